Source: an optimization exercise on an open RTL-to-GDS flow (aim: small area). Production flows keep margins and buffers that such runs may drop. Only simulation tests tie the RTL to the original design; equivalence was not proved. The runs stand in the order in which they began. Some may have run side by side, so a run need not build on the results above it, and the first need not be the original design. Some runs may be left out. An edit can pass the tests and still lose a function that they never use. Power and IR drop assume default switching activity.

==> flow/design.v <==
`default_nettype none
package isaPkg;
	typedef logic [15:0] word_t;
	typedef logic [3:0] regAddr_t;
	typedef logic [1:0] regPrefix_t;
	typedef enum logic [3:0] {
		opLw   = 4'b0001,
		opSw   = 4'b0010,
		opJmp  = 4'b0011,
		opBeq  = 4'b0100,
		opBnq  = 4'b0101,
		opAdd  = 4'b1000,
		opAddi = 4'b1001,
		opNand = 4'b1011,
		opSub  = 4'b1100,
		opOr   = 4'b1111
	} opcode_t;
	localparam regPrefix_t baseRegPrefix = 2'b10;
	localparam regPrefix_t dataRegPrefix = 2'b11;
	typedef struct packed {
		opcode_t opcode;
		regAddr_t rs1;
		regAddr_t rs2;
		regAddr_t rd;
		regAddr_t baseReg;
		regAddr_t memReg;
		word_t simm8;
		word_t memOffset;
		word_t jumpOffset;
	} instrFields_t;
endpackage
`default_nettype wire
`default_nettype none
package ctrlPkg;
	typedef enum logic [1:0] {
		aluAdd,
		aluSub,
		aluNand,
		aluOr
	} aluOp_t;
	typedef enum logic [1:0] {
		srcPc,
		srcRs1,
		srcRd,
		srcBase
	} srcA_t;
	typedef enum logic [2:0] {
		srcRs2,
		srcOne,
		srcSimm8,
		srcMemOffset,
		srcJumpOffset
	} srcB_t;
	typedef struct packed {
		aluOp_t aluOp;
		srcA_t srcA;
		srcB_t srcB;
		logic pcWrite;
		logic pcFromReg;
		logic branchEq;
		logic branchNe;
		logic irWrite;
		logic regWrite;
		logic regDstRd;
		logic memToReg;
		logic memRead;
		logic memWrite;
	} ctrlSig_t;
	localparam ctrlSig_t ctrlIdle = '0;
endpackage
`default_nettype wire
`timescale 1ns/100ps
`default_nettype none
module instrDecode (
	input wire clk,
	input wire rst,
	input wire isaPkg::word_t instr,
	input wire irWrite,
	output isaPkg::instrFields_t fields
);
	isaPkg::word_t irReg;
	always_ff @(posedge clk or posedge rst) begin
		if (rst) begin
			irReg <= '0;
		end else if (irWrite) begin
			irReg <= instr;
		end
	end
	always_comb begin
		fields.opcode = isaPkg::opcode_t'(irReg[15:12]);
		fields.rd = irReg[11:8];
		fields.rs1 = irReg[7:4];
		fields.rs2 = irReg[3:0];
		fields.baseReg = {isaPkg::baseRegPrefix, irReg[9:8]};
		fields.memReg = {isaPkg::dataRegPrefix, irReg[11:10]};
		fields.simm8 = {{8{irReg[7]}}, irReg[7:0]};
		fields.memOffset = {{7{irReg[7]}}, irReg[7:0], 1'b0};
		fields.jumpOffset = {{4{irReg[11]}}, irReg[11:0]};
	end
endmodule
`default_nettype wire
`timescale 1ns/100ps
`default_nettype none
module regFile (
	input wire clk,
	input wire rst,
	input wire isaPkg::instrFields_t fields,
	input wire regWrite,
	input wire regDstRd,
	input wire memToReg,
	input wire isaPkg::word_t aluOutReg,
	input wire isaPkg::word_t mdrReg,
	output isaPkg::word_t rs1Data,
	output isaPkg::word_t rs2Data,
	output isaPkg::word_t rdData,
	output isaPkg::word_t baseData,
	output isaPkg::word_t memDataReg
);
	isaPkg::word_t regs [16];
	isaPkg::regAddr_t wrAddr;
	isaPkg::word_t wrData;
	assign wrAddr = regDstRd ? fields.rd : fields.memReg;
	assign wrData = memToReg ? mdrReg : aluOutReg;
	always_ff @(posedge clk or posedge rst) begin
		if (rst) begin
			for (int i = 0; i < 16; i++) begin
				regs[i] <= '0;
			end
		end else if (regWrite && wrAddr != '0) begin
			regs[wrAddr] <= wrData;
		end
	end
	assign rs1Data = regs[fields.rs1];
	assign rs2Data = regs[fields.rs2];
	assign rdData = regs[fields.rd];
	assign baseData = regs[fields.baseReg];
	assign memDataReg = regs[fields.memReg];
endmodule
`default_nettype wire
`timescale 1ns/100ps
`default_nettype none
module executeUnit #(
	parameter isaPkg::word_t resetPc = '0
) (
	input wire clk,
	input wire rst,
	input wire ctrlPkg::ctrlSig_t ctrl,
	input wire isaPkg::instrFields_t fields,
	input wire isaPkg::word_t rs1Data,
	input wire isaPkg::word_t rs2Data,
	input wire isaPkg::word_t rdData,
	input wire isaPkg::word_t baseData,
	input wire isaPkg::word_t dataRdData,
	output isaPkg::word_t instrAddr,
	output isaPkg::word_t aluOutReg,
	output isaPkg::word_t mdrReg
);
	isaPkg::word_t pc;
	isaPkg::word_t opA;
	isaPkg::word_t opB;
	isaPkg::word_t aluResult;
	logic zero;
	logic branchTaken;
	always_comb begin
		case (ctrl.srcA)
			ctrlPkg::srcRs1: opA = rs1Data;
			ctrlPkg::srcRd: opA = rdData;
			ctrlPkg::srcBase: opA = baseData;
			default: opA = pc;
		endcase
		case (ctrl.srcB)
			ctrlPkg::srcOne: opB = 16'd1;
			ctrlPkg::srcSimm8: opB = fields.simm8;
			ctrlPkg::srcMemOffset: opB = fields.memOffset;
			ctrlPkg::srcJumpOffset: opB = fields.jumpOffset;
			default: opB = rs2Data;
		endcase
	end
	always_comb begin
		case (ctrl.aluOp)
			ctrlPkg::aluSub: aluResult = opA - opB;
			ctrlPkg::aluNand: aluResult = ~(opA & opB);
			ctrlPkg::aluOr: aluResult = opA | opB;
			default: aluResult = opA + opB;
		endcase
	end
	assign zero = (aluResult == '0);
	assign branchTaken = (ctrl.branchEq && zero) || (ctrl.branchNe && !zero);
	always_ff @(posedge clk or posedge rst) begin
		if (rst) begin
			pc <= resetPc;
		end else if (ctrl.pcWrite) begin
			pc <= aluResult;
		end else if (ctrl.pcFromReg && branchTaken) begin
			pc <= rdData;
		end
	end
	always_ff @(posedge clk) begin
		aluOutReg <= aluResult;
		mdrReg <= dataRdData;
	end
	assign instrAddr = pc;
endmodule
`default_nettype wire
`timescale 1ns/100ps
`default_nettype none
module cpuControl (
	input wire clk,
	input wire rst,
	input wire isaPkg::opcode_t opcode,
	output ctrlPkg::ctrlSig_t ctrl
);
	typedef enum logic [3:0] {
		fetch,
		decode,
		exR,
		exAddi,
		exBranchEq,
		exBranchNe,
		exJmp,
		exMem,
		memLoad,
		memStore,
		writeAlu,
		writeLoad
	} state_t;
	state_t state;
	state_t nextState;
	function automatic ctrlPkg::aluOp_t rTypeOp(isaPkg::opcode_t op);
		case (op)
			isaPkg::opSub: rTypeOp = ctrlPkg::aluSub;
			isaPkg::opNand: rTypeOp = ctrlPkg::aluNand;
			isaPkg::opOr: rTypeOp = ctrlPkg::aluOr;
			default: rTypeOp = ctrlPkg::aluAdd;
		endcase
	endfunction
	always_ff @(posedge clk or posedge rst) begin
		if (rst) begin
			state <= fetch;
		end else begin
			state <= nextState;
		end
	end
	always_comb begin
		nextState = fetch;
		case (state)
			fetch: nextState = decode;
			decode: begin
				case (opcode)
					isaPkg::opAdd, isaPkg::opSub, isaPkg::opNand, isaPkg::opOr: nextState = exR;
					isaPkg::opAddi: nextState = exAddi;
					isaPkg::opBeq: nextState = exBranchEq;
					isaPkg::opBnq: nextState = exBranchNe;
					isaPkg::opJmp: nextState = exJmp;
					isaPkg::opLw, isaPkg::opSw: nextState = exMem;
					default: nextState = fetch;
				endcase
			end
			exR, exAddi: nextState = writeAlu;
			exMem: nextState = (opcode == isaPkg::opLw) ? memLoad : memStore;
			memLoad: nextState = writeLoad;
			default: nextState = fetch;
		endcase
	end
	always_comb begin
		ctrl = ctrlPkg::ctrlIdle;
		case (state)
			fetch: begin
				ctrl.srcB = ctrlPkg::srcOne;
				ctrl.pcWrite = 1'b1;
				ctrl.irWrite = 1'b1;
			end
			exR: begin
				ctrl.aluOp = rTypeOp(opcode);
				ctrl.srcA = ctrlPkg::srcRs1;
			end
			exAddi: begin
				ctrl.srcA = ctrlPkg::srcRd;
				ctrl.srcB = ctrlPkg::srcSimm8;
			end
			exBranchEq, exBranchNe: begin
				ctrl.aluOp = ctrlPkg::aluSub;
				ctrl.srcA = ctrlPkg::srcRs1;
				ctrl.pcFromReg = 1'b1;
				ctrl.branchEq = (state == exBranchEq);
				ctrl.branchNe = (state == exBranchNe);
			end
			exJmp: begin
				ctrl.srcB = ctrlPkg::srcJumpOffset;
				ctrl.pcWrite = 1'b1;
			end
			exMem: begin
				ctrl.srcA = ctrlPkg::srcBase;
				ctrl.srcB = ctrlPkg::srcMemOffset;
			end
			memLoad: ctrl.memRead = 1'b1;
			memStore: ctrl.memWrite = 1'b1;
			writeAlu: begin
				ctrl.regWrite = 1'b1;
				ctrl.regDstRd = 1'b1;
			end
			writeLoad: begin
				ctrl.regWrite = 1'b1;
				ctrl.memToReg = 1'b1;
			end
			default: ctrl = ctrlPkg::ctrlIdle;
		endcase
	end
endmodule
`default_nettype wire
`timescale 1ns/100ps
`default_nettype none
module cpuTop #(
	parameter isaPkg::word_t resetPc = '0
) (
	input wire clk,
	input wire rst,
	input wire isaPkg::word_t instr,
	output isaPkg::word_t instrAddr,
	output isaPkg::word_t dataAddr,
	output isaPkg::word_t dataWrData,
	output logic dataWrite,
	output logic dataRead,
	input wire isaPkg::word_t dataRdData
);
	ctrlPkg::ctrlSig_t ctrl;
	isaPkg::instrFields_t fields;
	isaPkg::word_t rs1Data;
	isaPkg::word_t rs2Data;
	isaPkg::word_t rdData;
	isaPkg::word_t baseData;
	isaPkg::word_t memDataReg;
	isaPkg::word_t aluOutReg;
	isaPkg::word_t mdrReg;
	cpuControl cpuControl_i (
		.clk(clk),
		.rst(rst),
		.opcode(fields.opcode),
		.ctrl(ctrl)
	);
	instrDecode instrDecode_i (
		.clk(clk),
		.rst(rst),
		.instr(instr),
		.irWrite(ctrl.irWrite),
		.fields(fields)
	);
	regFile regFile_i (
		.clk(clk),
		.rst(rst),
		.fields(fields),
		.regWrite(ctrl.regWrite),
		.regDstRd(ctrl.regDstRd),
		.memToReg(ctrl.memToReg),
		.aluOutReg(aluOutReg),
		.mdrReg(mdrReg),
		.rs1Data(rs1Data),
		.rs2Data(rs2Data),
		.rdData(rdData),
		.baseData(baseData),
		.memDataReg(memDataReg)
	);
	executeUnit #(
		.resetPc(resetPc)
	) executeUnit_i (
		.clk(clk),
		.rst(rst),
		.ctrl(ctrl),
		.fields(fields),
		.rs1Data(rs1Data),
		.rs2Data(rs2Data),
		.rdData(rdData),
		.baseData(baseData),
		.dataRdData(dataRdData),
		.instrAddr(instrAddr),
		.aluOutReg(aluOutReg),
		.mdrReg(mdrReg)
	);
	assign dataAddr = aluOutReg;
	assign dataWrData = memDataReg;
	assign dataWrite = ctrl.memWrite;
	assign dataRead = ctrl.memRead;
endmodule
`default_nettype wire
==> flow/run.sh <==
#!/bin/bash
# synth_recipe.tcl (not shown) runs the flow's synth.tcl, then flattens the netlist and writes it again
# the make line also repeats each setting of config.mk as NAME=value (left out here)
make -C /OpenROAD-flow-scripts/flow DESIGN_CONFIG=/design/flow/config.mk WORK_HOME=/design/flow/orfs CLKGATE_MAP_FILE= SYNTH_SCRIPT=/design/flow/synth_recipe.tcl finish
==> flow/config.mk <==
export PLATFORM = sky130hd
export DESIGN_NAME = cpuTop
export DESIGN_NICKNAME = cpuTop
export VERILOG_FILES = /design/flow/design.v
export SDC_FILE = /design/flow/constraint.sdc
export NUM_CORES = 4
export LEC_CHECK = 0
export CAP_MARGIN = 20
export CORE_MARGIN = 2
export CORE_UTILIZATION = 40
export SLEW_MARGIN = 20
==> flow/constraint.sdc <==
create_clock -name core_clock -period 10.0 [get_ports {clk}]
set_input_delay 2.0000 -clock core_clock [delete_from_list [all_inputs] [get_ports {clk}]]
set_output_delay 2.0000 -clock core_clock [all_outputs]
set_load 0.01 [all_outputs]
==> results of run 1 <==
worst register-to-register path: stages (launching register included):
cell,delay (ns)
dfrtp_2,0.92
buf_4,0.64
nor2_1,0.33
a22o_1,0.27
a222oi_1,0.35
a31oi_1,0.18
nor3_1,0.42
ha_1,0.30
nor2_1,0.08
xor2_1,0.19
ha_1,0.37
a21oi_1,0.21
o21ai_0,0.17
o41ai_1,0.59
o21ba_2,0.22
xnor2_1,0.06
o221a_2,0.29
o21bai_1,0.21
nor4_1,0.26
nor4b_2,0.30
nand4_2,0.17
xnor2_2,0.18
a21oi_2,0.66
a221o_1,0.27
cell type report:
| type | count | area [µm²] |
|---|---|---|
| fill | 5329 | 30200 |
| antenna | 3 | 7.51 |
| multi-input combinational | 1927 | 13000 |
| tap | 748 | 936 |
| sequential | 324 | 7970 |
| clock inverter | 13 | 83.8 |
| inverter | 44 | 169 |
| timing repair buffer | 167 | 1520 |
| clock buffer | 57 | 1130 |
registers in the layout, indices dropped and copies added (netlist names):
register                 count
regFile_i.regs             256
executeUnit_i.aluOutReg     16
executeUnit_i.mdrReg        16
executeUnit_i.pc            16
instrDecode_i.irReg         16
cpuControl_i.state           4
layer usage:
metal  up-vias  global-route usage [%]
li1       9433                       -
met1     11500                    58.3
met2      1809                    65.2
met3       545                    13.4
met4         4                    34.0
met5         -                    1.30
cell families (layout without fill, tap and decap cells):
kind of cell / Yosys count / count (layout)
compound gates: 891 / 891
xor+xnor: 27 / 27
fa+ha+maj: 23 / 23
buf+inv: 297 / 281
flops: 324 / 324
mux: 187 / 187
other cells: 0 / 3
simple gates: 799 / 799
layout by cell type (no fill, tap or decap), types with 41 or more instances in the layout:
| master | count |
|---|---|
| buf_4 | 80 |
| nor2_1 | 124 |
| clkdlybuf4s50_1 | 83 |
| dfrtp_1 | 280 |
| mux2_2 | 47 |
| a21oi_1 | 132 |
| a22oi_1 | 48 |
| clkbuf_16 | 41 |
| mux2i_1 | 97 |
| nand2_1 | 308 |
| nor2b_1 | 42 |
| o21ai_0 | 303 |
| a31oi_1 | 43 |
| nand3_1 | 54 |
| a22o_1 | 46 |
worst max path at each step:
stage	start	to	slack, ns	cells past startpoint
after floorplan	instrDecode_i.irReg[7]$_DFFE_PP0P_	executeUnit_i.pc[0]$_DFFE_PP0P_	3.96	31
after global placement	instrDecode_i.irReg[2]$_DFFE_PP0P_	executeUnit_i.pc[2]$_DFFE_PP0P_	2.71	23
after detailed placement	instrDecode_i.irReg[2]$_DFFE_PP0P_	executeUnit_i.pc[13]$_DFFE_PP0P_	2.53	23
after CTS	instrDecode_i.irReg[2]$_DFFE_PP0P_	executeUnit_i.pc[13]$_DFFE_PP0P_	2.47	23
after global routing	instrDecode_i.irReg[2]$_DFFE_PP0P_	executeUnit_i.pc[13]$_DFFE_PP0P_	1.82	23
final	instrDecode_i.irReg[2]$_DFFE_PP0P_	executeUnit_i.pc[0]$_DFFE_PP0P_	2.28	23
through the flow:
stage / std cells / area (µm²)
after floorplan: 2548 / 22200
after global placement: 3209 / 23600
after detailed placement: 3209 / 23600
after CTS: 3279 / 24800
after global routing: 3280 / 24800
final: 3283 / 24800
==> reports/results.txt, run 1 <==
fin crit share - 77.2%
Final Core Density - 45.1%
Worst Hold Launch - regFile_i.regs[0][9]$_DFFE_PP0P_
top cells by area, synth - dfrtp_1, o21ai_0, nand2_1, mux2i_1, mux4_2
crit path cell chain - buf_4 > nor2_1 > a22o_1 > a222oi_1 > a31oi_1 > nor3_1 > ha_1 > nor2_1 > xor2_1 > ha_1 > a21oi_1 > o21ai_0 > o41ai_1 > o21ba_2 > xnor2_1 > o221a_2 > o21bai_1 > nor4_1 > nor4b_2 > nand4_2 > xnor2_2 > a21oi_2 > a221o_1
Post-synth ARST share - 90.1%
Post-CTS Resized - 0
CP delay by family, top - compound AO/OA/AOI/OAI gates
die area - 0.0574 mm²
Hold Violations, Final - 0
compound-gate portion of the synthesized area - 27.1%
adder-cell share of the synthesized area - 1.33%
min cycle time layout - 7.72 ns
grt ovf - 0
xor/xnor cell area share of the yosys netlist - 1.10%
postcts setup bufs - 0
Synth Flop Type - dfrtp_1
via count - 23300
Crit Path Category - reg -> reg
R2R depth - 23
Initial Utilization - 40.4%
achievable frequency - 0.129 GHz
Final Routed Wirelength - 132000 µm
initial antenna violation count - 9
Post-Syn Nets - 2605
synthesized area per cell - 8.72 µm²
cell at the slowest stage of the critical path - dfrtp_2
Syn-to-layout area delta - 11.8%
largest net degree at the start of global routing - 134
Critical Path AT - 8.23 ns
critical path peak fanout - 43
CP required - 10.51 ns
Clock transition at path regs - 0.07 ns
MaxCap Viol Count - 0
layout cell share with drive strength beyond 1 - 12.1%
dpl ws - 2.53 ns
Num CTS Buffers - 39
Rel. slew slack - 15.9%
first-pass GRT wire length - 180000 µm
status - finished clean
H-tree depth - 2
CTS root buffer - clkbuf_16
CP Launch Type - register
register area share after synthesis - 35.8%
Post-CTS Hold Fix Bufs - 0
drt wl/cell - 40.3 µm
Via density - 7.09
Synth top area share - 32.9%
#FFs+latches synth - 324
Syn Std Cell Area - 0.0222 mm²
uppermost routed layer - met5
Worst Hold Depth - 0
post-synthesis mux area share - 10.5%
Synth warnings - 5
insertion delay to the later sink of the worst-skew pair - 0.58 ns
die width - 240 µm
DRT iter0 DRCs - 3898
hold slack - 0.456 ns
ANT nets after route - 0
Slew Viols, Final - 0
cell with the most instances after synthesis - nand2_1
total track usage - 45.7%
CTS max path bufs - 3
Worst Hold End - regFile_i.regs[0][9]$_DFFE_PP0P_
final setup margin - 2.28 ns
Worst Max-Slew Pin Slew - 1.26 ns
nets@finish - 2560
Final setup viols - 0
max incr delay on CP - 0.92 ns
met3 routed wirelength - 15200 µm
final setup TNS - 0 ns
# clock sinks - 324
# IOs - 84
CTS tree - done
row count - 86
R2R Path End - executeUnit_i.pc[0]$_DFFE_PP0P_
Synth top cells by count - nand2_1, o21ai_0, dfrtp_1
Final Skew - 0.0260 ns
reg-to-reg slack, setup - 2.28 ns
Buffers on Ports - 83
DR WL met2 - 53900 µm
# DRC - 0
Simple-Gate Fraction of Synth Area - 18.1%
vias in the first global route - 21800
Yosys cell types - 107
die span in y - 240 µm
main combinational cell family by area after synthesis - compound AO/OA/AOI/OAI gates
Crit. End Element - register
WP buf/inv - 1
GPL Wtd Cong - 1.09
Worst Hold Class - reg -> reg
core area - 0.0550 mm²
EDFF count, synth - 0
Synth Instances - 2548
Critical R2R Launch - instrDecode_i.irReg[2]$_DFFE_PP0P_
cell accounting for the most synthesized area - dfrtp_1
Post-Route M1 WL - 51000 µm
TritonRoute pass-1 iters - 9
RSZ-0062 raised after global routing - false
dpl hpwl - 94400 µm
Power of run 1 is not shown: the default activity estimate is doubtful for this run.
==> inputs of run 2 (changes only) <==
==> flow/design.v (replaced) <==
`timescale 1ns/100ps
`default_nettype none
module cpuTop #(
	parameter logic [15:0] resetPc = '0
) (
	input wire clk,
	input wire rst,
	input wire [15:0] instr,
	output logic [15:0] instrAddr,
	output logic [15:0] dataAddr,
	output logic [15:0] dataWrData,
	output logic dataWrite,
	output logic dataRead,
	input wire [15:0] dataRdData
);
	localparam logic [2:0] sClr = 3'd0;   
	localparam logic [2:0] sEx  = 3'd1;   
	localparam logic [2:0] sBr  = 3'd2;   
	localparam logic [2:0] sLw  = 3'd3;   
	localparam logic [2:0] sSw  = 3'd4;   
	localparam logic [2:0] sInc = 3'd5;   
	logic [2:0] state;
	logic [1:0] phase;
	logic [15:0] regs [1:15];
	logic [15:0] pc;
	logic [15:0] xr;        
	logic aluC, incC, eqF;
	wire [3:0] op = instr[15:12];
	wire [3:0] rd = instr[11:8];
	wire [3:0] rs1 = instr[7:4];
	wire [3:0] rs2 = instr[3:0];
	wire ex = (state == sEx);
	wire isAddi = (op == 4'b1001);
	wire isMem = (op[3:2] == 2'b00) & (op[1:0] == 2'b01 || op[1:0] == 2'b10);
	wire isLw = (op == 4'b0001);
	wire isJmp = (op == 4'b0011);
	wire isBr = (op[3:1] == 3'b010);
	wire isAluR = (op == 4'b1000) || (op == 4'b1011) || (op == 4'b1100) || (op == 4'b1111);
	logic [3:0] selA;
	always_comb begin
		if (ex && isMem) selA = {2'b10, instr[9:8]};
		else if ((ex && isAddi) || state == sBr) selA = rd;
		else selA = rs1;
	end
	wire [3:0] portA = (selA == 4'd0) ? 4'd0 : regs[selA][3:0];
	wire [3:0] portB = (rs2 == 4'd0) ? 4'd0 : regs[rs2][3:0];
	logic [3:0] pcNib, immNib;
	always_comb begin
		case (phase)
			2'd0: pcNib = pc[3:0];
			2'd1: pcNib = pc[7:4];
			2'd2: pcNib = pc[11:8];
			default: pcNib = pc[15:12];
		endcase
	end
	always_comb begin
		immNib = 4'd0;
		if (isJmp) begin
			case (phase)
				2'd0: immNib = instr[3:0];
				2'd1: immNib = instr[7:4];
				2'd2: immNib = instr[11:8];
				default: immNib = {4{instr[11]}};
			endcase
		end else if (isMem) begin
			case (phase)
				2'd0: immNib = {instr[2:0], 1'b0};
				2'd1: immNib = instr[6:3];
				default: immNib = {4{instr[7]}};
			endcase
		end else begin
			case (phase)
				2'd0: immNib = instr[3:0];
				2'd1: immNib = instr[7:4];
				default: immNib = {4{instr[7]}};
			endcase
		end
	end
	wire doSub = ex & (isAluR & (op == 4'b1100));
	wire doNand = ex & (op == 4'b1011);
	wire doOr = ex & (op == 4'b1111);
	wire [3:0] aluA = (ex && isJmp) ? pcNib : portA;
	logic [3:0] aluB;
	always_comb begin
		if (state == sBr) aluB = 4'd0;
		else if (ex && (isAluR || isBr)) aluB = portB;
		else aluB = immNib;
	end
	wire cin = (phase == 2'd0) ? (doSub | (ex & isJmp)) : aluC;
	wire [4:0] sum = {1'b0, aluA} + {1'b0, doSub ? ~aluB : aluB} + {4'd0, cin};
	logic [3:0] aluY;
	always_comb begin
		if (doNand) aluY = ~(aluA & aluB);
		else if (doOr) aluY = aluA | aluB;
		else aluY = sum[3:0];
	end
	wire eqNib = (aluA == aluB);
	wire eqAll = eqNib & ((phase == 2'd0) | eqF);
	wire taken = (op[0] ? !eqAll : eqAll);
	wire incCin = (phase == 2'd0) ? 1'b1 : incC;
	wire [4:0] inc = {1'b0, pcNib} + {4'd0, incCin};
	logic [3:0] wrNib;
	logic [15:0] wrEn;
	always_comb begin
		wrEn = '0;
		wrNib = aluY;
		case (state)
			sClr: begin
				wrEn = '1;
				wrNib = 4'd0;
			end
			sEx: if (isAluR || isAddi) wrEn[rd] = 1'b1;
			sLw: begin
				wrEn[{2'b11, instr[11:10]}] = 1'b1;
				case (phase)
					2'd0: wrNib = dataRdData[3:0];
					2'd1: wrNib = dataRdData[7:4];
					2'd2: wrNib = dataRdData[11:8];
					default: wrNib = dataRdData[15:12];
				endcase
			end
			default: ;
		endcase
	end
	always_ff @(posedge clk) begin
		for (int i = 1; i < 16; i++) begin
			regs[i] <= {wrEn[i] ? wrNib : regs[i][3:0], regs[i][15:4]};
		end
	end
	logic [3:0] xNib;
	always_comb begin
		case (phase)
			2'd0: xNib = resetPc[3:0];
			2'd1: xNib = resetPc[7:4];
			2'd2: xNib = resetPc[11:8];
			default: xNib = resetPc[15:12];
		endcase
		if (state == sClr) ;  
		else if ((ex && (isMem || isJmp)) || state == sBr) xNib = aluY;
		else xNib = inc[3:0];
	end
	wire holdX = (state == sLw);
	wire [15:0] xNext = {xNib, xr[15:4]};
	always_ff @(posedge clk) begin
		if (!holdX) xr <= xNext;
		aluC <= sum[4];
		incC <= inc[4];
		eqF <= eqAll;
	end
	wire last = (phase == 2'd3);
	logic ldPc;
	logic [2:0] nextState;
	always_comb begin
		ldPc = 1'b0;
		nextState = sEx;
		case (state)
			sClr: ldPc = 1'b1;
			sEx: begin
				if (isMem) nextState = isLw ? sLw : sSw;
				else if (isBr && taken) nextState = sBr;
				else ldPc = 1'b1;
			end
			sLw: nextState = sInc;
			default: ldPc = 1'b1;
		endcase
	end
	always_ff @(posedge clk) begin
		if (last && ldPc) pc <= xNext;
	end
	always_ff @(posedge clk or posedge rst) begin
		if (rst) begin
			state <= sClr;
			phase <= 2'd0;
		end else begin
			phase <= phase + 2'd1;
			if (last) state <= nextState;
		end
	end
	assign instrAddr = pc;
	assign dataAddr = xr;
	assign dataRead = (state == sLw);
	assign dataWrite = (state == sSw) && (phase == 2'd0);
	always_comb begin
		case (instr[11:10])
			2'd0: dataWrData = regs[12];
			2'd1: dataWrData = regs[13];
			2'd2: dataWrData = regs[14];
			default: dataWrData = regs[15];
		endcase
	end
endmodule
`default_nettype wire
==> reports/results.txt, run 2 <==
placed insts - 1216 (was 3209)
DRT iter0 DRCs - 808 (was 3898)
GR Util met1 - 27.2% (was 58.3%)
Crit Path Category - in -> reg (was reg -> reg)
EDFF count, synth - 32 (was 0)
insertion delay to the later sink of the worst-skew pair - 0.54 ns (was 0.58 ns)
CTS tree - done (unchanged)
row count - 58 (was 86)
CTS max path bufs - 3 (unchanged)
Post-synth ARST share - 1.79% (was 90.1%)
# IOs - 84 (unchanged)
Critical R2R Launch - state[2]$_DFFE_PP0P_ (was instrDecode_i.irReg[2]$_DFFE_PP0P_)
max FFs per register - 240 (was 256)
Post-CTS Hold Fix Bufs - 0 (unchanged)
Largest regs - regs x240, pc x16, xr x16
Final Skew - 0.0133 ns (was 0.0260 ns)
Fill cells - 2275 (was 5329)
R2R depth - 12 (was 23)
commonest non-fill, non-tap cells in the layout - dfxtp_1, clkdlybuf4s50_1, mux2_2 (was nand2_1, o21ai_0, dfrtp_1)
grt met2 use - 32.0% (was 65.2%)
vias in the first global route - 6877 (was 21800)
cell accounting for the most synthesized area - dfxtp_1 (was dfrtp_1)
initial antenna violation count - 0 (was 9)
Critical Path AT - 7.00 ns (was 8.23 ns)
Yosys cell types - 76 (was 107)
CP required - 10.48 ns (was 10.51 ns)
Synth Instances - 846 (was 2548)
dpl ws - 3.06 ns (was 2.53 ns)
ANT nets after route - 0 (unchanged)
GPL Wtd Cong - 0.965 (was 1.09)
core area - 0.0253 mm² (was 0.0550 mm²)
worst setup path start - instr[12] (was instrDecode_i.irReg[2]$_DFFE_PP0P_)
Slew Viols, Final - 0 (unchanged)
peak supply drop - 0.000190 V
final setup TNS - 0 ns (unchanged)
Hold Violations, Final - 0 (unchanged)
first-pass GRT wire length - 40900 µm (was 180000 µm)
total track usage - 20.0% (was 45.7%)
via count - 7039 (was 23300)
Initial Utilization - 40.8% (was 40.4%)
dpl hpwl - 19700 µm (was 94400 µm)
TritonRoute pass-1 iters - 6 (was 9)
RSZ-0062 raised after global routing - false (unchanged)
Power Dens Cells - 306 mW/mm²
Num CTS Buffers - 26 (was 39)
Non-Filler Instances - 1264 (was 3283)
die width - 165 µm (was 240 µm)
Final setup viols - 0 (unchanged)
most used routing layer - met2 (unchanged)
Worst Hold Class - reg -> reg (unchanged)
Synth top cells by count - dfxtp_1, mux2_2, a21oi_1 (was nand2_1, o21ai_0, dfrtp_1)
diodes inserted - 0 (was 3)
Register Area - 0.00595 mm² (was 0.00797 mm²)
fin crit share - 65.2% (was 77.2%)
status - finished clean (unchanged)
crit path to - regs[5][13]$_DFF_P_ (was executeUnit_i.pc[0]$_DFFE_PP0P_)
CTS root buffer - clkbuf_16 (unchanged)
critical path peak fanout - 15 (was 43)
register area share after synthesis - 57.7% (was 35.8%)
Synth warnings - 18 (was 5)
# clock sinks - 280 (was 324)
Syn-to-layout area delta - 19.2% (was 11.8%)
Area after DPL - 0.0113 mm² (was 0.0236 mm²)
Most flops, register - regs (was regFile_i.regs)
largest net degree at the start of global routing - 29 (was 134)
synthesized area per cell - 12.2 µm² (was 8.72 µm²)
Post-CTS Resized - 0 (unchanged)
H-tree depth - 1 (was 2)
top cells by area, synth - dfxtp_1, edfxtp_1, mux2_2, mux4_2, ha_1 (was dfrtp_1, o21ai_0, nand2_1, mux2i_1, mux4_2)
reg-to-reg slack, setup - 5.27 ns (was 2.28 ns)
layout cell share with drive strength beyond 1 - 18.4% (was 12.1%)
leakage power - 4.83 nW
cell with the most instances after synthesis - dfxtp_1 (was nand2_1)
Synth top area share - 47.2% (was 32.9%)
nets@finish - 974 (was 2560)
# DRC - 0 (unchanged)
Rel. slew slack - 26.0% (was 15.9%)
post-route cell area - 0.0123 mm² (was 0.0248 mm²)
die area - 0.0271 mm² (was 0.0574 mm²)
Synth Flop Type - dfxtp_1 (was dfrtp_1)
most common cell after layout, fill and taps aside - dfxtp_1 (was nand2_1)
Crit. End Element - register (unchanged)
final setup margin - 3.48 ns (was 2.28 ns)
drt wl/cell - 21.6 µm (was 40.3 µm)
#FFs+latches synth - 280 (was 324)
min cycle time layout - 6.52 ns (was 7.72 ns)
R2R Path End - regs[5][13]$_DFF_P_ (was executeUnit_i.pc[0]$_DFFE_PP0P_)
Worst Max-Slew Pin Slew - 1.11 ns (was 1.26 ns)
Post-Syn Nets - 906 (was 2605)
Final Routed Wirelength - 27200 µm (was 132000 µm)
GRT met3 Usage - 3.82% (was 13.4%)
Buffers on Ports - 83 (unchanged)
Syn Std Cell Area - 0.0103 mm² (was 0.0222 mm²)
postcts setup bufs - 0 (unchanged)
Via density - 5.57 (was 7.09)
achievable frequency - 0.153 GHz (was 0.129 GHz)
MaxCap Viol Count - 0 (unchanged)
Multi-input gate area - 0.00401 mm² (was 0.0130 mm²)
grt ovf - 0 (unchanged)
hold slack - 0.315 ns (was 0.456 ns)
Clock transition at path regs - 0.07 ns (about the same)
CP Launch Type - primary input (was register)
die span in y - 165 µm (was 240 µm)
==> run 2: changes by cell type after synthesis, sizes merged, moves of 43 or more <==
cell | previous run | this run
dfrtp | 292 | 5
o21ai | 306 | 21
nand2 | 319 | 40
dfxtp | 32 | 243
clkbuf | 140 | 30
buf | 113 | 20
mux2i | 106 | 14
nor2 | 129 | 45
a21oi | 133 | 51
a22o | 46 | 3
==> run 2: how the worst min path moves through the flow <==
stage                                     from              endpoint  slack, ns  cells after the start
after floorplan            regs[10][4]$_DFF_P_   regs[10][0]$_DFF_P_       0.31                      0
after global placement     regs[6][12]$_DFF_P_    regs[6][8]$_DFF_P_       0.31                      0
after detailed placement  regs[11][14]$_DFF_P_  regs[11][10]$_DFF_P_       0.31                      0
after CTS                  regs[11][7]$_DFF_P_   regs[11][3]$_DFF_P_       0.31                      0
after global routing      regs[10][14]$_DFF_P_  regs[10][10]$_DFF_P_       0.33                      0
final                      regs[11][7]$_DFF_P_   regs[11][3]$_DFF_P_       0.31                      0
==> run 2: area by class of cell <==
class / instances / area share (%)
inverter: 19 / 0.580
clock buffer: 33 / 6.00
multi-input combinational: 497 / 32.6
sequential: 280 / 48.4
timing repair buffer: 90 / 7.15
clock inverter: 15 / 1.88
tap: 330 / 3.36
==> run 2: kinds of logic after synthesis <==
group	share of synthesized area [%]
AOI/OAI and AO/OA	12.8
xor gates and xnor gates	0.680
adders and majority gates	3.30
buffers and inverters	3.63
DFF	57.7
muxes	12.9
and+or+nand+nor	8.96
==> run 2: metrics by stage <==
stage | power (mW) | utilization (%)
finish | 3.76 | 48.7
floorplan | 2.29 | -
global route | 3.93 | 48.7
CTS | 3.77 | 48.7
detailed placement | 2.69 | 44.8
global placement | 2.68 | 44.8
==> run 2: critical path, stage by stage <==
cell and delay, ns:
clkdlybuf4s50_1 0.56, inv_1 0.08, ha_1 0.31, or4b_4 0.47, or2_4 0.30, nand2_8 0.11
o32ai_2 0.13, a222oi_1 0.41, nand3_1 0.19, o31a_1 0.33, fa_1 0.48, fa_1 0.50
a21oi_1 0.09, o22ai_2 0.75, mux2_2 0.29
==> run 2: metal layers <==
metal / wire length [µm] / share of wire (%)
met5: 0 / 0
met4: 996 / 3.7
met3: 2180 / 8.0
met2: 12000 / 44
met1: 12100 / 44
==> run 2: power breakdown <==
part	switching (mW)	internal (mW)
Sequential	0.286	1.63
Combinational	0.364	0.393
Clock	0.424	0.656
==> inputs of run 3 (changes only) <==
--- a/flow/config.mk
+++ b/flow/config.mk
@@ -7,2 +7,3 @@
 export LEC_CHECK = 0
+export ABC_AREA = 1
 export CAP_MARGIN = 20
==> reports/results.txt, run 3 <==
status - finished clean (unchanged)
# clock sinks - 280 (unchanged)
Post-synth ARST share - 1.79% (unchanged)
Post-CTS Resized - 0 (unchanged)
Critical Path AT - 7.07 ns (was 7.00 ns)
diodes inserted - 0 (unchanged)
Synth Flop Type - dfxtp_1 (unchanged)
Via density - 5.00 (was 5.57)
Rel. slew slack - 27.1% (was 26.0%)
H-tree depth - 1 (unchanged)
Largest regs - regs x240, pc x16, xr x16 (unchanged)
largest net degree at the start of global routing - 22 (was 29)
Syn Std Cell Area - 0.0101 mm² (was 0.0103 mm²)
CP Launch Type - primary input (unchanged)
Post-Syn Nets - 1189 (was 906)
die area - 0.0265 mm² (was 0.0271 mm²)
Post-CTS Hold Fix Bufs - 0 (unchanged)
peak supply drop - 0.000151 V (was 0.000190 V)
compound-gate portion of the synthesized area - 10.8% (was 12.8%)
max FFs per register - 240 (unchanged)
#FFs+latches synth - 280 (unchanged)
reg-to-reg slack, setup - 5.24 ns (was 5.27 ns)
Crit. End Element - register (unchanged)
EDFF count, synth - 32 (unchanged)
Power Dens Cells - 310 mW/mm² (was 306 mW/mm²)
row count - 58 (unchanged)
die span in y - 163 µm (was 165 µm)
grt ovf - 0 (unchanged)
Synth top cells by count - nand2_1, dfxtp_1, inv_1 (was dfxtp_1, mux2_2, a21oi_1)
TritonRoute pass-1 iters - 7 (was 6)
Crit Path Category - in -> reg (unchanged)
adder-cell share of the synthesized area - 3.38% (was 3.30%)
RSZ-0062 raised after global routing - false (unchanged)
Buffers on Ports - 83 (unchanged)
Most flops, register - regs (unchanged)
Final setup viols - 0 (unchanged)
top cells by area, synth - dfxtp_1, nand2_1, edfxtp_1, inv_1, nor2_1 (was dfxtp_1, edfxtp_1, mux2_2, mux4_2, ha_1)
hold slack - 0.321 ns (was 0.315 ns)
initial antenna violation count - 0 (unchanged)
postcts setup bufs - 0 (unchanged)
Hold Violations, Final - 0 (unchanged)
vias in the first global route - 7714 (was 6877)
min cycle time layout - 6.62 ns (was 6.52 ns)
achievable frequency - 0.151 GHz (was 0.153 GHz)
GPL Wtd Cong - 0.991 (was 0.965)
Simple-Gate Fraction of Synth Area - 19.9% (was 8.96%)
Worst Hold Class - reg -> reg (unchanged)
main combinational cell family by area after synthesis - simple AND/OR/NAND/NOR gates (was multiplexers)
xor/xnor cell area share of the yosys netlist - 0.684% (was 0.680%)
via count - 7814 (was 7039)
first-pass GRT wire length - 43400 µm (was 40900 µm)
final setup TNS - 0 ns (unchanged)
leakage power - 5.32 nW (was 4.83 nW)
CP required - 10.45 ns (was 10.48 ns)
Final Skew - 0.0126 ns (was 0.0133 ns)
Slew Viols, Final - 0 (unchanged)
Initial Utilization - 40.3% (was 40.8%)
drt wl/cell - 18.2 µm (was 21.6 µm)
Yosys cell types - 39 (was 76)
post-synthesis mux area share - 0% (was 12.9%)
Num CTS Buffers - 27 (was 26)
# DRC - 0 (unchanged)
Clock transition at path regs - 0.06 ns (was 0.07 ns)
nets@finish - 1274 (was 974)
register area share after synthesis - 59.1% (was 57.7%)
ANT nets after route - 0 (unchanged)
CTS tree - done (unchanged)
Final Routed Wirelength - 28500 µm (was 27200 µm)
cell with the most instances after synthesis - nand2_1 (was dfxtp_1)
CTS root buffer - clkbuf_16 (unchanged)
# IOs - 84 (unchanged)
fin crit share - 66.2% (was 65.2%)
Worst Max-Slew Pin Slew - 1.09 ns (was 1.11 ns)
core area - 0.0250 mm² (was 0.0253 mm²)
synthesized area per cell - 8.92 µm² (was 12.2 µm²)
Synth Instances - 1129 (was 846)
die width - 163 µm (was 165 µm)
MaxCap Viol Count - 0 (unchanged)
total track usage - 21.7% (was 20.0%)
Syn-to-layout area delta - 19.6% (was 19.2%)
insertion delay to the later sink of the worst-skew pair - 0.54 ns (about the same)
Synth top area share - 48.3% (was 47.2%)
CTS max path bufs - 3 (unchanged)
cell accounting for the most synthesized area - dfxtp_1 (unchanged)
DRT iter0 DRCs - 549 (was 808)
most common cell after layout, fill and taps aside - nand2_1 (was dfxtp_1)
dpl hpwl - 21400 µm (was 19700 µm)
commonest non-fill, non-tap cells in the layout - nand2_1, dfxtp_1, inv_1 (was dfxtp_1, clkdlybuf4s50_1, mux2_2)
Synth warnings - 18 (unchanged)
layout cell share with drive strength beyond 1 - 6.01% (was 18.4%)
critical path peak fanout - 15 (unchanged)
run 3: cell types whose count changed after synthesis, sizes merged, moves of 18 or more:
cell,before,now
o21ai,21,87
a22oi,22,0
nor2,45,110
inv,18,114
mux2,72,0
o22ai,13,31
nand3,18,70
clkbuf,30,12
nand2,40,273
run 3: worst max-delay path, stage by stage:
cell,delay (ns)
clkdlybuf4s50_1,0.56
inv_1,0.06
ha_1,0.29
nand3_2,0.16
inv_2,0.10
nand2_1,0.24
nand3_1,0.26
nand2_1,0.07
nand2_1,0.15
nor2_1,0.21
nand2_1,0.13
nor2_1,0.05
nor2_1,0.13
nand2_1,0.06
nor2_1,0.18
o21bai_1,0.14
fa_1,0.48
fa_1,0.42
xor2_1,0.17
nand2_1,0.07
o21ai_1,0.07
a21oi_1,0.11
o22ai_2,0.74
nand2_1,0.09
o21ai_0,0.12
run 3: stage by stage:
stage          cells  setup slack [ns]  utilization [%]  power (mW)  area, µm²
5_1_grt         1562              2.81             48.2        3.94      12000
2_1_floorplan   1129              3.92                -        2.33      10100
3_3_place_gp    1515              2.95             44.7        2.74      11200
3_5_place_dp    1515              2.83             44.7        2.75      11200
6_report        1562              3.38             48.2        3.74      12000
4_1_cts         1562              3.39             48.2        3.75      12000
run 3: kinds of logic (layout without fill, tap and decap cells):
logic type / count (synthesis) / count (layout)
flip-flops: 280 / 280
AO/OA/AOI/OAI: 189 / 189
XOR/XNOR: 7 / 7
adder cells (fa/ha/maj): 26 / 26
AND/OR/NAND/NOR: 481 / 481
buffers and inverters: 146 / 249
run 3: report_power, final:
group	leakage (nW)	switching, mW	internal [mW]	total [mW]
Combinational	2.47	0.532	0.290	0.822
Clock	0.427	0.409	0.586	0.995
Sequential	2.42	0.248	1.67	1.92
Total	5.32	1.19	2.55	3.74
run 3: metal layers:
layer  track usage (%)  vias to the layer above  routed length (µm)
met5                 0                        -                   0
met4              8.81                        0                1090
met3              3.72                       64                1800
met2              35.8                      282               12600
met1              28.3                     3596               12900
li1                  -                     3872                   -
run 3: final cells by class:
type                            instances  area [µm²]
Clock buffer                           40         774
Clock inverter                          7        96.3
Fill cell                            2404       12900
Inverter                              114         428
Multi-Input combinational cell        703        3510
Sequential cell                       280        5950
Tap cell                              330         413
Timing Repair Buffer                   88         868
run 3: final timing paths:
path,startpoint,endpoint,cells after the start
hold reg to reg,regs[5][9]$_DFF_P_,regs[5][5]$_DFF_P_,0
setup / recovery,instr[12],regs[9][14]$_DFF_P_,25
setup reg to reg,state[2]$_DFFE_PP0P_,regs[9][14]$_DFF_P_,23
max in group asynchronous,rst,state[0]$_DFFE_PP0P_,2
hold / removal,regs[5][9]$_DFF_P_,regs[5][5]$_DFF_P_,0
min in group asynchronous,rst,phase[1]$_DFF_PP0_,2
==> inputs of run 4 (changes only) <==
--- a/flow/config.mk
+++ b/flow/config.mk
@@ -11,2 +11,3 @@
 export CORE_UTILIZATION = 40
+export CTS_BUF_LIST = sky130_fd_sc_hd__clkbuf_4
 export SLEW_MARGIN = 20
==> reports/results.txt, run 4 <==
status - finished clean (unchanged)
Post-synth ARST share - 1.79% (unchanged)
peak supply drop - 0.000149 V (was 0.000151 V)
Crit. End Element - register (unchanged)
row count - 58 (unchanged)
leakage power - 5.43 nW (was 5.32 nW)
largest net degree at the start of global routing - 22 (unchanged)
initial antenna violation count - 1 (was 0)
via count - 8085 (was 7814)
max FFs per register - 240 (unchanged)
Post-Route M1 WL - 13000 µm (was 12900 µm)
Power Dens Cells - 307 mW/mm² (was 310 mW/mm²)
CTS root buffer - clkbuf_4 (was clkbuf_16)
Most flops, register - regs (unchanged)
top cells by area, synth - dfxtp_1, nand2_1, edfxtp_1, inv_1, nor2_1 (unchanged)
# DRC - 0 (unchanged)
Synth top area share - 48.3% (unchanged)
met3 routed wirelength - 1590 µm (was 1800 µm)
max incr delay on CP - 0.76 ns (was 0.74 ns)
commonest non-fill, non-tap cells in the layout - nand2_1, dfxtp_1, inv_1 (unchanged)
Synth Instances - 1129 (unchanged)
Yosys cell types - 39 (unchanged)
Worst Max-Slew Pin Slew - 1.14 ns (was 1.09 ns)
EDFF count, synth - 32 (unchanged)
CTS max path bufs - 3 (unchanged)
Worst Hold Depth - 0 (unchanged)
drt wl/cell - 17.6 µm (was 18.2 µm)
nets@finish - 1315 (was 1274)
most common cell after layout, fill and taps aside - nand2_1 (unchanged)
TritonRoute pass-1 iters - 5 (was 7)
adder-cell share of the synthesized area - 3.38% (unchanged)
Worst Hold Class - reg -> reg (unchanged)
achievable frequency - 0.153 GHz (was 0.151 GHz)
first-pass GRT wire length - 44000 µm (was 43400 µm)
critical path peak fanout - 15 (unchanged)
die area - 0.0265 mm² (unchanged)
Initial Utilization - 40.3% (unchanged)
Synth warnings - 18 (unchanged)
vias in the first global route - 8034 (was 7714)
Levels on crit path - 25 (unchanged)
die width - 163 µm (unchanged)
Final Routed Wirelength - 28800 µm (was 28500 µm)
compound-gate portion of the synthesized area - 10.8% (unchanged)
MaxCap Viol Count - 0 (unchanged)
power share of the clock group - 26.0% (was 26.6%)
min cycle time layout - 6.55 ns (was 6.62 ns)
CP required - 10.55 ns (was 10.45 ns)
Simple-Gate Fraction of Synth Area - 19.9% (unchanged)
synthesized area per cell - 8.92 µm² (unchanged)
final setup TNS - 0 ns (unchanged)
Post-CTS Resized - 0 (unchanged)
Internal Power - 2.50 mW (was 2.55 mW)
Synth top cells by count - nand2_1, dfxtp_1, inv_1 (unchanged)
uppermost routed layer - met4 (unchanged)
Sequential Power Share - 51.8% (was 51.4%)
Num CTS Buffers - 68 (was 27)
cell accounting for the most synthesized area - dfxtp_1 (unchanged)
layout cell share with drive strength beyond 1 - 11.0% (was 6.01%)
Synth Flop Type - dfxtp_1 (unchanged)
ANT nets after route - 0 (unchanged)
post-route cell area - 0.0121 mm² (was 0.0120 mm²)
Sw Ratio - 32.7% (was 31.8%)
Syn Std Cell Area - 0.0101 mm² (unchanged)
Post-Syn Nets - 1189 (unchanged)
CP delay by family, top - simple AND/OR/NAND/NOR gates (unchanged)
cell with the most instances after synthesis - nand2_1 (unchanged)
Critical Path AT - 7.10 ns (was 7.07 ns)
Final Skew - 0.0636 ns (was 0.0126 ns)
H-tree depth - 3 (was 1)
#FFs+latches synth - 280 (unchanged)
CTS tree - done (unchanged)
DRT iter0 DRCs - 467 (was 549)
fin crit share - 65.5% (was 66.2%)
Clock transition at path regs - 0.06 ns (about the same)
GPL Wtd Cong - 0.991 (unchanged)
Crit Path Category - in -> reg (unchanged)
post-synthesis mux area share - 0% (unchanged)
xor/xnor cell area share of the yosys netlist - 0.684% (unchanged)
Fill cells - 2462 (was 2404)
dpl hpwl - 21400 µm (unchanged)
die span in y - 163 µm (unchanged)
Multi-input gate area - 0.00351 mm² (unchanged)
Hold Violations, Final - 0 (unchanged)
cell at the slowest stage of the critical path - o22ai_2 (unchanged)
Area after DPL - 0.0112 mm² (unchanged)
main combinational cell family by area after synthesis - simple AND/OR/NAND/NOR gates (unchanged)
Buffers on Ports - 83 (unchanged)
Psw - 1.21 mW (was 1.19 mW)
total track usage - 22.2% (was 21.7%)
CP Launch Type - primary input (unchanged)
postcts setup bufs - 0 (unchanged)
insertion delay to the later sink of the worst-skew pair - 0.68 ns (was 0.54 ns)
R2R depth - 23 (unchanged)
Post-CTS Hold Fix Bufs - 0 (unchanged)
# clock sinks - 280 (unchanged)
core area - 0.0250 mm² (unchanged)
Via density - 4.94 (was 5.00)
Register Area - 0.00595 mm² (unchanged)
RSZ-0062 raised after global routing - false (unchanged)
Logic pwr share - 22.2% (was 22.0%)
Rel. slew slack - 23.8% (was 27.1%)
WP buf/inv - 3 (unchanged)
register area share after synthesis - 59.1% (unchanged)
grt ovf - 0 (unchanged)
Largest regs - regs x240, pc x16, xr x16 (unchanged)
CP most frequent cell - nand2_1 (unchanged)
Final setup viols - 0 (unchanged)
DR WL met2 - 12900 µm (was 12600 µm)
# IOs - 84 (unchanged)
Slew Viols, Final - 0 (unchanged)
Syn-to-layout area delta - 20.0% (was 19.6%)
==> run 4: changes by cell type in the layout (fill, tap and decap cells not counted), moves of 2 or more <==
cell / delta
clkbuf_4: +100
clkbuf_16: -27
clkinv_1: +10
clkbuf_1: -8
clkbuf_8: -5
clkinv_2: +2
inv_6: -2
==> run 4: path summary, 6_finish.rpt <==
check	start	to	slack, ns
min in group asynchronous	rst	phase[1]$_DFF_PP0_	1.51
max in group asynchronous	rst	state[0]$_DFFE_PP0P_	8.31
worst min-delay path	regs[1][15]$_DFF_P_	regs[1][11]$_DFF_P_	0.28
worst max-delay path	instr[12]	regs[13][14]$_DFF_P_	3.45
worst max register to register	state[2]$_DFFE_PP0P_	regs[13][14]$_DFF_P_	5.17
worst min register to register	regs[1][15]$_DFF_P_	regs[1][11]$_DFF_P_	0.28
==> run 4: kinds of logic (layout without fill, tap and decap cells) <==
group | Yosys count | after routing
AND/OR/NAND/NOR | 481 | 481
other | 0 | 1
adder cells (fa/ha/maj) | 26 | 26
buffers and inverters | 146 | 321
XOR/XNOR | 7 | 7
AO/OA/AOI/OAI | 189 | 189
flip-flops | 280 | 280
==> run 4: stage by stage <==
stage	hold WS [ns]	total power, mW	setup WS, ns	instances	utilization (%)
2_1_floorplan	0.310	2.33	3.92	1129	-
3_3_place_gp	0.310	2.74	2.95	1515	44.7
3_5_place_dp	0.312	2.75	2.83	1515	44.7
4_1_cts	0.262	3.73	3.52	1634	48.4
5_1_grt	0.275	3.93	2.94	1635	48.4
6_report	0.283	3.71	3.45	1635	48.4
==> run 4: layout make-up <==
| cell class | instances | area share [%] |
|---|---|---|
| sequential | 280 | 49.3 |
| clock buffer | 100 | 6.21 |
| tap | 330 | 3.42 |
| multi-input combinational | 703 | 29.0 |
| timing repair buffer | 88 | 7.19 |
| clock inverter | 19 | 1.32 |
| inverter | 114 | 3.54 |
| antenna | 1 | 0.0207 |
==> run 4: worst register-to-register path, cell delays in order, from the launching register on <==
cell and delay, ns:
dfrtp_1 0.39, inv_2 0.10, nand2_1 0.11, nor2_4 0.15, nand2_1 0.27, nand3_1 0.26
nand2_1 0.07, nand2_1 0.16, nor2_1 0.21, nand2_1 0.13, nor2_1 0.05, nor2_1 0.12
nand2_1 0.06, nor2_1 0.18, o21bai_1 0.14, fa_1 0.48, fa_1 0.42, xor2_1 0.17
nand2_1 0.06, o21ai_1 0.07, a21oi_1 0.12, o22ai_2 0.76, nand2_1 0.12, o21ai_1 0.10
==> run 4: per-layer routing <==
layer | track usage [%] | up-vias
li1 | - | 4008
met1 | 28.1 | 3713
met2 | 35.7 | 285
met3 | 4.33 | 79
met4 | 12.3 | 0
met5 | 0 | -
==> run 4: power groups by stage <==
| stage | Combinational (mW) | Sequential, mW | Clock [mW] |
|---|---|---|---|
| floorplan | 0.503 | 1.82 | 0 |
| global placement | 0.814 | 1.93 | 0 |
| detailed placement | 0.813 | 1.94 | 0 |
| CTS | 0.819 | 1.92 | 0.996 |
| global route | 0.914 | 1.97 | 1.05 |
| finish | 0.824 | 1.92 | 0.966 |
==> inputs of run 5 (changes only) <==
--- a/flow/config.mk
+++ b/flow/config.mk
@@ -11,3 +11,3 @@
 export CORE_UTILIZATION = 40
-export CTS_BUF_LIST = sky130_fd_sc_hd__clkbuf_4
+export CTS_BUF_LIST = sky130_fd_sc_hd__clkbuf_2
 export SLEW_MARGIN = 20
==> reports/results.txt, run 5 <==
status - finished clean (unchanged)
peak supply drop - 0.000126 V (was 0.000149 V)
max FFs per register - 240 (unchanged)
first-pass GRT wire length - 43900 µm (was 44000 µm)
total track usage - 22.1% (was 22.2%)
Crit Path Category - in -> out (was in -> reg)
min cycle time layout - 6.50 ns (was 6.55 ns)
Multi-input gate area - 0.00351 mm² (unchanged)
commonest non-fill, non-tap cells in the layout - nand2_1, dfxtp_1, inv_1 (unchanged)
# DRC - 0 (unchanged)
RSZ-0062 raised after global routing - false (unchanged)
CP Launch Type - primary input (unchanged)
largest net degree at the start of global routing - 22 (unchanged)
layout cell share with drive strength beyond 1 - 11.1% (was 11.0%)
row count - 58 (unchanged)
die area - 0.0265 mm² (unchanged)
Slew Viols, Final - 0 (unchanged)
Power Dens Cells - 297 mW/mm² (was 307 mW/mm²)
die width - 163 µm (unchanged)
Register Area - 0.00595 mm² (unchanged)
MaxCap Viol Count - 0 (unchanged)
initial antenna violation count - 1 (unchanged)
max incr delay on CP - 0.78 ns (was 0.76 ns)
Synth top area share - 48.3% (unchanged)
H-tree depth - 3 (unchanged)
postcts setup bufs - 0 (unchanged)
via count - 8086 (was 8085)
Syn-to-layout area delta - 17.5% (was 20.0%)
# IOs - 84 (unchanged)
Post-Syn Nets - 1189 (unchanged)
DRT iter0 DRCs - 471 (was 467)
Synth warnings - 18 (unchanged)
#FFs+latches synth - 280 (unchanged)
final setup margin - 3.50 ns (was 3.45 ns)
synthesized area per cell - 8.92 µm² (unchanged)
Post-CTS Resized - 0 (unchanged)
Internal Power - 2.30 mW (was 2.50 mW)
Syn Std Cell Area - 0.0101 mm² (unchanged)
Fill cells - 2477 (was 2462)
Largest regs - regs x240, pc x16, xr x16 (unchanged)
Crit. End Element - output pin (was register)
Psw - 1.21 mW (about the same)
Final Skew - 0.108 ns (was 0.0636 ns)
Synth Flop Type - dfxtp_1 (unchanged)
Logic pwr share - 23.4% (was 22.2%)
insertion delay to the later sink of the worst-skew pair - 0.85 ns (was 0.68 ns)
TritonRoute pass-1 iters - 5 (unchanged)
Final setup viols - 0 (unchanged)
Via density - 4.95 (was 4.94)
core area - 0.0250 mm² (unchanged)
Hold Violations, Final - 0 (unchanged)
Worst Hold Class - reg -> reg (unchanged)
Critical Path AT - 4.50 ns (was 7.10 ns)
GPL Wtd Cong - 0.991 (unchanged)
Sequential Power Share - 54.6% (was 51.8%)
power share of the clock group - 22.0% (was 26.0%)
Sw Ratio - 34.4% (was 32.7%)
critical path peak fanout - 14 (was 15)
register area share after synthesis - 59.1% (unchanged)
achievable frequency - 0.154 GHz (was 0.153 GHz)
vias in the first global route - 8036 (was 8034)
cell at the slowest stage of the critical path - clkdlybuf4s50_1 (was o22ai_2)
cell accounting for the most synthesized area - dfxtp_1 (unchanged)
Synth Instances - 1129 (unchanged)
Post-CTS Hold Fix Bufs - 0 (unchanged)
fin crit share - 65.0% (was 65.5%)
Worst Max-Slew Pin Slew - 1.14 ns (about the same)
Post-synth ARST share - 1.79% (unchanged)
CP required - 8.00 ns (was 10.55 ns)
grt ovf - 0 (unchanged)
final setup TNS - 0 ns (unchanged)
die span in y - 163 µm (unchanged)
Initial Utilization - 40.3% (unchanged)
# clock sinks - 280 (unchanged)
Synth top cells by count - nand2_1, dfxtp_1, inv_1 (unchanged)
Rel. slew slack - 23.8% (about the same)
CTS root buffer - clkbuf_2 (was clkbuf_4)
CTS tree - done (unchanged)
Yosys cell types - 39 (unchanged)
most common cell after layout, fill and taps aside - nand2_1 (unchanged)
Final Routed Wirelength - 28800 µm (about the same)
EDFF count, synth - 32 (unchanged)
ANT nets after route - 0 (unchanged)
dpl ws - 2.83 ns (unchanged)
crit path cell chain - clkdlybuf4s50_1 > inv_1 > nor2_1 > buf_4 > inv_1 > o22ai_1 > a21oi_1 > o21ai_0 > clkdlybuf4s50_1
top cells by area, synth - dfxtp_1, nand2_1, edfxtp_1, inv_1, nor2_1 (unchanged)
drt wl/cell - 17.6 µm (about the same)
cell with the most instances after synthesis - nand2_1 (unchanged)
CTS max path bufs - 3 (unchanged)
Clock transition at path regs - 0.10 ns (was 0.06 ns)
leakage power - 5.38 nW (was 5.43 nW)
Num CTS Buffers - 68 (unchanged)
nets@finish - 1315 (unchanged)
dpl hpwl - 21400 µm (unchanged)
Buffers on Ports - 83 (unchanged)
Most flops, register - regs (unchanged)
-- run 5: cell count changes in the layout (fill, tap and decap cells not counted), sizes merged --
cell / change
clkbuf: +1
clkinv: -2
-- run 5: layout make-up --
cell class	count	share of cell area (%)
sequential	280	50.3
clock inverter	17	1.28
clock buffer	101	4.27
multi-input combinational	703	29.7
antenna	1	0.0212
timing repair buffer	88	7.34
tap	330	3.49
inverter	114	3.62
-- run 5: layer usage --
metal	global-route usage (%)	wire length, µm	vias to the layer above	part of all wire (%)
met5	0	0	-	0
met4	12.2	1290	0	4.5
met3	4.43	1830	74	6.4
met2	35.4	12800	314	44
met1	28.1	12900	3692	45
li1	-	-	4006	-
-- run 5: power by group through the flow --
stage          Sequential [mW]  Combinational [mW]  Clock [mW]
6_report                  1.92               0.823       0.773
4_1_cts                   1.91               0.819       0.800
3_5_place_dp              1.94               0.813           0
5_1_grt                   1.96               0.914       0.853
2_1_floorplan             1.82               0.503           0
3_3_place_gp              1.93               0.814           0
-- run 5: critical path, delay by kind of cell --
| kind | cells | cell delay [ns] |
|---|---|---|
| buf+inv | 5 | 1.97 |
| compound gates | 3 | 0.36 |
| simple gates | 1 | 0.15 |
-- run 5: stage by stage --
| stage | instances | cell area (µm²) | util (%) | power (mW) | hold slack [ns] |
|---|---|---|---|---|---|
| after floorplan | 1129 | 10100 | - | 2.33 | 0.310 |
| after detailed placement | 1515 | 11200 | 44.7 | 2.75 | 0.312 |
| after global placement | 1515 | 11200 | 44.7 | 2.74 | 0.310 |
| after CTS | 1633 | 11800 | 47.4 | 3.53 | 0.240 |
| final | 1634 | 11800 | 47.4 | 3.51 | 0.256 |
| after global routing | 1634 | 11800 | 47.4 | 3.73 | 0.250 |
-- run 5: logic make-up after synthesis --
family / Yosys count / synth area share (%)
compound gates: 189 / 10.8
xor+xnor: 7 / 0.684
fa+ha+maj: 26 / 3.38
buf+inv: 146 / 6.10
flops: 280 / 59.1
simple gates: 481 / 19.9
-- run 5: worst paths after layout --
check / slack [ns] / from / cells after the start / endpoint
worst min register to register: 0.26 / regs[1][4]$_DFF_P_ / 0 / regs[1][0]$_DFF_P_
max in group asynchronous: 8.47 / rst / 2 / state[0]$_DFFE_PP0P_
worst max-delay path: 3.50 / instr[11] / 9 / dataWrData[0]
min in group asynchronous: 1.34 / rst / 2 / phase[1]$_DFF_PP0_
worst max register to register: 5.13 / state[2]$_DFFE_PP0P_ / 23 / regs[13][14]$_DFF_P_
worst min-delay path: 0.26 / regs[1][4]$_DFF_P_ / 0 / regs[1][0]$_DFF_P_
==> inputs of run 6 (changes only) <==
==> flow/flow/run.sh (new file) <==
#!/bin/bash
set -uo pipefail
W=$(pwd)
R=$W/orfs/results/$FLOW_PLATFORM/cpuTop/base

# 1. reference: the standard synthesis
bash standard.sh synth > $W/synth_standard.log 2>&1 || exit 1
cp $R/1_2_yosys.v $W/reference_1_2_yosys.v

# same synthesis scripts, own ABC script
cp -r $FLOW_HOME/scripts $W/myscripts
cp $W/flow/abc_area.script $W/myscripts/abc_area.script
rm -rf $W/orfs
if bash standard.sh synth SCRIPTS_DIR=$W/myscripts > $W/synth_own.log 2>&1 \
	&& python3 $W/flow/cmpregs.py $W/reference_1_2_yosys.v $R/1_2_yosys.v > $W/cmpregs.log 2>&1; then
	echo "using own synthesis"
else
	echo "own synthesis unusable; using the standard synthesis"
	rm -rf $W/orfs
	bash standard.sh synth > $W/synth_standard2.log 2>&1 || exit 1
fi

CTS="$(cat $W/flow/cts_args.txt)"
bash standard.sh finish "BUFFER_PORTS_ARGS=-buffer_cell sky130_fd_sc_hd__buf_1" "CTS_ARGS=$CTS" > $W/layout.log 2>&1 || exit 1
ls -l $W/out
==> flow/flow/abc_area.script (new file) <==
strash
&get -n
&fraig -x
&put
scorr
dc2
dretime
strash
&get -n
&dch -f
&nf
&put
==> flow/flow/cmpregs.py (new file) <==
#!/usr/bin/env python3
# Compare the registers (instance name and cell type, drive strength ignored)
# of two gate-level netlists; exit 1 if they differ.
import re, sys

def regs(path):
    text = open(path).read()
    out = {}
    for m in re.finditer(r'^\s*(sky130_fd_sc_hd__(\w+?)_\d+)\s+(\\\S+|\S+)\s*\(', text, re.M):
        base = m.group(2)
        if re.match(r'(df|edf|sdf|dl)', base):
            out[m.group(3)] = base
    return out

a, b = regs(sys.argv[1]), regs(sys.argv[2])
print(f"reference registers: {len(a)}, new: {len(b)}")
if a != b:
    for k in sorted(set(a) | set(b)):
        if a.get(k) != b.get(k):
            print("differs:", k, a.get(k), b.get(k))
    sys.exit(1)
print("registers match")
==> flow/flow/cts_args.txt (new file) <==
-sink_clustering_enable -repair_clock_nets -dont_use_dummy_load -buf_list sky130_fd_sc_hd__clkbuf_4
==> flow/standard.sh (new file) <==
#!/bin/bash
# synth_recipe.tcl (not shown) runs the flow's synth.tcl, then flattens the netlist and writes it again
# the make line also repeats each setting of config.mk as NAME=value (left out here)
make -C /OpenROAD-flow-scripts/flow DESIGN_CONFIG=/design/flow/config.mk WORK_HOME=/design/flow/orfs CLKGATE_MAP_FILE= SYNTH_SCRIPT=/design/flow/synth_recipe.tcl "${@:-finish}"
--- a/flow/config.mk
+++ b/flow/config.mk
@@ -11,3 +11,2 @@
 export CORE_UTILIZATION = 40
-export CTS_BUF_LIST = sky130_fd_sc_hd__clkbuf_2
 export SLEW_MARGIN = 20
removed: flow/run.sh
==> reports/results.txt, run 6 <==
Synth warnings - 18 (unchanged)
grt ovf - 0 (unchanged)
Yosys cell types - 47 (was 39)
ANT nets after route - 0 (unchanged)
most used routing layer - met2 (unchanged)
H-tree depth - 3 (unchanged)
leakage power - 4.26 nW (was 5.38 nW)
Slew Viols, Final - 0 (unchanged)
critical path peak fanout - 16 (was 14)
MaxCap Viol Count - 0 (unchanged)
Power Dens Cells - 296 mW/mm² (was 297 mW/mm²)
first-pass GRT wire length - 39300 µm (was 43900 µm)
achievable frequency - 0.144 GHz (was 0.154 GHz)
Worst Hold Class - reg -> reg (unchanged)
Internal Power - 2.18 mW (was 2.30 mW)
# clock sinks - 280 (unchanged)
top cells by area, synth - dfxtp_1, edfxtp_1, mux2_1, a222oi_1, nand2_1 (was dfxtp_1, nand2_1, edfxtp_1, inv_1, nor2_1)
Post-synth ARST share - 1.79% (unchanged)
Via density - 5.45 (was 4.95)
nets@finish - 1005 (was 1315)
# DRC - 0 (unchanged)
Multi-input gate area - 0.00340 mm² (was 0.00351 mm²)
Register Area - 0.00595 mm² (unchanged)
DRT iter0 DRCs - 537 (was 471)
postcts setup bufs - 0 (unchanged)
core area - 0.0234 mm² (was 0.0250 mm²)
Initial Utilization - 40.6% (was 40.3%)
EDFF count, synth - 32 (unchanged)
total track usage - 21.4% (was 22.1%)
vias in the first global route - 6747 (was 8036)
dpl hpwl - 19100 µm (was 21400 µm)
CP required - 10.33 ns (was 8.00 ns)
Final Routed Wirelength - 26100 µm (was 28800 µm)
commonest non-fill, non-tap cells in the layout - dfxtp_1, buf_1, nand2_1 (was nand2_1, dfxtp_1, inv_1)
dpl ws - 2.49 ns (was 2.83 ns)
cell with the most instances after synthesis - dfxtp_1 (was nand2_1)
RSZ-0062 raised after global routing - false (unchanged)
fin crit share - 69.3% (was 65.0%)
Synth top cells by count - dfxtp_1, nand2_1, mux2_1 (was nand2_1, dfxtp_1, inv_1)
cell accounting for the most synthesized area - dfxtp_1 (unchanged)
Logic pwr share - 18.6% (was 23.4%)
register area share after synthesis - 62.7% (was 59.1%)
power share of the clock group - 21.3% (was 22.0%)
initial antenna violation count - 1 (unchanged)
die width - 158 µm (was 163 µm)
Rel. slew slack - 31.8% (was 23.8%)
TritonRoute pass-1 iters - 6 (was 5)
Post-CTS Hold Fix Bufs - 0 (unchanged)
final setup margin - 3.07 ns (was 3.50 ns)
status - finished clean (unchanged)
GR Util met1 - 26.3% (was 28.1%)
insertion delay to the later sink of the worst-skew pair - 0.65 ns (was 0.85 ns)
Largest regs - regs x240, pc x16, xr x16 (unchanged)
layout cell share with drive strength beyond 1 - 8.70% (was 11.1%)
Fill cells - 2256 (was 2477)
# IOs - 84 (unchanged)
GRT met3 Usage - 5.61% (was 4.43%)
max FFs per register - 240 (unchanged)
Buffers on Ports - 83 (unchanged)
grt met2 use - 34.9% (was 35.4%)
CTS max path bufs - 3 (unchanged)
Crit. End Element - register (was output pin)
synthesized area per cell - 12.0 µm² (was 8.92 µm²)
Syn-to-layout area delta - 13.0% (was 17.5%)
final setup TNS - 0 ns (unchanged)
Final setup viols - 0 (unchanged)
Final Skew - 0.0670 ns (was 0.108 ns)
most common cell after layout, fill and taps aside - dfxtp_1 (was nand2_1)
drt wl/cell - 20.7 µm (was 17.6 µm)
CTS root buffer - clkbuf_4 (was clkbuf_2)
Sw Ratio - 31.6% (was 34.4%)
GPL Wtd Cong - 0.950 (was 0.991)
Hold Violations, Final - 0 (unchanged)
Synth top area share - 51.2% (was 48.3%)
row count - 56 (was 58)
min cycle time layout - 6.93 ns (was 6.50 ns)
Post-Syn Nets - 851 (was 1189)
#FFs+latches synth - 280 (unchanged)
Synth Flop Type - dfxtp_1 (unchanged)
Syn Std Cell Area - 0.00950 mm² (was 0.0101 mm²)
Num CTS Buffers - 69 (was 68)
Worst Max-Slew Pin Slew - 1.02 ns (was 1.14 ns)
Synth Instances - 791 (was 1129)
die span in y - 158 µm (was 163 µm)
Post-CTS Resized - 0 (unchanged)
Most flops, register - regs (unchanged)
die area - 0.0250 mm² (was 0.0265 mm²)
largest net degree at the start of global routing - 22 (unchanged)
Clock transition at path regs - 0.06 ns (was 0.10 ns)
Critical Path AT - 7.25 ns (was 4.50 ns)
peak supply drop - 0.000153 V (was 0.000126 V)
Crit Path Category - in -> reg (was in -> out)
via count - 6889 (was 8086)
Psw - 1.01 mW (was 1.21 mW)
Sequential Power Share - 60.1% (was 54.6%)
CP Launch Type - primary input (unchanged)
CTS tree - done (unchanged)
-- run 6: worst max-delay path: stages --
cell and delay, ns:
buf_1 0.13, clkinv_1 0.13, ha_1 0.30, or3b_1 0.47, nor2_1 0.41, nor3_1 0.14
or2_0 0.37, nor3_1 0.67, a222oi_1 0.25, and4_1 0.27, nand3_1 0.15, a32o_1 0.26
ha_1 0.25, nor4_1 0.40, o21ai_0 0.24, a211oi_1 0.46, a21oi_1 0.13, buf_4 0.22
-- run 6: area by class of cell --
type	count	area share, %
flip-flops and latches	280	55.4
multi-input cells	482	31.6
clock buffers	69	4.83
repair buffers	95	3.74
well taps	319	3.72
inverters	17	0.594
diodes	2	0.0466
-- run 6: per-layer routing --
layer  vias up  part of all wire, %
li1       3261                    -
met1      3268                   43
met2       300                   46
met3        60                  7.4
met4         0                  3.4
met5         -                    0
-- run 6: power groups by stage --
| stage | Clock (mW) | Sequential, mW | Combinational (mW) |
|---|---|---|---|
| 2_1_floorplan | 0 | 1.79 | 0.390 |
| 3_3_place_gp | 0 | 1.92 | 0.592 |
| 3_5_place_dp | 0 | 1.93 | 0.593 |
| 4_1_cts | 0.711 | 1.91 | 0.598 |
| 5_1_grt | 0.768 | 1.95 | 0.663 |
| 6_report | 0.678 | 1.91 | 0.591 |
-- run 6: per-stage QoR --
step	hold slack (ns)	instances	util [%]	total power, mW	cell area [µm²]
after detailed placement	0.312	1193	43.6	2.52	10200
after floorplan	0.310	791	-	2.18	9500
after global placement	0.310	1193	43.6	2.52	10200
after global routing	0.276	1264	45.9	3.38	10700
after CTS	0.281	1262	45.8	3.22	10700
final	0.286	1264	45.9	3.18	10700
-- run 6: worst paths after layout --
check                      slack, ns  cells past startpoint                    to                  from
hold / removal                  0.29                      0   regs[4][11]$_DFF_P_   regs[4][15]$_DFF_P_
setup reg to reg                4.55                     15       pc[6]$_DFFE_PP_  state[2]$_DFFE_PP0P_
min in group asynchronous       1.22                      2  state[1]$_DFFE_PP0P_                   rst
hold reg to reg                 0.29                      0   regs[4][11]$_DFF_P_   regs[4][15]$_DFF_P_
max in group asynchronous       8.63                      2  state[0]$_DFFE_PP0P_                   rst
setup / recovery                3.07                     18       pc[6]$_DFFE_PP_             instr[12]
-- run 6: logic make-up (layout without fill, tap and decap cells) --
family	Yosys count	after routing	share of synthesized area [%]
and+or+nand+nor	209	209	10.7
other	0	2	0
adders and majority gates	26	26	3.58
muxes	61	61	7.22
buffers and inverters	29	181	1.62
xor gates and xnor gates	9	9	0.830
DFF	280	280	62.7
AOI/OAI and AO/OA	177	177	13.4
==> inputs of run 7 (changes only) <==
--- a/flow/design.v
+++ b/flow/design.v
@@ -142,5 +142,4 @@
 	wire holdX = (state == sLw);
-	wire [15:0] xNext = {xNib, xr[15:4]};
 	always_ff @(posedge clk) begin
-		if (!holdX) xr <= xNext;
+		if (!holdX) xr <= {xNib, xr[15:4]};
 		aluC <= sum[4];
@@ -167,3 +166,3 @@
 	always_ff @(posedge clk) begin
-		if (last && ldPc) pc <= xNext;
+		if (last && ldPc) pc <= {xNib, xr[15:4]};
 	end
--- a/flow/flow/run.sh
+++ b/flow/flow/run.sh
@@ -13,3 +13,3 @@
 rm -rf $W/orfs
-if bash standard.sh synth SCRIPTS_DIR=$W/myscripts > $W/synth_own.log 2>&1 \
+if bash standard.sh synth SCRIPTS_DIR=$W/myscripts ADDER_MAP_FILE= > $W/synth_own.log 2>&1 \
 	&& python3 $W/flow/cmpregs.py $W/reference_1_2_yosys.v $R/1_2_yosys.v > $W/cmpregs.log 2>&1; then
==> flow/flow/cts_args.txt (replaced) <==
-sink_clustering_enable -repair_clock_nets -dont_use_dummy_load -buf_list sky130_fd_sc_hd__clkbuf_4 -sink_clustering_size 12 -sink_clustering_max_diameter 50
==> reports/results.txt, run 7 <==
die area - 0.0239 mm² (was 0.0250 mm²)
first-pass GRT wire length - 37700 µm (was 39300 µm)
achievable frequency - 0.139 GHz (was 0.144 GHz)
R2R depth - 17 (was 15)
Num CTS Buffers - 29 (was 69)
Post-Syn Nets - 841 (was 851)
Slew Viols, Final - 0 (unchanged)
TritonRoute pass-1 iters - 9 (was 6)
Post-CTS Resized - 0 (unchanged)
synthesized area per cell - 11.2 µm² (was 12.0 µm²)
Buffers on Ports - 83 (unchanged)
largest net degree at the start of global routing - 19 (was 22)
row count - 55 (was 56)
Rel. slew slack - 27.8% (was 31.8%)
initial antenna violation count - 1 (unchanged)
final setup TNS - 0 ns (unchanged)
cell with the most instances after synthesis - dfxtp_1 (unchanged)
Yosys cell types - 44 (was 47)
Worst Hold Launch - regs[6][11]$_DFF_P_ (was regs[4][15]$_DFF_P_)
Synth warnings - 18 (unchanged)
Clock transition at path regs - 0.12 ns (was 0.06 ns)
Initial Utilization - 40.4% (was 40.6%)
cell accounting for the most synthesized area - dfxtp_1 (unchanged)
post-route cell area - 0.0100 mm² (was 0.0107 mm²)
# DRC - 0 (unchanged)
register area share after synthesis - 65.7% (was 62.7%)
CP Launch Type - primary input (unchanged)
MaxCap Viol Count - 0 (unchanged)
Worst Hold End - regs[6][7]$_DFF_P_ (was regs[4][11]$_DFF_P_)
CTS max path bufs - 3 (unchanged)
Worst Hold Depth - 0 (unchanged)
Post-CTS Hold Fix Bufs - 0 (unchanged)
total track usage - 20.5% (was 21.4%)
Synth top area share - 53.7% (was 51.2%)
Non-Filler Instances - 1216 (was 1264)
Most flops, register - regs (unchanged)
Synth top cells by count - dfxtp_1, nand2_1, nor2_1 (was dfxtp_1, nand2_1, mux2_1)
# IOs - 84 (unchanged)
hold slack - 0.252 ns (was 0.286 ns)
Synth Instances - 807 (was 791)
Post-synth ARST share - 1.79% (unchanged)
insertion delay to the later sink of the worst-skew pair - 0.71 ns (was 0.65 ns)
vias in the first global route - 6418 (was 6747)
max FFs per register - 240 (unchanged)
worst setup path start - instr[12] (unchanged)
min cycle time layout - 7.17 ns (was 6.93 ns)
nets@finish - 966 (was 1005)
reg-to-reg slack, setup - 4.14 ns (was 4.55 ns)
leakage power - 3.78 nW (was 4.26 nW)
H-tree depth - 1 (was 3)
die span in y - 155 µm (was 158 µm)
drt wl/cell - 20.4 µm (was 20.7 µm)
Syn Std Cell Area - 0.00906 mm² (was 0.00950 mm²)
GPL Wtd Cong - 0.913 (was 0.950)
CP required - 10.30 ns (was 10.33 ns)
Worst Max-Slew Pin Slew - 1.08 ns (was 1.02 ns)
most common cell after layout, fill and taps aside - dfxtp_1 (unchanged)
peak supply drop - 0.000157 V (was 0.000153 V)
Final Routed Wirelength - 24700 µm (was 26100 µm)
Synth Flop Type - dfxtp_1 (unchanged)
# clock sinks - 280 (unchanged)
#FFs+latches synth - 280 (unchanged)
Worst Hold Class - reg -> reg (unchanged)
DRT iter0 DRCs - 564 (was 537)
ANT nets after route - 0 (unchanged)
Final Skew - 0.134 ns (was 0.0670 ns)
layout cell share with drive strength beyond 1 - 4.52% (was 8.70%)
fin crit share - 71.7% (was 69.3%)
Critical Path AT - 7.47 ns (was 7.25 ns)
Crit. End Element - register (unchanged)
die width - 155 µm (was 158 µm)
Area after DPL - 0.00983 mm² (was 0.0102 mm²)
Critical R2R Launch - state[2]$_DFFE_PP0P_ (unchanged)
post-layout total power - 3.02 mW (was 3.18 mW)
CTS root buffer - clkbuf_4 (unchanged)
Final setup viols - 0 (unchanged)
Crit Path Category - in -> reg (unchanged)
dpl hpwl - 18100 µm (was 19100 µm)
R2R Path End - pc[8]$_DFFE_PP_ (was pc[6]$_DFFE_PP_)
critical path peak fanout - 16 (unchanged)
via count - 6808 (was 6889)
Via density - 5.60 (was 5.45)
placed insts - 1186 (was 1193)
grt ovf - 0 (unchanged)
Power Dens Cells - 300 mW/mm² (was 296 mW/mm²)
Syn-to-layout area delta - 10.8% (was 13.0%)
Hold Violations, Final - 0 (unchanged)
status - finished clean (unchanged)
top cells by area, synth - dfxtp_1, edfxtp_1, a21oi_1, nand2_1, a22oi_1 (was dfxtp_1, edfxtp_1, mux2_1, a222oi_1, nand2_1)
CTS tree - done (unchanged)
core area - 0.0224 mm² (was 0.0234 mm²)
Largest regs - regs x240, pc x16, xr x16 (unchanged)
RSZ-0062 raised after global routing - false (unchanged)
commonest non-fill, non-tap cells in the layout - dfxtp_1, nand2_1, buf_1 (was dfxtp_1, buf_1, nand2_1)
EDFF count, synth - 32 (unchanged)
postcts setup bufs - 0 (unchanged)
run 7: layout make-up:
type / instances / area, µm²
inverters: 10 / 37.5
repair buffers: 94 / 394
multi-input cells: 517 / 3090
clock buffers: 29 / 218
flip-flops and latches: 280 / 5950
diodes: 1 / 2.50
well taps: 285 / 357
fillers: 2176 / 12400
run 7: logic make-up (layout without fill, tap and decap cells):
logic type               count (synthesis)  after routing  share of synthesized area (%)
buffers and inverters                   10            133                          0.414
adder cells (fa/ha/maj)                  3              3                          0.331
AND/OR/NAND/NOR                        234            234                           11.7
flip-flops                             280            280                           65.7
AO/OA/AOI/OAI                          235            235                           17.0
multiplexers                            23             23                           2.79
other                                    0              1                              0
XOR/XNOR                                22             22                           2.13
run 7: per-stage QoR:
| step | setup slack [ns] | util [%] |
|---|---|---|
| 4_1_cts | 3.03 | 44.8 |
| 3_3_place_gp | 2.31 | 43.8 |
| 6_report | 2.83 | 44.8 |
| 2_1_floorplan | 1.41 | - |
| 5_1_grt | 2.39 | 44.8 |
| 3_5_place_dp | 2.38 | 43.8 |
run 7: metal layers:
layer  up-vias  wire length (µm)  track usage [%]
met1      3230             11400             28.8
met4         0               870             7.45
met5         -                 0                0
met2       288             10900             32.1
met3        65              1520             2.97
li1       3225                 -                -
run 7: worst max path at each step:
stage / to / slack [ns] / cells past startpoint
detailed placement: pc[3]$_DFFE_PP_ / 2.38 / 18
CTS: pc[8]$_DFFE_PP_ / 3.03 / 18
finish: pc[8]$_DFFE_PP_ / 2.83 / 18
global route: pc[8]$_DFFE_PP_ / 2.39 / 18
global placement: pc[3]$_DFFE_PP_ / 2.31 / 18
floorplan: pc[0]$_DFFE_PP_ / 1.41 / 16
run 7: where the power goes:
part,internal [mW],switching (mW)
clock,0.133,0.316
combinational,0.223,0.400
sequential,1.65,0.291
total,2.01,1.01
run 7: critical path, cell delays in order:
cell and delay, ns:
buf_1 0.31, nor4bb_1 0.49, a21oi_1 0.18, nand2_1 0.20
mux2i_1 0.74, nor3_1 0.27, a22o_1 0.29, a2111oi_0 0.41
nand4_1 0.15, a221oi_1 0.43, nor2_1 0.11, a21oi_1 0.41
xnor2_1 0.12, nor4_1 0.42, xnor2_1 0.17, nor2_1 0.10
a2111oi_2 0.35, buf_4 0.30
==> inputs of run 8 (changes only) <==
==> flow/flow/cts_args.txt (replaced) <==
-sink_clustering_enable -repair_clock_nets -dont_use_dummy_load -buf_list sky130_fd_sc_hd__clkbuf_8 -sink_clustering_size 20 -sink_clustering_max_diameter 60
==> reports/results.txt, run 8 <==
cell at the slowest stage of the critical path - mux2i_1 (unchanged)
synthesized area per cell - 11.2 µm² (unchanged)
Largest regs - regs x240, pc x16, xr x16 (unchanged)
die area - 0.0239 mm² (unchanged)
Rel. slew slack - 29.7% (was 27.8%)
DRT iter0 DRCs - 606 (was 564)
Register Area - 0.00595 mm² (unchanged)
Post-synth ARST share - 1.79% (unchanged)
drt wl/cell - 20.5 µm (was 20.4 µm)
Final setup viols - 0 (unchanged)
nets@finish - 958 (was 966)
critical path peak fanout - 15 (was 16)
Slew Viols, Final - 0 (unchanged)
cell with the most instances after synthesis - dfxtp_1 (unchanged)
# DRC - 0 (unchanged)
CP Launch Type - primary input (unchanged)
Via density - 5.56 (was 5.60)
ANT nets after route - 0 (unchanged)
initial antenna violation count - 0 (was 1)
peak supply drop - 0.000167 V (was 0.000157 V)
Post-CTS Hold Fix Bufs - 0 (unchanged)
post-route cell area - 0.0101 mm² (was 0.0100 mm²)
diodes inserted - 0 (was 1)
Fill cells - 2160 (was 2176)
Synth Flop Type - dfxtp_1 (unchanged)
CTS root buffer - clkbuf_8 (was clkbuf_4)
cell accounting for the most synthesized area - dfxtp_1 (unchanged)
commonest non-fill, non-tap cells in the layout - dfxtp_1, nand2_1, buf_1 (unchanged)
CTS tree - done (unchanged)
Crit Path Category - in -> reg (unchanged)
min cycle time layout - 7.16 ns (was 7.17 ns)
Worst Hold Class - reg -> reg (unchanged)
post-synthesis mux area share - 2.79% (unchanged)
layout cell share with drive strength beyond 1 - 3.69% (was 4.52%)
final setup TNS - 0 ns (unchanged)
Num CTS Buffers - 21 (was 29)
CP delay by family, top - compound AO/OA/AOI/OAI gates (unchanged)
grt ovf - 0 (unchanged)
Worst Max-Slew Pin Slew - 1.05 ns (was 1.08 ns)
Post-Syn Nets - 841 (unchanged)
Final Skew - 0.0647 ns (was 0.134 ns)
Synth Instances - 807 (unchanged)
leakage power - 3.80 nW (was 3.78 nW)
Area after DPL - 0.00983 mm² (unchanged)
max FFs per register - 240 (unchanged)
top cells by area, synth - dfxtp_1, edfxtp_1, a21oi_1, nand2_1, a22oi_1 (unchanged)
Crit. End Element - register (unchanged)
row count - 55 (unchanged)
MaxCap Viol Count - 0 (unchanged)
achievable frequency - 0.140 GHz (was 0.139 GHz)
Initial Utilization - 40.4% (unchanged)
Power Dens Cells - 304 mW/mm² (was 300 mW/mm²)
# clock sinks - 280 (unchanged)
Synth top area share - 53.7% (unchanged)
largest net degree at the start of global routing - 21 (was 19)
EDFF count, synth - 32 (unchanged)
Simple-Gate Fraction of Synth Area - 11.7% (unchanged)
first-pass GRT wire length - 37500 µm (was 37700 µm)
Synth warnings - 18 (unchanged)
core area - 0.0224 mm² (unchanged)
postcts setup bufs - 0 (unchanged)
compound-gate portion of the synthesized area - 17.0% (unchanged)
GPL Wtd Cong - 0.913 (unchanged)
die span in y - 155 µm (unchanged)
CP required - 10.36 ns (was 10.30 ns)
fin crit share - 71.6% (was 71.7%)
# IOs - 84 (unchanged)
insertion delay to the later sink of the worst-skew pair - 0.55 ns (was 0.71 ns)
H-tree depth - 1 (unchanged)
main combinational cell family by area after synthesis - compound AO/OA/AOI/OAI gates (unchanged)
Syn-to-layout area delta - 11.6% (was 10.8%)
Post-CTS Resized - 0 (unchanged)
Hold Violations, Final - 0 (unchanged)
Buffers on Ports - 83 (unchanged)
Most flops, register - regs (unchanged)
adder-cell share of the synthesized area - 0.331% (unchanged)
dpl hpwl - 18100 µm (unchanged)
register area share after synthesis - 65.7% (unchanged)
Synth top cells by count - dfxtp_1, nand2_1, nor2_1 (unchanged)
Syn Std Cell Area - 0.00906 mm² (unchanged)
Multi-input gate area - 0.00309 mm² (unchanged)
most common cell after layout, fill and taps aside - dfxtp_1 (unchanged)
max incr delay on CP - 0.74 ns (about the same)
RSZ-0062 raised after global routing - false (unchanged)
WP buf/inv - 2 (unchanged)
die width - 155 µm (unchanged)
vias in the first global route - 6361 (was 6418)
xor/xnor cell area share of the yosys netlist - 2.13% (unchanged)
TritonRoute pass-1 iters - 5 (was 9)
#FFs+latches synth - 280 (unchanged)
Final Routed Wirelength - 24700 µm (about the same)
Yosys cell types - 44 (unchanged)
CTS max path bufs - 3 (unchanged)
total track usage - 20.4% (was 20.5%)
status - finished clean (unchanged)
Critical Path AT - 7.52 ns (was 7.47 ns)
via count - 6709 (was 6808)
crit path cell chain - buf_1 > nor4bb_1 > a21oi_1 > nand2_1 > mux2i_1 > nor3_1 > a22o_1 > a221oi_1 > nand3_1 > a22oi_1 > xor2_1 > a21oi_1 > maj3_1 > maj3_1 > xnor2_1 > o21ai_0 > nand2_1 > a22oi_1 > buf_4 > o21ai_0 (was buf_1 > nor4bb_1 > a21oi_1 > nand2_1 > mux2i_1 > nor3_1 > a22o_1 > a2111oi_0 > nand4_1 > a221oi_1 > nor2_1 > a21oi_1 > xnor2_1 > nor4_1 > xnor2_1 > nor2_1 > a2111oi_2 > buf_4)
Clock transition at path regs - 0.09 ns (was 0.12 ns)
## run 8: cell counts after synthesis
Identical to the previous run, type by type.
## run 8: routing by layer
| layer | wire [µm] | track usage (%) | vias up |
|---|---|---|---|
| met4 | 825 | 7.36 | 0 |
| li1 | - | - | 3197 |
| met2 | 11000 | 32.1 | 270 |
| met5 | 0 | 0 | - |
| met1 | 11300 | 28.7 | 3173 |
| met3 | 1640 | 3.03 | 69 |
## run 8: worst register-to-register path: cells and delay by family (launching register included)
| family | cells | cell delay (ns) |
|---|---|---|
| flops | 1 | 0.48 |
| mux | 1 | 0.74 |
| fa+ha+maj | 2 | 0.82 |
| buf+inv | 2 | 0.49 |
| compound gates | 7 | 1.54 |
| simple gates | 6 | 1.10 |
| xor+xnor | 2 | 0.40 |
## run 8: per-stage QoR
stage	instances	setup slack [ns]	utilization, %	hold slack [ns]	power, mW
finish	1207	2.84	45.1	0.272	3.08
global route	1207	2.29	45.1	0.279	3.25
CTS	1207	2.93	45.1	0.272	3.10
detailed placement	1186	2.38	43.8	0.312	2.59
global placement	1186	2.31	43.8	0.310	2.58
floorplan	807	1.41	-	0.310	2.22
## run 8: layout make-up
cell class / instances / area share [%]
sequential: 280 / 58.8
multi-input combinational: 517 / 30.5
timing repair buffer: 94 / 3.90
tap: 285 / 3.53
clock buffer: 21 / 2.86
inverter: 10 / 0.371
## run 8: final timing paths
path                                            from                   end  slack (ns)  cells after the start
worst max-delay path                       instr[12]   regs[8][15]$_DFF_P_        2.84                     20
worst min-delay path             regs[7][14]$_DFF_P_   regs[7][10]$_DFF_P_        0.27                      0
worst max register to register  state[0]$_DFFE_PP0P_   regs[8][15]$_DFF_P_        4.27                     20
worst min register to register   regs[7][14]$_DFF_P_   regs[7][10]$_DFF_P_        0.27                      0
max in group asynchronous                        rst  state[1]$_DFFE_PP0P_        8.51                      2
min in group asynchronous                        rst  state[0]$_DFFE_PP0P_        1.29                      2
## run 8: power breakdown
part	leakage (nW)	internal [mW]	switching, mW
Clock	0.151	0.189	0.320
Combinational	1.23	0.223	0.397
Sequential	2.41	1.66	0.291
## run 8: cells by family (layout without fill, tap and decap cells)
group,after synthesis,after routing
buffers and inverters,10,125
XOR/XNOR,22,22
AO/OA/AOI/OAI,235,235
multiplexers,23,23
flip-flops,280,280
adder cells (fa/ha/maj),3,3
AND/OR/NAND/NOR,234,234
==> inputs of run 9 (changes only) <==
==> flow/flow/cts_args.txt (replaced) <==
-sink_clustering_enable -repair_clock_nets -dont_use_dummy_load -root_buf sky130_fd_sc_hd__clkbuf_16 -buf_list sky130_fd_sc_hd__clkbuf_4 -sink_clustering_size 12 -sink_clustering_max_diameter 50
--- a/flow/config.mk
+++ b/flow/config.mk
@@ -8,5 +8,6 @@
 export ABC_AREA = 1
-export CAP_MARGIN = 20
+export CAP_MARGIN = 5
 export CORE_MARGIN = 2
 export CORE_UTILIZATION = 40
-export SLEW_MARGIN = 20
+export GPL_TIMING_DRIVEN = 0
+export SLEW_MARGIN = 5
==> reports/results.txt, run 9 <==
commonest non-fill, non-tap cells in the layout - dfxtp_1, nand2_1, buf_1 (unchanged)
cell with the most instances after synthesis - dfxtp_1 (unchanged)
DRT iter0 DRCs - 626 (was 606)
Syn Std Cell Area - 0.00906 mm² (unchanged)
Num CTS Buffers - 29 (was 21)
status - finished clean (unchanged)
Synth Flop Type - dfxtp_1 (unchanged)
Power Dens Cells - 304 mW/mm² (about the same)
Critical Path AT - 8.02 ns (was 7.52 ns)
Final Routed Wirelength - 24000 µm (was 24700 µm)
min cycle time layout - 7.81 ns (was 7.16 ns)
CTS tree - done (unchanged)
Synth top cells by count - dfxtp_1, nand2_1, nor2_1 (unchanged)
R2R Path End - pc[0]$_DFFE_PP_ (was regs[8][15]$_DFF_P_)
Post-CTS Resized - 0 (unchanged)
fin crit share - 78.1% (was 71.6%)
Yosys cell types - 44 (unchanged)
CTS root buffer - clkbuf_16 (was clkbuf_8)
#FFs+latches synth - 280 (unchanged)
max FFs per register - 240 (unchanged)
final setup margin - 2.19 ns (was 2.84 ns)
Initial Utilization - 40.4% (unchanged)
die span in y - 155 µm (unchanged)
ANT nets after route - 0 (unchanged)
Synth Instances - 807 (unchanged)
most common cell after layout, fill and taps aside - dfxtp_1 (unchanged)
CP required - 10.21 ns (was 10.36 ns)
Clock transition at path regs - 0.12 ns (was 0.09 ns)
GPL Wtd Cong - 0.960 (was 0.913)
leakage power - 3.78 nW (was 3.80 nW)
insertion delay to the later sink of the worst-skew pair - 0.51 ns (was 0.55 ns)
Final Skew - 0.0686 ns (was 0.0647 ns)
Rel. slew slack - 10.9% (was 29.7%)
Multi-input gate area - 0.00310 mm² (was 0.00309 mm²)
top cells by area, synth - dfxtp_1, edfxtp_1, a21oi_1, nand2_1, a22oi_1 (unchanged)
die area - 0.0239 mm² (unchanged)
via count - 6772 (was 6709)
Register Area - 0.00595 mm² (unchanged)
Hold Violations, Final - 0 (unchanged)
total track usage - 19.9% (was 20.4%)
achievable frequency - 0.128 GHz (was 0.140 GHz)
cell accounting for the most synthesized area - dfxtp_1 (unchanged)
reg-to-reg slack, setup - 3.11 ns (was 4.27 ns)
Post-synth ARST share - 1.79% (unchanged)
# clock sinks - 280 (unchanged)
TritonRoute pass-1 iters - 6 (was 5)
Via density - 5.60 (was 5.56)
synthesized area per cell - 11.2 µm² (unchanged)
final setup TNS - 0 ns (unchanged)
H-tree depth - 1 (unchanged)
Crit Path Category - in -> reg (unchanged)
first-pass GRT wire length - 36800 µm (was 37500 µm)
vias in the first global route - 6344 (was 6361)
Worst Hold Class - reg -> reg (unchanged)
EDFF count, synth - 32 (unchanged)
dpl ws - 1.80 ns (was 2.38 ns)
grt ovf - 0 (unchanged)
Critical R2R Launch - state[0]$_DFFE_PP0P_ (unchanged)
Syn-to-layout area delta - 11.4% (was 11.6%)
nets@finish - 961 (was 958)
# IOs - 84 (unchanged)
critical path peak fanout - 12 (was 15)
Slew Viols, Final - 0 (unchanged)
Largest regs - regs x240, pc x16, xr x16 (unchanged)
row count - 55 (unchanged)
CTS max path bufs - 3 (unchanged)
Buffers on Ports - 83 (unchanged)
peak supply drop - 0.000122 V (was 0.000167 V)
# DRC - 0 (unchanged)
Post-Syn Nets - 841 (unchanged)
Fill cells - 2172 (was 2160)
drt wl/cell - 19.9 µm (was 20.5 µm)
RSZ-0062 raised after global routing - false (unchanged)
Post-CTS Hold Fix Bufs - 0 (unchanged)
core area - 0.0224 mm² (unchanged)
layout cell share with drive strength beyond 1 - 4.54% (was 3.69%)
Crit. End Element - register (unchanged)
Worst Hold Launch - regs[8][5]$_DFF_P_ (was regs[7][14]$_DFF_P_)
Final setup viols - 0 (unchanged)
Worst Hold Depth - 0 (unchanged)
dpl hpwl - 17600 µm (was 18100 µm)
Worst Max-Slew Pin Slew - 1.33 ns (was 1.05 ns)
Worst Hold End - regs[8][1]$_DFF_P_ (was regs[7][10]$_DFF_P_)
Most flops, register - regs (unchanged)
diodes inserted - 0 (unchanged)
Synth warnings - 18 (unchanged)
postcts setup bufs - 0 (unchanged)
CP Launch Type - primary input (unchanged)
largest net degree at the start of global routing - 20 (was 21)
Synth top area share - 53.7% (unchanged)
register area share after synthesis - 65.7% (unchanged)
R2R depth - 17 (was 20)
die width - 155 µm (unchanged)
initial antenna violation count - 0 (unchanged)
MaxCap Viol Count - 0 (unchanged)
==> run 9: cell counts after synthesis <==
Identical to the previous run, type by type.
==> run 9: cell families (layout without fill, tap and decap cells) <==
group           after synthesis  in the layout  share of synthesized area (%)
compound gates              235            235                           17.0
xor+xnor                     22             22                           2.13
fa+ha+maj                     3              3                          0.331
buf+inv                      10            128                          0.414
flops                       280            280                           65.7
mux                          23             23                           2.79
simple gates                234            234                           11.7
==> run 9: through the flow <==
stage / total power [mW] / utilization [%] / instances / hold slack (ns) / cell area (µm²)
6_report: 3.07 / 45.0 / 1210 / 0.274 / 10100
4_1_cts: 3.09 / 45.0 / 1209 / 0.279 / 10100
2_1_floorplan: 2.22 / - / 807 / 0.310 / 9060
3_3_place_gp: 2.53 / 43.4 / 1175 / 0.310 / 9730
3_5_place_dp: 2.59 / 43.7 / 1180 / 0.312 / 9810
5_1_grt: 3.25 / 45.0 / 1210 / 0.269 / 10100
==> run 9: cell type report <==
cell class / count / share of cell area [%]
Inverter: 10 / 0.372
Timing Repair Buffer: 89 / 3.72
Sequential cell: 280 / 58.9
Tap cell: 285 / 3.53
Clock buffer: 29 / 2.68
Multi-Input combinational cell: 517 / 30.8
==> run 9: worst max-delay path, stage by stage <==
cell,delay (ns)
buf_1,0.32
nor4bb_1,0.50
a21oi_1,0.18
nand2_1,0.24
mux2i_1,0.78
nor3_1,0.31
a22o_1,0.27
a2111oi_0,0.41
nand4_1,0.16
a221oi_1,0.47
nor2_1,0.14
a21oi_1,0.40
xnor2_1,0.13
nor4_1,0.53
xnor2_1,0.18
nor2_1,0.09
a2111oi_2,0.61
buf_4,0.27
==> run 9: per-layer routing <==
metal	up-vias	track usage (%)	wire, µm
met1	3201	28.4	11000
met2	302	30.7	10600
li1	3225	-	-
met4	0	6.88	649
met3	44	3.25	1780
met5	-	0	0
==> run 9: worst max path at each step <==
stage               startpoint                to  slack [ns]  cells after the start
finish               instr[12]   pc[0]$_DFFE_PP_        2.19                     18
global route         instr[12]   pc[0]$_DFFE_PP_        1.71                     18
CTS                  instr[12]   pc[4]$_DFFE_PP_        2.31                     18
detailed placement   instr[12]   pc[4]$_DFFE_PP_        1.80                     18
global placement     instr[12]  pc[14]$_DFFE_PP_       -1.36                     17
floorplan            instr[14]   pc[0]$_DFFE_PP_        1.41                     16
==> run 9: where the power goes <==
group,internal (mW),total (mW),switching [mW]
clock network,0.176,0.495,0.320
logic,0.245,0.653,0.408
registers,1.65,1.92,0.264
total,2.08,3.07,0.992
==> inputs of run 10 (changes only) <==
==> flow/flow/cts_args.txt (replaced) <==
-sink_clustering_enable -repair_clock_nets -dont_use_dummy_load -buf_list sky130_fd_sc_hd__clkbuf_4 -sink_clustering_size 10 -sink_clustering_max_diameter 40
--- a/flow/config.mk
+++ b/flow/config.mk
@@ -8,3 +8,3 @@
 export ABC_AREA = 1
-export CAP_MARGIN = 5
+export CAP_MARGIN = 20
 export CORE_MARGIN = 2
@@ -12,2 +12,2 @@
 export GPL_TIMING_DRIVEN = 0
-export SLEW_MARGIN = 5
+export SLEW_MARGIN = 20
==> reports/results.txt, run 10 <==
fin crit share - 77.9% (was 78.1%)
peak supply drop - 0.000120 V (was 0.000122 V)
reg-to-reg slack, setup - 3.08 ns (was 3.11 ns)
GPL Wtd Cong - 0.960 (unchanged)
total track usage - 19.9% (about the same)
grt ovf - 0 (unchanged)
Final Skew - 0.116 ns (was 0.0686 ns)
Yosys cell types - 44 (unchanged)
Rel. slew slack - 33.6% (was 10.9%)
# clock sinks - 280 (unchanged)
cell with the most instances after synthesis - dfxtp_1 (unchanged)
Worst Hold End - regs[11][4]$_DFF_P_ (was regs[8][1]$_DFF_P_)
min cycle time layout - 7.79 ns (was 7.81 ns)
Via density - 5.55 (was 5.60)
xor/xnor cell area share of the yosys netlist - 2.13% (unchanged)
die span in y - 155 µm (unchanged)
Power Dens Cells - 304 mW/mm² (about the same)
dpl hpwl - 17700 µm (was 17600 µm)
via count - 6783 (was 6772)
Clock transition at path regs - 0.08 ns (was 0.12 ns)
# DRC - 0 (unchanged)
commonest non-fill, non-tap cells in the layout - dfxtp_1, nand2_1, buf_1 (unchanged)
synthesized area per cell - 11.2 µm² (unchanged)
insertion delay to the later sink of the worst-skew pair - 0.64 ns (was 0.51 ns)
nets@finish - 971 (was 961)
Most flops, register - regs (unchanged)
main combinational cell family by area after synthesis - compound AO/OA/AOI/OAI gates (unchanged)
Hold Violations, Final - 0 (unchanged)
R2R Path End - pc[4]$_DFFE_PP_ (was pc[0]$_DFFE_PP_)
H-tree depth - 2 (was 1)
Critical Path AT - 8.05 ns (was 8.02 ns)
Worst Hold Launch - regs[11][8]$_DFF_P_ (was regs[8][5]$_DFF_P_)
max FFs per register - 240 (unchanged)
Final setup viols - 0 (unchanged)
Num CTS Buffers - 38 (was 29)
CP Launch Type - primary input (unchanged)
MaxCap Viol Count - 0 (unchanged)
cell accounting for the most synthesized area - dfxtp_1 (unchanged)
Post-synth ARST share - 1.79% (unchanged)
#FFs+latches synth - 280 (unchanged)
DRT iter0 DRCs - 581 (was 626)
RSZ-0062 raised after global routing - false (unchanged)
ANT nets after route - 0 (unchanged)
adder-cell share of the synthesized area - 0.331% (unchanged)
Synth top cells by count - dfxtp_1, nand2_1, nor2_1 (unchanged)
Buffers on Ports - 83 (unchanged)
row count - 55 (unchanged)
CTS root buffer - clkbuf_4 (was clkbuf_16)
Largest regs - regs x240, pc x16, xr x16 (unchanged)
CTS tree - done (unchanged)
Synth top area share - 53.7% (unchanged)
final setup margin - 2.21 ns (was 2.19 ns)
Worst Hold Depth - 0 (unchanged)
EDFF count, synth - 32 (unchanged)
layout cell share with drive strength beyond 1 - 5.78% (was 4.54%)
critical path peak fanout - 12 (unchanged)
die width - 155 µm (unchanged)
first-pass GRT wire length - 36400 µm (was 36800 µm)
Fill cells - 2170 (was 2172)
Syn Std Cell Area - 0.00906 mm² (unchanged)
R2R depth - 18 (was 17)
drt wl/cell - 19.8 µm (was 19.9 µm)
Syn-to-layout area delta - 11.6% (was 11.4%)
status - finished clean (unchanged)
Worst Max-Slew Pin Slew - 0.994 ns (was 1.33 ns)
CTS max path bufs - 3 (unchanged)
achievable frequency - 0.128 GHz (about the same)
Synth Instances - 807 (unchanged)
core area - 0.0224 mm² (unchanged)
Post-CTS Resized - 0 (unchanged)
most common cell after layout, fill and taps aside - dfxtp_1 (unchanged)
Final Routed Wirelength - 24200 µm (was 24000 µm)
post-synthesis mux area share - 2.79% (unchanged)
die area - 0.0239 mm² (unchanged)
Synth Flop Type - dfxtp_1 (unchanged)
Simple-Gate Fraction of Synth Area - 11.7% (unchanged)
largest net degree at the start of global routing - 20 (unchanged)
Initial Utilization - 40.4% (unchanged)
postcts setup bufs - 0 (unchanged)
Crit. End Element - register (unchanged)
leakage power - 3.81 nW (was 3.78 nW)
TritonRoute pass-1 iters - 9 (was 6)
# IOs - 84 (unchanged)
Slew Viols, Final - 0 (unchanged)
CP required - 10.26 ns (was 10.21 ns)
compound-gate portion of the synthesized area - 17.0% (unchanged)
Critical R2R Launch - state[0]$_DFFE_PP0P_ (unchanged)
Worst Hold Class - reg -> reg (unchanged)
Crit Path Category - in -> reg (unchanged)
initial antenna violation count - 1 (was 0)
top cells by area, synth - dfxtp_1, edfxtp_1, a21oi_1, nand2_1, a22oi_1 (unchanged)
vias in the first global route - 6365 (was 6344)
Post-Syn Nets - 841 (unchanged)
dpl ws - 1.90 ns (was 1.80 ns)
register area share after synthesis - 65.7% (unchanged)
hold slack - 0.248 ns (was 0.274 ns)
Synth warnings - 18 (unchanged)
Post-CTS Hold Fix Bufs - 0 (unchanged)
-- run 10: cell counts after synthesis --
No cell type changed its count.
-- run 10: area by class of cell --
| cell class | count | area, µm² | share of cell area [%] |
|---|---|---|---|
| Timing Repair Buffer | 90 | 373 | 3.69 |
| Sequential cell | 280 | 5950 | 58.8 |
| Inverter | 10 | 37.5 | 0.371 |
| Clock buffer | 38 | 285 | 2.82 |
| Tap cell | 285 | 357 | 3.52 |
| Antenna cell | 2 | 5.00 | 0.0495 |
| Multi-Input combinational cell | 517 | 3110 | 30.7 |
-- run 10: cell families (layout without fill, tap and decap cells) --
family                     Yosys count  in the layout
DFF                                280            280
AOI/OAI and AO/OA                  235            235
adders and majority gates            3              3
and+or+nand+nor                    234            234
buffers and inverters               10            138
muxes                               23             23
other                                0              2
xor gates and xnor gates            22             22
-- run 10: worst max-delay path by stage --
stage	start	to	slack, ns	depth (start not counted)
3_3_place_gp	instr[12]	pc[14]$_DFFE_PP_	-1.36	17
5_1_grt	instr[12]	pc[0]$_DFFE_PP_	1.97	19
4_1_cts	instr[12]	pc[4]$_DFFE_PP_	2.47	19
3_5_place_dp	instr[12]	pc[3]$_DFFE_PP_	1.90	19
2_1_floorplan	instr[14]	pc[0]$_DFFE_PP_	1.41	16
6_report	instr[12]	pc[4]$_DFFE_PP_	2.21	19
-- run 10: metal layers --
metal | GRT usage (%) | up-vias | routed length [µm]
li1 | - | 3246 | -
met1 | 27.6 | 3203 | 11100
met2 | 30.3 | 275 | 10500
met3 | 4.34 | 59 | 1690
met4 | 7.85 | 0 | 825
met5 | 0 | - | 0
-- run 10: report_power, final --
| group | internal [mW] | switching (mW) | total (mW) | leakage [nW] |
|---|---|---|---|---|
| Sequential | 1.66 | 0.263 | 1.92 | 2.41 |
| Clock | 0.175 | 0.326 | 0.502 | 0.175 |
| Combinational | 0.245 | 0.413 | 0.659 | 1.22 |
| Total | 2.08 | 1.00 | 3.08 | 3.81 |
-- run 10: metrics by stage --
step | TNS (ns) | power [mW] | instance area (µm²) | utilization (%) | std cells
after floorplan | 0 | 2.22 | 9060 | - | 807
after global routing | 0 | 3.26 | 10100 | 45.1 | 1222
after detailed placement | 0 | 2.60 | 9820 | 43.8 | 1181
after CTS | 0 | 3.10 | 10100 | 45.1 | 1219
after global placement | -21.78 | 2.53 | 9730 | 43.4 | 1175
final | 0 | 3.08 | 10100 | 45.1 | 1222
-- run 10: worst max-delay path, stage by stage --
cell and delay [ns]:
buf_1 0.35, nor4bb_1 0.49, a21oi_1 0.18, nand2_1 0.25
mux2i_1 0.79, nor3_1 0.31, a22o_1 0.27, a2111oi_0 0.43
nand4_1 0.17, a221oi_1 0.48, nor2_1 0.14, a21oi_1 0.40
xnor2_1 0.13, nor4_1 0.54, xnor2_1 0.18, nor2_1 0.09
a2111oi_2 0.35, buf_2 0.26, buf_2 0.22
==> inputs of run 11 (changes only) <==
==> flow/flow/abc_area.script (replaced) <==
strash
&get -n
&fraig -x
&put
scorr
dc2
dretime
strash
&get -n
&dch -f
&nf -R 1000 -F 5000 -A 5000
&put
--- a/flow/config.mk
+++ b/flow/config.mk
@@ -8,3 +8,3 @@
 export ABC_AREA = 1
-export CAP_MARGIN = 20
+export CAP_MARGIN = 5
 export CORE_MARGIN = 2
@@ -12,2 +12,2 @@
 export GPL_TIMING_DRIVEN = 0
-export SLEW_MARGIN = 20
+export SLEW_MARGIN = 5
==> reports/results.txt, run 11 <==
status - finished clean (unchanged)
Post-CTS Hold Fix Bufs - 0 (unchanged)
ANT nets after route - 0 (unchanged)
nets@finish - 970 (was 971)
Worst Hold Class - reg -> reg (unchanged)
CTS max path bufs - 3 (unchanged)
Via density - 5.49 (was 5.55)
largest net degree at the start of global routing - 19 (was 20)
Hold Violations, Final - 0 (unchanged)
Yosys cell types - 38 (was 44)
critical path peak fanout - 11 (was 12)
die area - 0.0237 mm² (was 0.0239 mm²)
Clock transition at path regs - 0.09 ns (was 0.08 ns)
Fill cells - 2098 (was 2170)
Largest regs - regs x240, pc x16, xr x16 (unchanged)
core area - 0.0220 mm² (was 0.0224 mm²)
min cycle time layout - 7.94 ns (was 7.79 ns)
Syn-to-layout area delta - 11.5% (was 11.6%)
TritonRoute pass-1 iters - 6 (was 9)
initial antenna violation count - 1 (unchanged)
MaxCap Viol Count - 0 (unchanged)
first-pass GRT wire length - 37100 µm (was 36400 µm)
Final Routed Wirelength - 24100 µm (was 24200 µm)
Num CTS Buffers - 37 (was 38)
Initial Utilization - 40.9% (was 40.4%)
Crit. End Element - register (unchanged)
# IOs - 84 (unchanged)
reg-to-reg slack, setup - 3.01 ns (was 3.08 ns)
CTS tree - done (unchanged)
peak supply drop - 0.000128 V (was 0.000120 V)
H-tree depth - 2 (unchanged)
Synth warnings - 18 (unchanged)
Post-Syn Nets - 842 (was 841)
total track usage - 20.4% (was 19.9%)
Syn Std Cell Area - 0.00898 mm² (was 0.00906 mm²)
#FFs+latches synth - 280 (unchanged)
Crit Path Category - in -> reg (unchanged)
CTS root buffer - clkbuf_4 (unchanged)
die width - 154 µm (was 155 µm)
R2R depth - 23 (was 18)
Synth top area share - 54.2% (was 53.7%)
insertion delay to the later sink of the worst-skew pair - 0.65 ns (was 0.64 ns)
Synth top cells by count - dfxtp_1, nand2_1, nor2_1 (unchanged)
Final Skew - 0.0814 ns (was 0.116 ns)
DRT iter0 DRCs - 568 (was 581)
dpl ws - 1.59 ns (was 1.90 ns)
grt ovf - 0 (unchanged)
crit path to - regs[8][15]$_DFF_P_ (was pc[4]$_DFFE_PP_)
synthesized area per cell - 11.1 µm² (was 11.2 µm²)
Post-CTS Resized - 0 (unchanged)
top cells by area, synth - dfxtp_1, edfxtp_1, nand2_1, a21oi_1, a22oi_1 (was dfxtp_1, edfxtp_1, a21oi_1, nand2_1, a22oi_1)
Area after DPL - 0.00973 mm² (was 0.00982 mm²)
Critical R2R Launch - state[0]$_DFFE_PP0P_ (unchanged)
row count - 54 (was 55)
postcts setup bufs - 0 (unchanged)
register area share after synthesis - 66.3% (was 65.7%)
R2R Path End - regs[8][15]$_DFF_P_ (was pc[4]$_DFFE_PP_)
Most flops, register - regs (unchanged)
fin crit share - 79.4% (was 77.9%)
Rel. slew slack - 14.0% (was 33.6%)
Buffers on Ports - 83 (unchanged)
Slew Viols, Final - 0 (unchanged)
cell accounting for the most synthesized area - dfxtp_1 (unchanged)
CP required - 10.42 ns (was 10.26 ns)
Worst Max-Slew Pin Slew - 1.29 ns (was 0.994 ns)
die span in y - 154 µm (was 155 µm)
layout cell share with drive strength beyond 1 - 5.14% (was 5.78%)
drt wl/cell - 19.9 µm (was 19.8 µm)
Post-synth ARST share - 1.79% (unchanged)
RSZ-0062 raised after global routing - false (unchanged)
CP Launch Type - primary input (unchanged)
Synth Instances - 808 (was 807)
cell with the most instances after synthesis - dfxtp_1 (unchanged)
Final Core Density - 45.6% (was 45.1%)
worst setup path start - instr[12] (unchanged)
Final setup viols - 0 (unchanged)
via count - 6669 (was 6783)
hold slack - 0.274 ns (was 0.248 ns)
leakage power - 3.80 nW (was 3.81 nW)
dpl hpwl - 18000 µm (was 17700 µm)
GPL Wtd Cong - 0.938 (was 0.960)
achievable frequency - 0.126 GHz (was 0.128 GHz)
final setup margin - 2.06 ns (was 2.21 ns)
max FFs per register - 240 (unchanged)
# DRC - 0 (unchanged)
commonest non-fill, non-tap cells in the layout - dfxtp_1, nand2_1, buf_1 (unchanged)
Critical Path AT - 8.36 ns (was 8.05 ns)
EDFF count, synth - 32 (unchanged)
most common cell after layout, fill and taps aside - dfxtp_1 (unchanged)
vias in the first global route - 6465 (was 6365)
Synth Flop Type - dfxtp_1 (unchanged)
# clock sinks - 280 (unchanged)
Power Dens Cells - 303 mW/mm² (was 304 mW/mm²)
post-route cell area - 0.0100 mm² (was 0.0101 mm²)
-- run 11: cell count changes in the layout (fill, tap and decap cells not counted), sizes merged, moves of 3 or more --
| cell | delta |
|---|---|
| nand4 | +4 |
| nor3 | -8 |
| a222oi | +3 |
| a221oi | -5 |
| or3b | -3 |
| nand2 | +9 |
| a211oi | +3 |
| nor2 | +12 |
-- run 11: logic make-up after synthesis --
logic type	count (synthesis)	synth area share (%)
adder cells (fa/ha/maj)	3	0.334
buffers and inverters	11	0.460
XOR/XNOR	20	1.95
AND/OR/NAND/NOR	243	11.8
flip-flops	280	66.3
AO/OA/AOI/OAI	232	16.8
multiplexers	19	2.34
-- run 11: worst max-delay path, stage by stage --
cell and delay, ns:
buf_1 0.23, xnor2_1 0.14, nor3_1 0.83, nand2_1 0.21
nand2_1 0.18, mux2i_1 0.40, or2_0 0.27, nor2_1 0.15
a222oi_1 0.53, nand4_1 0.21, o21ai_0 0.22, nor2_1 0.08
a21oi_1 0.34, xor2_1 0.26, nand2b_1 0.08, o21a_1 0.13
maj3_1 0.40, maj3_1 0.41, xnor2_1 0.15, o21ai_0 0.15
nand2_1 0.14, a22oi_2 0.51, buf_8 0.22, o21ai_0 0.10
-- run 11: worst min-delay path by stage --
stage	start	slack (ns)	cells after the start	to
final	regs[8][4]$_DFF_P_	0.27	0	regs[8][0]$_DFF_P_
after global routing	regs[8][4]$_DFF_P_	0.27	0	regs[8][0]$_DFF_P_
after CTS	regs[8][4]$_DFF_P_	0.28	0	regs[8][0]$_DFF_P_
after detailed placement	regs[10][6]$_DFF_P_	0.31	0	regs[10][2]$_DFF_P_
after global placement	regs[6][8]$_DFF_P_	0.31	0	regs[6][4]$_DFF_P_
after floorplan	regs[10][4]$_DFF_P_	0.31	0	regs[10][0]$_DFF_P_
-- run 11: per-stage QoR --
stage               power, mW  instances  setup TNS, ns
CTS                      3.06       1214              0
detailed placement       2.56       1177              0
global route             3.22       1215              0
finish                   3.04       1215              0
global placement         2.51       1171         -17.95
floorplan                2.19        808              0
-- run 11: final cells by class --
type                            count  area, µm²  share of cell area [%]
Multi-Input combinational cell    517       3010                    30.1
Tap cell                          280        350                    3.50
Timing Repair Buffer               89        377                    3.76
Sequential cell                   280       5950                    59.5
Inverter                           11       41.3                   0.413
Antenna cell                        1       2.50                  0.0250
Clock buffer                       37        278                    2.77
-- run 11: per-layer routing --
layer  share of wire, %  wire length, µm  up-vias  GRT usage (%)
met5                  0                0        -              0
met4                2.5              594        0           7.03
met3                6.6             1590       45           4.20
met2                 43            10500      254           30.9
met1                 47            11500     3165           29.1
li1                   -                -     3205              -
-- run 11: where the power goes --
group	internal, mW	switching (mW)
sequential	1.65	0.268
clock	0.171	0.324
combinational	0.228	0.397
==> inputs of run 12 (changes only) <==
==> flow/flow/cts_args.txt (replaced) <==
-sink_clustering_enable -repair_clock_nets -dont_use_dummy_load -buf_list sky130_fd_sc_hd__clkbuf_8 -sink_clustering_size 16 -sink_clustering_max_diameter 40
==> reports/results.txt, run 12 <==
Via density - 5.52 (was 5.49)
Post-CTS Hold Fix Bufs - 0 (unchanged)
placed insts - 1177 (unchanged)
Non-Filler Instances - 1206 (was 1215)
Crit Path Category - in -> reg (unchanged)
vias in the first global route - 6441 (was 6465)
CP required - 10.35 ns (was 10.42 ns)
GPL Wtd Cong - 0.938 (unchanged)
die span in y - 154 µm (unchanged)
Yosys cell types - 38 (unchanged)
insertion delay to the later sink of the worst-skew pair - 0.59 ns (was 0.65 ns)
Syn Std Cell Area - 0.00898 mm² (unchanged)
diodes inserted - 0 (was 1)
initial antenna violation count - 0 (was 1)
Critical Path AT - 8.46 ns (was 8.36 ns)
dpl ws - 1.59 ns (unchanged)
hold slack - 0.275 ns (was 0.274 ns)
top cells by area, synth - dfxtp_1, edfxtp_1, nand2_1, a21oi_1, a22oi_1 (unchanged)
Synth warnings - 18 (unchanged)
EDFF count, synth - 32 (unchanged)
Initial Utilization - 40.9% (unchanged)
Slew Viols, Final - 0 (unchanged)
via count - 6656 (was 6669)
final setup margin - 1.90 ns (was 2.06 ns)
CTS root buffer - clkbuf_8 (was clkbuf_4)
Worst Max-Slew Pin Slew - 1.27 ns (was 1.29 ns)
CP Launch Type - primary input (unchanged)
CTS max path bufs - 3 (unchanged)
status - finished clean (unchanged)
layout cell share with drive strength beyond 1 - 4.32% (was 5.14%)
# IOs - 84 (unchanged)
die area - 0.0237 mm² (unchanged)
Post-Syn Nets - 842 (unchanged)
MaxCap Viol Count - 0 (unchanged)
most common cell after layout, fill and taps aside - dfxtp_1 (unchanged)
H-tree depth - 1 (was 2)
cell accounting for the most synthesized area - dfxtp_1 (unchanged)
achievable frequency - 0.123 GHz (was 0.126 GHz)
min cycle time layout - 8.10 ns (was 7.94 ns)
row count - 54 (unchanged)
Final Skew - 0.0947 ns (was 0.0814 ns)
Post-synth ARST share - 1.79% (unchanged)
max incr delay on CP - 0.82 ns (was 0.83 ns)
Synth Instances - 808 (unchanged)
ANT nets after route - 0 (unchanged)
Largest regs - regs x240, pc x16, xr x16 (unchanged)
Power Dens Cells - 309 mW/mm² (was 303 mW/mm²)
die width - 154 µm (unchanged)
cell at the slowest stage of the critical path - nor3_1 (unchanged)
crit path cell chain - buf_1 > xnor2_1 > nor3_1 > nand2_1 > nand2_1 > mux2i_1 > or2_0 > nor2_1 > a222oi_1 > nand4_1 > o21ai_0 > nor2_1 > a21oi_1 > xor2_1 > nand2b_1 > o21a_1 > maj3_1 > maj3_1 > xnor2_1 > o21ai_0 > nand2_1 > a22oi_2 > buf_8 > o21ai_0 (unchanged)
total track usage - 20.2% (was 20.4%)
Synth top cells by count - dfxtp_1, nand2_1, nor2_1 (unchanged)
DRT iter0 DRCs - 603 (was 568)
Synth top area share - 54.2% (unchanged)
postcts setup bufs - 0 (unchanged)
critical path peak fanout - 11 (unchanged)
first-pass GRT wire length - 37000 µm (was 37100 µm)
Synth Flop Type - dfxtp_1 (unchanged)
synthesized area per cell - 11.1 µm² (unchanged)
Crit. End Element - register (unchanged)
commonest non-fill, non-tap cells in the layout - dfxtp_1, nand2_1, buf_1 (unchanged)
Most flops, register - regs (unchanged)
leakage power - 3.83 nW (was 3.80 nW)
cell with the most instances after synthesis - dfxtp_1 (unchanged)
Post-CTS Resized - 0 (unchanged)
Syn-to-layout area delta - 12.8% (was 11.5%)
Final Core Density - 46.1% (was 45.6%)
nets@finish - 962 (was 970)
Hold Violations, Final - 0 (unchanged)
RSZ-0062 raised after global routing - false (unchanged)
max FFs per register - 240 (unchanged)
register area share after synthesis - 66.3% (unchanged)
Clock transition at path regs - 0.09 ns (about the same)
Final Routed Wirelength - 24300 µm (was 24100 µm)
TritonRoute pass-1 iters - 8 (was 6)
Buffers on Ports - 83 (unchanged)
Worst Hold Class - reg -> reg (unchanged)
# clock sinks - 280 (unchanged)
CTS tree - done (unchanged)
drt wl/cell - 20.1 µm (was 19.9 µm)
fin crit share - 81.0% (was 79.4%)
#FFs+latches synth - 280 (unchanged)
Final setup viols - 0 (unchanged)
Rel. slew slack - 15.0% (was 14.0%)
largest net degree at the start of global routing - 19 (unchanged)
Num CTS Buffers - 29 (was 37)
dpl hpwl - 18000 µm (unchanged)
core area - 0.0220 mm² (unchanged)
# DRC - 0 (unchanged)
peak supply drop - 0.000123 V (was 0.000128 V)
grt ovf - 0 (unchanged)
-- run 12: cell families after synthesis --
| kind of cell | count (synthesis) | synth area share (%) |
|---|---|---|
| flip-flops | 280 | 66.3 |
| AND/OR/NAND/NOR | 243 | 11.8 |
| XOR/XNOR | 20 | 1.95 |
| AO/OA/AOI/OAI | 232 | 16.8 |
| adder cells (fa/ha/maj) | 3 | 0.334 |
| buffers and inverters | 11 | 0.460 |
| multiplexers | 19 | 2.34 |
-- run 12: path summary, 6_finish.rpt --
| check | cells after the start | start | slack (ns) | endpoint |
|---|---|---|---|---|
| min reg2reg | 0 | regs[9][4]$_DFF_P_ | 0.28 | regs[9][0]$_DFF_P_ |
| max | 24 | instr[12] | 1.90 | regs[8][15]$_DFF_P_ |
| min in group asynchronous | 2 | rst | 1.31 | phase[0]$_DFF_PP0_ |
| max reg2reg | 23 | state[2]$_DFFE_PP0P_ | 2.93 | regs[8][15]$_DFF_P_ |
| max in group asynchronous | 2 | rst | 8.54 | state[1]$_DFFE_PP0P_ |
| min | 0 | regs[9][4]$_DFF_P_ | 0.28 | regs[9][0]$_DFF_P_ |
-- run 12: cell type report --
type | count | area (µm²)
clock buffer | 29 | 399
fill | 2072 | 11800
inverter | 11 | 41.3
multi-input combinational | 517 | 3010
sequential | 280 | 5950
tap | 280 | 350
timing repair buffer | 89 | 377
-- run 12: worst max-delay path: cells and delay by family --
kind | cells | cell delay, ns
adder cells (fa/ha/maj) | 2 | 0.81
buffers and inverters | 2 | 0.46
AND/OR/NAND/NOR | 9 | 2.18
multiplexers | 1 | 0.41
XOR/XNOR | 3 | 0.55
AO/OA/AOI/OAI | 7 | 2.03
-- run 12: layer usage --
layer	vias up	wire [µm]	global-route usage (%)	share of wire, %
met5	-	0	0	0
met2	278	10500	31.1	43
met4	0	637	6.63	2.6
met1	3152	11500	29.1	47
li1	3178	-	-	-
met3	48	1640	3.21	6.7
-- run 12: report_power, final --
part	leakage (nW)	switching (mW)	internal [mW]
logic	1.21	0.399	0.228
registers	2.41	0.269	1.65
clock network	0.209	0.333	0.256
total	3.83	1.00	2.13
-- run 12: per-stage QoR --
step / setup TNS [ns] / power (mW) / cell area, µm²
floorplan: 0 / 2.19 / 8980
global placement: -17.95 / 2.51 / 9640
detailed placement: 0 / 2.56 / 9730
CTS: 0 / 3.15 / 10100
global route: 0 / 3.31 / 10100
finish: 0 / 3.13 / 10100
==> inputs of run 13 (changes only) <==
--- a/flow/flow/abc_area.script
+++ b/flow/flow/abc_area.script
@@ -12 +12,2 @@
 &put
+mfs3 -a
==> flow/flow/cts_args.txt (replaced) <==
-sink_clustering_enable -repair_clock_nets -dont_use_dummy_load -buf_list sky130_fd_sc_hd__clkbuf_4 -sink_clustering_size 10 -sink_clustering_max_diameter 40
==> reports/results.txt, run 13 <==
row count - 54 (unchanged)
peak supply drop - 0.000137 V (was 0.000123 V)
CTS max path bufs - 3 (unchanged)
Largest regs - regs x240, pc x16, xr x16 (unchanged)
grt ovf - 0 (unchanged)
# DRC - 0 (unchanged)
Most flops, register - regs (unchanged)
Synth top area share - 54.4% (was 54.2%)
CTS root buffer - clkbuf_4 (was clkbuf_8)
H-tree depth - 2 (was 1)
#FFs+latches synth - 280 (unchanged)
register area share after synthesis - 66.5% (was 66.3%)
status - finished clean (unchanged)
largest net degree at the start of global routing - 19 (unchanged)
Slew Viols, Final - 0 (unchanged)
cell accounting for the most synthesized area - dfxtp_1 (unchanged)
achievable frequency - 0.123 GHz (about the same)
Final Routed Wirelength - 24300 µm (about the same)
Crit Path Category - in -> reg (unchanged)
top cells by area, synth - dfxtp_1, edfxtp_1, nand2_1, nor2_1, a21oi_1 (was dfxtp_1, edfxtp_1, nand2_1, a21oi_1, a22oi_1)
nets@finish - 969 (was 962)
cell with the most instances after synthesis - dfxtp_1 (unchanged)
Synth Flop Type - dfxtp_1 (unchanged)
Area after DPL - 0.00970 mm² (was 0.00973 mm²)
Post-synth ARST share - 1.79% (unchanged)
insertion delay to the later sink of the worst-skew pair - 0.63 ns (was 0.59 ns)
RSZ-0062 raised after global routing - false (unchanged)
fin crit share - 81.1% (was 81.0%)
Syn Std Cell Area - 0.00895 mm² (was 0.00898 mm²)
Yosys cell types - 38 (unchanged)
Critical Path AT - 8.52 ns (was 8.46 ns)
Via density - 5.44 (was 5.52)
TritonRoute pass-1 iters - 7 (was 8)
total track usage - 20.3% (was 20.2%)
DRT iter0 DRCs - 545 (was 603)
dpl hpwl - 18200 µm (was 18000 µm)
MaxCap Viol Count - 0 (unchanged)
die width - 154 µm (about the same)
vias in the first global route - 6414 (was 6441)
Post-CTS Resized - 0 (unchanged)
synthesized area per cell - 11.1 µm² (about the same)
hold slack - 0.273 ns (was 0.275 ns)
reg-to-reg slack, setup - 3.13 ns (was 2.93 ns)
die span in y - 154 µm (about the same)
Worst Hold Launch - regs[9][4]$_DFF_P_ (unchanged)
die area - 0.0236 mm² (was 0.0237 mm²)
Num CTS Buffers - 39 (was 29)
Worst Hold Class - reg -> reg (unchanged)
Critical R2R Launch - state[0]$_DFFE_PP0P_ (was state[2]$_DFFE_PP0P_)
postcts setup bufs - 0 (unchanged)
Power Dens Cells - 308 mW/mm² (was 309 mW/mm²)
Buffers on Ports - 83 (unchanged)
Syn-to-layout area delta - 11.8% (was 12.8%)
Clock transition at path regs - 0.10 ns (was 0.09 ns)
Initial Utilization - 40.9% (about the same)
via count - 6615 (was 6656)
ANT nets after route - 0 (unchanged)
Worst Hold End - regs[9][0]$_DFF_P_ (unchanged)
Synth Instances - 805 (was 808)
most common cell after layout, fill and taps aside - dfxtp_1 (unchanged)
Crit. End Element - register (unchanged)
CTS tree - done (unchanged)
Worst Hold Depth - 0 (unchanged)
Final Skew - 0.0830 ns (was 0.0947 ns)
leakage power - 3.79 nW (was 3.83 nW)
Final setup viols - 0 (unchanged)
max FFs per register - 240 (unchanged)
GPL Wtd Cong - 0.955 (was 0.938)
# IOs - 84 (unchanged)
critical path peak fanout - 10 (was 11)
Worst Max-Slew Pin Slew - 1.14 ns (was 1.27 ns)
Rel. slew slack - 22.9% (was 15.0%)
R2R depth - 23 (unchanged)
core area - 0.0219 mm² (was 0.0220 mm²)
Post-CTS Hold Fix Bufs - 0 (unchanged)
Post-Syn Nets - 839 (was 842)
commonest non-fill, non-tap cells in the layout - dfxtp_1, nand2_1, nor2_1 (was dfxtp_1, nand2_1, buf_1)
drt wl/cell - 20.0 µm (was 20.1 µm)
Synth warnings - 18 (unchanged)
first-pass GRT wire length - 37100 µm (was 37000 µm)
min cycle time layout - 8.11 ns (was 8.10 ns)
CP Launch Type - primary input (unchanged)
# clock sinks - 280 (unchanged)
Synth top cells by count - dfxtp_1, nand2_1, nor2_1 (unchanged)
Fill cells - 2092 (was 2072)
layout cell share with drive strength beyond 1 - 5.68% (was 4.32%)
worst setup path start - instr[12] (unchanged)
R2R Path End - regs[8][15]$_DFF_P_ (unchanged)
CP required - 10.41 ns (was 10.35 ns)
EDFF count, synth - 32 (unchanged)
post-route cell area - 0.0100 mm² (was 0.0101 mm²)
initial antenna violation count - 1 (was 0)
Hold Violations, Final - 0 (unchanged)
## run 13: cell type report
| cell class | count | area, µm² | share of cell area, % |
|---|---|---|---|
| Inverter | 12 | 45.0 | 0.450 |
| Timing Repair Buffer | 89 | 377 | 3.77 |
| Clock buffer | 39 | 293 | 2.93 |
| Tap cell | 280 | 350 | 3.50 |
| Antenna cell | 2 | 5.00 | 0.0500 |
| Sequential cell | 280 | 5950 | 59.5 |
| Multi-Input combinational cell | 513 | 2980 | 29.8 |
## run 13: how the worst max path moves through the flow
stage	to	slack [ns]	cells past startpoint
floorplan	pc[0]$_DFFE_PP_	1.52	17
global route	regs[8][15]$_DFF_P_	1.49	23
detailed placement	regs[11][15]$_DFF_P_	1.42	24
finish	regs[8][15]$_DFF_P_	1.89	23
global placement	pc[15]$_DFFE_PP_	-1.34	18
CTS	regs[8][15]$_DFF_P_	2.02	24
## run 13: through the flow
step	power [mW]	worst slack, ns	util [%]	std cells	setup TNS, ns
2_1_floorplan	2.21	1.52	-	805	0
3_3_place_gp	2.54	-1.34	43.9	1168	-21.42
3_5_place_dp	2.59	1.42	44.3	1174	0
4_1_cts	3.10	2.02	45.6	1213	0
5_1_grt	3.26	1.49	45.7	1215	0
6_report	3.08	1.89	45.7	1215	0
## run 13: routing by layer
layer,routed length (µm),track usage [%]
met1,11300,29.1
met2,10600,30.1
met3,1640,4.23
met4,721,8.08
met5,0,0
## run 13: cells by family after synthesis
logic type | synth area share (%)
muxes | 2.48
buffers and inverters | 0.503
AOI/OAI and AO/OA | 16.4
and+or+nand+nor | 11.8
adders and majority gates | 0.336
DFF | 66.5
xor gates and xnor gates | 1.96
## run 13: critical path, cell delays in order
cell,delay (ns)
buf_1,0.26
xnor2_1,0.14
nor3_1,0.81
nand2_1,0.28
nand2_1,0.18
mux2i_1,0.42
or2_0,0.26
nor2_1,0.15
a222oi_1,0.50
nand4_1,0.18
o21ai_0,0.23
nor2_1,0.11
a21oi_1,0.28
xor2_1,0.27
mux2_1,0.40
maj3_1,0.41
maj3_1,0.41
xnor2_1,0.14
o21ai_0,0.16
nand2_1,0.11
a22oi_2,0.50
buf_8,0.22
o21ai_0,0.10
## run 13: where the power goes
group | switching (mW) | total [mW] | internal (mW)
Sequential | 0.285 | 1.95 | 1.67
Clock | 0.328 | 0.508 | 0.180
Combinational | 0.388 | 0.617 | 0.230
Total | 1.00 | 3.08 | 2.08
==> inputs of run 14 (changes only) <==
--- a/flow/config.mk
+++ b/flow/config.mk
@@ -8,3 +8,3 @@
 export ABC_AREA = 1
-export CAP_MARGIN = 5
+export CAP_MARGIN = 0
 export CORE_MARGIN = 2
@@ -12,2 +12,2 @@
 export GPL_TIMING_DRIVEN = 0
-export SLEW_MARGIN = 5
+export SLEW_MARGIN = 0
==> reports/results.txt, run 14 <==
DRT iter0 DRCs - 619 (was 545)
Most flops, register - regs (unchanged)
cell at the slowest stage of the critical path - nor3_1 (unchanged)
post-route cell area - 0.00997 mm² (was 0.0100 mm²)
Syn Std Cell Area - 0.00895 mm² (unchanged)
Levels on crit path - 23 (unchanged)
CTS tree - done (unchanged)
grt ovf - 0 (unchanged)
achievable frequency - 0.123 GHz (about the same)
CTS root buffer - clkbuf_4 (unchanged)
Largest regs - regs x240, pc x16, xr x16 (unchanged)
Synth warnings - 18 (unchanged)
die span in y - 154 µm (unchanged)
# IOs - 84 (unchanged)
peak supply drop - 0.000137 V (about the same)
most common cell after layout, fill and taps aside - dfxtp_1 (unchanged)
max incr delay on CP - 0.84 ns (was 0.81 ns)
Yosys cell types - 38 (unchanged)
CP delay by family, top - simple AND/OR/NAND/NOR gates (unchanged)
Buffers on Ports - 83 (unchanged)
R2R depth - 23 (unchanged)
Synth top area share - 54.4% (unchanged)
CTS max path bufs - 3 (unchanged)
cell accounting for the most synthesized area - dfxtp_1 (unchanged)
CP most frequent cell - nand2_1
# clock sinks - 280 (unchanged)
R2R Path End - regs[2][15]$_DFF_P_ (was regs[8][15]$_DFF_P_)
H-tree depth - 2 (unchanged)
status - finished clean (unchanged)
Power Dens Cells - 308 mW/mm² (about the same)
reg-to-reg slack, setup - 3.20 ns (was 3.13 ns)
via count - 6643 (was 6615)
Crit. End Element - register (unchanged)
total track usage - 20.4% (was 20.3%)
Synth top cells by count - dfxtp_1, nand2_1, nor2_1 (unchanged)
Initial Utilization - 40.9% (unchanged)
Post-Syn Nets - 839 (unchanged)
Critical R2R Launch - state[2]$_DFFE_PP0P_ (was state[0]$_DFFE_PP0P_)
dpl ws - 1.40 ns (was 1.42 ns)
crit path to - regs[2][15]$_DFF_P_ (was regs[8][15]$_DFF_P_)
nets@finish - 967 (was 969)
largest net degree at the start of global routing - 22 (was 19)
Syn-to-layout area delta - 11.5% (was 11.8%)
CP required - 10.41 ns (about the same)
Via density - 5.48 (was 5.44)
ANT nets after route - 0 (unchanged)
Hold Violations, Final - 0 (unchanged)
synthesized area per cell - 11.1 µm² (unchanged)
die area - 0.0236 mm² (unchanged)
# DRC - 0 (unchanged)
Post-CTS Resized - 0 (unchanged)
first-pass GRT wire length - 37200 µm (was 37100 µm)
Worst Max-Slew Pin Slew - 1.31 ns (was 1.14 ns)
CP Launch Type - primary input (unchanged)
Synth Instances - 805 (unchanged)
initial antenna violation count - 1 (unchanged)
placed insts - 1173 (was 1174)
RSZ-0062 raised after global routing - false (unchanged)
Worst Hold Depth - 0 (unchanged)
worst setup path start - instr[12] (unchanged)
die width - 154 µm (unchanged)
Synth Flop Type - dfxtp_1 (unchanged)
Area after DPL - 0.00968 mm² (was 0.00970 mm²)
postcts setup bufs - 0 (unchanged)
cell with the most instances after synthesis - dfxtp_1 (unchanged)
Final Routed Wirelength - 24400 µm (was 24300 µm)
fin crit share - 81.0% (was 81.1%)
Final setup viols - 0 (unchanged)
Worst Hold Class - reg -> reg (unchanged)
crit path cell chain - buf_1 > xnor2_1 > nor3_1 > nand2_1 > nand2_1 > mux2i_1 > or2_0 > nor2_1 > a222oi_1 > nand4_1 > o21ai_0 > nor2_1 > a21oi_1 > xor2_1 > mux2_1 > maj3_1 > maj3_1 > xnor2_1 > o21ai_0 > nand2_1 > a22oi_2 > buf_8 > a21oi_1 (was buf_1 > xnor2_1 > nor3_1 > nand2_1 > nand2_1 > mux2i_1 > or2_0 > nor2_1 > a222oi_1 > nand4_1 > o21ai_0 > nor2_1 > a21oi_1 > xor2_1 > mux2_1 > maj3_1 > maj3_1 > xnor2_1 > o21ai_0 > nand2_1 > a22oi_2 > buf_8 > o21ai_0)
TritonRoute pass-1 iters - 7 (unchanged)
Slew Viols, Final - 0 (unchanged)
#FFs+latches synth - 280 (unchanged)
Final Skew - 0.0722 ns (was 0.0830 ns)
layout cell share with drive strength beyond 1 - 5.16% (was 5.68%)
Non-Filler Instances - 1213 (was 1215)
register area share after synthesis - 66.5% (unchanged)
vias in the first global route - 6412 (was 6414)
leakage power - 3.78 nW (was 3.79 nW)
Final Core Density - 45.6% (was 45.7%)
top cells by area, synth - dfxtp_1, edfxtp_1, nand2_1, nor2_1, a21oi_1 (unchanged)
Crit Path Category - in -> reg (unchanged)
dpl hpwl - 18200 µm (about the same)
Rel. slew slack - 12.6% (was 22.9%)
row count - 54 (unchanged)
commonest non-fill, non-tap cells in the layout - dfxtp_1, nand2_1, nor2_1 (unchanged)
Critical Path AT - 8.51 ns (was 8.52 ns)
Post-synth ARST share - 1.79% (unchanged)
max FFs per register - 240 (unchanged)
Fill cells - 2115 (was 2092)
MaxCap Viol Count - 0 (unchanged)
critical path peak fanout - 10 (unchanged)
Clock transition at path regs - 0.10 ns (about the same)
EDFF count, synth - 32 (unchanged)
Num CTS Buffers - 38 (was 39)
core area - 0.0219 mm² (unchanged)
Post-CTS Hold Fix Bufs - 0 (unchanged)
insertion delay to the later sink of the worst-skew pair - 0.63 ns (about the same)
GPL Wtd Cong - 0.955 (unchanged)
WP buf/inv - 2 (unchanged)
drt wl/cell - 20.1 µm (was 20.0 µm)
min cycle time layout - 8.10 ns (was 8.11 ns)
final setup margin - 1.90 ns (was 1.89 ns)
-- run 14: cell types whose count changed in the layout (fill, tap and decap cells not counted) --
cell      delta
nor2_2       -2
clkbuf_4     -1
nor2_1       +2
buf_8        -1
nor2b_1      +1
nor2b_2      -1
-- run 14: report_power, final --
part	total [mW]	switching, mW	internal, mW
clock network	0.507	0.331	0.175
registers	1.95	0.283	1.67
logic	0.617	0.387	0.230
total	3.07	1.00	2.07
-- run 14: worst min-delay path by stage --
stage,startpoint,to,slack [ns]
2_1_floorplan,regs[10][4]$_DFF_P_,regs[10][0]$_DFF_P_,0.31
3_3_place_gp,regs[6][9]$_DFF_P_,regs[6][5]$_DFF_P_,0.31
3_5_place_dp,regs[10][13]$_DFF_P_,regs[10][9]$_DFF_P_,0.31
4_1_cts,regs[9][4]$_DFF_P_,regs[9][0]$_DFF_P_,0.27
5_1_grt,regs[4][11]$_DFF_P_,regs[4][7]$_DFF_P_,0.28
6_report,regs[9][4]$_DFF_P_,regs[9][0]$_DFF_P_,0.27
-- run 14: layout make-up --
cell class / count / area [µm²] / share of cell area, %
Antenna cell: 2 / 5.00 / 0.0502
Clock buffer: 38 / 285 / 2.86
Inverter: 12 / 45.0 / 0.452
Multi-Input combinational cell: 513 / 2970 / 29.8
Sequential cell: 280 / 5950 / 59.7
Tap cell: 280 / 350 / 3.51
Timing Repair Buffer: 88 / 362 / 3.63
-- run 14: kinds of logic (layout without fill, tap and decap cells) --
group,count (synthesis),in the layout,synth area share (%)
buffers and inverters,12,138,0.503
adder cells (fa/ha/maj),3,3,0.336
XOR/XNOR,20,20,1.96
other,0,2,0
AO/OA/AOI/OAI,226,226,16.4
AND/OR/NAND/NOR,244,244,11.8
multiplexers,20,20,2.48
flip-flops,280,280,66.5
-- run 14: layer usage --
metal | share of wire, % | vias up | global-route usage [%]
li1 | - | 3193 | -
met1 | 46 | 3117 | 29.0
met2 | 43 | 280 | 30.6
met3 | 6.9 | 53 | 3.83
met4 | 3.2 | 0 | 8.17
met5 | 0 | - | 0
-- run 14: per-stage QoR --
| stage | hold WS, ns | power (mW) | setup TNS (ns) |
|---|---|---|---|
| 3_3_place_gp | 0.310 | 2.54 | -21.42 |
| 3_5_place_dp | 0.312 | 2.59 | 0 |
| 4_1_cts | 0.271 | 3.10 | 0 |
| 5_1_grt | 0.279 | 3.25 | 0 |
| 6_report | 0.274 | 3.07 | 0 |
| 2_1_floorplan | 0.310 | 2.21 | 0 |
==> inputs of run 15 (changes only) <==
==> flow/flow/cts_args.txt (replaced) <==
-sink_clustering_enable -repair_clock_nets -dont_use_dummy_load -buf_list sky130_fd_sc_hd__clkbuf_4 -sink_clustering_size 11 -sink_clustering_max_diameter 40
--- a/flow/config.mk
+++ b/flow/config.mk
@@ -8,3 +8,3 @@
 export ABC_AREA = 1
-export CAP_MARGIN = 0
+export CAP_MARGIN = 5
 export CORE_MARGIN = 2
@@ -12,2 +12,2 @@
 export GPL_TIMING_DRIVEN = 0
-export SLEW_MARGIN = 0
+export SLEW_MARGIN = 5
==> reports/results.txt, run 15 <==
Power Dens Cells - 307 mW/mm² (was 308 mW/mm²)
Synth top area share - 54.4% (unchanged)
max FFs per register - 240 (unchanged)
#FFs+latches synth - 280 (unchanged)
total track usage - 20.4% (about the same)
fin crit share - 81.1% (was 81.0%)
synthesized area per cell - 11.1 µm² (unchanged)
power share of the clock group - 16.1% (was 16.5%)
achievable frequency - 0.123 GHz (about the same)
Crit. End Element - register (unchanged)
Crit Path Category - in -> reg (unchanged)
DRT iter0 DRCs - 535 (was 619)
Syn-to-layout area delta - 11.6% (was 11.5%)
Simple-Gate Fraction of Synth Area - 11.8% (unchanged)
Final Core Density - 45.6% (about the same)
post-synthesis mux area share - 2.48% (unchanged)
Synth top cells by count - dfxtp_1, nand2_1, nor2_1 (unchanged)
cell accounting for the most synthesized area - dfxtp_1 (unchanged)
critical path peak fanout - 10 (unchanged)
main combinational cell family by area after synthesis - compound AO/OA/AOI/OAI gates (unchanged)
CP Launch Type - primary input (unchanged)
first-pass GRT wire length - 37100 µm (was 37200 µm)
CTS max path bufs - 3 (unchanged)
uppermost routed layer - met4 (unchanged)
Rel. slew slack - 23.1% (was 12.6%)
Clock transition at path regs - 0.11 ns (was 0.10 ns)
Area after DPL - 0.00970 mm² (was 0.00968 mm²)
Logic pwr share - 20.2% (was 20.1%)
RSZ-0062 raised after global routing - false (unchanged)
final setup margin - 1.89 ns (was 1.90 ns)
postcts setup bufs - 0 (unchanged)
Slew Viols, Final - 0 (unchanged)
Sw Ratio - 32.7% (was 32.6%)
leakage power - 3.77 nW (was 3.78 nW)
cell with the most instances after synthesis - dfxtp_1 (unchanged)
EDFF count, synth - 32 (unchanged)
top cells by area, synth - dfxtp_1, edfxtp_1, nand2_1, nor2_1, a21oi_1 (unchanged)
Critical Path AT - 8.51 ns (about the same)
placed insts - 1174 (was 1173)
initial antenna violation count - 1 (unchanged)
grt ovf - 0 (unchanged)
Fill cells - 2082 (was 2115)
Final setup viols - 0 (unchanged)
Internal Power - 2.06 mW (was 2.07 mW)
# DRC - 0 (unchanged)
Post-Route M1 WL - 11300 µm (was 11400 µm)
Hold Violations, Final - 0 (unchanged)
# IOs - 84 (unchanged)
xor/xnor cell area share of the yosys netlist - 1.96% (unchanged)
post-layout total power - 3.06 mW (was 3.07 mW)
Via density - 5.47 (was 5.48)
Sequential Power Share - 63.7% (was 63.4%)
met3 routed wirelength - 1680 µm (was 1670 µm)
Worst Max-Slew Pin Slew - 1.15 ns (was 1.31 ns)
die area - 0.0236 mm² (unchanged)
Syn Std Cell Area - 0.00895 mm² (unchanged)
Yosys cell types - 38 (unchanged)
die width - 154 µm (unchanged)
die span in y - 154 µm (unchanged)
ANT nets after route - 0 (unchanged)
CTS root buffer - clkbuf_4 (unchanged)
dpl ws - 1.42 ns (was 1.40 ns)
dpl hpwl - 18200 µm (about the same)
via count - 6634 (was 6643)
insertion delay to the later sink of the worst-skew pair - 0.63 ns (about the same)
Post-Syn Nets - 839 (unchanged)
layout cell share with drive strength beyond 1 - 5.38% (was 5.16%)
vias in the first global route - 6400 (was 6412)
Post-CTS Hold Fix Bufs - 0 (unchanged)
Worst Hold Class - reg -> reg (unchanged)
most common cell after layout, fill and taps aside - dfxtp_1 (unchanged)
nets@finish - 966 (was 967)
Post-synth ARST share - 1.79% (unchanged)
Post-CTS Resized - 0 (unchanged)
compound-gate portion of the synthesized area - 16.4% (unchanged)
Psw - 999 µW (was 1.00 mW)
Final Skew - 0.0802 ns (was 0.0722 ns)
drt wl/cell - 20.0 µm (was 20.1 µm)
core area - 0.0219 mm² (unchanged)
DR WL met2 - 10500 µm (was 10600 µm)
adder-cell share of the synthesized area - 0.336% (unchanged)
MaxCap Viol Count - 0 (unchanged)
H-tree depth - 2 (unchanged)
Synth warnings - 18 (unchanged)
Initial Utilization - 40.9% (unchanged)
min cycle time layout - 8.11 ns (was 8.10 ns)
TritonRoute pass-1 iters - 7 (unchanged)
commonest non-fill, non-tap cells in the layout - dfxtp_1, nand2_1, nor2_1 (unchanged)
peak supply drop - 0.000150 V (was 0.000137 V)
CP required - 10.40 ns (was 10.41 ns)
largest net degree at the start of global routing - 19 (was 22)
Largest regs - regs x240, pc x16, xr x16 (unchanged)
Most flops, register - regs (unchanged)
# clock sinks - 280 (unchanged)
status - finished clean (unchanged)
CTS tree - done (unchanged)
Synth Flop Type - dfxtp_1 (unchanged)
Final Routed Wirelength - 24300 µm (was 24400 µm)
Num CTS Buffers - 36 (was 38)
GPL Wtd Cong - 0.955 (unchanged)
Buffers on Ports - 83 (unchanged)
Non-Filler Instances - 1212 (was 1213)
Synth Instances - 805 (unchanged)
post-route cell area - 0.00998 mm² (was 0.00997 mm²)
row count - 54 (unchanged)
register area share after synthesis - 66.5% (unchanged)
## run 15: cell types whose count changed in the layout (fill, tap and decap cells not counted), sizes merged
cell    before  now
buf         88   89
clkbuf      38   36
## run 15: path summary, 6_finish.rpt
kind / startpoint / endpoint / slack [ns] / cells past startpoint
worst max-delay path: instr[12] / regs[8][15]$_DFF_P_ / 1.89 / 24
worst min-delay path: regs[4][11]$_DFF_P_ / regs[4][7]$_DFF_P_ / 0.25 / 0
worst max register to register: state[2]$_DFFE_PP0P_ / regs[8][15]$_DFF_P_ / 3.13 / 24
worst min register to register: regs[4][11]$_DFF_P_ / regs[4][7]$_DFF_P_ / 0.25 / 0
max in group asynchronous: rst / phase[0]$_DFF_PP0_ / 8.61 / 2
min in group asynchronous: rst / state[2]$_DFFE_PP0P_ / 1.23 / 2
## run 15: kinds of logic after synthesis
logic type,count (synthesis)
flops,280
simple gates,244
compound gates,226
xor+xnor,20
mux,20
buf+inv,12
fa+ha+maj,3
## run 15: power by group through the flow
stage,Clock [mW],Combinational [mW],Sequential (mW)
floorplan,0,0.364,1.85
global placement,0,0.577,1.96
detailed placement,0,0.619,1.97
CTS,0.515,0.623,1.95
global route,0.560,0.689,2.00
finish,0.492,0.619,1.95
## run 15: final cells by class
type / instances / area [µm²] / share of cell area, %
sequential: 280 / 5950 / 59.6
clock buffer: 36 / 270 / 2.71
multi-input combinational: 513 / 2980 / 29.9
antenna: 2 / 5.00 / 0.0502
tap: 280 / 350 / 3.51
inverter: 12 / 45.0 / 0.451
timing repair buffer: 89 / 377 / 3.77
## run 15: metal layers
metal  up-vias  global-route usage (%)
li1       3197                       -
met2       269                    30.2
met1      3113                    29.2
met5         -                       0
met4         0                    8.39
met3        55                    4.00
## run 15: metrics by stage
| stage | TNS, ns | hold WS [ns] |
|---|---|---|
| after floorplan | 0 | 0.310 |
| after global placement | -21.42 | 0.310 |
| after detailed placement | 0 | 0.312 |
| after CTS | 0 | 0.256 |
| after global routing | 0 | 0.249 |
| final | 0 | 0.252 |
## run 15: critical path: stages
cell	delay (ns)
buf_1	0.27
xnor2_1	0.14
nor3_1	0.82
nand2_1	0.28
nand2_1	0.18
mux2i_1	0.42
or2_0	0.26
nor2_1	0.14
a22o_1	0.28
a221oi_1	0.22
nand3_1	0.19
o21ai_0	0.23
nor2_1	0.11
a21oi_1	0.28
xor2_1	0.27
mux2_1	0.40
maj3_1	0.41
maj3_1	0.41
xnor2_1	0.14
o21ai_0	0.16
nand2_1	0.11
a22oi_2	0.49
buf_8	0.22
o21ai_0	0.10
==> inputs of run 16 (changes only) <==
--- a/flow/config.mk
+++ b/flow/config.mk
@@ -8,3 +8,3 @@
 export ABC_AREA = 1
-export CAP_MARGIN = 5
+export CAP_MARGIN = 0
 export CORE_MARGIN = 2
@@ -12,2 +12,2 @@
 export GPL_TIMING_DRIVEN = 0
-export SLEW_MARGIN = 5
+export SLEW_MARGIN = 0
==> reports/results.txt, run 16 <==
status - finished clean (unchanged)
Simple-Gate Fraction of Synth Area - 11.8% (unchanged)
CTS root buffer - clkbuf_4 (unchanged)
EDFF count, synth - 32 (unchanged)
die area - 0.0236 mm² (unchanged)
Syn Std Cell Area - 0.00895 mm² (unchanged)
H-tree depth - 2 (unchanged)
layout cell share with drive strength beyond 1 - 5.05% (was 5.38%)
Final Routed Wirelength - 24400 µm (was 24300 µm)
dpl hpwl - 18200 µm (about the same)
Power Dens Cells - 308 mW/mm² (was 307 mW/mm²)
xor/xnor cell area share of the yosys netlist - 1.96% (unchanged)
Post-CTS Resized - 0 (unchanged)
worst setup path start - instr[12] (unchanged)
post-layout total power - 3.07 mW (was 3.06 mW)
Most flops, register - regs (unchanged)
R2R Path End - regs[2][15]$_DFF_P_ (was regs[8][15]$_DFF_P_)
Synth Flop Type - dfxtp_1 (unchanged)
compound-gate portion of the synthesized area - 16.4% (unchanged)
ANT nets after route - 0 (unchanged)
die width - 154 µm (unchanged)
cell with the most instances after synthesis - dfxtp_1 (unchanged)
Synth warnings - 18 (unchanged)
hold slack - 0.255 ns (was 0.252 ns)
Final Skew - 0.0719 ns (was 0.0802 ns)
GPL Wtd Cong - 0.955 (unchanged)
Fill cells - 2114 (was 2082)
main combinational cell family by area after synthesis - compound AO/OA/AOI/OAI gates (unchanged)
core area - 0.0219 mm² (unchanged)
dpl ws - 1.40 ns (was 1.42 ns)
Yosys cell types - 38 (unchanged)
Clock transition at path regs - 0.11 ns (about the same)
Area after DPL - 0.00968 mm² (was 0.00970 mm²)
grt ovf - 0 (unchanged)
Crit Path Category - in -> reg (unchanged)
critical path peak fanout - 10 (unchanged)
CTS max path bufs - 3 (unchanged)
MaxCap Viol Count - 0 (unchanged)
leakage power - 3.77 nW (about the same)
Buffers on Ports - 83 (unchanged)
RSZ-0062 raised after global routing - false (unchanged)
initial antenna violation count - 1 (unchanged)
# clock sinks - 280 (unchanged)
Critical R2R Launch - state[2]$_DFFE_PP0P_ (unchanged)
Rel. slew slack - 13.1% (was 23.1%)
# DRC - 0 (unchanged)
largest net degree at the start of global routing - 22 (was 19)
Initial Utilization - 40.9% (unchanged)
reg-to-reg slack, setup - 3.09 ns (was 3.13 ns)
Synth top cells by count - dfxtp_1, nand2_1, nor2_1 (unchanged)
adder-cell share of the synthesized area - 0.336% (unchanged)
CP required - 10.38 ns (was 10.40 ns)
insertion delay to the later sink of the worst-skew pair - 0.62 ns (was 0.63 ns)
Syn-to-layout area delta - 11.4% (was 11.6%)
Final setup viols - 0 (unchanged)
nets@finish - 966 (unchanged)
postcts setup bufs - 0 (unchanged)
Via density - 5.47 (about the same)
first-pass GRT wire length - 37200 µm (was 37100 µm)
Post-synth ARST share - 1.79% (unchanged)
TritonRoute pass-1 iters - 8 (was 7)
most common cell after layout, fill and taps aside - dfxtp_1 (unchanged)
vias in the first global route - 6382 (was 6400)
Hold Violations, Final - 0 (unchanged)
Post-CTS Hold Fix Bufs - 0 (unchanged)
min cycle time layout - 8.19 ns (was 8.11 ns)
max FFs per register - 240 (unchanged)
R2R depth - 23 (was 24)
total track usage - 20.4% (about the same)
Worst Hold Class - reg -> reg (unchanged)
top cells by area, synth - dfxtp_1, edfxtp_1, nand2_1, nor2_1, a21oi_1 (unchanged)
Crit. End Element - register (unchanged)
via count - 6625 (was 6634)
#FFs+latches synth - 280 (unchanged)
Slew Viols, Final - 0 (unchanged)
DRT iter0 DRCs - 614 (was 535)
CTS tree - done (unchanged)
Synth top area share - 54.4% (unchanged)
die span in y - 154 µm (unchanged)
Worst Max-Slew Pin Slew - 1.30 ns (was 1.15 ns)
final setup margin - 1.81 ns (was 1.89 ns)
Critical Path AT - 8.57 ns (was 8.51 ns)
post-synthesis mux area share - 2.48% (unchanged)
drt wl/cell - 20.1 µm (was 20.0 µm)
Post-Syn Nets - 839 (unchanged)
Synth Instances - 805 (unchanged)
# IOs - 84 (unchanged)
Num CTS Buffers - 37 (was 36)
synthesized area per cell - 11.1 µm² (unchanged)
Largest regs - regs x240, pc x16, xr x16 (unchanged)
achievable frequency - 0.122 GHz (was 0.123 GHz)
post-route cell area - 0.00996 mm² (was 0.00998 mm²)
register area share after synthesis - 66.5% (unchanged)
final setup TNS - 0 ns (unchanged)
peak supply drop - 0.000179 V (was 0.000150 V)
CP Launch Type - primary input (unchanged)
crit path to - regs[2][15]$_DFF_P_ (was regs[8][15]$_DFF_P_)
commonest non-fill, non-tap cells in the layout - dfxtp_1, nand2_1, nor2_1 (unchanged)
cell accounting for the most synthesized area - dfxtp_1 (unchanged)
fin crit share - 81.9% (was 81.1%)
row count - 54 (unchanged)
[run 16: cell types whose count changed in the layout (fill, tap and decap cells not counted)]
cell / change
buf_8: -1
clkbuf_4: +1
nor2_1: +2
nor2_2: -2
nor2b_1: +1
nor2b_2: -1
[run 16: per-layer routing]
layer,up-vias,track usage (%),share of wire (%)
li1,3181,-,-
met1,3134,28.9,47
met2,252,30.8,44
met3,58,3.95,6.0
met4,0,8.08,3.4
met5,-,0,0
[run 16: worst min path at each step]
stage / start / endpoint / slack, ns / cells after the start
global placement: regs[6][9]$_DFF_P_ / regs[6][5]$_DFF_P_ / 0.31 / 0
global route: regs[4][11]$_DFF_P_ / regs[4][7]$_DFF_P_ / 0.25 / 0
floorplan: regs[10][4]$_DFF_P_ / regs[10][0]$_DFF_P_ / 0.31 / 0
detailed placement: regs[10][13]$_DFF_P_ / regs[10][9]$_DFF_P_ / 0.31 / 0
CTS: regs[4][11]$_DFF_P_ / regs[4][7]$_DFF_P_ / 0.26 / 0
finish: regs[4][11]$_DFF_P_ / regs[4][7]$_DFF_P_ / 0.25 / 0
[run 16: critical path, stage by stage]
cell,delay (ns)
buf_1,0.27
xnor2_1,0.14
nor3_1,0.85
nand2_1,0.28
nand2_1,0.18
mux2i_1,0.43
or2_0,0.26
nor2_1,0.16
a222oi_1,0.48
nand4_1,0.20
o21ai_0,0.21
nor2_1,0.10
a21oi_1,0.27
xor2_1,0.27
mux2_1,0.41
maj3_1,0.41
maj3_1,0.41
xnor2_1,0.14
o21ai_0,0.14
nand2_1,0.10
a22oi_2,0.52
buf_8,0.22
a21oi_1,0.08
[run 16: cell families after synthesis]
family | after synthesis
simple gates | 244
buf+inv | 12
fa+ha+maj | 3
compound gates | 226
xor+xnor | 20
mux | 20
flops | 280
[run 16: cell type report]
| cell class | count | area (µm²) | area share [%] |
|---|---|---|---|
| inverters | 12 | 45.0 | 0.452 |
| flip-flops and latches | 280 | 5950 | 59.7 |
| clock buffers | 37 | 278 | 2.79 |
| well taps | 280 | 350 | 3.52 |
| repair buffers | 88 | 362 | 3.63 |
| diodes | 2 | 5.00 | 0.0502 |
| multi-input cells | 513 | 2970 | 29.8 |
[run 16: power by group]
part / total [mW] / internal (mW) / switching [mW]
registers: 1.95 / 1.67 / 0.283
logic: 0.620 / 0.230 / 0.390
clock network: 0.499 / 0.171 / 0.327
[run 16: through the flow]
step,utilization [%],cells
after detailed placement,44.2,1173
after floorplan,-,805
final,45.5,1212
after global routing,45.5,1212
after CTS,45.5,1210
after global placement,43.9,1168
==> inputs of run 17 (changes only) <==
--- a/flow/config.mk
+++ b/flow/config.mk
@@ -10,4 +10,5 @@
 export CORE_MARGIN = 2
-export CORE_UTILIZATION = 40
+export CORE_UTILIZATION = 55
 export GPL_TIMING_DRIVEN = 0
+export PLACE_DENSITY = 0.65
 export SLEW_MARGIN = 0
==> reports/results.txt, run 17 <==
# clock sinks - 280 (unchanged)
Post-Syn Nets - 839 (unchanged)
top cells by area, synth - dfxtp_1, edfxtp_1, nand2_1, nor2_1, a21oi_1 (unchanged)
# IOs - 84 (unchanged)
dpl ws - 1.24 ns (was 1.40 ns)
EDFF count, synth - 32 (unchanged)
die area - 0.0173 mm² (was 0.0236 mm²)
post-route cell area - 0.00988 mm² (was 0.00996 mm²)
DRT iter0 DRCs - 791 (was 614)
Final Routed Wirelength - 25100 µm (was 24400 µm)
max incr delay on CP - 0.78 ns (was 0.85 ns)
Post-CTS Hold Fix Bufs - 0 (unchanged)
Hold Violations, Final - 0 (unchanged)
insertion delay to the later sink of the worst-skew pair - 0.61 ns (was 0.62 ns)
ANT nets after route - 0 (unchanged)
die width - 132 µm (was 154 µm)
Final Skew - 0.0582 ns (was 0.0719 ns)
reg-to-reg slack, setup - 2.94 ns (was 3.09 ns)
# DRC - 0 (unchanged)
peak supply drop - 0.000207 V (was 0.000179 V)
total track usage - 29.2% (was 20.4%)
CTS tree - done (unchanged)
Critical Path AT - 8.80 ns (was 8.57 ns)
CTS root buffer - clkbuf_4 (unchanged)
Synth top area share - 54.4% (unchanged)
fin crit share - 83.6% (was 81.9%)
Post-synth ARST share - 1.79% (unchanged)
Yosys cell types - 38 (unchanged)
die span in y - 132 µm (was 154 µm)
nets@finish - 965 (was 966)
Crit Path Category - in -> reg (unchanged)
CP Launch Type - primary input (unchanged)
synthesized area per cell - 11.1 µm² (unchanged)
Synth Instances - 805 (unchanged)
cell at the slowest stage of the critical path - nor3_1 (unchanged)
final setup margin - 1.64 ns (was 1.81 ns)
R2R depth - 24 (was 23)
Synth warnings - 18 (unchanged)
Syn-to-layout area delta - 10.4% (was 11.4%)
most used routing layer - met2 (unchanged)
GRT met3 Usage - 6.25% (was 3.95%)
CTS max path bufs - 3 (unchanged)
Synth Flop Type - dfxtp_1 (unchanged)
grt ovf - 0 (unchanged)
Worst Hold Depth - 0 (unchanged)
Via density - 6.01 (was 5.47)
achievable frequency - 0.120 GHz (was 0.122 GHz)
cell with the most instances after synthesis - dfxtp_1 (unchanged)
largest net degree at the start of global routing - 19 (was 22)
register area share after synthesis - 66.5% (unchanged)
postcts setup bufs - 0 (unchanged)
crit path cell chain - buf_1 > xnor2_1 > nor3_1 > nand2_1 > nand2_1 > mux2i_1 > or2_0 > nor2_1 > a22o_1 > a221oi_1 > nand3_1 > o21ai_0 > nor2_1 > a21oi_1 > xor2_1 > mux2_1 > maj3_1 > maj3_1 > xnor2_1 > o21ai_0 > nand2_1 > a22oi_2 > buf_6 > o21ai_0 (was buf_1 > xnor2_1 > nor3_1 > nand2_1 > nand2_1 > mux2i_1 > or2_0 > nor2_1 > a222oi_1 > nand4_1 > o21ai_0 > nor2_1 > a21oi_1 > xor2_1 > mux2_1 > maj3_1 > maj3_1 > xnor2_1 > o21ai_0 > nand2_1 > a22oi_2 > buf_8 > a21oi_1)
vias in the first global route - 6761 (was 6382)
Multi-input gate area - 0.00297 mm² (about the same)
Most flops, register - regs (unchanged)
drt wl/cell - 21.9 µm (was 20.1 µm)
#FFs+latches synth - 280 (unchanged)
Syn Std Cell Area - 0.00895 mm² (unchanged)
first-pass GRT wire length - 38700 µm (was 37200 µm)
via count - 6892 (was 6625)
min cycle time layout - 8.36 ns (was 8.19 ns)
Synth top cells by count - dfxtp_1, nand2_1, nor2_1 (unchanged)
MaxCap Viol Count - 0 (unchanged)
GR Util met1 - 38.6% (was 28.9%)
max FFs per register - 240 (unchanged)
grt met2 use - 46.5% (was 30.8%)
Final setup viols - 0 (unchanged)
Num CTS Buffers - 35 (was 37)
Worst Hold Class - reg -> reg (unchanged)
row count - 46 (was 54)
H-tree depth - 2 (unchanged)
commonest non-fill, non-tap cells in the layout - dfxtp_1, nand2_1, nor2_1 (unchanged)
most common cell after layout, fill and taps aside - dfxtp_1 (unchanged)
cell accounting for the most synthesized area - dfxtp_1 (unchanged)
Power Dens Cells - 312 mW/mm² (was 308 mW/mm²)
Area after DPL - 0.00961 mm² (was 0.00968 mm²)
layout cell share with drive strength beyond 1 - 4.84% (was 5.05%)
core area - 0.0159 mm² (was 0.0219 mm²)
status - finished clean (unchanged)
RSZ-0062 raised after global routing - false (unchanged)
Rel. slew slack - 7.44% (was 13.1%)
GPL Wtd Cong - 0.961 (was 0.955)
CP required - 10.43 ns (was 10.38 ns)
Slew Viols, Final - 0 (unchanged)
Initial Utilization - 56.3% (was 40.9%)
Clock transition at path regs - 0.10 ns (was 0.11 ns)
leakage power - 3.77 nW (about the same)
Worst Max-Slew Pin Slew - 1.39 ns (was 1.30 ns)
TritonRoute pass-1 iters - 8 (unchanged)
critical path peak fanout - 10 (unchanged)
Largest regs - regs x240, pc x16, xr x16 (unchanged)
dpl hpwl - 19000 µm (was 18200 µm)
Crit. End Element - register (unchanged)
initial antenna violation count - 1 (unchanged)
Fill cells - 1308 (was 2114)
Post-CTS Resized - 0 (unchanged)
Buffers on Ports - 83 (unchanged)
Register Area - 0.00595 mm² (unchanged)
[run 17: changes by cell type in the layout (fill, tap and decap cells not counted), sizes merged]
cell	previous run	this run
buf	88	89
clkbuf	37	35
diode	2	1
[run 17: cells by family (layout without fill, tap and decap cells)]
logic type | after synthesis | count (layout) | synth area share (%)
XOR/XNOR | 20 | 20 | 1.96
AND/OR/NAND/NOR | 244 | 244 | 11.8
flip-flops | 280 | 280 | 66.5
other | 0 | 1 | 0
adder cells (fa/ha/maj) | 3 | 3 | 0.336
AO/OA/AOI/OAI | 226 | 226 | 16.4
buffers and inverters | 12 | 136 | 0.503
multiplexers | 20 | 20 | 2.48
[run 17: power breakdown]
part	total, mW	switching [mW]	internal (mW)
registers	1.97	0.303	1.67
clock network	0.483	0.321	0.162
logic	0.628	0.398	0.230
[run 17: final timing paths]
kind / from / endpoint
worst max-delay path: instr[13] / regs[8][15]$_DFF_P_
worst min-delay path: regs[11][14]$_DFF_P_ / regs[11][10]$_DFF_P_
worst max register to register: state[2]$_DFFE_PP0P_ / regs[8][15]$_DFF_P_
worst min register to register: regs[11][14]$_DFF_P_ / regs[11][10]$_DFF_P_
max in group asynchronous: rst / state[0]$_DFFE_PP0P_
min in group asynchronous: rst / phase[1]$_DFF_PP0_
[run 17: through the flow]
stage	utilization, %	hold WS, ns	total power [mW]	TNS (ns)	instances
2_1_floorplan	-	0.310	2.21	0	805
3_3_place_gp	60.0	0.311	2.52	-21.23	1104
3_5_place_dp	60.5	0.312	2.61	0	1110
4_1_cts	62.2	0.275	3.09	0	1145
5_1_grt	62.2	0.270	3.24	0	1146
6_report	62.2	0.273	3.08	0	1146
[run 17: worst max-delay path: cells and delay by family]
| family | cells | cell delay, ns |
|---|---|---|
| xor+xnor | 3 | 0.56 |
| compound gates | 7 | 1.97 |
| buf+inv | 2 | 0.51 |
| fa+ha+maj | 2 | 0.82 |
| mux | 2 | 0.81 |
| simple gates | 8 | 2.10 |
[run 17: cell type report]
cell class	count	area share, %
Timing Repair Buffer	89	3.79
Multi-Input combinational cell	513	30.1
Inverter	12	0.456
Antenna cell	1	0.0253
Tap cell	216	2.74
Clock buffer	35	2.66
Sequential cell	280	60.2
[run 17: routing by layer]
metal / up-vias / part of all wire, %
li1: 3197 / -
met1: 3307 / 42
met2: 322 / 46
met3: 66 / 7.6
met4: 0 / 3.9
met5: - / 0
==> inputs of run 18 (changes only) <==
--- a/flow/flow/run.sh
+++ b/flow/flow/run.sh
@@ -13,3 +13,3 @@
 rm -rf $W/orfs
-if bash standard.sh synth SCRIPTS_DIR=$W/myscripts ADDER_MAP_FILE= > $W/synth_own.log 2>&1 \
+if bash standard.sh synth SCRIPTS_DIR=$W/myscripts ADDER_MAP_FILE= SYNTH_OPERATIONS_ARGS=-noshare > $W/synth_own.log 2>&1 \
 	&& python3 $W/flow/cmpregs.py $W/reference_1_2_yosys.v $R/1_2_yosys.v > $W/cmpregs.log 2>&1; then
--- a/flow/flow/abc_area.script
+++ b/flow/flow/abc_area.script
@@ -13 +13,2 @@
 mfs3 -a
+mfs3 -a
--- a/flow/config.mk
+++ b/flow/config.mk
@@ -10,5 +10,4 @@
 export CORE_MARGIN = 2
-export CORE_UTILIZATION = 55
+export CORE_UTILIZATION = 40
 export GPL_TIMING_DRIVEN = 0
-export PLACE_DENSITY = 0.65
 export SLEW_MARGIN = 0
==> reports/results.txt, run 18 <==
via count - 7754 (was 6892)
initial antenna violation count - 2 (was 1)
row count - 57 (was 46)
# clock sinks - 280 (unchanged)
cell accounting for the most synthesized area - dfxtp_1 (unchanged)
CTS tree - done (unchanged)
GPL Wtd Cong - 0.927 (was 0.961)
compound-gate portion of the synthesized area - 10.9% (was 16.4%)
top cells by area, synth - dfxtp_1, nand2_1, edfxtp_1, inv_1, nor2_1 (was dfxtp_1, edfxtp_1, nand2_1, nor2_1, a21oi_1)
ANT nets after route - 0 (unchanged)
Yosys cell types - 39 (was 38)
drt wl/cell - 17.0 µm (was 21.9 µm)
status - finished clean (unchanged)
commonest non-fill, non-tap cells in the layout - nand2_1, dfxtp_1, inv_1 (was dfxtp_1, nand2_1, nor2_1)
core area - 0.0244 mm² (was 0.0159 mm²)
uppermost routed layer - met4 (unchanged)
Register Area - 0.00595 mm² (unchanged)
Post-Syn Nets - 1177 (was 839)
min cycle time layout - 6.38 ns (was 8.36 ns)
Clock transition at path regs - 0.10 ns (about the same)
#FFs+latches synth - 280 (unchanged)
Synth warnings - 18 (unchanged)
adder-cell share of the synthesized area - 3.41% (was 0.336%)
met3 routed wirelength - 1670 µm (was 1910 µm)
Crit. End Element - register (unchanged)
Multi-input gate area - 0.00351 mm² (was 0.00297 mm²)
Synth Flop Type - dfxtp_1 (unchanged)
die span in y - 162 µm (was 132 µm)
peak supply drop - 0.000153 V (was 0.000207 V)
Worst Max-Slew Pin Slew - 0.828 ns (was 1.39 ns)
Slew Viols, Final - 0 (unchanged)
Hold Violations, Final - 0 (unchanged)
Logic pwr share - 24.0% (was 20.4%)
Num CTS Buffers - 38 (was 35)
Post-synth ARST share - 1.79% (unchanged)
xor/xnor cell area share of the yosys netlist - 0.690% (was 1.96%)
main combinational cell family by area after synthesis - simple AND/OR/NAND/NOR gates (was compound AO/OA/AOI/OAI gates)
Critical Path AT - 6.83 ns (was 8.80 ns)
Buffers on Ports - 82 (was 83)
CP Launch Type - primary input (unchanged)
cell with the most instances after synthesis - nand2_1 (was dfxtp_1)
register area share after synthesis - 59.7% (was 66.5%)
largest net degree at the start of global routing - 22 (was 19)
RSZ-0062 raised after global routing - false (unchanged)
die width - 162 µm (was 132 µm)
Simple-Gate Fraction of Synth Area - 20.1% (was 11.8%)
Syn Std Cell Area - 0.00998 mm² (was 0.00895 mm²)
Final setup viols - 0 (unchanged)
post-layout total power - 3.14 mW (was 3.08 mW)
dpl hpwl - 20800 µm (was 19000 µm)
Synth Instances - 1117 (was 805)
final setup TNS - 0 ns (unchanged)
first-pass GRT wire length - 40900 µm (was 38700 µm)
postcts setup bufs - 0 (unchanged)
Sw Ratio - 34.1% (was 33.2%)
Sequential Power Share - 59.9% (was 63.9%)
Psw - 1.07 mW (was 1.02 mW)
Synth top cells by count - nand2_1, dfxtp_1, inv_1 (was dfxtp_1, nand2_1, nor2_1)
R2R depth - 23 (was 24)
# DRC - 0 (unchanged)
DR WL met2 - 11800 µm (was 11600 µm)
synthesized area per cell - 8.93 µm² (was 11.1 µm²)
Most flops, register - regs (unchanged)
grt ovf - 0 (unchanged)
Final Skew - 0.0936 ns (was 0.0582 ns)
CTS root buffer - clkbuf_4 (unchanged)
max FFs per register - 240 (unchanged)
critical path peak fanout - 10 (unchanged)
Worst Hold Depth - 0 (unchanged)
vias in the first global route - 7475 (was 6761)
nets@finish - 1300 (was 965)
DRT iter0 DRCs - 566 (was 791)
leakage power - 4.87 nW (was 3.77 nW)
TritonRoute pass-1 iters - 5 (was 8)
# IOs - 84 (unchanged)
CTS max path bufs - 3 (unchanged)
achievable frequency - 0.157 GHz (was 0.120 GHz)
Crit Path Category - in -> reg (unchanged)
most common cell after layout, fill and taps aside - nand2_1 (was dfxtp_1)
die area - 0.0262 mm² (was 0.0173 mm²)
insertion delay to the later sink of the worst-skew pair - 0.66 ns (was 0.61 ns)
MaxCap Viol Count - 0 (unchanged)
EDFF count, synth - 32 (unchanged)
total track usage - 20.4% (was 29.2%)
Via density - 4.95 (was 6.01)
Final Routed Wirelength - 26600 µm (was 25100 µm)
Worst Hold Class - reg -> reg (unchanged)
Power Dens Cells - 286 mW/mm² (was 312 mW/mm²)
Post-Route M1 WL - 12400 µm (was 10700 µm)
Post-CTS Hold Fix Bufs - 0 (unchanged)
fin crit share - 63.8% (was 83.6%)
Synth top area share - 48.8% (was 54.4%)
Syn-to-layout area delta - 10.2% (was 10.4%)
Largest regs - regs x240, pc x16, xr x16 (unchanged)
CP required - 10.45 ns (was 10.43 ns)
Internal Power - 2.07 mW (was 2.06 mW)
Initial Utilization - 40.9% (was 56.3%)
layout cell share with drive strength beyond 1 - 6.14% (was 4.84%)
Rel. slew slack - 44.8% (was 7.44%)
Fill cells - 2492 (was 1308)
power share of the clock group - 16.1% (was 15.7%)
Post-CTS Resized - 0 (unchanged)
post-synthesis mux area share - 0% (was 2.48%)
H-tree depth - 2 (unchanged)
[run 18: changes by cell type after synthesis, moves of 17 or more]
cell and change:
a21oi_1 -28, inv_1 +106, o21ai_1 +20, a22oi_1 -42, nand2_1 +180, a222oi_1 -21, o22ai_1 +26, ha_1 +24
nand3_1 +58, mux2_1 -17
[run 18: final timing paths]
kind | start | to | slack [ns]
max | instr[12] | regs[4][15]$_DFF_P_ | 3.62
min reg2reg | regs[10][8]$_DFF_P_ | regs[10][4]$_DFF_P_ | 0.29
max in group asynchronous | rst | phase[0]$_DFF_PP0_ | 8.60
min | regs[10][8]$_DFF_P_ | regs[10][4]$_DFF_P_ | 0.29
min in group asynchronous | rst | phase[1]$_DFF_PP0_ | 1.24
max reg2reg | state[1]$_DFFE_PP0P_ | regs[4][15]$_DFF_P_ | 5.06
[run 18: layout make-up]
cell class / instances / share of cell area, %
flip-flops and latches: 280 / 54.1
multi-input cells: 703 / 31.9
inverters: 114 / 3.89
well taps: 324 / 3.69
repair buffers: 83 / 2.90
clock buffers: 38 / 2.59
plain buffers: 20 / 0.876
diodes: 3 / 0.0683
[run 18: power groups by stage]
| stage | sequential [mW] | clock [mW] | combinational, mW |
|---|---|---|---|
| after global routing | 1.93 | 0.571 | 0.842 |
| final | 1.88 | 0.505 | 0.754 |
| after CTS | 1.88 | 0.529 | 0.756 |
| after floorplan | 1.83 | 0 | 0.471 |
| after detailed placement | 1.91 | 0 | 0.750 |
| after global placement | 1.89 | 0 | 0.755 |
[run 18: cells by family (layout without fill, tap and decap cells)]
logic type	after synthesis	after routing
other	0	3
buffers and inverters	134	255
and+or+nand+nor	481	481
DFF	280	280
xor gates and xnor gates	7	7
adders and majority gates	26	26
AOI/OAI and AO/OA	189	189
[run 18: metal layers]
layer  global-route usage, %  up-vias
met5                       0        -
met1                    27.9     3541
met3                    3.68       54
li1                        -     3914
met2                    32.7      245
met4                    7.04        0
[run 18: stage by stage]
stage / setup slack (ns) / util [%] / hold WS (ns) / std cells / instance area (µm²)
2_1_floorplan: 3.92 / - / 0.310 / 1117 / 9980
3_3_place_gp: 2.31 / 43.8 / 0.310 / 1523 / 10700
3_5_place_dp: 3.08 / 43.9 / 0.312 / 1524 / 10700
4_1_cts: 3.75 / 45.1 / 0.277 / 1562 / 11000
5_1_grt: 3.35 / 45.1 / 0.290 / 1564 / 11000
6_report: 3.62 / 45.1 / 0.291 / 1565 / 11000
[run 18: worst max-delay path, stage by stage]
cell	delay [ns]
buf_1	0.19
inv_1	0.07
ha_1	0.30
nand3_2	0.17
inv_2	0.07
nand2_1	0.11
buf_4	0.20
nand2_1	0.07
nor2_1	0.15
nor2_2	0.13
nand2_1	0.31
nand2_1	0.12
nor2_1	0.18
nand2_1	0.08
nor2_1	0.22
o21bai_1	0.17
fa_1	0.48
a21o_1	0.18
a21oi_1	0.18
nor2_1	0.06
nor2_1	0.08
nand2_1	0.05
nand3_1	0.05
o21ai_0	0.13
a31oi_1	0.59
buf_2	0.38
o21ai_0	0.11
==> inputs of run 19 (changes only) <==
--- a/flow/flow/abc_area.script
+++ b/flow/flow/abc_area.script
@@ -13,2 +13 @@
 mfs3 -a
-mfs3 -a
==> reports/results.txt, run 19 <==
status - finished clean (unchanged)
Rel. slew slack - 44.8% (unchanged)
final setup TNS - 0 ns (unchanged)
Num CTS Buffers - 38 (unchanged)
Synth Flop Type - dfxtp_1 (unchanged)
CP delay by family, top - simple AND/OR/NAND/NOR gates (unchanged)
Fill cells - 2492 (unchanged)
largest net degree at the start of global routing - 22 (unchanged)
R2R Path End - regs[4][15]$_DFF_P_ (unchanged)
Largest regs - regs x240, pc x16, xr x16 (unchanged)
critical path peak fanout - 10 (unchanged)
# IOs - 84 (unchanged)
postcts setup bufs - 0 (unchanged)
cell with the most instances after synthesis - nand2_1 (unchanged)
register area share after synthesis - 59.7% (unchanged)
most common cell after layout, fill and taps aside - nand2_1 (unchanged)
Worst Hold End - regs[10][4]$_DFF_P_ (unchanged)
drt wl/cell - 17.0 µm (unchanged)
R2R depth - 23 (unchanged)
CTS root buffer - clkbuf_4 (unchanged)
# clock sinks - 280 (unchanged)
initial antenna violation count - 2 (unchanged)
row count - 57 (unchanged)
insertion delay to the later sink of the worst-skew pair - 0.66 ns (about the same)
Initial Utilization - 40.9% (unchanged)
Synth top cells by count - nand2_1, dfxtp_1, inv_1 (unchanged)
GPL Wtd Cong - 0.927 (unchanged)
Post-synth ARST share - 1.79% (unchanged)
Worst Max-Slew Pin Slew - 0.828 ns (unchanged)
vias in the first global route - 7475 (unchanged)
nets@finish - 1300 (unchanged)
hold slack - 0.291 ns (unchanged)
first-pass GRT wire length - 40900 µm (unchanged)
RSZ-0062 raised after global routing - false (unchanged)
Synth Instances - 1117 (unchanged)
Most flops, register - regs (unchanged)
die span in y - 162 µm (unchanged)
Buffers on Ports - 82 (unchanged)
Yosys cell types - 39 (unchanged)
placed insts - 1524 (unchanged)
core area - 0.0244 mm² (unchanged)
commonest non-fill, non-tap cells in the layout - nand2_1, dfxtp_1, inv_1 (unchanged)
CP Launch Type - primary input (unchanged)
die width - 162 µm (unchanged)
EDFF count, synth - 32 (unchanged)
Slew Viols, Final - 0 (unchanged)
Post-CTS Hold Fix Bufs - 0 (unchanged)
#FFs+latches synth - 280 (unchanged)
CTS max path bufs - 3 (unchanged)
CP required - 10.45 ns (about the same)
Synth warnings - 18 (unchanged)
Final Routed Wirelength - 26600 µm (unchanged)
layout cell share with drive strength beyond 1 - 6.14% (unchanged)
# DRC - 0 (unchanged)
Crit. End Element - register (unchanged)
post-layout total power - 3.14 mW (unchanged)
cell at the slowest stage of the critical path - a31oi_1 (unchanged)
H-tree depth - 2 (unchanged)
achievable frequency - 0.157 GHz (unchanged)
DRT iter0 DRCs - 566 (unchanged)
cell accounting for the most synthesized area - dfxtp_1 (unchanged)
Register Area - 0.00595 mm² (unchanged)
reg-to-reg slack, setup - 5.06 ns (about the same)
leakage power - 4.87 nW (unchanged)
Worst Hold Launch - regs[10][8]$_DFF_P_ (unchanged)
min cycle time layout - 6.38 ns (unchanged)
Hold Violations, Final - 0 (unchanged)
final setup margin - 3.62 ns (unchanged)
Crit Path Category - in -> reg (unchanged)
Syn-to-layout area delta - 10.2% (unchanged)
total track usage - 20.4% (unchanged)
dpl ws - 3.08 ns (unchanged)
Post-Syn Nets - 1177 (unchanged)
Multi-input gate area - 0.00351 mm² (unchanged)
Final setup viols - 0 (unchanged)
MaxCap Viol Count - 0 (unchanged)
CP most frequent cell - nand2_1 (unchanged)
fin crit share - 63.8% (unchanged)
Non-Filler Instances - 1565 (unchanged)
via count - 7754 (unchanged)
synthesized area per cell - 8.93 µm² (unchanged)
max FFs per register - 240 (unchanged)
dpl hpwl - 20800 µm (unchanged)
WP buf/inv - 5 (unchanged)
peak supply drop - 0.000153 V (unchanged)
Final Skew - 0.0936 ns (unchanged)
CTS tree - done (unchanged)
Power Dens Cells - 286 mW/mm² (unchanged)
Clock transition at path regs - 0.10 ns (about the same)
Post-CTS Resized - 0 (unchanged)
TritonRoute pass-1 iters - 5 (unchanged)
Via density - 4.95 (unchanged)
max incr delay on CP - 0.59 ns (about the same)
grt ovf - 0 (unchanged)
Synth top area share - 48.8% (unchanged)
post-route cell area - 0.0110 mm² (unchanged)
Area after DPL - 0.0107 mm² (unchanged)
Critical Path AT - 6.83 ns (about the same)
top cells by area, synth - dfxtp_1, nand2_1, edfxtp_1, inv_1, nor2_1 (unchanged)
die area - 0.0262 mm² (unchanged)
ANT nets after route - 0 (unchanged)
Final Core Density - 45.1% (unchanged)
Syn Std Cell Area - 0.00998 mm² (unchanged)
Worst Hold Class - reg -> reg (unchanged)
Worst Hold Depth - 0 (unchanged)
Critical R2R Launch - state[1]$_DFFE_PP0P_ (unchanged)
[run 19: cell counts in the layout (fill, tap and decap cells not counted)]
No cell type changed its count.
[run 19: cell type report]
type	count	share of cell area [%]
clock buffers	38	2.59
flip-flops and latches	280	54.1
inverters	114	3.89
repair buffers	83	2.90
multi-input cells	703	31.9
diodes	3	0.0683
plain buffers	20	0.876
well taps	324	3.69
[run 19: cell families after synthesis]
group / Yosys count / share of synthesized area [%]
XOR/XNOR: 7 / 0.690
adder cells (fa/ha/maj): 26 / 3.41
flip-flops: 280 / 59.7
AND/OR/NAND/NOR: 481 / 20.1
AO/OA/AOI/OAI: 189 / 10.9
buffers and inverters: 134 / 5.26
[run 19: worst max path at each step]
stage | from | end | slack [ns] | depth (start not counted)
floorplan | instr[13] | pc[0]$_DFFE_PP_ | 3.92 | 24
global placement | instr[12] | pc[0]$_DFFE_PP_ | 2.31 | 23
detailed placement | instr[12] | regs[13][15]$_DFF_P_ | 3.08 | 27
CTS | instr[12] | regs[3][15]$_DFF_P_ | 3.75 | 27
global route | instr[12] | regs[3][15]$_DFF_P_ | 3.35 | 27
finish | instr[12] | regs[4][15]$_DFF_P_ | 3.62 | 27
[run 19: report_power, final]
| group | internal, mW | leakage [nW] | switching (mW) | total [mW] |
|---|---|---|---|---|
| Sequential | 1.67 | 2.42 | 0.213 | 1.88 |
| Clock | 0.175 | 0.175 | 0.330 | 0.505 |
| Combinational | 0.226 | 2.28 | 0.528 | 0.754 |
| Total | 2.07 | 4.87 | 1.07 | 3.14 |
[run 19: routing by layer]
layer | GRT usage (%) | share of wire, % | up-vias
met3 | 3.68 | 6.3 | 54
met4 | 7.04 | 2.6 | 0
li1 | - | - | 3914
met5 | 0 | 0 | -
met1 | 27.9 | 47 | 3541
met2 | 32.7 | 45 | 245
==> inputs of run 20 (changes only) <==
--- a/flow/flow/run.sh
+++ b/flow/flow/run.sh
@@ -13,3 +13,3 @@
 rm -rf $W/orfs
-if bash standard.sh synth SCRIPTS_DIR=$W/myscripts ADDER_MAP_FILE= SYNTH_OPERATIONS_ARGS=-noshare > $W/synth_own.log 2>&1 \
+if bash standard.sh synth SCRIPTS_DIR=$W/myscripts ADDER_MAP_FILE= > $W/synth_own.log 2>&1 \
 	&& python3 $W/flow/cmpregs.py $W/reference_1_2_yosys.v $R/1_2_yosys.v > $W/cmpregs.log 2>&1; then
==> flow/flow/cts_args.txt (replaced) <==
-sink_clustering_enable -repair_clock_nets -dont_use_dummy_load -buf_list sky130_fd_sc_hd__clkbuf_4 -sink_clustering_size 12 -sink_clustering_max_diameter 30
==> reports/results.txt, run 20 <==
CP most frequent cell - nand2_1 (unchanged)
Synth warnings - 18 (unchanged)
Synth top cells by count - dfxtp_1, nand2_1, nor2_1 (was nand2_1, dfxtp_1, inv_1)
status - finished clean (unchanged)
GPL Wtd Cong - 0.955 (was 0.927)
max FFs per register - 240 (unchanged)
most common cell after layout, fill and taps aside - dfxtp_1 (was nand2_1)
# clock sinks - 280 (unchanged)
CTS root buffer - clkbuf_4 (unchanged)
synthesized area per cell - 11.1 µm² (was 8.93 µm²)
die span in y - 154 µm (was 162 µm)
grt ovf - 0 (unchanged)
# IOs - 84 (unchanged)
Synth top area share - 54.4% (was 48.8%)
vias in the first global route - 6478 (was 7475)
Syn Std Cell Area - 0.00895 mm² (was 0.00998 mm²)
Initial Utilization - 40.9% (about the same)
nets@finish - 978 (was 1300)
final setup TNS - 0 ns (unchanged)
insertion delay to the later sink of the worst-skew pair - 0.67 ns (was 0.66 ns)
Final Skew - 0.107 ns (was 0.0936 ns)
postcts setup bufs - 0 (unchanged)
Final setup viols - 0 (unchanged)
CP Launch Type - primary input (unchanged)
Synth Instances - 805 (was 1117)
min cycle time layout - 8.14 ns (was 6.38 ns)
commonest non-fill, non-tap cells in the layout - dfxtp_1, nand2_1, nor2_1 (was nand2_1, dfxtp_1, inv_1)
die area - 0.0236 mm² (was 0.0262 mm²)
TritonRoute pass-1 iters - 7 (was 5)
DRT iter0 DRCs - 584 (was 566)
Crit. End Element - register (unchanged)
Num CTS Buffers - 49 (was 38)
MaxCap Viol Count - 0 (unchanged)
leakage power - 3.83 nW (was 4.87 nW)
Final Routed Wirelength - 24400 µm (was 26600 µm)
Synth Flop Type - dfxtp_1 (unchanged)
# DRC - 0 (unchanged)
hold slack - 0.260 ns (was 0.291 ns)
Clock transition at path regs - 0.10 ns (about the same)
Buffers on Ports - 83 (was 82)
Post-synth ARST share - 1.79% (unchanged)
layout cell share with drive strength beyond 1 - 6.26% (was 6.14%)
Rel. slew slack - 11.4% (was 44.8%)
#FFs+latches synth - 280 (unchanged)
initial antenna violation count - 1 (was 2)
Post-CTS Hold Fix Bufs - 0 (unchanged)
EDFF count, synth - 32 (unchanged)
via count - 6707 (was 7754)
Critical Path AT - 8.55 ns (was 6.83 ns)
RSZ-0062 raised after global routing - false (unchanged)
Slew Viols, Final - 0 (unchanged)
first-pass GRT wire length - 37300 µm (was 40900 µm)
CTS tree - done (unchanged)
die width - 154 µm (was 162 µm)
Syn-to-layout area delta - 12.4% (was 10.2%)
Most flops, register - regs (unchanged)
cell with the most instances after synthesis - dfxtp_1 (was nand2_1)
Power Dens Cells - 311 mW/mm² (was 286 mW/mm²)
achievable frequency - 0.123 GHz (was 0.157 GHz)
ANT nets after route - 0 (unchanged)
max incr delay on CP - 0.87 ns (was 0.59 ns)
Post-CTS Resized - 0 (unchanged)
Fill cells - 2118 (was 2492)
cell accounting for the most synthesized area - dfxtp_1 (unchanged)
dpl hpwl - 18200 µm (was 20800 µm)
CP required - 10.40 ns (was 10.45 ns)
Via density - 5.48 (was 4.95)
fin crit share - 81.4% (was 63.8%)
cell at the slowest stage of the critical path - nor3_1 (was a31oi_1)
largest net degree at the start of global routing - 22 (unchanged)
Post-Syn Nets - 839 (was 1177)
row count - 54 (was 57)
CTS max path bufs - 3 (unchanged)
register area share after synthesis - 66.5% (was 59.7%)
top cells by area, synth - dfxtp_1, edfxtp_1, nand2_1, nor2_1, a21oi_1 (was dfxtp_1, nand2_1, edfxtp_1, inv_1, nor2_1)
critical path peak fanout - 10 (unchanged)
H-tree depth - 2 (unchanged)
post-layout total power - 3.13 mW (was 3.14 mW)
Hold Violations, Final - 0 (unchanged)
total track usage - 20.5% (was 20.4%)
Crit Path Category - in -> reg (unchanged)
peak supply drop - 0.000180 V (was 0.000153 V)
Worst Hold Class - reg -> reg (unchanged)
core area - 0.0219 mm² (was 0.0244 mm²)
Yosys cell types - 38 (was 39)
drt wl/cell - 19.9 µm (was 17.0 µm)
Worst Max-Slew Pin Slew - 1.33 ns (was 0.828 ns)
Largest regs - regs x240, pc x16, xr x16 (unchanged)
crit path cell chain - buf_1 > xnor2_1 > nor3_1 > nand2_1 > nand2_1 > mux2i_1 > or2_0 > nor2_1 > a222oi_1 > nand4_1 > o21ai_0 > nor2_1 > a21oi_1 > xor2_1 > mux2_1 > maj3_1 > maj3_1 > xnor2_1 > o21ai_0 > nand2_1 > a22oi_2 > buf_8 > a21oi_1
run 20: cell types whose count changed after synthesis, sizes merged, moves of 21 or more:
cell	previous run	this run
o21ai	87	54
a22oi	0	42
ha	24	0
nand3	70	8
o22ai	31	2
inv	114	0
a21oi	37	65
nand2	273	92
nor2	110	89
a222oi	0	21
run 20: kinds of logic after synthesis:
kind of cell / Yosys count / synth area share, %
and+or+nand+nor: 244 / 11.8
adders and majority gates: 3 / 0.336
DFF: 280 / 66.5
xor gates and xnor gates: 20 / 1.96
buffers and inverters: 12 / 0.503
muxes: 20 / 2.48
AOI/OAI and AO/OA: 226 / 16.4
run 20: where the power goes:
part | internal [mW] | switching (mW) | leakage, nW
sequential | 1.67 | 0.284 | 2.41
combinational | 0.230 | 0.388 | 1.19
clock | 0.223 | 0.338 | 0.225
total | 2.12 | 1.01 | 3.83
run 20: path summary, 6_finish.rpt:
path                                           start  cells past startpoint  slack [ns]                   end
worst max-delay path                       instr[12]                     23        1.86   regs[2][15]$_DFF_P_
worst min-delay path             regs[4][11]$_DFF_P_                      0        0.26    regs[4][7]$_DFF_P_
worst max register to register  state[0]$_DFFE_PP0P_                     23        3.19   regs[2][15]$_DFF_P_
worst min register to register   regs[4][11]$_DFF_P_                      0        0.26    regs[4][7]$_DFF_P_
max in group asynchronous                        rst                      2        8.58  state[2]$_DFFE_PP0P_
min in group asynchronous                        rst                      2        1.22    phase[1]$_DFF_PP0_
run 20: through the flow:
| step | cell area, µm² | utilization [%] | std cells | worst slack [ns] |
|---|---|---|---|---|
| CTS | 10000 | 45.9 | 1222 | 2.02 |
| finish | 10100 | 45.9 | 1223 | 1.86 |
| floorplan | 8950 | - | 805 | 1.52 |
| global placement | 9610 | 43.9 | 1168 | -1.34 |
| global route | 10100 | 45.9 | 1223 | 1.44 |
| detailed placement | 9680 | 44.2 | 1173 | 1.40 |
run 20: area by class of cell:
class	count	area, µm²	area share [%]
repair buffers	88	362	3.60
clock buffers	49	368	3.66
multi-input cells	513	2970	29.6
well taps	280	350	3.49
diodes	1	2.50	0.0249
flip-flops and latches	280	5950	59.2
inverters	12	45.0	0.448
run 20: layer usage:
layer / vias to the layer above / wire length [µm] / track usage, %
li1: 3211 / - / -
met1: 3130 / 11100 / 28.8
met2: 297 / 10500 / 30.6
met3: 69 / 1790 / 4.51
met4: 0 / 932 / 8.78
met5: - / 0 / 0
run 20: critical path: cells and delay by family:
| kind | cells | cell delay [ns] |
|---|---|---|
| xor gates and xnor gates | 3 | 0.55 |
| buffers and inverters | 2 | 0.49 |
| adders and majority gates | 2 | 0.82 |
| AOI/OAI and AO/OA | 6 | 1.69 |
| and+or+nand+nor | 8 | 2.16 |
| muxes | 2 | 0.83 |
==> inputs of run 21 (changes only) <==
==> flow/flow/cts_args.txt (replaced) <==
-sink_clustering_enable -repair_clock_nets -dont_use_dummy_load -buf_list sky130_fd_sc_hd__clkbuf_4 -sink_clustering_size 11 -sink_clustering_max_diameter 60
==> reports/results.txt, run 21 <==
H-tree depth - 1 (was 2)
Crit. End Element - register (unchanged)
largest net degree at the start of global routing - 22 (unchanged)
CTS root buffer - clkbuf_4 (unchanged)
Sequential Power Share - 64.4% (was 62.3%)
achievable frequency - 0.124 GHz (was 0.123 GHz)
synthesized area per cell - 11.1 µm² (unchanged)
leakage power - 3.74 nW (was 3.83 nW)
Area after DPL - 0.00968 mm² (unchanged)
Multi-input gate area - 0.00297 mm² (unchanged)
commonest non-fill, non-tap cells in the layout - dfxtp_1, nand2_1, nor2_1 (unchanged)
Worst Hold End - regs[9][7]$_DFF_P_ (was regs[4][7]$_DFF_P_)
Post-CTS Resized - 0 (unchanged)
Rel. slew slack - 11.0% (was 11.4%)
# IOs - 84 (unchanged)
row count - 54 (unchanged)
post-route cell area - 0.00991 mm² (was 0.0101 mm²)
Largest regs - regs x240, pc x16, xr x16 (unchanged)
R2R depth - 23 (unchanged)
# clock sinks - 280 (unchanged)
Logic pwr share - 20.4% (was 19.7%)
Worst Max-Slew Pin Slew - 1.33 ns (about the same)
#FFs+latches synth - 280 (unchanged)
first-pass GRT wire length - 37000 µm (was 37300 µm)
Synth warnings - 18 (unchanged)
Final Routed Wirelength - 24300 µm (was 24400 µm)
critical path peak fanout - 10 (unchanged)
final setup TNS - 0 ns (unchanged)
Post-Syn Nets - 839 (unchanged)
drt wl/cell - 20.2 µm (was 19.9 µm)
Non-Filler Instances - 1205 (was 1223)
Synth top cells by count - dfxtp_1, nand2_1, nor2_1 (unchanged)
via count - 6627 (was 6707)
placed insts - 1173 (unchanged)
Buffers on Ports - 83 (unchanged)
Psw - 991 µW (was 1.01 mW)
Fill cells - 2125 (was 2118)
Clock transition at path regs - 0.10 ns (about the same)
CTS tree - done (unchanged)
Final Core Density - 45.3% (was 45.9%)
GPL Wtd Cong - 0.955 (unchanged)
vias in the first global route - 6329 (was 6478)
register area share after synthesis - 66.5% (unchanged)
Critical R2R Launch - state[0]$_DFFE_PP0P_ (unchanged)
fin crit share - 80.7% (was 81.4%)
Post-synth ARST share - 1.79% (unchanged)
Sw Ratio - 32.8% (was 32.3%)
Yosys cell types - 38 (unchanged)
Power Dens Cells - 305 mW/mm² (was 311 mW/mm²)
R2R Path End - regs[11][15]$_DFF_P_ (was regs[2][15]$_DFF_P_)
postcts setup bufs - 0 (unchanged)
insertion delay to the later sink of the worst-skew pair - 0.69 ns (was 0.67 ns)
Worst Hold Class - reg -> reg (unchanged)
Worst Hold Launch - regs[9][11]$_DFF_P_ (was regs[4][11]$_DFF_P_)
top cells by area, synth - dfxtp_1, edfxtp_1, nand2_1, nor2_1, a21oi_1 (unchanged)
hold slack - 0.274 ns (was 0.260 ns)
Synth Flop Type - dfxtp_1 (unchanged)
Most flops, register - regs (unchanged)
Critical Path AT - 8.57 ns (was 8.55 ns)
nets@finish - 959 (was 978)
Worst Hold Depth - 0 (unchanged)
TritonRoute pass-1 iters - 5 (was 7)
Hold Violations, Final - 0 (unchanged)
die width - 154 µm (unchanged)
reg-to-reg slack, setup - 3.14 ns (was 3.19 ns)
Register Area - 0.00595 mm² (unchanged)
# DRC - 0 (unchanged)
min cycle time layout - 8.07 ns (was 8.14 ns)
Initial Utilization - 40.9% (unchanged)
Slew Viols, Final - 0 (unchanged)
Crit Path Category - in -> reg (unchanged)
core area - 0.0219 mm² (unchanged)
CTS max path bufs - 3 (unchanged)
Internal Power - 2.03 mW (was 2.12 mW)
CP Launch Type - primary input (unchanged)
die area - 0.0236 mm² (unchanged)
cell with the most instances after synthesis - dfxtp_1 (unchanged)
MaxCap Viol Count - 0 (unchanged)
peak supply drop - 0.000187 V (was 0.000180 V)
grt ovf - 0 (unchanged)
cell accounting for the most synthesized area - dfxtp_1 (unchanged)
max FFs per register - 240 (unchanged)
Synth Instances - 805 (unchanged)
DRT iter0 DRCs - 553 (was 584)
layout cell share with drive strength beyond 1 - 4.33% (was 6.26%)
Synth top area share - 54.4% (unchanged)
Final Skew - 0.0693 ns (was 0.107 ns)
most common cell after layout, fill and taps aside - dfxtp_1 (unchanged)
Via density - 5.50 (was 5.48)
Post-CTS Hold Fix Bufs - 0 (unchanged)
Num CTS Buffers - 30 (was 49)
Syn-to-layout area delta - 10.8% (was 12.4%)
Final setup viols - 0 (unchanged)
dpl hpwl - 18200 µm (unchanged)
ANT nets after route - 0 (unchanged)
RSZ-0062 raised after global routing - false (unchanged)
die span in y - 154 µm (unchanged)
Syn Std Cell Area - 0.00895 mm² (unchanged)
EDFF count, synth - 32 (unchanged)
power share of the clock group - 15.1% (was 17.9%)
CP required - 10.50 ns (was 10.40 ns)
status - finished clean (unchanged)
total track usage - 20.2% (was 20.5%)
initial antenna violation count - 1 (unchanged)
run 21: through the flow:
stage / setup slack (ns) / power [mW]
floorplan: 1.52 / 2.21
global placement: -1.34 / 2.54
detailed placement: 1.40 / 2.59
CTS: 2.13 / 3.05
global route: 1.55 / 3.20
finish: 1.93 / 3.02
run 21: logic make-up after synthesis:
family	after synthesis	share of synthesized area [%]
buffers and inverters	12	0.503
adders and majority gates	3	0.336
muxes	20	2.48
and+or+nand+nor	244	11.8
xor gates and xnor gates	20	1.96
AOI/OAI and AO/OA	226	16.4
DFF	280	66.5
run 21: final cells by class:
type	instances	area share (%)
diodes	2	0.0505
clock buffers	30	2.27
inverters	12	0.454
multi-input cells	513	30.0
flip-flops and latches	280	60.0
well taps	280	3.53
repair buffers	88	3.65
run 21: worst max-delay path by stage:
stage / to / slack, ns / cells past startpoint / startpoint
floorplan: pc[0]$_DFFE_PP_ / 1.52 / 17 / instr[13]
global placement: pc[15]$_DFFE_PP_ / -1.34 / 18 / instr[12]
detailed placement: regs[2][15]$_DFF_P_ / 1.40 / 23 / instr[12]
CTS: regs[11][15]$_DFF_P_ / 2.13 / 24 / instr[12]
global route: regs[11][15]$_DFF_P_ / 1.55 / 23 / instr[12]
finish: regs[11][15]$_DFF_P_ / 1.93 / 23 / instr[12]
run 21: layer usage:
layer	global-route usage (%)	up-vias	share of wire [%]
met5	0	-	0
met4	7.65	0	4.0
met3	3.38	61	6.1
met2	31.0	267	44
met1	28.8	3124	46
li1	-	3175	-
run 21: power groups by stage:
| stage | registers [mW] | logic (mW) | clock network, mW |
|---|---|---|---|
| 2_1_floorplan | 1.85 | 0.364 | 0 |
| 3_3_place_gp | 1.96 | 0.577 | 0 |
| 3_5_place_dp | 1.97 | 0.619 | 0 |
| 4_1_cts | 1.95 | 0.623 | 0.481 |
| 5_1_grt | 2.00 | 0.682 | 0.518 |
| 6_report | 1.95 | 0.618 | 0.457 |
run 21: critical path: stages:
cell	delay [ns]
buf_1	0.27
xnor2_1	0.13
nor3_1	0.85
nand2_1	0.28
nand2_1	0.18
mux2i_1	0.41
or2_0	0.26
nor2_1	0.16
a222oi_1	0.52
nand4_1	0.20
o21ai_0	0.22
nor2_1	0.11
a21oi_1	0.27
xor2_1	0.27
mux2_1	0.41
maj3_1	0.41
maj3_1	0.41
xnor2_1	0.15
o21ai_0	0.14
nand2_1	0.11
a22oi_2	0.49
buf_8	0.22
a21oi_1	0.09

[afterwards: timing with drivers on the ports]
The flow's constraints put no driver on any port. The routed layouts listed below were extracted and timed again, unchanged, in two steps. Step 1 assumes that a clkbuf_16 drives the clock port and a buf_2 every other input. Step 2 adds t to the input delays and takes it off the output delays; t is the mean of the earliest and latest rising clock arrival at the registers after step 1. Input paths then give back, and output paths get back, about the clock's delay inside the block. a / b / c = ideal ports / drivers / drivers and shift; a / b = the first two.
run	t, ns	slack for setup (ns)	clock arrival spread, ns
run 1	0.631	2.277 / 2.277 / 2.277	0.026 / 0.027
run 2	0.575	3.480 / 3.489 / 2.913	0.013 / 0.013
run 3	0.577	3.376 / 3.398 / 2.822	0.013 / 0.013
run 4	0.694	3.446 / 3.446 / 2.771	0.063 / 0.063
run 5	0.832	3.505 / 3.482 / 2.757	0.109 / 0.108
run 6	0.658	3.075 / 3.085 / 2.427	0.068 / 0.068
run 7	0.680	2.828 / 2.837 / 2.156	0.134 / 0.135
run 8	0.564	2.838 / 2.844 / 2.281	0.064 / 0.065
run 9	0.522	2.189 / 2.185 / 1.664	0.069 / 0.069
run 10	0.627	2.214 / 2.204 / 1.577	0.116 / 0.116
run 11	0.627	2.061 / 2.063 / 1.436	0.117 / 0.118
run 12	0.592	1.898 / 1.904 / 1.313	0.095 / 0.095
run 13	0.625	1.892 / 1.890 / 1.264	0.083 / 0.083
run 14	0.632	1.901 / 1.906 / 1.274	0.074 / 0.074
run 15	0.625	1.891 / 1.888 / 1.263	0.080 / 0.080
run 16	0.621	1.811 / 1.816 / 1.196	0.072 / 0.073
run 17	0.615	1.636 / 1.621 / 1.007	0.058 / 0.059
run 18	0.657	3.618 / 3.620 / 2.962	0.094 / 0.093
run 19	0.657	3.618 / 3.620 / 2.962	0.094 / 0.093
run 20	0.652	1.856 / 1.860 / 1.207	0.107 / 0.107
run 21	0.693	1.935 / 1.939 / 1.246	0.070 / 0.070
After both steps every run listed still meets setup and hold. For run 5, which loses most, drivers alone change the setup slack by -0.023 ns; drivers and shift together by -0.748 ns.
